From an optimization exercise on the open Yosys and OpenROAD flow, aimed at small area, a short achievable clock period and few clock cycles per item; shortcuts taken in it are not production practice.
The RTL was checked by simulation tests, not by an equivalence proof against the original design.
Order is by start time. A run may have started before the one above it ended, and the first run may already hold edits.
Some runs may be left out. An edit can pass the tests and still lose a function that they never use.

===== design/flow/design.v =====
package fsd_pkg;
    localparam int SLOT_COUNT  = 8;
    localparam int QUEUE_DEPTH = 64;
    localparam int SLOT_CNT_W = $clog2(SLOT_COUNT + 1);
    localparam int SLOT_IDX_W = (SLOT_COUNT > 1) ? $clog2(SLOT_COUNT) : 1;
    localparam int QPTR_W     = $clog2(QUEUE_DEPTH);
    localparam int QCNT_W     = $clog2(QUEUE_DEPTH + 1);
    localparam int JOB_W  = 16;
    localparam int DUR_W  = 24;
    localparam int TICK_W = 32;
    localparam int QENT_W = JOB_W + DUR_W + TICK_W;
    localparam logic [DUR_W-1:0] ELAPSED_MAX   = '1;
    localparam logic [JOB_W-1:0] COMPLETED_MAX = '1;
    typedef enum logic [1:0] {
        KIND_START    = 2'd0,
        KIND_COMPLETE = 2'd1,
        KIND_SUMMARY  = 2'd2,
        KIND_OVERFLOW = 2'd3
    } kind_t;
    localparam logic CMD_ARRIVAL = 1'b0;
    localparam logic CMD_TICK    = 1'b1;
    localparam logic CFG_SLOTS_IN_USE = 1'b0;
    localparam logic CFG_JOB_LIMIT    = 1'b1;
    typedef enum logic [2:0] {
        ST_IDLE,
        ST_OVF,
        ST_DISP,
        ST_DLOAD,
        ST_ADV,
        ST_SUM
    } state_t;
    typedef struct packed {
        logic accept;
        logic arr_write;
        logic ovf_emit;
        logic idx_clr;
        logic idx_inc;
        logic disp_load;
        logic snap_busy;
        logic adv_step;
        logic sum_emit;
    } dp_cmd_t;
    typedef struct packed {
        logic run_done;
        logic q_full;
        logic disp_end;
        logic disp_take;
        logic adv_end;
        logic adv_emit;
        logic out_free;
    } dp_status_t;
endpackage
module fsd_ram #(
    parameter int WIDTH = 8,
    parameter int DEPTH = 16
) (
    input  logic                     aclk,
    input  logic                     wr_en,
    input  logic [$clog2(DEPTH)-1:0] wr_addr,
    input  logic [WIDTH-1:0]         wr_data,
    input  logic [$clog2(DEPTH)-1:0] rd_addr,
    output logic [WIDTH-1:0]         rd_data
);
    logic [WIDTH-1:0] mem_reg [DEPTH];
    logic [WIDTH-1:0] rd_data_reg;
    always_ff @(posedge aclk) begin
        if (wr_en) begin
            mem_reg[wr_addr] <= wr_data;
        end
        rd_data_reg <= mem_reg[rd_addr];
    end
    assign rd_data = rd_data_reg;
endmodule
import fsd_pkg::*;
module fsd_ctrl (
    input  logic       aclk,
    input  logic       aresetn,
    input  logic       s_valid,
    output logic       s_ready,
    input  logic       s_cmd,
    input  fsd_pkg::dp_status_t status,
    output fsd_pkg::dp_cmd_t    cmd
);
    fsd_pkg::state_t state_reg;
    fsd_pkg::state_t state_next;
    always_ff @(posedge aclk) begin
        if (!aresetn) begin
            state_reg <= ST_IDLE;
        end else begin
            state_reg <= state_next;
        end
    end
    always_comb begin
        state_next = state_reg;
        cmd        = '0;
        s_ready    = 1'b0;
        unique case (state_reg)
            ST_IDLE: begin
                s_ready = 1'b1;
                if (s_valid) begin
                    cmd.accept = 1'b1;
                    if (!status.run_done) begin
                        if (s_cmd == CMD_ARRIVAL) begin
                            if (status.q_full) begin
                                state_next = ST_OVF;
                            end else begin
                                cmd.arr_write = 1'b1;
                            end
                        end else begin
                            cmd.idx_clr = 1'b1;
                            state_next  = ST_DISP;
                        end
                    end
                end
            end
            ST_OVF: begin
                if (status.out_free) begin
                    cmd.ovf_emit = 1'b1;
                    state_next   = ST_IDLE;
                end
            end
            ST_DISP: begin
                if (status.disp_end) begin
                    cmd.idx_clr   = 1'b1;
                    cmd.snap_busy = 1'b1;
                    state_next    = ST_ADV;
                end else if (status.disp_take) begin
                    state_next = ST_DLOAD;
                end else begin
                    cmd.idx_inc = 1'b1;
                end
            end
            ST_DLOAD: begin
                if (status.out_free) begin
                    cmd.disp_load = 1'b1;
                    cmd.idx_inc   = 1'b1;
                    state_next    = ST_DISP;
                end
            end
            ST_ADV: begin
                if (status.run_done || status.adv_end) begin
                    state_next = ST_SUM;
                end else if (!status.adv_emit || status.out_free) begin
                    cmd.adv_step = 1'b1;
                    cmd.idx_inc  = 1'b1;
                end
            end
            ST_SUM: begin
                if (status.out_free) begin
                    cmd.sum_emit = 1'b1;
                    state_next   = ST_IDLE;
                end
            end
            default: state_next = ST_IDLE;
        endcase
    end
endmodule
import fsd_pkg::*;
module fsd_datapath (
    input  logic              aclk,
    input  logic              aresetn,
    input  logic              cfg_valid,
    input  logic              cfg_addr,
    input  logic [15:0]       cfg_data,
    input  logic [JOB_W-1:0]  s_job_id,
    input  logic [DUR_W-1:0]  s_duration,
    output logic              m_valid,
    input  logic              m_ready,
    output logic [1:0]        m_kind,
    output logic [JOB_W-1:0]  m_out_job,
    output logic [2:0]        m_slot,
    output logic [TICK_W-1:0] m_wait_ticks,
    output logic [3:0]        m_busy_slots,
    output logic              m_done_res,
    output logic              m_last,
    input  fsd_pkg::dp_cmd_t           cmd,
    output fsd_pkg::dp_status_t        status
);
    logic [3:0]        slots_in_use_reg;
    logic [JOB_W-1:0]  job_limit_reg;
    logic [QPTR_W-1:0] head_reg, tail_reg;
    logic [QCNT_W-1:0] qcount_reg;
    logic [TICK_W-1:0] tick_reg;
    logic [JOB_W-1:0]  completed_reg;
    logic              done_reg;
    logic [SLOT_COUNT-1:0] busy_reg;
    logic [JOB_W-1:0]      sjob_reg [SLOT_COUNT];
    logic [DUR_W-1:0]      sdur_reg [SLOT_COUNT];
    logic [DUR_W-1:0]      selap_reg [SLOT_COUNT];
    logic [SLOT_CNT_W-1:0] idx_reg;
    logic [SLOT_CNT_W-1:0] busy_snap_reg;
    logic [JOB_W-1:0]      ovf_job_reg;
    logic              mv_reg;
    fsd_pkg::kind_t    kind_reg;
    logic [JOB_W-1:0]  job_o_reg;
    logic [2:0]        slot_o_reg;
    logic [TICK_W-1:0] wait_o_reg;
    logic [3:0]        busy_o_reg;
    logic              done_o_reg;
    logic              last_o_reg;
    logic [QENT_W-1:0]     q_rd;
    logic [JOB_W-1:0]      q_job;
    logic [DUR_W-1:0]      q_dur;
    logic [TICK_W-1:0]     q_arr;
    logic [SLOT_IDX_W-1:0] sidx;
    logic [SLOT_CNT_W-1:0] active;
    logic [SLOT_CNT_W-1:0] busy_cnt;
    logic [DUR_W-1:0]      elap_new;
    logic                  completes;
    logic [JOB_W-1:0]      comp_new;
    logic                  out_free;
    fsd_ram #(
        .WIDTH (QENT_W),
        .DEPTH (QUEUE_DEPTH)
    ) u_queue (
        .aclk    (aclk),
        .wr_en   (cmd.arr_write),
        .wr_addr (tail_reg),
        .wr_data ({s_job_id, s_duration, tick_reg}),
        .rd_addr (head_reg),
        .rd_data (q_rd)
    );
    assign {q_job, q_dur, q_arr} = q_rd;
    assign sidx = SLOT_IDX_W'(idx_reg);
    always_comb begin
        if (32'(slots_in_use_reg) > SLOT_COUNT) begin
            active = SLOT_CNT_W'(SLOT_COUNT);
        end else begin
            active = SLOT_CNT_W'(slots_in_use_reg);
        end
        busy_cnt = '0;
        for (int i = 0; i < SLOT_COUNT; i++) begin
            busy_cnt = busy_cnt + SLOT_CNT_W'(busy_reg[i]);
        end
    end
    assign elap_new  = (selap_reg[sidx] == ELAPSED_MAX) ? ELAPSED_MAX
                                                         : selap_reg[sidx] + 1'b1;
    assign completes = busy_reg[sidx] && (elap_new >= sdur_reg[sidx]);
    assign comp_new  = (completed_reg == COMPLETED_MAX) ? COMPLETED_MAX
                                                        : completed_reg + 1'b1;
    assign out_free  = !mv_reg || m_ready;
    assign status.run_done  = done_reg;
    assign status.q_full    = (qcount_reg == QCNT_W'(QUEUE_DEPTH));
    assign status.disp_end  = (idx_reg >= active);
    assign status.disp_take = !busy_reg[sidx] && (qcount_reg != '0);
    assign status.adv_end   = (idx_reg == SLOT_CNT_W'(SLOT_COUNT));
    assign status.adv_emit  = completes;
    assign status.out_free  = out_free;
    always_ff @(posedge aclk) begin
        if (!aresetn) begin
            slots_in_use_reg <= 4'(SLOT_COUNT);
            job_limit_reg    <= 16'd80;
            head_reg         <= '0;
            tail_reg         <= '0;
            qcount_reg       <= '0;
            tick_reg         <= '0;
            completed_reg    <= '0;
            done_reg         <= 1'b0;
            busy_reg         <= '0;
            idx_reg          <= '0;
            mv_reg           <= 1'b0;
        end else begin
            if (cfg_valid) begin
                unique case (cfg_addr)
                    CFG_SLOTS_IN_USE: slots_in_use_reg <= cfg_data[3:0];
                    CFG_JOB_LIMIT:    job_limit_reg    <= cfg_data;
                    default:          ;
                endcase
            end
            if (cmd.arr_write) begin
                tail_reg   <= (tail_reg == QPTR_W'(QUEUE_DEPTH - 1)) ? '0 : tail_reg + 1'b1;
                qcount_reg <= qcount_reg + 1'b1;
            end
            if (cmd.idx_clr) begin
                idx_reg <= '0;
            end else if (cmd.idx_inc) begin
                idx_reg <= idx_reg + 1'b1;
            end
            if (cmd.disp_load) begin
                busy_reg[sidx] <= 1'b1;
                head_reg   <= (head_reg == QPTR_W'(QUEUE_DEPTH - 1)) ? '0 : head_reg + 1'b1;
                qcount_reg <= qcount_reg - 1'b1;
            end
            if (cmd.adv_step && completes) begin
                busy_reg[sidx] <= 1'b0;
                completed_reg  <= comp_new;
                if (comp_new >= job_limit_reg) begin
                    done_reg <= 1'b1;
                end
            end
            if (cmd.sum_emit && !done_reg) begin
                tick_reg <= tick_reg + 1'b1;
            end
            if (cmd.ovf_emit || cmd.disp_load || cmd.sum_emit
                    || (cmd.adv_step && completes)) begin
                mv_reg <= 1'b1;
            end else if (m_ready) begin
                mv_reg <= 1'b0;
            end
        end
    end
    always_ff @(posedge aclk) begin
        if (cmd.accept) begin
            ovf_job_reg <= s_job_id;
        end
        if (cmd.snap_busy) begin
            busy_snap_reg <= busy_cnt;
        end
        if (cmd.disp_load) begin
            sjob_reg[sidx]  <= q_job;
            sdur_reg[sidx]  <= q_dur;
            selap_reg[sidx] <= '0;
        end
        if (cmd.adv_step && busy_reg[sidx]) begin
            selap_reg[sidx] <= elap_new;
        end
        if (cmd.ovf_emit) begin
            kind_reg   <= KIND_OVERFLOW;
            job_o_reg  <= ovf_job_reg;
            slot_o_reg <= '0;
            wait_o_reg <= '0;
            busy_o_reg <= '0;
            done_o_reg <= done_reg;
            last_o_reg <= 1'b1;
        end else if (cmd.disp_load) begin
            kind_reg   <= KIND_START;
            job_o_reg  <= q_job;
            slot_o_reg <= 3'(idx_reg);
            wait_o_reg <= tick_reg - q_arr;
            busy_o_reg <= '0;
            done_o_reg <= done_reg;
            last_o_reg <= 1'b0;
        end else if (cmd.adv_step && completes) begin
            kind_reg   <= KIND_COMPLETE;
            job_o_reg  <= sjob_reg[sidx];
            slot_o_reg <= 3'(idx_reg);
            wait_o_reg <= '0;
            busy_o_reg <= '0;
            done_o_reg <= done_reg || (comp_new >= job_limit_reg);
            last_o_reg <= 1'b0;
        end else if (cmd.sum_emit) begin
            kind_reg   <= KIND_SUMMARY;
            job_o_reg  <= '0;
            slot_o_reg <= '0;
            wait_o_reg <= '0;
            busy_o_reg <= 4'(busy_snap_reg);
            done_o_reg <= done_reg;
            last_o_reg <= 1'b1;
        end
    end
    assign m_valid      = mv_reg;
    assign m_kind       = kind_reg;
    assign m_out_job    = job_o_reg;
    assign m_slot       = slot_o_reg;
    assign m_wait_ticks = wait_o_reg;
    assign m_busy_slots = busy_o_reg;
    assign m_done_res   = done_o_reg;
    assign m_last       = last_o_reg;
endmodule
import fsd_pkg::*;
module fifo_slot_dispatcher (
    input  logic              aclk,
    input  logic              aresetn,
    input  logic              cfg_valid,
    output logic              cfg_ready,
    input  logic              cfg_addr,
    input  logic [15:0]       cfg_data,
    input  logic              s_valid,
    output logic              s_ready,
    input  logic              s_cmd,
    input  logic [JOB_W-1:0]  s_job_id,
    input  logic [DUR_W-1:0]  s_duration,
    output logic              m_valid,
    input  logic              m_ready,
    output logic [1:0]        m_kind,
    output logic [JOB_W-1:0]  m_out_job,
    output logic [2:0]        m_slot,
    output logic [TICK_W-1:0] m_wait_ticks,
    output logic [3:0]        m_busy_slots,
    output logic              m_done_res,
    output logic              m_last
);
    fsd_pkg::dp_cmd_t    cmd;
    fsd_pkg::dp_status_t status;
    assign cfg_ready = 1'b1;
    fsd_ctrl u_ctrl (
        .aclk    (aclk),
        .aresetn (aresetn),
        .s_valid (s_valid),
        .s_ready (s_ready),
        .s_cmd   (s_cmd),
        .status  (status),
        .cmd     (cmd)
    );
    fsd_datapath u_dp (
        .aclk         (aclk),
        .aresetn      (aresetn),
        .cfg_valid    (cfg_valid),
        .cfg_addr     (cfg_addr),
        .cfg_data     (cfg_data),
        .s_job_id     (s_job_id),
        .s_duration   (s_duration),
        .m_valid      (m_valid),
        .m_ready      (m_ready),
        .m_kind       (m_kind),
        .m_out_job    (m_out_job),
        .m_slot       (m_slot),
        .m_wait_ticks (m_wait_ticks),
        .m_busy_slots (m_busy_slots),
        .m_done_res   (m_done_res),
        .m_last       (m_last),
        .cmd          (cmd),
        .status       (status)
    );
endmodule

===== design/flow/run.sh =====
#!/bin/bash
# synth_recipe.tcl (not shown) runs the flow's synth.tcl, then flattens the netlist and writes it again
# the make line also repeats each setting of config.mk as NAME=value (left out here)
make -C /OpenROAD-flow-scripts/flow DESIGN_CONFIG=/design/flow/config.mk WORK_HOME=/design/flow/orfs CLKGATE_MAP_FILE= SYNTH_SCRIPT=/design/flow/synth_recipe.tcl finish

===== design/flow/config.mk =====
export PLATFORM = sky130hd
export DESIGN_NAME = fifo_slot_dispatcher
export DESIGN_NICKNAME = fifo_slot_dispatcher
export VERILOG_FILES = /design/flow/design.v
export SDC_FILE = /design/flow/constraint.sdc
export NUM_CORES = 4
export LEC_CHECK = 0
export CAP_MARGIN = 20
export CORE_MARGIN = 2
export CORE_UTILIZATION = 40
export SLEW_MARGIN = 20
export SYNTH_MEMORY_MAX_BITS = 8192

===== design/flow/constraint.sdc =====
create_clock -name core_clock -period 10.0 [get_ports {aclk}]
set_input_delay 2.0000 -clock core_clock [delete_from_list [all_inputs] [get_ports {aclk}]]
set_output_delay 2.0000 -clock core_clock [all_outputs]
set_load 0.01 [all_outputs]

==> summary.txt, run 1 <==
pins over their slew limit=0; Starting Density=40.2%; Tightest Hold Check Type=reg -> reg; Area Growth Syn to Fin=13.9%; Root Buffer=clkbuf_16; number of flops mapped to enable cells by yosys=5157; Post-synth top flop=edfxtp_1; ratio of cells with drive above 1 in the final layout=29.6%; Residual DRC=0; Iteration-0 DRC Markers=13400; HPWL after DPL=310 mm; initial antenna violation count=69; leading area contributor after synthesis=edfxtp_1; Worst Path Required=10730 ps; critical path peak fanout=47; Worst Skew=58.9 ps; critical path class=reg -> reg; sequential share of the synthesized area=77.3%; Worst Setup End Kind=flip-flop; vias per std cell=5.95; CP arrival=7820 ps; clock buffer depth=4; Resize count post-CTS=0; Worst-Margin Slew=1130 ps; fin crit share=70.9%; Final Hold Vio Count=0; dominant cells by area after synthesis=edfxtp_1 (75%), mux4_2 (18%), dfxtp_1 (2.1%); Top Family by Delay on Critical Path=simple AND/OR/NAND/NOR gates; global-route wire length before repair=769 mm; row count=263; Worst Path Buf+Inv=4; die area=521000 um^2; GRT Residual Overflow=0; CTS H-Tree Depth=6; CP dominant cell by count=buf_4; final setup vio count=0; Skew-Pair Late Insertion Delay=1080 ps; ANT nets after route=0; fin nets=9375; Slew headroom=24.7%; max incr delay on CP=920 ps; core footprint=513000 um^2; Mapped Nets=8857; Final Critical Period=7090 ps; vias in the first global route=98000; Async S/R FF share, synth=0%; FMAX=141 MHz; syn avg cell area=23.7 um^2; Worst path slowest cell=dfxtp_4; top cell type's share of synthesized area=75.1%; DIE WIDTH=722 um; GRT Util Overall=20.7%; pin count of the biggest net entering global routing=133; Post-CTS Setup Bufs=0; Die Ht=722 um; Syn Std Cell Area=206000 um^2; CTS tree=done; status=finished clean; cts hold-fix bufs=0; clk slew on worst S/H paths=60 ps; I/O Buffers=123; cell count after synthesis=8696; Largest register FFs=4608; drt pass-1 iters=6; RSZ-0062 raised after global routing=no; Avg WL per Cell=33.4 um; total wire length=548 mm; Via Count=97700; Unique masters post-synth=78; critical-path cell list=buf_4 > mux4_2 > mux2i_1 > a211oi_2 > nand2_1 > nor2_2 > nand4_1 > buf_4 > and2_2 > ha_1 > nand2b_1 > a21o_1 > a211oi_1 > o32ai_1 > nor2_1 > o31ai_4 > buf_4 > nand2_1 > nand2_1 > nor2_2 > buf_4; MaxCap Viol Count=0; fill cell count=41700; type of origin of the critical path=flip-flop; FF+latch count, synth=5377; YS warnings=3; CTS buffer count=549; Sum Neg Setup Slack=0 ps; clock sink count=5377; GP Congestion=0.823; number of I/O pins=125
-- path summary, 6_finish.rpt --
kind | startpoint | endpoint | slack (ps) | depth (start not counted)
setup / recovery | flip-flop | u_dp.selap_reg[6][3]$_DFFE_PP_ | 2910 | 21
hold / removal | u_dp.job_limit_reg[8]$_SDFFE_PN0P_ | u_dp.job_limit_reg[8]$_SDFFE_PN0P_ | 460 | 2
setup reg to reg | flip-flop | u_dp.selap_reg[6][3]$_DFFE_PP_ | 2910 | 21
hold reg to reg | u_dp.job_limit_reg[8]$_SDFFE_PN0P_ | u_dp.job_limit_reg[8]$_SDFFE_PN0P_ | 460 | 2
-- synthesized netlist by cell type, types with 48 or more instances --
| master | instances |
|---|---|
| edfxtp_1 | 5157 |
| mux4_2 | 1619 |
| clkbuf_1 | 256 |
| dfxtp_1 | 220 |
| nor2_1 | 196 |
| nand2_1 | 147 |
| buf_2 | 137 |
| a21oi_1 | 119 |
| ha_1 | 92 |
| inv_1 | 78 |
| mux2i_1 | 67 |
| xor2_1 | 51 |
| o21ai_0 | 48 |
-- through the flow --
stage / instance area (um^2) / cells / worst slack [ps] / hold WS, ps / utilization [%]
final: 235000 / 16400 / 2910 / 460 / 45.8
after global routing: 235000 / 16400 / 2310 / 479 / 45.8
after CTS: 235000 / 16400 / 2760 / 462 / 45.7
after detailed placement: 217000 / 15400 / 2790 / 453 / 42.3
after global placement: 217000 / 15400 / 2630 / 448 / 42.3
after floorplan: 206000 / 8696 / 3250 / 436 / -
-- layout make-up --
class	count	area [um^2]	share of cell area, %
diodes	14	35.0	0.0149
inverters	81	305	0.130
flip-flops and latches	5377	159000	67.9
well taps	6757	8450	3.60
repair buffers	404	3800	1.62
clock inverters	290	2740	1.17
multi-input cells	2801	45300	19.3
clock buffers	703	14700	6.28
-- metal layers --
layer | wire length [um] | track usage, % | part of all wire (%)
met1 | 221000 | 29.4 | 40
met2 | 267000 | 33.9 | 49
met3 | 47400 | 3.53 | 8.6
met5 | 284 | 0 | 0.052
met4 | 12200 | 4.52 | 2.2
-- worst min-delay path, delay by kind of cell, from the launching register on --
family	cells	cell delay [ps]
compound gates	1	50
simple gates	1	50
flops	1	310
-- cell families (layout without fill, tap and decap cells) --
group | after synthesis | count (layout) | share of synthesized area, %
flops | 5377 | 5377 | 77.3
mux | 1715 | 1715 | 18.3
simple gates | 542 | 542 | 1.24
buf+inv | 518 | 1478 | 1.05
compound gates | 350 | 350 | 1.10
fa+ha+maj | 98 | 98 | 0.617
xor+xnor | 95 | 95 | 0.404
other cells | 1 | 15 | 0.00182
-- placed cells by master, fill, tap and decap left out, types with 14 or more instances in the layout --
| cell type | synthesis | layout |
|---|---|---|
| edfxtp_1 | 5157 | 5157 |
| mux4_2 | 1619 | 1619 |
| clkbuf_16 | 0 | 563 |
| buf_4 | 4 | 236 |
| dfxtp_1 | 220 | 181 |
| nand2_1 | 147 | 146 |
| clkbuf_1 | 256 | 125 |
| nor2_1 | 196 | 121 |
| a21oi_1 | 119 | 118 |
| clkinv_1 | 0 | 112 |
| ha_1 | 92 | 92 |
| clkdlybuf4s50_1 | 0 | 83 |
| inv_1 | 78 | 78 |
| clkinv_2 | 0 | 78 |
| nor2_4 | 1 | 69 |
| mux2i_1 | 67 | 67 |
| xor2_1 | 51 | 51 |
| o21ai_0 | 48 | 48 |
| xnor2_1 | 44 | 44 |
| buf_12 | 0 | 38 |
| buf_2 | 137 | 36 |
| dfxtp_4 | 0 | 34 |
| bufinv_16 | 0 | 34 |
| nand3_1 | 34 | 32 |
| a21o_1 | 32 | 32 |
| a22o_1 | 31 | 31 |
| o21a_1 | 24 | 24 |
| and2_1 | 22 | 22 |
| nand4_1 | 22 | 22 |
| inv_6 | 0 | 22 |
| and3_1 | 21 | 21 |
| mux4_1 | 21 | 21 |
| a31oi_1 | 19 | 19 |
| o22ai_1 | 17 | 17 |
| or3_1 | 16 | 16 |
| nand2b_1 | 15 | 15 |
| diode_2 | 0 | 14 |
Testbench counts, summed over its fixed seeds: cycles 77,995, items 12,008.
Power of run 1 is not shown: the default activity estimate is doubtful for this run.
==> run 2: changes to the inputs <==
==> design/flow/design.v (replaced) <==
package fsd_pkg;
    localparam int SLOT_COUNT  = 8;
    localparam int QUEUE_DEPTH = 64;
    localparam int QPTR_W = $clog2(QUEUE_DEPTH);
    localparam int QCNT_W = $clog2(QUEUE_DEPTH + 1);
    localparam int JOB_W  = 16;
    localparam int DUR_W  = 24;
    localparam int TICK_W = 32;
    localparam int QENT_W = JOB_W + DUR_W + TICK_W;
    localparam int IN_W  = 1 + JOB_W + DUR_W;
    localparam int OUT_W = 2 + JOB_W + 3 + TICK_W + 4 + 1 + 1;
    localparam logic [1:0] KIND_START    = 2'd0;
    localparam logic [1:0] KIND_COMPLETE = 2'd1;
    localparam logic [1:0] KIND_SUMMARY  = 2'd2;
    localparam logic [1:0] KIND_OVERFLOW = 2'd3;
endpackage
module fsd_ram #(
    parameter int WIDTH = 8,
    parameter int DEPTH = 16
) (
    input  logic                     aclk,
    input  logic                     wr_en,
    input  logic [$clog2(DEPTH)-1:0] wr_addr,
    input  logic [WIDTH-1:0]         wr_data,
    input  logic [$clog2(DEPTH)-1:0] rd_addr,
    output logic [WIDTH-1:0]         rd_data
);
    logic [WIDTH-1:0] mem_reg [DEPTH];
    always_ff @(posedge aclk) begin
        for (int i = 0; i < DEPTH; i++) begin
            if (wr_en && wr_addr == i) begin
                mem_reg[i] <= wr_data;
            end
        end
    end
    always_comb begin
        rd_data = '0;
        for (int i = 0; i < DEPTH; i++) begin
            rd_data = rd_data | (mem_reg[i] & {WIDTH{rd_addr == i}});
        end
    end
endmodule
module fsd_inbuf #(
    parameter int W = 8
) (
    input  logic         aclk,
    input  logic         aresetn,
    input  logic         s_valid,
    output logic         s_ready,
    input  logic [W-1:0] s_data,
    output logic         o_valid,
    output logic [W-1:0] o_data,
    input  logic         o_pop
);
    logic         v0_reg, v1_reg;
    logic [W-1:0] d0_reg, d1_reg;
    logic         push;
    assign s_ready = !v1_reg;
    assign push    = s_valid && !v1_reg;
    assign o_valid = v0_reg;
    assign o_data  = d0_reg;
    always_ff @(posedge aclk) begin
        if (!aresetn) begin
            v0_reg <= 1'b0;
            v1_reg <= 1'b0;
        end else if (o_pop) begin
            if (v1_reg) begin
                v1_reg <= 1'b0;
            end else if (!push) begin
                v0_reg <= 1'b0;
            end
        end else if (push) begin
            if (v0_reg) begin
                v1_reg <= 1'b1;
            end else begin
                v0_reg <= 1'b1;
            end
        end
    end
    always_ff @(posedge aclk) begin
        if ((o_pop && (v1_reg || push)) || (push && !v0_reg)) begin
            d0_reg <= v1_reg ? d1_reg : s_data;
        end
        if (push && v0_reg && !o_pop) begin
            d1_reg <= s_data;
        end
    end
endmodule
module fsd_outbuf #(
    parameter int W = 8
) (
    input  logic         aclk,
    input  logic         aresetn,
    input  logic         i_valid,
    output logic         i_ready,
    input  logic [W-1:0] i_data,
    output logic         m_valid,
    input  logic         m_ready,
    output logic [W-1:0] m_data
);
    logic         mv_reg, sv_reg;
    logic [W-1:0] md_reg, sd_reg;
    logic         take;
    assign i_ready = !sv_reg;
    assign m_valid = mv_reg;
    assign m_data  = md_reg;
    assign take    = !mv_reg || m_ready;
    always_ff @(posedge aclk) begin
        if (!aresetn) begin
            mv_reg <= 1'b0;
            sv_reg <= 1'b0;
        end else if (take) begin
            mv_reg <= sv_reg || i_valid;
            sv_reg <= 1'b0;
        end else if (i_valid) begin
            sv_reg <= 1'b1;
        end
    end
    always_ff @(posedge aclk) begin
        if (take) begin
            md_reg <= sv_reg ? sd_reg : i_data;
        end else if (i_valid) begin
            sd_reg <= i_data;
        end
    end
endmodule
import fsd_pkg::*;
module fsd_datapath (
    input  logic              aclk,
    input  logic              aresetn,
    input  logic              cfg_valid,
    input  logic              cfg_addr,
    input  logic [15:0]       cfg_data,
    input  logic              iv,
    input  logic [IN_W-1:0]   idata,
    output logic              ipop,
    input  logic              ordy,
    output logic              ovalid,
    output logic [OUT_W-1:0]  odata
);
    localparam int NS = SLOT_COUNT;
    logic [NS-1:0]     act_reg;
    logic [15:0]       limit_reg;
    logic [15:0]       cnt_reg;
    logic [15:0]       need_reg;
    logic              lim_upd_reg;
    logic              done_reg;
    logic [TICK_W-1:0] tick_reg;
    logic [QPTR_W-1:0] tail_reg;
    logic [QPTR_W-1:0] rptr_reg;         
    logic [QCNT_W-1:0] qcount_reg;
    logic [QENT_W-1:0] hd_reg;           
    logic [QENT_W-1:0] q_rd;
    logic [NS-1:0]     busy_reg;
    logic [NS-1:0]     c1_reg;           
    logic [JOB_W-1:0]  sid_reg [NS];
    logic [DUR_W-1:0]  rem_reg [NS];
    logic              disp_reg;         
    logic              emit_reg;         
    logic [NS-1:0]     emask_reg;
    logic [3:0]        eleft_reg;
    logic              eend_reg;
    logic [3:0]        bsnap_reg;
    logic              i_cmd;
    logic [JOB_W-1:0]  i_job;
    logic [DUR_W-1:0]  i_dur;
    assign {i_cmd, i_job, i_dur} = idata;
    logic [JOB_W-1:0]  h_job;
    logic [DUR_W-1:0]  h_dur;
    logic [TICK_W-1:0] h_arr;
    assign {h_job, h_dur, h_arr} = hd_reg;
    function automatic logic [2:0] enc8(input logic [7:0] oh);
        enc8 = '0;
        for (int i = 0; i < 8; i++) begin
            if (oh[i]) enc8 = enc8 | 3'(i);
        end
    endfunction
    function automatic logic [3:0] pop8(input logic [7:0] v);
        pop8 = '0;
        for (int i = 0; i < 8; i++) begin
            pop8 = pop8 + 4'(v[i]);
        end
    endfunction
    logic [NS-1:0] idle_act, dsel, comp, csel, esel;
    logic [2:0]    didx, cidx, eidx;
    logic [3:0]    ncomp, nbusy;
    logic          qfull, qempty, can_disp, run_ends;
    logic          idle_st, tick_go, do_start, do_commit, do_emit;
    logic          arr_drop, arr_write, arr_ovf, tick_drop;
    always_comb begin
        idle_act = ~busy_reg & act_reg;
        dsel     = idle_act & (~idle_act + 1'b1);
        didx     = enc8(dsel);
        comp     = busy_reg & c1_reg;
        csel     = comp & (~comp + 1'b1);
        cidx     = enc8(csel);
        esel     = emask_reg & (~emask_reg + 1'b1);
        eidx     = enc8(esel);
        ncomp    = pop8(comp);
        nbusy    = pop8(busy_reg);
        qfull    = qcount_reg[QCNT_W-1];
        qempty   = (qcount_reg == '0);
        can_disp = (|idle_act) && !qempty;
        run_ends = (need_reg[15:4] == '0) && (ncomp >= need_reg[3:0]) && (ncomp != '0);
        idle_st   = !disp_reg && !emit_reg;
        tick_go   = disp_reg || (idle_st && iv && i_cmd && !done_reg);
        do_start  = tick_go && ordy && can_disp;
        do_commit = tick_go && ordy && !can_disp;
        do_emit   = emit_reg && ordy;
        arr_drop  = iv && !i_cmd && !disp_reg && done_reg;
        arr_write = iv && !i_cmd && !disp_reg && !done_reg && !qfull;
        arr_ovf   = iv && !i_cmd && idle_st && !done_reg && qfull && ordy;
        tick_drop = iv && i_cmd && idle_st && done_reg;
        ipop = arr_drop || arr_write || arr_ovf || tick_drop
            || (idle_st && (do_start || do_commit));
    end
    fsd_ram #(
        .WIDTH (QENT_W),
        .DEPTH (QUEUE_DEPTH)
    ) u_queue (
        .aclk    (aclk),
        .wr_en   (arr_write),
        .wr_addr (tail_reg),
        .wr_data ({i_job, i_dur, tick_reg}),
        .rd_addr (rptr_reg),
        .rd_data (q_rd)
    );
    always_comb begin
        ovalid = 1'b0;
        odata  = '0;
        if (arr_ovf) begin
            ovalid = 1'b1;
            odata  = {KIND_OVERFLOW, i_job, 3'd0, 32'd0, 4'd0, 1'b0, 1'b1};
        end else if (do_start) begin
            ovalid = 1'b1;
            odata  = {KIND_START, h_job, didx, tick_reg - h_arr, 4'd0, 1'b0, 1'b0};
        end else if (do_commit) begin
            ovalid = 1'b1;
            if (ncomp != '0) begin
                odata = {KIND_COMPLETE, sid_reg[cidx], cidx, 32'd0, 4'd0,
                         run_ends && (need_reg[3:0] == 4'd1), 1'b0};
            end else begin
                odata = {KIND_SUMMARY, 16'd0, 3'd0, 32'd0, nbusy, 1'b0, 1'b1};
            end
        end else if (do_emit) begin
            ovalid = 1'b1;
            if (eleft_reg != '0) begin
                odata = {KIND_COMPLETE, sid_reg[eidx], eidx, 32'd0, 4'd0,
                         eend_reg && (eleft_reg == 4'd1), 1'b0};
            end else begin
                odata = {KIND_SUMMARY, 16'd0, 3'd0, 32'd0, bsnap_reg, done_reg, 1'b1};
            end
        end
    end
    always_ff @(posedge aclk) begin
        if (!aresetn) begin
            act_reg     <= '1;
            limit_reg   <= 16'd80;
            cnt_reg     <= '0;
            need_reg    <= 16'd80;
            lim_upd_reg <= 1'b0;
            done_reg    <= 1'b0;
            tick_reg    <= '0;
            tail_reg    <= '0;
            rptr_reg    <= QPTR_W'(1);
            qcount_reg  <= '0;
            busy_reg    <= '0;
            disp_reg    <= 1'b0;
            emit_reg    <= 1'b0;
        end else begin
            lim_upd_reg <= 1'b0;
            if (cfg_valid) begin
                if (cfg_addr == 1'b0) begin
                    act_reg <= (cfg_data[3:0] >= 4'd8) ? 8'hFF
                             : 8'((9'd1 << cfg_data[3:0]) - 9'd1);
                end else begin
                    limit_reg   <= cfg_data;
                    lim_upd_reg <= 1'b1;
                end
            end
            if (lim_upd_reg) begin
                need_reg <= (limit_reg > cnt_reg) ? limit_reg - cnt_reg : 16'd1;
            end
            if (arr_write) begin
                tail_reg   <= tail_reg + 1'b1;
                qcount_reg <= qcount_reg + 1'b1;
            end
            if (do_start) begin
                disp_reg   <= 1'b1;
                busy_reg   <= busy_reg | dsel;
                rptr_reg   <= rptr_reg + 1'b1;
                qcount_reg <= qcount_reg - 1'b1;
            end
            if (do_commit) begin
                disp_reg <= 1'b0;
                busy_reg <= busy_reg & ~comp;
                if (run_ends) begin
                    done_reg <= 1'b1;
                end else begin
                    tick_reg <= tick_reg + 1'b1;
                    need_reg <= need_reg - 16'(ncomp);
                    cnt_reg  <= (17'(cnt_reg) + 17'(ncomp) > 17'hFFFF) ? 16'hFFFF
                              : cnt_reg + 16'(ncomp);
                end
                if (ncomp != '0) begin
                    emit_reg <= 1'b1;
                end
            end
            if (do_emit && eleft_reg == '0) begin
                emit_reg <= 1'b0;
            end
        end
    end
    always_ff @(posedge aclk) begin
        if (arr_write && qempty) begin
            hd_reg <= {i_job, i_dur, tick_reg};
        end else if (do_start) begin
            hd_reg <= q_rd;
        end
        for (int s = 0; s < NS; s++) begin
            if (do_start && dsel[s]) begin
                sid_reg[s] <= h_job;
                rem_reg[s] <= h_dur;
                c1_reg[s]  <= (h_dur[DUR_W-1:1] == '0);
            end else if (do_commit && busy_reg[s]) begin
                rem_reg[s] <= rem_reg[s] - 1'b1;
                c1_reg[s]  <= (rem_reg[s] == DUR_W'(2));
            end
        end
        if (do_commit) begin
            bsnap_reg <= nbusy;
            eend_reg  <= run_ends;
            emask_reg <= comp & ~csel;
            eleft_reg <= (run_ends ? need_reg[3:0] : ncomp) - 1'b1;
        end else if (do_emit && eleft_reg != '0) begin
            emask_reg <= emask_reg & ~esel;
            eleft_reg <= eleft_reg - 1'b1;
        end
    end
endmodule
import fsd_pkg::*;
module fifo_slot_dispatcher (
    input  logic              aclk,
    input  logic              aresetn,
    input  logic              cfg_valid,
    output logic              cfg_ready,
    input  logic              cfg_addr,
    input  logic [15:0]       cfg_data,
    input  logic              s_valid,
    output logic              s_ready,
    input  logic              s_cmd,
    input  logic [JOB_W-1:0]  s_job_id,
    input  logic [DUR_W-1:0]  s_duration,
    output logic              m_valid,
    input  logic              m_ready,
    output logic [1:0]        m_kind,
    output logic [JOB_W-1:0]  m_out_job,
    output logic [2:0]        m_slot,
    output logic [TICK_W-1:0] m_wait_ticks,
    output logic [3:0]        m_busy_slots,
    output logic              m_done_res,
    output logic              m_last
);
    logic             iv;
    logic [IN_W-1:0]  idata;
    logic             ipop;
    logic             ordy;
    logic             ovalid;
    logic [OUT_W-1:0] odata;
    assign cfg_ready = 1'b1;
    fsd_inbuf #(
        .W (IN_W)
    ) u_in (
        .aclk    (aclk),
        .aresetn (aresetn),
        .s_valid (s_valid),
        .s_ready (s_ready),
        .s_data  ({s_cmd, s_job_id, s_duration}),
        .o_valid (iv),
        .o_data  (idata),
        .o_pop   (ipop)
    );
    fsd_datapath u_dp (
        .aclk      (aclk),
        .aresetn   (aresetn),
        .cfg_valid (cfg_valid),
        .cfg_addr  (cfg_addr),
        .cfg_data  (cfg_data),
        .iv        (iv),
        .idata     (idata),
        .ipop      (ipop),
        .ordy      (ordy),
        .ovalid    (ovalid),
        .odata     (odata)
    );
    fsd_outbuf #(
        .W (OUT_W)
    ) u_out (
        .aclk    (aclk),
        .aresetn (aresetn),
        .i_valid (ovalid),
        .i_ready (ordy),
        .i_data  (odata),
        .m_valid (m_valid),
        .m_ready (m_ready),
        .m_data  ({m_kind, m_out_job, m_slot, m_wait_ticks, m_busy_slots, m_done_res, m_last})
    );
endmodule
==> run 2 against run 1 <==
- critical path depth shrank 7
- setup slack better by 930 ps
- clock skew decreased by 12 ps
- largest cell class unchanged
- via count increased by 39%
- critical path type unchanged
==> summary.txt, run 2 <==
commonest non-fill, non-tap cell in the layout=edfxtp_1 (unchanged); DIE WIDTH=714 um (was 722 um); max incr delay on CP=690 ps (was 920 ps); Root Buffer=clkbuf_16 (unchanged); pin count of the biggest net entering global routing=72 (was 133); YS warnings=7 (was 3); ratio of cells with drive above 1 in the final layout=11.9% (was 29.6%); multiplexer share of the synthesized area=0.354% (was 18.3%); CP arrival=7190 ps (was 7820 ps); Residual DRC=0 (unchanged); cts hold-fix bufs=0 (unchanged); FF+latch count, synth=5345 (was 5377); R2R setup slack=3830 ps (was 2910 ps); Via Count=136000 (was 97700); Syn Std Cell Area=202000 um^2 (was 206000 um^2); hold depth=1 (was 2); Place WS=3860 ps (was 2790 ps); complex-gate fraction of the synthesized area=11.8% (was 1.10%); pins over their slew limit=0 (unchanged); CTS tree=done (unchanged); Final Hold Vio Count=0 (unchanged); Final Critical Period=6170 ps (was 7090 ps); row count=260 (was 263); type of origin of the critical path=flip-flop (unchanged); leading area contributor after synthesis=edfxtp_1 (unchanged); Worst-Margin Slew=1300 ps (was 1130 ps); core footprint=502000 um^2 (was 513000 um^2); post-synthesis xor/xnor area fraction=1.04% (was 0.404%); Adder-Cell Fraction of Synth Area=0.756% (was 0.617%); Post-CTS Setup Bufs=0 (unchanged); Tightest Hold Check Type=reg -> reg (unchanged); Area Growth Syn to Fin=14.9% (was 13.9%); drt pass-1 iters=9 (was 6); critical path class=reg -> reg (unchanged); final setup vio count=0 (unchanged); initial antenna violation count=52 (was 69); GP Congestion=0.867 (was 0.823); Post-synth top flop=edfxtp_1 (unchanged); CTS buffer count=542 (was 549); clock buffer depth=4 (unchanged); simple-gate share of the synthesized area=5.58% (was 1.24%); Async S/R FF share, synth=0% (unchanged); MaxCap Viol Count=0 (unchanged); FF-to-FF path depth=14 (was 21); critical path peak fanout=31 (was 47); CTS H-Tree Depth=6 (unchanged); Mapped Nets=12200 (was 8857); Unique masters post-synth=92 (was 78); RSZ-0062 raised after global routing=no (unchanged); Starting Density=40.2% (about the same); largest family of logic cells by synthesized area=compound AO/OA/AOI/OAI gates (was multiplexers); Post-synth top cells=edfxtp_1 (5222), a22oi_1 (1740), nand2_1 (593), nor2_1 (556), clkbuf_1 (491) (was edfxtp_1 (5157), mux4_2 (1619), clkbuf_1 (256), dfxtp_1 (220), nor2_1 (196)); dominant cells by area after synthesis=edfxtp_1 (78%), a22oi_1 (6.5%), dfxtp_1 (1.2%) (was edfxtp_1 (75%), mux4_2 (18%), dfxtp_1 (2.1%)); HPWL after DPL=437 mm (was 310 mm); most frequent cell after synthesis=edfxtp_1 (unchanged); vias per std cell=6.87 (was 5.95); Die Ht=714 um (was 722 um); syn avg cell area=16.7 um^2 (was 23.7 um^2); total wire length=846 mm (was 548 mm); global-route wire length before repair=1110 mm (was 769 mm); clock sink count=5345 (was 5377); Sum Neg Setup Slack=0 ps (unchanged); status=finished clean (unchanged); Worst R2R Start=u_dp.busy_reg[0]$_SDFFE_PN0P_; clk slew on worst S/H paths=60 ps (about the same); CP dominant cell by count=fa_1 (was buf_4); GRT Util Overall=32.0% (was 20.7%); setup slack after layout=3830 ps (was 2910 ps); sequential share of the synthesized area=79.0% (was 77.3%); Worst Path Required=11030 ps (was 10730 ps); GRT Residual Overflow=0 (unchanged); Worst Skew=47.2 ps (was 58.9 ps); Slew headroom=13.5% (was 24.7%); FMAX=162 MHz (was 141 MHz); ANT nets after route=0 (unchanged); critical-path cell list=nand2_1 > ha_1 > inv_1 > fa_1 > fa_1 > fa_1 > fa_1 > xnor2_1 > ha_1 > a211o_1 > a311o_2 > or4_4 > or3_1 > a21oi_1 (was buf_4 > mux4_2 > mux2i_1 > a211oi_2 > nand2_1 > nor2_2 > nand4_1 > buf_4 > and2_2 > ha_1 > nand2b_1 > a21o_1 > a211oi_1 > o32ai_1 > nor2_1 > o31ai_4 > buf_4 > nand2_1 > nand2_1 > nor2_2 > buf_4); number of flops mapped to enable cells by yosys=5222 (was 5157); Resize count post-CTS=0 (unchanged); Largest register FFs=4608 (unchanged); hold path endpoint=u_dp.busy_reg[3]$_SDFFE_PN0P_ (was u_dp.job_limit_reg[8]$_SDFFE_PN0P_); Avg WL per Cell=42.9 um (was 33.4 um); commonest non-fill, non-tap cells in the layout=edfxtp_1 (5222), a22oi_1 (1740), nand2_1 (587), clkbuf_16 (566), buf_4 (495) (was edfxtp_1 (5157), mux4_2 (1619), clkbuf_16 (563), buf_4 (236), dfxtp_1 (181)); fin crit share=61.7% (was 70.9%); vias in the first global route=120000 (was 98000); Skew-Pair Late Insertion Delay=1100 ps (was 1080 ps); die area=510000 um^2 (was 521000 um^2); HP Start=u_dp.c1_reg[3]$_DFFE_PP_ (was u_dp.job_limit_reg[8]$_SDFFE_PN0P_); Worst path slowest cell=a311o_2 (was dfxtp_4); fin nets=12800 (was 9375); number of I/O pins=125 (unchanged); reg2reg end=u_dp.tick_reg[30]$_SDFFE_PN0P_ (was u_dp.selap_reg[6][3]$_DFFE_PP_); top cell type's share of synthesized area=77.7% (was 75.1%); I/O Buffers=123 (unchanged); Iteration-0 DRC Markers=32800 (was 13400); Worst Setup End Kind=flip-flop (unchanged); cell count after synthesis=12000 (was 8696)
-- run 2: cell type report --
class	count	area, um^2
multi-input combinational	5896	40500
inverter	160	603
antenna	26	65.1
sequential	5345	159000
clock buffer	673	14600
fill	42500	270000
clock inverter	295	2600
timing repair buffer	655	5720
tap	6681	8360
-- run 2: routing by layer --
metal  global-route usage, %  wire length, um  vias up
met2                    47.1           361000    14000
met4                    16.7            56000       40
met1                    42.5           287000    68300
li1                        -                -    50400
met3                    10.0           142000     2864
met5                       0              270        -
-- run 2: how the worst max path moves through the flow --
| stage | cells past startpoint | slack (ps) | to | start |
|---|---|---|---|---|
| 5_1_grt | 15 | 3580 | u_dp.tick_reg[19]$_SDFFE_PN0P_ | u_dp.busy_reg[0]$_SDFFE_PN0P_ |
| 6_report | 14 | 3830 | u_dp.tick_reg[30]$_SDFFE_PN0P_ | u_dp.busy_reg[0]$_SDFFE_PN0P_ |
| 2_1_floorplan | 2 | 3070 | u_out.sd_reg[0]$_DFFE_PP_ | m_ready |
| 3_5_place_dp | 16 | 3860 | u_dp.tick_reg[17]$_SDFFE_PN0P_ | u_dp.busy_reg[0]$_SDFFE_PN0P_ |
| 3_3_place_gp | 15 | 3820 | u_dp.tick_reg[19]$_SDFFE_PN0P_ | u_dp.busy_reg[0]$_SDFFE_PN0P_ |
| 4_1_cts | 14 | 3870 | u_dp.tick_reg[30]$_SDFFE_PN0P_ | u_dp.busy_reg[0]$_SDFFE_PN0P_ |
-- run 2: cell families after synthesis --
group | count (synthesis)
compound gates | 3189
flops | 5345
fa+ha+maj | 114
buf+inv | 805
mux | 65
other cells | 1
simple gates | 2288
xor+xnor | 239
-- run 2: worst max-delay path: cells and delay by family (launching register included) --
kind	cells	cell delay (ps)
adders and majority gates	6	2540
AOI/OAI and AO/OA	3	1210
and+or+nand+nor	3	1130
xor gates and xnor gates	1	680
DFF	1	450
buffers and inverters	1	60
-- run 2: metrics by stage --
| step | std cells | utilization (%) | cell area [um^2] | hold WS, ps |
|---|---|---|---|---|
| 5_1_grt | 19700 | 46.2 | 232000 | 488 |
| 4_1_cts | 19700 | 46.2 | 232000 | 471 |
| 6_report | 19700 | 46.2 | 232000 | 472 |
| 3_5_place_dp | 18700 | 42.7 | 214000 | 463 |
| 3_3_place_gp | 18700 | 42.7 | 214000 | 447 |
| 2_1_floorplan | 12000 | - | 202000 | 436 |
Testbench counts for the RTL of run 2, summed over its fixed seeds: cycles 19,045, items 12,008.
Power of run 2 is not shown: the default activity estimate is doubtful for this run.
==> run 3: changes to the inputs <==
--- a/design/flow/design.v
+++ b/design/flow/design.v
@@ -158,7 +158,9 @@
     logic              disp_reg;         
+    logic [QCNT_W-1:0] qav_reg;          
     logic              emit_reg;         
-    logic [NS-1:0]     emask_reg;
-    logic [3:0]        eleft_reg;
-    logic              eend_reg;
+    logic [NS-1:0]     emask_reg;        
+    logic [NS-1:0]     nsh_reg;          
     logic [3:0]        bsnap_reg;
+    logic [3:0]        ncomp_reg;        
+    logic              cupd_reg;         
     logic              i_cmd;
@@ -177,2 +179,15 @@
     endfunction
+    function automatic logic [7:0] sort8(input logic [7:0] v);
+        logic [7:0] a;
+        logic       t;
+        a = v;
+        for (int p = 0; p < 8; p++) begin
+            for (int i = p % 2; i + 1 < 8; i += 2) begin
+                t        = a[i] | a[i+1];
+                a[i+1]   = a[i] & a[i+1];
+                a[i]     = t;
+            end
+        end
+        sort8 = a;
+    endfunction
     function automatic logic [3:0] pop8(input logic [7:0] v);
@@ -183,5 +198,5 @@
     endfunction
-    logic [NS-1:0] idle_act, dsel, comp, csel, esel;
+    logic [NS-1:0] idle_act, dsel, comp, csel, esel, need_oh, atleast;
     logic [2:0]    didx, cidx, eidx;
-    logic [3:0]    ncomp, nbusy;
+    logic [3:0]    nbusy;
     logic          qfull, qempty, can_disp, run_ends;
@@ -198,8 +213,11 @@
         eidx     = enc8(esel);
-        ncomp    = pop8(comp);
         nbusy    = pop8(busy_reg);
+        atleast  = sort8(comp);
+        for (int k = 0; k < NS; k++) begin
+            need_oh[k] = (need_reg == 16'(k + 1));
+        end
         qfull    = qcount_reg[QCNT_W-1];
         qempty   = (qcount_reg == '0);
-        can_disp = (|idle_act) && !qempty;
-        run_ends = (need_reg[15:4] == '0) && (ncomp >= need_reg[3:0]) && (ncomp != '0);
+        can_disp = (|idle_act) && (disp_reg ? (qav_reg != '0) : !qempty);
+        run_ends = |(need_oh & atleast);
         idle_st   = !disp_reg && !emit_reg;
@@ -210,3 +228,3 @@
         arr_drop  = iv && !i_cmd && !disp_reg && done_reg;
-        arr_write = iv && !i_cmd && !disp_reg && !done_reg && !qfull;
+        arr_write = iv && !i_cmd && !done_reg && (!qfull || (disp_reg && do_start));
         arr_ovf   = iv && !i_cmd && idle_st && !done_reg && qfull && ordy;
@@ -235,8 +253,8 @@
             ovalid = 1'b1;
-            odata  = {KIND_START, h_job, didx, tick_reg - h_arr, 4'd0, 1'b0, 1'b0};
+            odata  = {KIND_START, h_job, didx, tick_reg + ~h_arr + TICK_W'(!disp_reg),
+                      4'd0, 1'b0, 1'b0};
         end else if (do_commit) begin
             ovalid = 1'b1;
-            if (ncomp != '0) begin
-                odata = {KIND_COMPLETE, sid_reg[cidx], cidx, 32'd0, 4'd0,
-                         run_ends && (need_reg[3:0] == 4'd1), 1'b0};
+            if (comp != '0) begin
+                odata = {KIND_COMPLETE, sid_reg[cidx], cidx, 32'd0, 4'd0, need_oh[0], 1'b0};
             end else begin
@@ -246,5 +264,4 @@
             ovalid = 1'b1;
-            if (eleft_reg != '0) begin
-                odata = {KIND_COMPLETE, sid_reg[eidx], eidx, 32'd0, 4'd0,
-                         eend_reg && (eleft_reg == 4'd1), 1'b0};
+            if (emask_reg != '0) begin
+                odata = {KIND_COMPLETE, sid_reg[eidx], eidx, 32'd0, 4'd0, nsh_reg[0], 1'b0};
             end else begin
@@ -261,2 +278,3 @@
             lim_upd_reg <= 1'b0;
+            cupd_reg    <= 1'b0;
             done_reg    <= 1'b0;
@@ -283,5 +301,18 @@
             end
+            cupd_reg <= do_commit && !run_ends;
+            if (cupd_reg) begin
+                need_reg <= need_reg - 16'(ncomp_reg);
+                cnt_reg  <= (17'(cnt_reg) + 17'(ncomp_reg) > 17'hFFFF) ? 16'hFFFF
+                          : cnt_reg + 16'(ncomp_reg);
+            end
             if (arr_write) begin
-                tail_reg   <= tail_reg + 1'b1;
+                tail_reg <= tail_reg + 1'b1;
+            end
+            if (arr_write && !do_start) begin
                 qcount_reg <= qcount_reg + 1'b1;
+            end else if (do_start && !arr_write) begin
+                qcount_reg <= qcount_reg - 1'b1;
+            end
+            if (tick_go && ordy && !disp_reg) begin
+                tick_reg <= tick_reg + 1'b1;
             end
@@ -291,3 +322,3 @@
                 rptr_reg   <= rptr_reg + 1'b1;
-                qcount_reg <= qcount_reg - 1'b1;
+                qav_reg    <= (disp_reg ? qav_reg : qcount_reg) - 1'b1;
             end
@@ -298,9 +329,4 @@
                     done_reg <= 1'b1;
-                end else begin
-                    tick_reg <= tick_reg + 1'b1;
-                    need_reg <= need_reg - 16'(ncomp);
-                    cnt_reg  <= (17'(cnt_reg) + 17'(ncomp) > 17'hFFFF) ? 16'hFFFF
-                              : cnt_reg + 16'(ncomp);
                 end
-                if (ncomp != '0) begin
+                if (comp != '0) begin
                     emit_reg <= 1'b1;
@@ -308,3 +334,3 @@
             end
-            if (do_emit && eleft_reg == '0) begin
+            if (do_emit && emask_reg == '0) begin
                 emit_reg <= 1'b0;
@@ -314,3 +340,3 @@
     always_ff @(posedge aclk) begin
-        if (arr_write && qempty) begin
+        if (arr_write && (qempty || (do_start && qcount_reg == QCNT_W'(1)))) begin
             hd_reg <= {i_job, i_dur, tick_reg};
@@ -331,8 +357,8 @@
             bsnap_reg <= nbusy;
-            eend_reg  <= run_ends;
-            emask_reg <= comp & ~csel;
-            eleft_reg <= (run_ends ? need_reg[3:0] : ncomp) - 1'b1;
-        end else if (do_emit && eleft_reg != '0) begin
-            emask_reg <= emask_reg & ~esel;
-            eleft_reg <= eleft_reg - 1'b1;
+            ncomp_reg <= pop8(comp);
+            emask_reg <= need_oh[0] ? '0 : comp & ~csel;
+            nsh_reg   <= need_oh >> 1;
+        end else if (do_emit && emask_reg != '0) begin
+            emask_reg <= nsh_reg[0] ? '0 : emask_reg & ~esel;
+            nsh_reg   <= nsh_reg >> 1;
         end
==> run 3 against run 2 <==
- clock skew is 18 ps higher
- still clean on timing, DRC and antenna
- die area up 0.76%
- via count increased by 1.9%
- hold slack got worse by 4.6 ps
- sequential share of layout area fell by 0.22 points
- cell count rose by 3.0%
- fmax is 14% higher
- critical endpoint is now u_dp.u_queue.mem_reg[13][46]$_DFFE_PP_
- global-route usage fell by 0.29 points
- clock-buffer cell count grew 40
- critical path depth is 7 lower
==> summary.txt, run 3 <==
status=finished clean (unchanged); pins over their slew limit=0 (unchanged); vias per std cell=6.80 (was 6.87); drt pass-1 iters=9 (unchanged); GRT Util Overall=31.7% (was 32.0%); fin nets=13300 (was 12800); most frequent cell after synthesis=edfxtp_1 (unchanged); Avg WL per Cell=41.5 um (was 42.9 um); sequential share of the synthesized area=78.6% (was 79.0%); Worst Skew=64.8 ps (was 47.2 ps); fin crit share=54.0% (was 61.7%); Die Ht=717 um (was 714 um); HP Start=u_dp.limit_reg[0]$_SDFFE_PN0P_ (was u_dp.c1_reg[3]$_DFFE_PP_); CTS buffer count=551 (was 542); MaxCap Viol Count=0 (unchanged); Unique masters post-synth=95 (was 92); ANT nets after route=0 (unchanged); Post-synth top flop=edfxtp_1 (unchanged); pin count of the biggest net entering global routing=73 (was 72); fill cell count=43100 (was 42500); final setup vio count=0 (unchanged); GRT Residual Overflow=0 (unchanged); DIE WIDTH=717 um (was 714 um); CTS tree=done (unchanged); FF+latch count, synth=5359 (was 5345); Worst Path Required=10690 ps (was 11030 ps); Tightest Hold Check Type=reg -> reg (unchanged); row count=261 (was 260); initial antenna violation count=55 (was 52); Sum Neg Setup Slack=0 ps (unchanged); Largest register FFs=4608 (unchanged); total wire length=842 mm (was 846 mm); Starting Density=40.2% (about the same); CTS H-Tree Depth=6 (unchanged); area of the multi-input gates=41600 um^2 (was 40500 um^2); type of origin of the critical path=flip-flop (unchanged); Reg area=160000 um^2 (was 159000 um^2); vias in the first global route=123000 (was 120000); top cell type's share of synthesized area=77.4% (was 77.7%); number of I/O pins=125 (unchanged); I/O Buffers=123 (unchanged); critical path peak fanout=27 (was 31); cts hold-fix bufs=0 (unchanged); YS warnings=7 (unchanged); commonest non-fill, non-tap cell in the layout=edfxtp_1 (unchanged); commonest non-fill, non-tap cells in the layout=edfxtp_1 (5235), a22oi_1 (2345), nand2_1 (1186), clkbuf_16 (563), nor2_1 (509) (was edfxtp_1 (5222), a22oi_1 (1740), nand2_1 (587), clkbuf_16 (566), buf_4 (495)); Worst-Margin Slew=1330 ps (was 1300 ps); worst setup path start=u_dp.disp_reg$_SDFFE_PP0P_ (was u_dp.busy_reg[0]$_SDFFE_PN0P_); Async S/R FF share, synth=0% (unchanged); Via Count=138000 (was 136000); critical path class=reg -> reg (unchanged); Syn Std Cell Area=203000 um^2 (was 202000 um^2); Post-synth top cells=edfxtp_1 (5235), a22oi_1 (2345), nand2_1 (1189), nor2_1 (640), clkbuf_1 (608) (was edfxtp_1 (5222), a22oi_1 (1740), nand2_1 (593), nor2_1 (556), clkbuf_1 (491)); clock sink count=5359 (was 5345); FMAX=185 MHz (was 162 MHz); Worst Setup End Kind=flip-flop (unchanged); Worst R2R Start=u_dp.disp_reg$_SDFFE_PP0P_ (was u_dp.busy_reg[0]$_SDFFE_PN0P_); HPWL after DPL=443 mm (was 437 mm); dominant cells by area after synthesis=edfxtp_1 (77%), a22oi_1 (8.7%), nand2_1 (2.2%) (was edfxtp_1 (78%), a22oi_1 (6.5%), dfxtp_1 (1.2%)); global-route wire length before repair=1110 mm (about the same); GP Congestion=0.881 (was 0.867); Skew-Pair Late Insertion Delay=1090 ps (was 1100 ps); Residual DRC=0 (unchanged); syn avg cell area=16.1 um^2 (was 16.7 um^2); core footprint=506000 um^2 (was 502000 um^2); Resize count post-CTS=0 (unchanged); Final Hold Vio Count=0 (unchanged); number of flops mapped to enable cells by yosys=5235 (was 5222); Iteration-0 DRC Markers=32400 (was 32800); Area Growth Syn to Fin=14.7% (was 14.9%); cell count after synthesis=12600 (was 12000); die area=514000 um^2 (was 510000 um^2); clock buffer depth=4 (unchanged); Slew headroom=11.2% (was 13.5%); RSZ-0062 raised after global routing=no (unchanged); Root Buffer=clkbuf_16 (unchanged); ratio of cells with drive above 1 in the final layout=11.0% (was 11.9%); Mapped Nets=12800 (was 12200); leading area contributor after synthesis=edfxtp_1 (unchanged); Final Critical Period=5400 ps (was 6170 ps); Post-CTS Setup Bufs=0 (unchanged); clk slew on worst S/H paths=60 ps (about the same); CP arrival=6090 ps (was 7190 ps)
[run 3: per-stage QoR]
stage	worst slack [ps]	utilization, %	hold WS [ps]	instance area [um^2]	instances
6_report	4600	46.1	467	233000	20300
5_1_grt	4550	46.1	496	233000	20300
4_1_cts	4800	46.1	470	233000	20300
3_5_place_dp	4840	42.7	461	216000	19300
3_3_place_gp	4740	42.7	447	216000	19300
2_1_floorplan	3410	-	436	203000	12600
[run 3: logic make-up after synthesis]
logic type	after synthesis	share of synthesized area, %
flip-flops	5359	78.6
AO/OA/AOI/OAI	3141	11.1
AND/OR/NAND/NOR	2886	6.52
buffers and inverters	801	1.52
XOR/XNOR	252	1.09
adder cells (fa/ha/maj)	109	0.715
multiplexers	83	0.437
other	1	0.00185
[run 3: final timing paths]
kind | slack [ps] | cells after the start | end
worst max register to register | 4600 | 7 | u_dp.u_queue.mem_reg[13][46]$_DFFE_PP_
worst min-delay path | 470 | 2 | u_dp.limit_reg[0]$_SDFFE_PN0P_
worst max-delay path | 4600 | 7 | u_dp.u_queue.mem_reg[13][46]$_DFFE_PP_
worst min register to register | 470 | 2 | u_dp.limit_reg[0]$_SDFFE_PN0P_
[run 3: worst max-delay path, stage by stage (launching register included)]
cell,delay (ps)
dfxtp_1,850
o31a_1,350
nand4_1,190
a21boi_4,840
nand4_1,590
nor2_4,810
buf_4,680
buf_4,580
[run 3: per-layer routing]
metal  GRT usage (%)  routed length [um]  part of all wire, %
met5               0                 106                0.013
met4            17.1               53300                  6.3
met3            10.7              145000                   17
met2            46.0              357000                   42
met1            42.0              287000                   34
[run 3: final cells by class]
cell class	count	share of cell area [%]
Sequential cell	5359	68.5
Tap cell	6706	3.60
Inverter	139	0.230
Clock inverter	265	1.09
Timing Repair Buffer	609	2.36
Clock buffer	713	6.32
Antenna cell	53	0.0569
Multi-Input combinational cell	6472	17.8
Testbench counts for the RTL of run 3, summed over its fixed seeds: cycles 17,533, items 12,008.
Power of run 3 is not shown: the default activity estimate is doubtful for this run.
==> run 4: changes to the inputs <==
--- a/design/flow/config.mk
+++ b/design/flow/config.mk
@@ -9,3 +9,5 @@
 export CORE_MARGIN = 2
-export CORE_UTILIZATION = 40
+export CORE_UTILIZATION = 60
+export PLACE_DENSITY = 0.7
+export SETUP_SLACK_MARGIN = 5
 export SLEW_MARGIN = 20
==> run 4 against run 3 <==
- synthesized cell count unchanged
- via count increased by 3.7%
- area after synthesis unchanged
- final area decreased by 1.2%
- hold slack got worse by 1.8 ps
- fmax increased by 9.1%
==> summary.txt, run 4 <==
status=finished clean (unchanged); FF+latch count, synth=5359 (unchanged); total wire length=832 mm (was 842 mm); CTS tree=done (unchanged); hold depth=2 (unchanged); sequential share of the synthesized area=78.6% (unchanged); number of flops mapped to enable cells by yosys=5235 (unchanged); cell count after synthesis=12600 (unchanged); Worst Skew=76.0 ps (was 64.8 ps); Slew headroom=7.91% (was 11.2%); post-synthesis xor/xnor area fraction=1.09% (unchanged); Worst-Margin Slew=1380 ps (was 1330 ps); Avg WL per Cell=45.9 um (was 41.5 um); Mapped Nets=12800 (unchanged); Post-synth top cells=edfxtp_1 (5235), a22oi_1 (2345), nand2_1 (1189), nor2_1 (640), clkbuf_1 (608) (unchanged); Post-synth top flop=edfxtp_1 (unchanged); number of I/O pins=125 (unchanged); syn avg cell area=16.1 um^2 (unchanged); core footprint=337000 um^2 (was 506000 um^2); Iteration-0 DRC Markers=35400 (was 32400); leading area contributor after synthesis=edfxtp_1 (unchanged); RSZ-0062 raised after global routing=no (unchanged); vias in the first global route=130000 (was 123000); ANT nets after route=0 (unchanged); top cell type's share of synthesized area=77.4% (unchanged); CTS H-Tree Depth=6 (unchanged); Via Count=143000 (was 138000); I/O Buffers=123 (unchanged); Final Critical Period=4950 ps (was 5400 ps); max incr delay on CP=880 ps (was 850 ps); simple-gate share of the synthesized area=6.52% (unchanged); Unique masters post-synth=95 (unchanged); fin cells=18100 (was 20300); YS warnings=7 (unchanged); Root Buffer=clkbuf_16 (unchanged); Hold Slack=465 ps (was 467 ps); GRT Util Overall=47.8% (was 31.7%); Area Growth Syn to Fin=13.3% (was 14.7%); fin nets=13300 (about the same); Tightest Hold Check Type=reg -> reg (unchanged); critical-path cell list=inv_1 > ha_1 > inv_1 > o31a_1 > nand4_1 > a21boi_2 > buf_4 > nand3_1 > nor2_4 > buf_4 > buf_4 (was o31a_1 > nand4_1 > a21boi_4 > nand4_1 > nor2_4 > buf_4 > buf_4); multiplexer share of the synthesized area=0.437% (unchanged); CP dominant cell by count=buf_4; row count=213 (was 261); DIE WIDTH=586 um (was 717 um); most frequent cell after synthesis=edfxtp_1 (unchanged); clock sink count=5359 (unchanged); Adder-Cell Fraction of Synth Area=0.715% (unchanged); complex-gate fraction of the synthesized area=11.1% (unchanged); Skew-Pair Late Insertion Delay=1110 ps (was 1090 ps); clock buffer depth=4 (unchanged); largest family of logic cells by synthesized area=compound AO/OA/AOI/OAI gates (unchanged); FMAX=202 MHz (was 185 MHz); FF-to-FF path depth=11 (was 7); GP Congestion=0.933 (was 0.881); Syn Std Cell Area=203000 um^2 (unchanged); critical path class=reg -> reg (unchanged); cts hold-fix bufs=0 (unchanged); initial antenna violation count=53 (was 55); Final Hold Vio Count=0 (unchanged); commonest non-fill, non-tap cell in the layout=edfxtp_1 (unchanged); HPWL after DPL=429 mm (was 443 mm); fin crit share=49.5% (was 54.0%); Placed Cells=17100 (was 19300); vias per std cell=7.92 (was 6.80); ratio of cells with drive above 1 in the final layout=11.0% (about the same); die area=343000 um^2 (was 514000 um^2); Async S/R FF share, synth=0% (unchanged); Worst Path Required=10700 ps (was 10690 ps); drt pass-1 iters=10 (was 9); critical path peak fanout=27 (unchanged); Sum Neg Setup Slack=0 ps (unchanged); MaxCap Viol Count=0 (unchanged); Worst Setup End Kind=flip-flop (unchanged); Starting Density=60.3% (was 40.2%); final setup vio count=0 (unchanged); global-route wire length before repair=1100 mm (was 1110 mm); pin count of the biggest net entering global routing=73 (unchanged); Die Ht=586 um (was 717 um); Residual DRC=0 (unchanged); type of origin of the critical path=flip-flop (unchanged); commonest non-fill, non-tap cells in the layout=edfxtp_1 (5235), a22oi_1 (2345), nand2_1 (1188), clkbuf_16 (550), nor2_1 (510) (was edfxtp_1 (5235), a22oi_1 (2345), nand2_1 (1186), clkbuf_16 (563), nor2_1 (509)); Largest register FFs=4608 (unchanged); CP arrival=5650 ps (was 6090 ps); GRT Residual Overflow=0 (unchanged); CTS buffer count=535 (was 551); clk slew on worst S/H paths=60 ps (about the same); final core utilization=68.4% (was 46.1%); dominant cells by area after synthesis=edfxtp_1 (77%), a22oi_1 (8.7%), nand2_1 (2.2%) (unchanged); pins over their slew limit=0 (unchanged); Worst path slowest cell=nor2_4 (was dfxtp_1)
run 4: cell counts after synthesis:
Identical to the previous run, type by type.
run 4: worst max-delay path: cells and delay by family, from the launching register on:
kind	cells	cell delay, ps
buf+inv	5	1880
simple gates	3	1470
flops	1	450
fa+ha+maj	1	250
compound gates	2	410
run 4: routing by layer:
layer  up-vias  share of wire, %  wire length (um)  GRT usage [%]
li1      51700                 -                 -              -
met1     68800                30            252000           60.5
met2     18400                41            341000           66.5
met5         -             0.065               542          0.827
met4        38               8.4             69600           31.0
met3      4468                20            170000           22.1
run 4: cells by family after synthesis:
kind of cell,after synthesis
XOR/XNOR,252
adder cells (fa/ha/maj),109
AO/OA/AOI/OAI,3141
AND/OR/NAND/NOR,2886
flip-flops,5359
buffers and inverters,801
other,1
multiplexers,83
run 4: what timing repair did:
action / 4_1_cts / 5_1_grt
gates cloned: 1 / 1
setup buffers: 0 / 7
setup endpoints to repair: 192 / 222
pin swaps: 1 / 2
gates resized for setup: 6 / 4
run 4: area by class of cell:
class                      count  area (um^2)
sequential                  5359       160000
timing repair inverter         2         12.5
antenna                       77          193
timing repair buffer         601         5560
tap                         4515         5650
inverter                     139          544
clock buffer                 683        14300
clock inverter               266         2710
multi-input combinational   6472        41600
fill                       22000       107000
run 4: path summary, 6_finish.rpt:
path / from / to / slack (ps)
hold reg to reg: u_dp.limit_reg[0]$_SDFFE_PN0P_ / u_dp.limit_reg[0]$_SDFFE_PN0P_ / 470
setup / recovery: u_dp.qcount_reg[0]$_SDFFE_PN0P_ / u_dp.u_queue.mem_reg[41][0]$_DFFE_PP_ / 5050
hold / removal: u_dp.limit_reg[0]$_SDFFE_PN0P_ / u_dp.limit_reg[0]$_SDFFE_PN0P_ / 470
setup reg to reg: u_dp.qcount_reg[0]$_SDFFE_PN0P_ / u_dp.u_queue.mem_reg[41][0]$_DFFE_PP_ / 5050
run 4: metrics by stage:
step	cell area (um^2)	worst slack, ps
finish	230000	5050
global route	230000	5010
CTS	230000	5000
detailed placement	213000	4510
global placement	213000	4500
floorplan	203000	4500
Power of run 4 is not shown: the default activity estimate is doubtful for this run.
==> run 5: changes to the inputs <==
--- a/design/flow/design.v
+++ b/design/flow/design.v
@@ -55,6 +55,7 @@
     logic         v0_reg, v1_reg;
+    logic         rdy_reg;           
     logic [W-1:0] d0_reg, d1_reg;
     logic         push;
-    assign s_ready = !v1_reg;
-    assign push    = s_valid && !v1_reg;
+    assign s_ready = rdy_reg;
+    assign push    = s_valid && rdy_reg;
     assign o_valid = v0_reg;
@@ -63,5 +64,7 @@
         if (!aresetn) begin
-            v0_reg <= 1'b0;
-            v1_reg <= 1'b0;
+            v0_reg  <= 1'b0;
+            v1_reg  <= 1'b0;
+            rdy_reg <= 1'b1;
         end else if (o_pop) begin
+            rdy_reg <= 1'b1;
             if (v1_reg) begin
@@ -71,7 +74,10 @@
             end
-        end else if (push) begin
-            if (v0_reg) begin
-                v1_reg <= 1'b1;
-            end else begin
-                v0_reg <= 1'b1;
+        end else begin
+            rdy_reg <= !(push && v0_reg) && !v1_reg;
+            if (push) begin
+                if (v0_reg) begin
+                    v1_reg <= 1'b1;
+                end else begin
+                    v0_reg <= 1'b1;
+                end
             end
@@ -228,3 +234,3 @@
         arr_drop  = iv && !i_cmd && !disp_reg && done_reg;
-        arr_write = iv && !i_cmd && !done_reg && (!qfull || (disp_reg && do_start));
+        arr_write = iv && !i_cmd && !done_reg && !qfull;
         arr_ovf   = iv && !i_cmd && idle_st && !done_reg && qfull && ordy;
==> design/flow/flow/run.sh (new file) <==
#!/bin/bash
set -euo pipefail
bash standard.sh SETUP_SLACK_MARGIN=6.0 finish > standard_flow.log 2>&1
==> design/flow/standard.sh (new file) <==
#!/bin/bash
# synth_recipe.tcl (not shown) runs the flow's synth.tcl, then flattens the netlist and writes it again
# the make line also repeats each setting of config.mk as NAME=value (left out here)
make -C /OpenROAD-flow-scripts/flow DESIGN_CONFIG=/design/flow/config.mk WORK_HOME=/design/flow/orfs CLKGATE_MAP_FILE= SYNTH_SCRIPT=/design/flow/synth_recipe.tcl "${@:-finish}"
--- a/design/flow/config.mk
+++ b/design/flow/config.mk
@@ -10,4 +10,6 @@
 export CORE_UTILIZATION = 60
+export CTS_BUF_LIST = sky130_fd_sc_hd__clkbuf_8 sky130_fd_sc_hd__clkbuf_16
+export CTS_CLUSTER_DIAMETER = 60
+export CTS_CLUSTER_SIZE = 30
 export PLACE_DENSITY = 0.7
-export SETUP_SLACK_MARGIN = 5
 export SLEW_MARGIN = 20
removed: design/flow/run.sh
==> run 5 against run 4 <==
- still clean on timing, DRC and antenna
- synthesized cell count fell by 7.7%
- setup slack improved by 570 ps
- non-clock buffer count rose by 59
- cell count fell by 7.6%
- routed wire length fell by 2.8%
- critical endpoint is now u_dp.hd_reg[22]$_DFFE_PP_
- largest cell class unchanged
==> summary.txt, run 5 <==
critical path peak fanout=25 (was 27); pins over their slew limit=0 (unchanged); fin crit share=43.8% (was 49.5%); Residual DRC=0 (unchanged); syn avg cell area=17.3 um^2 (was 16.1 um^2); vias per std cell=8.23 (was 7.92); Root Buffer=clkbuf_16 (unchanged); Largest register FFs=4608 (unchanged); FF-to-FF path depth=11 (unchanged); Starting Density=60.3% (about the same); row count=212 (was 213); status=finished clean (unchanged); Skew-Pair Late Insertion Delay=1090 ps (was 1110 ps); Sum Neg Setup Slack=0 ps (unchanged); commonest non-fill, non-tap cells in the layout=edfxtp_1 (5235), a221oi_1 (877), a22o_1 (865), a22oi_1 (652), buf_4 (436) (was edfxtp_1 (5235), a22oi_1 (2345), nand2_1 (1188), clkbuf_16 (550), nor2_1 (510)); DIE WIDTH=583 um (was 586 um); cell count after synthesis=11700 (was 12600); clock buffer depth=4 (unchanged); fin nets=12200 (was 13300); MaxCap Viol Count=0 (unchanged); sequential share of the synthesized area=79.3% (was 78.6%); Die Ht=583 um (was 586 um); total wire length=809 mm (was 832 mm); dominant cells by area after synthesis=edfxtp_1 (78%), a221oi_1 (3.8%), a22o_1 (3.8%) (was edfxtp_1 (77%), a22oi_1 (8.7%), nand2_1 (2.2%)); pin count of the biggest net entering global routing=73 (unchanged); Final Hold Vio Count=0 (unchanged); Syn Std Cell Area=201000 um^2 (was 203000 um^2); Worst Setup End Kind=flip-flop (unchanged); Worst Path Required=10720 ps (was 10700 ps); final setup vio count=0 (unchanged); setup slack after layout=5620 ps (was 5050 ps); FMAX=228 MHz (was 202 MHz); Slew headroom=13.8% (was 7.91%); RSZ-0062 raised after global routing=yes (was no); GP Congestion=0.925 (was 0.933); Post-synth top cells=edfxtp_1 (5235), a221oi_1 (881), a22o_1 (865), a22oi_1 (652), clkbuf_1 (541) (was edfxtp_1 (5235), a22oi_1 (2345), nand2_1 (1189), nor2_1 (640), clkbuf_1 (608)); R2R setup slack=5620 ps (was 5050 ps); Worst Skew=105 ps (was 76.0 ps); number of I/O pins=125 (unchanged); cts hold-fix bufs=0 (unchanged); ratio of cells with drive above 1 in the final layout=11.8% (was 11.0%); Worst R2R Start=u_dp.rptr_reg[0]$_SDFFE_PN1P_ (was u_dp.qcount_reg[0]$_SDFFE_PN0P_); clk slew on worst S/H paths=100 ps (was 60 ps); Async S/R FF share, synth=0% (unchanged); Avg WL per Cell=48.4 um (was 45.9 um); hold depth=2 (unchanged); number of flops mapped to enable cells by yosys=5235 (unchanged); Final Critical Period=4380 ps (was 4950 ps); Post-synth top flop=edfxtp_1 (unchanged); Iteration-0 DRC Markers=34900 (was 35400); initial antenna violation count=57 (was 53); core footprint=334000 um^2 (was 337000 um^2); fill cell count=21300 (was 22000); leading area contributor after synthesis=edfxtp_1 (unchanged); hold path endpoint=u_dp.limit_reg[12]$_SDFFE_PN0P_ (was u_dp.limit_reg[0]$_SDFFE_PN0P_); GRT Residual Overflow=0 (unchanged); type of origin of the critical path=flip-flop (unchanged); Hold Slack=467 ps (was 465 ps); CTS tree=done (unchanged); CP arrival=5100 ps (was 5650 ps); CTS H-Tree Depth=5 (was 6); Area Growth Syn to Fin=11.5% (was 13.3%); HP Start=u_dp.limit_reg[12]$_SDFFE_PN0P_ (was u_dp.limit_reg[0]$_SDFFE_PN0P_); FF+latch count, synth=5360 (was 5359); Via Count=138000 (was 143000); critical path class=reg -> reg (unchanged); Tightest Hold Check Type=reg -> reg (unchanged); Place WS=4750 ps (was 4510 ps); CTS buffer count=331 (was 535); YS warnings=7 (unchanged); most frequent cell after synthesis=edfxtp_1 (unchanged); reg2reg end=u_dp.hd_reg[22]$_DFFE_PP_ (was u_dp.u_queue.mem_reg[41][0]$_DFFE_PP_); global-route wire length before repair=1070 mm (was 1100 mm); ANT nets after route=0 (unchanged); I/O Buffers=123 (unchanged); drt pass-1 iters=12 (was 10); clock sink count=5360 (was 5359); vias in the first global route=124000 (was 130000); HPWL after DPL=412 mm (was 429 mm); Mapped Nets=11800 (was 12800); GRT Util Overall=46.8% (was 47.8%); commonest non-fill, non-tap cell in the layout=edfxtp_1 (unchanged); Unique masters post-synth=86 (was 95); Worst-Margin Slew=1290 ps (was 1380 ps); top cell type's share of synthesized area=78.0% (was 77.4%); die area=340000 um^2 (was 343000 um^2)
## run 5: kinds of logic after synthesis
family	Yosys count	synth area share [%]
mux	85	0.449
compound gates	3173	12.3
flops	5360	79.3
xor+xnor	250	1.09
other cells	1	0.00186
fa+ha+maj	110	0.727
simple gates	1881	4.65
buf+inv	795	1.51
## run 5: worst max path at each step
stage | startpoint | endpoint | slack (ps) | depth (start not counted)
after floorplan | u_in.v0_reg$_SDFFE_PN0P_ | u_dp.u_queue.mem_reg[19][0]$_DFFE_PP_ | 4850 | 7
after global placement | u_dp.disp_reg$_SDFFE_PP0P_ | u_dp.hd_reg[68]$_DFFE_PP_ | 4770 | 8
after detailed placement | u_dp.disp_reg$_SDFFE_PP0P_ | u_dp.hd_reg[68]$_DFFE_PP_ | 4750 | 8
after CTS | u_out.md_reg[0]$_DFFE_PP_ | m_kind[1] | 6000 | 1
after global routing | u_dp.rptr_reg[0]$_SDFFE_PN1P_ | u_dp.hd_reg[22]$_DFFE_PP_ | 5790 | 11
final | u_dp.rptr_reg[0]$_SDFFE_PN1P_ | u_dp.hd_reg[22]$_DFFE_PP_ | 5620 | 11
## run 5: worst max-delay path, cell delays in order, from the launching register on
cell and delay, ps:
dfxtp_1 540, inv_1 150, ha_1 300, nand2_1 380, nor2_4 50, buf_4 280, buf_4 460, a22o_1 290
a221oi_1 300, nand4_1 370, nor4_4 770, a21oi_1 180
## run 5: per-stage QoR
step	instances	utilization, %	cell area, um^2
after floorplan	11700	-	202000
after global placement	16000	63.1	211000
after detailed placement	16000	63.2	211000
after CTS	16700	67.1	224000
after global routing	16700	67.3	225000
final	16700	67.3	225000
## run 5: layout make-up
| type | count | area (um^2) | area share (%) |
|---|---|---|---|
| Timing Repair Buffer | 660 | 6100 | 2.72 |
| Tap cell | 4387 | 5490 | 2.44 |
| Clock buffer | 337 | 8430 | 3.75 |
| Multi-Input combinational cell | 5502 | 40300 | 17.9 |
| Clock inverter | 273 | 3920 | 1.74 |
| Sequential cell | 5360 | 160000 | 71.1 |
| Inverter | 147 | 573 | 0.255 |
| Antenna cell | 71 | 178 | 0.0791 |
## run 5: repair_timing
item,in CTS,in global routing
pin swaps,23,6
cloned,2,0
setup endpoints to repair,1578,699
setup buffers,48,13
gates resized for setup,106,62
## run 5: routing by layer
metal / global-route usage (%) / up-vias / wire [um]
met5: 0.780 / - / 754
met4: 32.2 / 54 / 75500
met3: 21.0 / 4667 / 161000
met2: 65.5 / 17100 / 332000
met1: 58.3 / 66700 / 240000
li1: - / 49100 / -
Testbench counts for the RTL of run 5, summed over its fixed seeds: cycles 17,533, items 12,008.
Power of run 5 is not shown: the default activity estimate is doubtful for this run.
==> run 6: changes to the inputs <==
--- a/design/flow/design.v
+++ b/design/flow/design.v
@@ -24,3 +24,3 @@
     input  logic [WIDTH-1:0]         wr_data,
-    input  logic [$clog2(DEPTH)-1:0] rd_addr,
+    input  logic [DEPTH-1:0]         rd_sel,
     output logic [WIDTH-1:0]         rd_data
@@ -38,3 +38,3 @@
         for (int i = 0; i < DEPTH; i++) begin
-            rd_data = rd_data | (mem_reg[i] & {WIDTH{rd_addr == i}});
+            rd_data = rd_data | (mem_reg[i] & {WIDTH{rd_sel[i]}});
         end
@@ -106,9 +106,7 @@
 );
-    logic         mv_reg, sv_reg;
-    logic [W-1:0] md_reg, sd_reg;
-    logic         take;
-    assign i_ready = !sv_reg;
+    logic         mv_reg;
+    logic [W-1:0] md_reg;
+    assign i_ready = !mv_reg || m_ready;
     assign m_valid = mv_reg;
     assign m_data  = md_reg;
-    assign take    = !mv_reg || m_ready;
     always_ff @(posedge aclk) begin
@@ -116,8 +114,4 @@
             mv_reg <= 1'b0;
-            sv_reg <= 1'b0;
-        end else if (take) begin
-            mv_reg <= sv_reg || i_valid;
-            sv_reg <= 1'b0;
-        end else if (i_valid) begin
-            sv_reg <= 1'b1;
+        end else if (i_ready) begin
+            mv_reg <= i_valid;
         end
@@ -125,6 +119,4 @@
     always_ff @(posedge aclk) begin
-        if (take) begin
-            md_reg <= sv_reg ? sd_reg : i_data;
-        end else if (i_valid) begin
-            sd_reg <= i_data;
+        if (i_ready) begin
+            md_reg <= i_data;
         end
@@ -155,3 +147,3 @@
     logic [QPTR_W-1:0] tail_reg;
-    logic [QPTR_W-1:0] rptr_reg;         
+    logic [QUEUE_DEPTH-1:0] rsel_reg;    
     logic [QCNT_W-1:0] qcount_reg;
@@ -245,6 +237,6 @@
         .aclk    (aclk),
-        .wr_en   (arr_write),
+        .wr_en   (1'b1),
         .wr_addr (tail_reg),
         .wr_data ({i_job, i_dur, tick_reg}),
-        .rd_addr (rptr_reg),
+        .rd_sel  (rsel_reg),
         .rd_data (q_rd)
@@ -288,3 +280,3 @@
             tail_reg    <= '0;
-            rptr_reg    <= QPTR_W'(1);
+            rsel_reg    <= QUEUE_DEPTH'(2);
             qcount_reg  <= '0;
@@ -327,3 +319,3 @@
                 busy_reg   <= busy_reg | dsel;
-                rptr_reg   <= rptr_reg + 1'b1;
+                rsel_reg   <= {rsel_reg[QUEUE_DEPTH-2:0], rsel_reg[QUEUE_DEPTH-1]};
                 qav_reg    <= (disp_reg ? qav_reg : qcount_reg) - 1'b1;
==> design/flow/flow/run.sh (replaced) <==
#!/bin/bash
set -euo pipefail
bash standard.sh SETUP_SLACK_MARGIN=6.3 finish > standard_flow.log 2>&1
--- a/design/flow/config.mk
+++ b/design/flow/config.mk
@@ -10,3 +10,3 @@
 export CORE_UTILIZATION = 60
-export CTS_BUF_LIST = sky130_fd_sc_hd__clkbuf_8 sky130_fd_sc_hd__clkbuf_16
+export CTS_BUF_LIST = sky130_fd_sc_hd__clkbuf_16
 export CTS_CLUSTER_DIAMETER = 60
==> run 6 against run 5 <==
- utilization is 0.31 points lower
- largest cell class unchanged
- routed wire length is 3.3% higher
- critical path type unchanged
- flip-flop and latch count is 1 lower
==> summary.txt, run 6 <==
status=finished clean (unchanged); dominant cells by area after synthesis=edfxtp_1 (77%), a22oi_1 (5.1%), a221oi_1 (2.4%) (was edfxtp_1 (78%), a221oi_1 (3.8%), a22o_1 (3.8%)); Final Critical Period=3970 ps (was 4380 ps); commonest non-fill, non-tap cell in the layout=edfxtp_1 (unchanged); row count=212 (unchanged); Worst Skew=117 ps (was 105 ps); max incr delay on CP=1130 ps (was 770 ps); fin nets=12300 (was 12200); FMAX=252 MHz (was 228 MHz); leading area contributor after synthesis=edfxtp_1 (unchanged); YS warnings=7 (unchanged); CP dominant cell by count=buf_4 (unchanged); critical path class=reg -> reg (unchanged); clock buffer depth=4 (unchanged); clk slew on worst S/H paths=110 ps (was 100 ps); GRT Util Overall=48.2% (was 46.8%); top cell type's share of synthesized area=77.4% (was 78.0%); cts hold-fix bufs=0 (unchanged); Worst path slowest cell=buf_4 (was nor4_4); Starting Density=60.3% (about the same); CTS tree=done (unchanged); Mapped Nets=12000 (was 11800); total wire length=836 mm (was 809 mm); commonest non-fill, non-tap cells in the layout=edfxtp_1 (5177), a22oi_1 (1372), a221oi_1 (540), a22o_1 (504), nor2_1 (423) (was edfxtp_1 (5235), a221oi_1 (877), a22o_1 (865), a22oi_1 (652), buf_4 (436)); reg2reg end=u_dp.u_queue.mem_reg[46][66]$_DFFE_PN_ (was u_dp.hd_reg[22]$_DFFE_PP_); FF-to-FF path depth=5 (was 11); number of I/O pins=125 (unchanged); GRT Residual Overflow=0 (unchanged); pin count of the biggest net entering global routing=85 (was 73); initial antenna violation count=64 (was 57); Iteration-0 DRC Markers=37400 (was 34900); sequential share of the synthesized area=79.3% (about the same); I/O Buffers=123 (unchanged); R2R setup slack=6030 ps (was 5620 ps); core footprint=333000 um^2 (was 334000 um^2); Worst Path Required=10630 ps (was 10720 ps); critical path peak fanout=37 (was 25); vias per std cell=8.31 (was 8.23); cell count after synthesis=11900 (was 11700); Avg WL per Cell=49.6 um (was 48.4 um); CP arrival=4600 ps (was 5100 ps); fin crit share=39.7% (was 43.8%); Unique masters post-synth=88 (was 86); die area=339000 um^2 (was 340000 um^2); Worst Path Buf+Inv=2 (was 3); most frequent cell after synthesis=edfxtp_1 (unchanged); critical-path cell list=ha_1 > nand3_1 > nor2_4 > buf_4 > buf_4 (was inv_1 > ha_1 > nand2_1 > nor2_4 > buf_4 > buf_4 > a22o_1 > a221oi_1 > nand4_1 > nor4_4 > a21oi_1); Final Hold Vio Count=0 (unchanged); vias in the first global route=124000 (about the same); DIE WIDTH=582 um (was 583 um); HPWL after DPL=425 mm (was 412 mm); Worst-Margin Slew=1380 ps (was 1290 ps); HP Start=u_dp.limit_reg[0]$_SDFFE_PN0P_ (was u_dp.limit_reg[12]$_SDFFE_PN0P_); Post-synth top flop=edfxtp_1 (unchanged); syn avg cell area=16.9 um^2 (was 17.3 um^2); number of flops mapped to enable cells by yosys=5177 (was 5235); Skew-Pair Late Insertion Delay=1090 ps (about the same); Die Ht=582 um (was 583 um); FF+latch count, synth=5359 (was 5360); Worst Setup End Kind=flip-flop (unchanged); CTS H-Tree Depth=5 (unchanged); Slew headroom=7.99% (was 13.8%); type of origin of the critical path=flip-flop (unchanged); Sum Neg Setup Slack=0 ps (unchanged); global-route wire length before repair=1090 mm (was 1070 mm); GP Congestion=0.924 (was 0.925); clock sink count=5359 (was 5360); Tightest Hold Check Type=reg -> reg (unchanged); Via Count=140000 (was 138000); Worst R2R Start=u_dp.tail_reg[1]$_SDFFE_PN0P_ (was u_dp.rptr_reg[0]$_SDFFE_PN1P_); Residual DRC=0 (unchanged); MaxCap Viol Count=0 (unchanged); drt pass-1 iters=10 (was 12); Syn Std Cell Area=201000 um^2 (about the same); Async S/R FF share, synth=0% (unchanged); hold depth=2 (unchanged); Area Growth Syn to Fin=11.2% (was 11.5%); Root Buffer=clkbuf_16 (unchanged); Largest register FFs=4608 (unchanged); ANT nets after route=0 (unchanged); ratio of cells with drive above 1 in the final layout=11.5% (was 11.8%); CTS buffer count=334 (was 331); pins over their slew limit=0 (unchanged); RSZ-0062 raised after global routing=yes (unchanged); final setup vio count=0 (unchanged); hold path endpoint=u_dp.limit_reg[0]$_SDFFE_PN0P_ (was u_dp.limit_reg[12]$_SDFFE_PN0P_); Top Family by Delay on Critical Path=buffers and inverters (was simple AND/OR/NAND/NOR gates); Post-synth top cells=edfxtp_1 (5177), a22oi_1 (1373), a221oi_1 (540), a22o_1 (504), clkbuf_1 (496) (was edfxtp_1 (5235), a221oi_1 (881), a22o_1 (865), a22oi_1 (652), clkbuf_1 (541))
run 6: cell types whose count changed after synthesis, moves of 57 or more:
cell and change:
a22o_1 -361, dfxtp_1 +57, nand3_1 +124, edfxtp_1 -58
nand2_1 +97, a22oi_1 +721, a221oi_1 -341, buf_1 +111
run 6: cell type report:
type / count / area, um^2
Clock buffer: 336 / 8410
Sequential cell: 5359 / 159000
Antenna cell: 57 / 143
Inverter: 140 / 594
Clock inverter: 287 / 3840
Multi-Input combinational cell: 5669 / 39500
Tap cell: 4387 / 5490
Fill cell: 21500 / 110000
Timing Repair Buffer: 612 / 5790
Timing Repair inverter: 1 / 8.76
run 6: kinds of logic (layout without fill, tap and decap cells):
group	count (synthesis)	after routing	synth area share [%]
buf+inv	859	1376	1.63
mux	66	66	0.358
flops	5359	5359	79.3
simple gates	2053	2062	5.04
other cells	1	58	0.00187
compound gates	3196	3201	12.0
fa+ha+maj	103	103	0.689
xor+xnor	236	236	1.03
run 6: worst reg2reg max path: stages (launching register included):
cell     delay [ps]
dfxtp_1         420
ha_1            260
nand3_1         380
nor2_4          200
buf_4          1040
buf_4          1160
run 6: timing repair:
action                                  in CTS  in global routing
pin swaps                                   17                  3
endpoints found under the setup margin    1109                491
setup buffers                               36                  8
cloned                                      21                  4
gates resized for setup                    250                 28
run 6: per-stage QoR:
stage                     worst slack, ps  area [um^2]  hold WS [ps]  std cells  utilization (%)
after floorplan                      5480       201000           436      11900                -
after global placement               3820       209000           448      16100             62.8
after detailed placement             3740       210000           451      16100             62.9
after CTS                            6160       223000           459      16800             66.8
after global routing                 6210       223000           505      16800             66.9
final                                6030       223000           463      16800             67.0
run 6: worst max path at each step:
stage               slack, ps                            from  cells after the start                                     end
floorplan                5480   u_dp.tail_reg[4]$_SDFFE_PN0P_                      4   u_dp.u_queue.mem_reg[10][0]$_DFFE_PN_
global placement         3820                         m_ready                      9               u_dp.hd_reg[55]$_DFFE_PP_
detailed placement       3740                         m_ready                      9               u_dp.hd_reg[43]$_DFFE_PP_
CTS                      6160  u_out.md_reg[39]$_SDFFCE_PP0N_                      1                               m_slot[1]
global route             6210  u_out.md_reg[39]$_SDFFCE_PP0N_                      1                               m_slot[1]
finish                   6030   u_dp.tail_reg[1]$_SDFFE_PN0P_                      5  u_dp.u_queue.mem_reg[46][66]$_DFFE_PN_
run 6: per-layer routing:
layer | global-route usage, % | share of wire, %
met1 | 61.4 | 30
met2 | 65.8 | 40
met3 | 21.8 | 21
met4 | 33.7 | 9.4
met5 | 0.510 | 0.082
Testbench counts for the RTL of run 6, summed over its fixed seeds: cycles 17,533, items 12,008.
Power of run 6 is not shown: the default activity estimate is doubtful for this run.
==> run 7: changes to the inputs <==
==> design/flow/flow/run.sh (replaced) <==
#!/bin/bash
# The standard layout (standard synthesis, floorplan, placement, CTS, routing), with
# - every input and output port buffered by a buf_4 instead of the default delay buffer
set -euo pipefail
bash standard.sh SETUP_SLACK_MARGIN=6.4 \
    'BUFFER_PORTS_ARGS=-buffer_cell sky130_fd_sc_hd__buf_4' \
    finish > standard_flow.log 2>&1
==> run 7 against run 6 <==
- clock-buffer cell count rose by 2
- critical endpoint is now u_dp.u_queue.mem_reg[22][70]$_DFFE_PN_
- setup slack improved by 140 ps
- final area barely moved
- non-clock buffer count fell by 11
- utilization fell by 0.064 points
- die area unchanged
- routed wire length shrank 0.65%
- fmax rose by 3.7%
- first-iteration DRC count down 3.6%
==> summary.txt, run 7 <==
Top Family by Delay on Critical Path=simple AND/OR/NAND/NOR gates (was buffers and inverters); Final Hold Vio Count=0 (unchanged); CP arrival=4480 ps (was 4600 ps); CTS tree=done (unchanged); initial antenna violation count=50 (was 64); Worst Path Buf+Inv=2 (unchanged); GRT Residual Overflow=0 (unchanged); dominant cells by area after synthesis=edfxtp_1 (77%), a22oi_1 (5.1%), a221oi_1 (2.4%) (unchanged); FF+latch count, synth=5359 (unchanged); CP dominant cell by count=buf_6 (was buf_4); Sum Neg Setup Slack=0 ps (unchanged); total wire length=831 mm (was 836 mm); number of flops mapped to enable cells by yosys=5177 (unchanged); CTS H-Tree Depth=5 (unchanged); FMAX=261 MHz (was 252 MHz); fin crit share=38.3% (was 39.7%); cts hold-fix bufs=0 (unchanged); Die Ht=582 um (unchanged); MaxCap Viol Count=0 (unchanged); drt pass-1 iters=9 (was 10); Post-synth top cells=edfxtp_1 (5177), a22oi_1 (1373), a221oi_1 (540), a22o_1 (504), clkbuf_1 (496) (unchanged); Starting Density=60.3% (unchanged); YS warnings=7 (unchanged); RSZ-0062 raised after global routing=yes (unchanged); syn avg cell area=16.9 um^2 (unchanged); ANT nets after route=0 (unchanged); Tightest Hold Check Type=reg -> reg (unchanged); Post-synth top flop=edfxtp_1 (unchanged); Mapped Nets=12000 (unchanged); row count=212 (unchanged); die area=339000 um^2 (unchanged); HPWL after DPL=428 mm (was 425 mm); Worst Path Required=10650 ps (was 10630 ps); leading area contributor after synthesis=edfxtp_1 (unchanged); Async S/R FF share, synth=0% (unchanged); Unique masters post-synth=88 (unchanged); sequential share of the synthesized area=79.3% (unchanged); CTS buffer count=333 (was 334); top cell type's share of synthesized area=77.4% (unchanged); vias in the first global route=123000 (was 124000); Residual DRC=0 (unchanged); critical path peak fanout=32 (was 37); clock sink count=5359 (unchanged); Worst path slowest cell=nor2_4 (was buf_4); commonest non-fill, non-tap cells in the layout=edfxtp_1 (5177), a22oi_1 (1371), a221oi_1 (535), a22o_1 (504), buf_4 (471) (was edfxtp_1 (5177), a22oi_1 (1372), a221oi_1 (540), a22o_1 (504), nor2_1 (423)); Avg WL per Cell=49.3 um (was 49.6 um); Area Growth Syn to Fin=11.1% (was 11.2%); I/O Buffers=123 (unchanged); core footprint=333000 um^2 (unchanged); Worst Setup End Kind=flip-flop (unchanged); commonest non-fill, non-tap cell in the layout=edfxtp_1 (unchanged); max incr delay on CP=840 ps (was 1130 ps); Worst Skew=91.0 ps (was 117 ps); ratio of cells with drive above 1 in the final layout=12.2% (was 11.5%); vias per std cell=8.30 (was 8.31); critical path class=reg -> reg (unchanged); GRT Util Overall=47.7% (was 48.2%); critical-path cell list=nand2b_2 > nor2_4 > buf_6 > buf_6 (was ha_1 > nand3_1 > nor2_4 > buf_4 > buf_4); Skew-Pair Late Insertion Delay=1080 ps (was 1090 ps); Via Count=140000 (about the same); final setup vio count=0 (unchanged); Iteration-0 DRC Markers=36000 (was 37400); most frequent cell after synthesis=edfxtp_1 (unchanged); number of I/O pins=125 (unchanged); cell count after synthesis=11900 (unchanged); status=finished clean (unchanged); Largest register FFs=4608 (unchanged); clock buffer depth=4 (unchanged); Final Critical Period=3830 ps (was 3970 ps); global-route wire length before repair=1080 mm (was 1090 mm); pin count of the biggest net entering global routing=80 (was 85); fin nets=12300 (about the same); clk slew on worst S/H paths=90 ps (was 110 ps); Worst-Margin Slew=1340 ps (was 1380 ps); DIE WIDTH=582 um (unchanged); GP Congestion=0.943 (was 0.924); Syn Std Cell Area=201000 um^2 (unchanged); Root Buffer=clkbuf_16 (unchanged); Slew headroom=10.5% (was 7.99%); type of origin of the critical path=flip-flop (unchanged); pins over their slew limit=0 (unchanged)
## run 7: cells by family after synthesis
family,synth area share [%]
adder cells (fa/ha/maj),0.689
AO/OA/AOI/OAI,12.0
multiplexers,0.358
other,0.00187
XOR/XNOR,1.03
flip-flops,79.3
AND/OR/NAND/NOR,5.04
buffers and inverters,1.63
## run 7: layout make-up
type                       count  area [um^2]
inverter                     140          578
multi-input combinational   5660        39400
antenna                       69          173
timing repair inverter         1         8.76
clock inverter               281         3800
fill                       21700       110000
sequential                  5359       159000
timing repair buffer         601         5650
tap                         4387         5490
clock buffer                 338         8460
## run 7: timing repair
action | CTS | global route
setup endpoints to repair | 1067 | 415
gates resized for setup | 93 | 33
setup buffers | 26 | 14
endpoints found under the hold margin | 0 | 0
pin swaps | 15 | 9
cloned | 8 | 4
## run 7: worst register-to-register path, delay by kind of cell (launching register included)
kind	cells	cell delay (ps)
buffers and inverters	2	1430
flip-flops	1	360
AND/OR/NAND/NOR	2	1510
## run 7: final timing paths
check	from	slack [ps]	cells past startpoint	endpoint
hold reg to reg	u_dp.limit_reg[3]$_SDFFE_PN0P_	470	2	u_dp.limit_reg[3]$_SDFFE_PN0P_
setup reg to reg	u_dp.tail_reg[5]$_SDFFE_PN0P_	6170	4	u_dp.u_queue.mem_reg[22][70]$_DFFE_PN_
hold / removal	u_dp.limit_reg[3]$_SDFFE_PN0P_	470	2	u_dp.limit_reg[3]$_SDFFE_PN0P_
setup / recovery	u_dp.tail_reg[5]$_SDFFE_PN0P_	6170	4	u_dp.u_queue.mem_reg[22][70]$_DFFE_PN_
## run 7: layer usage
layer  GRT usage, %  up-vias  part of all wire, %
met2           65.0    18200                   40
li1               -    49400                    -
met5          0.170        -                0.045
met3           21.3     4384                   21
met1           61.9    67800                   30
met4           31.9       28                  9.1
## run 7: stage by stage
step / area (um^2) / std cells / setup WS [ps] / utilization (%) / hold slack, ps
after floorplan: 201000 / 11900 / 5480 / - / 436
after global placement: 209000 / 16100 / 4070 / 62.8 / 446
after detailed placement: 209000 / 16100 / 4090 / 62.8 / 458
after CTS: 222000 / 16700 / 6200 / 66.8 / 468
after global routing: 223000 / 16800 / 6210 / 66.9 / 499
final: 223000 / 16800 / 6170 / 66.9 / 469
Power of run 7 is not shown: the default activity estimate is doubtful for this run.
==> run 8: changes to the inputs <==
--- a/design/flow/design.v
+++ b/design/flow/design.v
@@ -146,2 +146,3 @@
     logic [TICK_W-1:0] tick_reg;
+    logic [TICK_W-1:0] tref_reg;         
     logic [QPTR_W-1:0] tail_reg;
@@ -157,2 +158,4 @@
     logic [QCNT_W-1:0] qav_reg;          
+    logic              qnz_reg;          
+    logic              qavnz_reg;        
     logic              emit_reg;         
@@ -200,3 +203,5 @@
     logic          qfull, qempty, can_disp, run_ends;
-    logic          idle_st, tick_go, do_start, do_commit, do_emit;
+    logic          idle_st, tick_go, do_start, do_commit, do_emit, disp_nx;
+    logic [QCNT_W-1:0] qcount_nx, qav_nx;
+    logic [TICK_W-1:0] tick_nx;
     logic          arr_drop, arr_write, arr_ovf, tick_drop;
@@ -217,4 +222,4 @@
         qfull    = qcount_reg[QCNT_W-1];
-        qempty   = (qcount_reg == '0);
-        can_disp = (|idle_act) && (disp_reg ? (qav_reg != '0) : !qempty);
+        qempty   = !qnz_reg;
+        can_disp = (|idle_act) && (disp_reg ? qavnz_reg : qnz_reg);
         run_ends = |(need_oh & atleast);
@@ -229,2 +234,6 @@
         tick_drop = iv && i_cmd && idle_st && done_reg;
+        disp_nx   = do_start || (disp_reg && !do_commit);
+        tick_nx   = (tick_go && ordy && !disp_reg) ? tick_reg + 1'b1 : tick_reg;
+        qcount_nx = qcount_reg + QCNT_W'(arr_write) - QCNT_W'(do_start);
+        qav_nx    = do_start ? (disp_reg ? qav_reg : qcount_reg) - 1'b1 : qav_reg;
         ipop = arr_drop || arr_write || arr_ovf || tick_drop
@@ -251,4 +260,3 @@
             ovalid = 1'b1;
-            odata  = {KIND_START, h_job, didx, tick_reg + ~h_arr + TICK_W'(!disp_reg),
-                      4'd0, 1'b0, 1'b0};
+            odata  = {KIND_START, h_job, didx, tref_reg - h_arr, 4'd0, 1'b0, 1'b0};
         end else if (do_commit) begin
@@ -279,2 +287,4 @@
             tick_reg    <= '0;
+            tref_reg    <= '0;
+            qnz_reg     <= 1'b0;
             tail_reg    <= '0;
@@ -308,9 +318,9 @@
             end
-            if (arr_write && !do_start) begin
-                qcount_reg <= qcount_reg + 1'b1;
-            end else if (do_start && !arr_write) begin
-                qcount_reg <= qcount_reg - 1'b1;
-            end
-            if (tick_go && ordy && !disp_reg) begin
-                tick_reg <= tick_reg + 1'b1;
+            qcount_reg <= qcount_nx;
+            qnz_reg    <= (qcount_nx != '0);
+            tick_reg <= tick_nx;
+            if (!disp_nx) begin
+                tref_reg <= tick_nx;
+            end else if (!disp_reg) begin
+                tref_reg <= tick_reg;
             end
@@ -320,3 +330,2 @@
                 rsel_reg   <= {rsel_reg[QUEUE_DEPTH-2:0], rsel_reg[QUEUE_DEPTH-1]};
-                qav_reg    <= (disp_reg ? qav_reg : qcount_reg) - 1'b1;
             end
@@ -338,2 +347,4 @@
     always_ff @(posedge aclk) begin
+        qav_reg   <= qav_nx;
+        qavnz_reg <= (qav_nx != '0);
         if (arr_write && (qempty || (do_start && qcount_reg == QCNT_W'(1)))) begin
==> run 8 against run 7 <==
- the layout now fails its checks (max-slew violations)
- sequential share of layout area shrank 0.10 points
- first-iteration DRC count grew 0.72%
- final area grew 0.53%
- flip-flop and latch count grew 34
==> summary.txt, run 8 <==
worst setup path start=m_ready (was u_dp.tail_reg[5]$_SDFFE_PN0P_); global-route wire length before repair=1070 mm (was 1080 mm); CP arrival=4770 ps (was 4480 ps); ratio of cells with drive above 1 in the final layout=11.8% (was 12.2%); final setup vio count=0 (unchanged); core footprint=337000 um^2 (was 333000 um^2); Largest register FFs=4608 (unchanged); Worst Skew=67.7 ps (was 91.0 ps); Worst-Margin Slew=1530 ps (was 1340 ps); dominant cells by area after synthesis=edfxtp_1 (77%), a22oi_1 (4.6%), a221oi_1 (2.6%) (was edfxtp_1 (77%), a22oi_1 (5.1%), a221oi_1 (2.4%)); die area=343000 um^2 (was 339000 um^2); vias in the first global route=125000 (was 123000); Mapped Nets=12400 (was 12000); GRT Residual Overflow=0 (unchanged); HPWL after DPL=395 mm (was 428 mm); fin crit share=39.0% (was 38.3%); CTS tree=done (unchanged); leading area contributor after synthesis=edfxtp_1 (unchanged); MaxCap Viol Count=0 (unchanged); Worst Setup End Kind=flip-flop (unchanged); Worst R2R Start=u_dp.tail_reg[4]$_SDFFE_PN0P_ (was u_dp.tail_reg[5]$_SDFFE_PN0P_); Top Family by Delay on Critical Path=compound AO/OA/AOI/OAI gates (was simple AND/OR/NAND/NOR gates); Skew-Pair Late Insertion Delay=1030 ps (was 1080 ps); reg2reg end=u_dp.u_queue.mem_reg[1][26]$_DFFE_PN_ (was u_dp.u_queue.mem_reg[22][70]$_DFFE_PN_); syn avg cell area=16.7 um^2 (was 16.9 um^2); Slew headroom=-2.25% (was 10.5%); FF+latch count, synth=5393 (was 5359); cell count after synthesis=12200 (was 11900); hold path endpoint=u_dp.limit_reg[9]$_SDFFE_PN0P_ (was u_dp.limit_reg[3]$_SDFFE_PN0P_); row count=213 (was 212); top cell type's share of synthesized area=76.5% (was 77.4%); Starting Density=60.3% (about the same); number of flops mapped to enable cells by yosys=5170 (was 5177); FF-to-FF path depth=4 (unchanged); initial antenna violation count=47 (was 50); GRT Util Overall=46.5% (was 47.7%); CTS H-Tree Depth=5 (unchanged); HP Start=u_dp.limit_reg[9]$_SDFFE_PN0P_ (was u_dp.limit_reg[3]$_SDFFE_PN0P_); type of origin of the critical path=input port (was flip-flop); most frequent cell after synthesis=edfxtp_1 (unchanged); max incr delay on CP=400 ps (was 840 ps); Final Hold Vio Count=0 (unchanged); Layout Check Fails=max-slew violations; CTS buffer count=299 (was 333); total wire length=820 mm (was 831 mm); Async S/R FF share, synth=0% (unchanged); Root Buffer=clkbuf_16 (unchanged); hold depth=2 (unchanged); fin nets=12500 (was 12300); fin cells=17200 (was 16800); RSZ-0062 raised after global routing=yes (unchanged); drt pass-1 iters=12 (was 9); ANT nets after route=0 (unchanged); Via Count=141000 (was 140000); Residual DRC=0 (unchanged); critical path class=in -> reg (was reg -> reg); I/O Buffers=123 (unchanged); Placed Cells=16500 (was 16100); DIE WIDTH=586 um (was 582 um); Avg WL per Cell=47.7 um (was 49.3 um); Post-synth top cells=edfxtp_1 (5170), a22oi_1 (1234), a221oi_1 (591), nand2_1 (588), a22o_1 (552) (was edfxtp_1 (5177), a22oi_1 (1373), a221oi_1 (540), a22o_1 (504), clkbuf_1 (496)); sequential share of the synthesized area=78.7% (was 79.3%); pins over their slew limit=10 (was 0); Post-synth top flop=edfxtp_1 (unchanged); fill cell count=22000 (was 21700); critical path peak fanout=4 (was 32); critical-path cell list=buf_8 > nor2b_4 > buf_6 > buf_6 > clkinvlp_4 > o21ai_4 > a211o_4 > inv_12 > ha_4 > inv_2 > ha_4 > inv_2 > fa_2 > inv_2 > a21oi_2 > nor2_2 > o21ai_1 > a21oi_1 > nor2_1 > xnor2_1 > o41a_1 (was nand2b_2 > nor2_4 > buf_6 > buf_6); CP dominant cell by count=inv_2 (was buf_6); clk slew on worst S/H paths=90 ps (about the same); FMAX=257 MHz (was 261 MHz); commonest non-fill, non-tap cells in the layout=edfxtp_1 (5170), a22oi_1 (1234), a221oi_1 (589), nand2_1 (579), a22o_1 (551) (was edfxtp_1 (5177), a22oi_1 (1371), a221oi_1 (535), a22o_1 (504), buf_4 (471)); Unique masters post-synth=93 (was 88); commonest non-fill, non-tap cell in the layout=edfxtp_1 (unchanged); Tightest Hold Check Type=reg -> reg (unchanged); Final Critical Period=3900 ps (was 3830 ps); vias per std cell=8.18 (was 8.30); Worst path slowest cell=a211o_4 (was nor2_4); Worst Path Buf+Inv=8 (was 2); pin count of the biggest net entering global routing=86 (was 80); clock buffer depth=4 (unchanged); Area Growth Syn to Fin=10.5% (was 11.1%); number of I/O pins=125 (unchanged); clock sink count=5393 (was 5359); Die Ht=586 um (was 582 um); YS warnings=7 (unchanged); Iteration-0 DRC Markers=36300 (was 36000); Sum Neg Setup Slack=0 ps (unchanged); R2R setup slack=6150 ps (was 6170 ps); GP Congestion=0.896 (was 0.943); Syn Std Cell Area=203000 um^2 (was 201000 um^2); Worst Path Required=10870 ps (was 10650 ps); status=complete, but fails checks (was finished clean)
[run 8: cell types whose count changed in the layout (fill, tap and decap cells not counted), moves of 28 or more]
cell	delta
dfxtp_1	+45
nor2_2	+28
a221oi_1	+54
o21ai_0	+60
a22oi_1	-137
a22o_1	+47
nand2_1	+160
[run 8: final cells by class]
type	count	area, um^2	share of cell area (%)
tap	4515	5650	2.52
timing repair inverter	3	30.0	0.0134
antenna	62	155	0.0692
inverter	143	614	0.274
timing repair buffer	600	5990	2.67
clock inverter	237	2920	1.30
sequential	5393	160000	71.4
clock buffer	308	7710	3.44
multi-input combinational	5909	41000	18.3
[run 8: kinds of logic after synthesis]
| family | count (synthesis) | synth area share [%] |
|---|---|---|
| xor gates and xnor gates | 259 | 1.12 |
| other | 1 | 0.00185 |
| and+or+nand+nor | 2229 | 5.35 |
| buffers and inverters | 891 | 1.68 |
| muxes | 68 | 0.367 |
| AOI/OAI and AO/OA | 3228 | 12.0 |
| adders and majority gates | 110 | 0.724 |
| DFF | 5393 | 78.7 |
[run 8: how the worst max path moves through the flow]
stage / endpoint / slack, ps / cells after the start
6_report: u_dp.qnz_reg$_SDFF_PN0_ / 6100 / 21
5_1_grt: u_dp.qnz_reg$_SDFF_PN0_ / 6000 / 21
4_1_cts: u_in.d0_reg[2]$_DFFE_PP_ / 6230 / 11
3_5_place_dp: u_dp.sid_reg[4][5]$_DFFE_PP_ / 3700 / 10
3_3_place_gp: u_dp.sid_reg[4][5]$_DFFE_PP_ / 3780 / 10
2_1_floorplan: u_dp.qnz_reg$_SDFF_PN0_ / 4030 / 24
[run 8: worst min-delay path, stage by stage, from the launching register on]
cell     delay (ps)
dfxtp_1         320
nand2_1          50
a21oi_1          50
[run 8: per-layer routing]
metal,global-route usage (%),wire (um),vias up
met1,59.2,245000,68200
met2,64.8,332000,17600
met4,30.2,73100,42
met5,0.911,456,-
met3,20.7,169000,4506
li1,-,-,50200
[run 8: metrics by stage]
| step | setup slack, ps | util (%) | area (um^2) | hold WS, ps |
|---|---|---|---|---|
| after global placement | 3780 | 62.7 | 211000 | 453 |
| after CTS | 6230 | 66.2 | 223000 | 468 |
| final | 6100 | 66.6 | 224000 | 471 |
| after floorplan | 4030 | - | 204000 | 434 |
| after detailed placement | 3700 | 62.8 | 211000 | 457 |
| after global routing | 6000 | 66.5 | 224000 | 490 |
[run 8: timing repair]
item                                     CTS  global route
cloned                                    15            19
hold buffers                               0             0
setup buffers                             30            35
endpoints found under the setup margin  1145           561
resized for setup                        108           103
pin swaps                                 14            21
Testbench counts for the RTL of run 8, summed over its fixed seeds: cycles 17,533, items 12,008.
Power of run 8 is not shown: the default activity estimate is doubtful for this run.
==> run 9: changes to the inputs <==
--- a/design/flow/design.v
+++ b/design/flow/design.v
@@ -22,3 +22,3 @@
     input  logic                     wr_en,
-    input  logic [$clog2(DEPTH)-1:0] wr_addr,
+    input  logic [DEPTH-1:0]         wr_sel,
     input  logic [WIDTH-1:0]         wr_data,
@@ -30,3 +30,3 @@
         for (int i = 0; i < DEPTH; i++) begin
-            if (wr_en && wr_addr == i) begin
+            if (wr_en && wr_sel[i]) begin
                 mem_reg[i] <= wr_data;
@@ -147,3 +147,3 @@
     logic [TICK_W-1:0] tref_reg;         
-    logic [QPTR_W-1:0] tail_reg;
+    logic [QUEUE_DEPTH-1:0] wsel_reg;    
     logic [QUEUE_DEPTH-1:0] rsel_reg;    
@@ -247,3 +247,3 @@
         .wr_en   (1'b1),
-        .wr_addr (tail_reg),
+        .wr_sel  (wsel_reg),
         .wr_data ({i_job, i_dur, tick_reg}),
@@ -289,3 +289,3 @@
             qnz_reg     <= 1'b0;
-            tail_reg    <= '0;
+            wsel_reg    <= QUEUE_DEPTH'(1);
             rsel_reg    <= QUEUE_DEPTH'(2);
@@ -316,3 +316,3 @@
             if (arr_write) begin
-                tail_reg <= tail_reg + 1'b1;
+                wsel_reg <= {wsel_reg[QUEUE_DEPTH-2:0], wsel_reg[QUEUE_DEPTH-1]};
             end
==> run 9 against run 8 <==
- the run now finishes clean
- hold slack improved by 2.0 ps
- register-to-register slack about the same
- fmax increased by 1.0%
- utilization decreased by 0.58 points
- via count increased by 0.72%
- flip-flop and latch count increased by 58
- area after synthesis increased by 0.53%
- final area decreased by 0.17%
- clock-buffer cell count increased by 8
- synthesized cell count increased by 0.52%
- largest cell class unchanged
==> summary.txt, run 9 <==
syn avg cell area=16.7 um^2 (about the same); Area Growth Syn to Fin=9.71% (was 10.5%); critical path peak fanout=28 (was 4); commonest non-fill, non-tap cells in the layout=edfxtp_1 (5170), a22oi_1 (1328), nand2_1 (545), a221oi_1 (533), a22o_1 (511) (was edfxtp_1 (5170), a22oi_1 (1234), a221oi_1 (589), nand2_1 (579), a22o_1 (551)); ANT nets after route=0 (unchanged); Unique masters post-synth=91 (was 93); Largest register FFs=4608 (unchanged); Async S/R FF share, synth=0% (unchanged); Starting Density=60.2% (was 60.3%); HPWL after DPL=424 mm (was 395 mm); top cell type's share of synthesized area=76.1% (was 76.5%); cts hold-fix bufs=0 (unchanged); die area=345000 um^2 (was 343000 um^2); GRT Util Overall=47.0% (was 46.5%); MaxCap Viol Count=0 (unchanged); Tightest Hold Check Type=reg -> reg (unchanged); Root Buffer=clkbuf_16 (unchanged); vias per std cell=8.22 (was 8.18); clock sink count=5451 (was 5393); cell count after synthesis=12200 (about the same); Slew headroom=9.88% (was -2.25%); status=finished clean (was complete, but fails checks); Final Critical Period=3860 ps (was 3900 ps); CTS tree=done (unchanged); Skew-Pair Late Insertion Delay=1020 ps (was 1030 ps); RSZ-0062 raised after global routing=yes (unchanged); vias in the first global route=127000 (was 125000); row count=214 (was 213); sequential share of the synthesized area=78.9% (was 78.7%); number of flops mapped to enable cells by yosys=5170 (unchanged); drt pass-1 iters=11 (was 12); final setup vio count=0 (unchanged); YS warnings=7 (unchanged); Worst-Margin Slew=1350 ps (was 1530 ps); GRT Residual Overflow=0 (unchanged); met1 Track Usage GR=58.5% (was 59.2%); Post-synth top cells=edfxtp_1 (5170), a22oi_1 (1328), nand2_1 (557), a221oi_1 (533), a22o_1 (511) (was edfxtp_1 (5170), a22oi_1 (1234), a221oi_1 (591), nand2_1 (588), a22o_1 (552)); clk slew on worst S/H paths=110 ps (was 90 ps); I/O Buffers=123 (unchanged); CP arrival=4580 ps (was 4770 ps); global-route wire length before repair=1090 mm (was 1070 mm); CTS buffer count=306 (was 299); met2 Use GR=65.6% (was 64.8%); Worst Skew=79.2 ps (was 67.7 ps); DIE WIDTH=587 um (was 586 um); FF+latch count, synth=5451 (was 5393); Avg WL per Cell=48.3 um (was 47.7 um); critical path class=reg -> reg (was in -> reg); core footprint=339000 um^2 (was 337000 um^2); number of I/O pins=125 (unchanged); ratio of cells with drive above 1 in the final layout=11.1% (was 11.8%); pin count of the biggest net entering global routing=91 (was 86); Worst Setup End Kind=flip-flop (unchanged); pins over their slew limit=0 (was 10); global route hottest layer=met2 (unchanged); commonest non-fill, non-tap cell in the layout=edfxtp_1 (unchanged); Sum Neg Setup Slack=0 ps (unchanged); Via Count=142000 (was 141000); initial antenna violation count=45 (was 47); Post-synth top flop=edfxtp_1 (unchanged); dominant cells by area after synthesis=edfxtp_1 (76%), a22oi_1 (4.9%), dfxtp_1 (2.8%) (was edfxtp_1 (77%), a22oi_1 (4.6%), a221oi_1 (2.6%)); CTS H-Tree Depth=5 (unchanged); fin nets=12500 (about the same); leading area contributor after synthesis=edfxtp_1 (unchanged); FF-to-FF path depth=7 (was 4); Die Ht=587 um (was 586 um); clock buffer depth=4 (unchanged); GP Congestion=0.924 (was 0.896); most frequent cell after synthesis=edfxtp_1 (unchanged); type of origin of the critical path=flip-flop (was input port); fin crit share=38.6% (was 39.0%); Mapped Nets=12400 (about the same); Final Hold Vio Count=0 (unchanged); FMAX=259 MHz (was 257 MHz); Residual DRC=0 (unchanged); hold depth=2 (unchanged); Syn Std Cell Area=204000 um^2 (was 203000 um^2); Iteration-0 DRC Markers=35400 (was 36300); total wire length=832 mm (was 820 mm); Worst Path Required=10720 ps (was 10870 ps); grt met3 use=20.6% (was 20.7%)
run 9: cell count changes after synthesis, moves of 21 or more:
cell / before / now
dfxtp_1: 223 / 281
clkbuf_1: 519 / 485
a221o_1: 1 / 22
a22o_1: 552 / 511
a21oi_1: 273 / 387
a22oi_1: 1234 / 1328
o21ai_0: 245 / 178
nand2_1: 588 / 557
a221oi_1: 591 / 533
run 9: critical path, cell delays in order (launching register included):
cell	delay [ps]
dfxtp_4	620
buf_4	490
buf_4	570
a22o_1	340
a221oi_1	250
nand3_1	130
nor4_1	870
a31oi_1	190
run 9: area by class of cell:
class	instances	area [um^2]
flip-flops and latches	5451	161000
fillers	22500	115000
multi-input cells	5909	40300
clock buffers	316	7910
well taps	4536	5680
repair buffers	545	4530
clock inverters	239	3140
inverters	147	639
diodes	64	160
repair inverters	5	33.8
run 9: logic make-up after synthesis:
| logic type | count (synthesis) | synth area share [%] |
|---|---|---|
| AOI/OAI and AO/OA | 3295 | 12.1 |
| and+or+nand+nor | 2167 | 5.18 |
| other | 1 | 0.00184 |
| DFF | 5451 | 78.9 |
| xor gates and xnor gates | 257 | 1.10 |
| muxes | 73 | 0.385 |
| adders and majority gates | 107 | 0.701 |
| buffers and inverters | 891 | 1.68 |
run 9: final timing paths:
check / start / to / slack (ps)
setup / recovery: u_dp.rsel_reg[58]$_SDFFE_PN0P_ / u_dp.hd_reg[52]$_DFFE_PP_ / 6140
hold / removal: u_dp.limit_reg[2]$_SDFFE_PN0P_ / u_dp.limit_reg[2]$_SDFFE_PN0P_ / 470
setup reg to reg: u_dp.rsel_reg[58]$_SDFFE_PN0P_ / u_dp.hd_reg[52]$_DFFE_PP_ / 6140
hold reg to reg: u_dp.limit_reg[2]$_SDFFE_PN0P_ / u_dp.limit_reg[2]$_SDFFE_PN0P_ / 470
run 9: timing repair:
action                     in CTS  in global routing
gates resized for setup        55                 29
pin swaps                       8                 16
setup endpoints to repair     805                203
gates cloned                   11                  5
setup buffers                  18                  9
run 9: layer usage:
metal	wire length, um	vias to the layer above	share of wire, %
met4	83400	30	10
met3	169000	4918	20
met2	336000	17600	40
met5	480	-	0.058
li1	-	50300	-
met1	243000	68700	29
run 9: per-stage QoR:
| step | utilization, % | instance area, um^2 | cells | setup slack (ps) | hold slack [ps] |
|---|---|---|---|---|---|
| 2_1_floorplan | - | 204000 | 12200 | 5370 | 433 |
| 3_3_place_gp | 62.4 | 212000 | 16500 | 3820 | 449 |
| 3_5_place_dp | 62.5 | 212000 | 16500 | 3750 | 463 |
| 4_1_cts | 65.9 | 223000 | 17100 | 6210 | 473 |
| 5_1_grt | 66.0 | 224000 | 17200 | 6230 | 493 |
| 6_report | 66.0 | 224000 | 17200 | 6140 | 473 |
Testbench counts for the RTL of run 9, summed over its fixed seeds: cycles 17,533, items 12,008.
Power of run 9 is not shown: the default activity estimate is doubtful for this run.
==> run 10: changes to the inputs <==
--- a/design/flow/flow/run.sh
+++ b/design/flow/flow/run.sh
@@ -4,3 +4,3 @@
 set -euo pipefail
-bash standard.sh SETUP_SLACK_MARGIN=6.4 \
+bash standard.sh SETUP_SLACK_MARGIN=6.6 \
     'BUFFER_PORTS_ARGS=-buffer_cell sky130_fd_sc_hd__buf_4' \
==> run 10 against run 9 <==
- first-iteration DRC count down 2.7%
- hold slack got worse by 11 ps
- largest cell class unchanged
- sequential share of layout area down 0.19 points
- non-clock buffer count is 7 lower
- still clean
- setup slack gained 99 ps
- highest routed layer unchanged
- critical path depth decreased by 6
- cell count stayed put
==> summary.txt, run 10 <==
Worst R2R Start=u_dp.rsel_reg[1]$_SDFFE_PN1P_ (was u_dp.rsel_reg[58]$_SDFFE_PN0P_); clk slew on worst S/H paths=100 ps (was 110 ps); Async S/R FF share, synth=0% (unchanged); Root Buffer=clkbuf_16 (unchanged); total wire length=830 mm (was 832 mm); Starting Density=60.2% (unchanged); FF-to-FF path depth=7 (unchanged); max incr delay on CP=550 ps (was 870 ps); HPWL after DPL=420 mm (was 424 mm); final core utilization=66.2% (was 66.0%); Sum Neg Setup Slack=0 ps (unchanged); global-route wire length before repair=1090 mm (about the same); Avg WL per Cell=48.2 um (was 48.3 um); Syn Std Cell Area=204000 um^2 (unchanged); YS warnings=7 (unchanged); Final Critical Period=3760 ps (was 3860 ps); Slew headroom=8.52% (was 9.88%); Area Growth Syn to Fin=10.0% (was 9.71%); final setup vio count=0 (unchanged); vias per std cell=8.19 (was 8.22); MaxCap Viol Count=0 (unchanged); Worst Setup End Kind=output port (was flip-flop); vias in the first global route=127000 (about the same); hold path endpoint=u_dp.limit_reg[3]$_SDFFE_PN0P_ (was u_dp.limit_reg[2]$_SDFFE_PN0P_); I/O Buffers=123 (unchanged); critical path class=reg -> out (was reg -> reg); Unique masters post-synth=91 (unchanged); ANT nets after route=0 (unchanged); syn avg cell area=16.7 um^2 (unchanged); Tightest Hold Check Type=reg -> reg (unchanged); FF+latch count, synth=5451 (unchanged); sequential share of the synthesized area=78.9% (unchanged); reg2reg end=u_dp.hd_reg[37]$_DFFE_PP_ (was u_dp.hd_reg[52]$_DFFE_PP_); Mapped Nets=12400 (unchanged); met1 Track Usage GR=58.7% (was 58.5%); Post-synth top flop=edfxtp_1 (unchanged); most frequent cell after synthesis=edfxtp_1 (unchanged); Worst path slowest cell=edfxtp_1 (was nor4_1); number of flops mapped to enable cells by yosys=5170 (unchanged); ratio of cells with drive above 1 in the final layout=11.4% (was 11.1%); critical-path cell list=buf_6 (was buf_4 > buf_4 > a22o_1 > a221oi_1 > nand3_1 > nor4_1 > a31oi_1); CP arrival=1760 ps (was 4580 ps); leading area contributor after synthesis=edfxtp_1 (unchanged); Die Ht=587 um (unchanged); HP Start=u_dp.limit_reg[3]$_SDFFE_PN0P_ (was u_dp.limit_reg[2]$_SDFFE_PN0P_); initial antenna violation count=47 (was 45); commonest non-fill, non-tap cells in the layout=edfxtp_1 (5170), a22oi_1 (1327), nand2_1 (541), a221oi_1 (533), a22o_1 (511) (was edfxtp_1 (5170), a22oi_1 (1328), nand2_1 (545), a221oi_1 (533), a22o_1 (511)); number of I/O pins=125 (unchanged); Via Count=141000 (was 142000); Residual DRC=0 (unchanged); pins over their slew limit=0 (unchanged); CTS H-Tree Depth=5 (unchanged); Final Hold Vio Count=0 (unchanged); DIE WIDTH=587 um (unchanged); Worst Path Required=8000 ps (was 10720 ps); hold depth=2 (unchanged); Skew-Pair Late Insertion Delay=1080 ps (was 1020 ps); Post-synth top cells=edfxtp_1 (5170), a22oi_1 (1328), nand2_1 (557), a221oi_1 (533), a22o_1 (511) (unchanged); top cell type's share of synthesized area=76.1% (unchanged); cell count after synthesis=12200 (unchanged); grt met3 use=21.0% (was 20.6%); clock sink count=5451 (unchanged); dominant cells by area after synthesis=edfxtp_1 (76%), a22oi_1 (4.9%), dfxtp_1 (2.8%) (unchanged); pin count of the biggest net entering global routing=111 (was 91); Iteration-0 DRC Markers=34400 (was 35400); Top Family by Delay on Critical Path=flip-flops (was buffers and inverters); row count=214 (unchanged); drt pass-1 iters=13 (was 11); clock buffer depth=4 (unchanged); critical path peak fanout=1 (was 28); RSZ-0062 raised after global routing=yes (unchanged); CTS tree=done (unchanged); status=finished clean (unchanged); CTS buffer count=314 (was 306); Worst Skew=109 ps (was 79.2 ps); die area=345000 um^2 (unchanged); R2R setup slack=6330 ps (was 6140 ps); commonest non-fill, non-tap cell in the layout=edfxtp_1 (unchanged); Largest register FFs=4608 (unchanged); fin nets=12500 (about the same); global route hottest layer=met2 (unchanged); Worst Path Buf+Inv=1 (was 2); GRT Util Overall=47.0% (about the same); fin crit share=37.6% (was 38.6%); core footprint=339000 um^2 (unchanged); Worst-Margin Slew=1370 ps (was 1350 ps); worst setup path start=u_out.md_reg[52]$_DFFE_PN_ (was u_dp.rsel_reg[58]$_SDFFE_PN0P_); type of origin of the critical path=flip-flop (unchanged); GP Congestion=0.905 (was 0.924); met2 Use GR=66.3% (was 65.6%); FMAX=266 MHz (was 259 MHz); GRT Residual Overflow=0 (unchanged)
run 10: cell types whose count changed in the layout (fill, tap and decap cells not counted), sizes merged:
cell / previous run / this run
and2: 27 / 28
buf: 542 / 536
bufbuf: 0 / 1
bufinv: 12 / 17
clkbuf: 319 / 321
clkinv: 91 / 90
clkinvlp: 20 / 24
diode: 64 / 57
inv: 268 / 275
nand2: 564 / 560
nand3: 297 / 295
run 10: what timing repair did:
item                                    in CTS  in global routing
gates resized for setup                    118                 54
setup buffers                               18                 16
pin swaps                                   11                 15
gates cloned                                 8                  2
endpoints found under the setup margin     857                470
hold buffers                                 0                  0
run 10: kinds of logic (layout without fill, tap and decap cells):
group,count (synthesis),count (layout),share of synthesized area [%]
AO/OA/AOI/OAI,3295,3296,12.1
XOR/XNOR,257,257,1.10
adder cells (fa/ha/maj),107,107,0.701
buffers and inverters,891,1264,1.68
flip-flops,5451,5451,78.9
multiplexers,73,73,0.385
other,1,58,0.00184
AND/OR/NAND/NOR,2167,2170,5.18
run 10: metal layers:
| layer | up-vias | part of all wire (%) | routed length (um) |
|---|---|---|---|
| li1 | 50300 | - | - |
| met4 | 24 | 9.4 | 77700 |
| met1 | 68300 | 29 | 244000 |
| met2 | 17800 | 41 | 338000 |
| met5 | - | 0.087 | 723 |
| met3 | 4669 | 20 | 170000 |
run 10: layout make-up:
class	count	area, um^2
diodes	57	143
clock buffers	320	8010
clock inverters	254	3300
fillers	22500	115000
inverters	147	663
multi-input cells	5904	40400
flip-flops and latches	5451	161000
well taps	4536	5680
repair buffers	538	4750
repair inverters	5	36.3
run 10: worst max-delay path by stage:
stage          slack, ps                 endpoint  cells past startpoint
4_1_cts             6230            m_out_job[11]                      1
3_5_place_dp        4490  u_dp.qnz_reg$_SDFF_PN0_                     20
2_1_floorplan       5370  u_dp.qnz_reg$_SDFF_PN0_                     23
5_1_grt             6250            m_out_job[11]                      1
6_report            6240            m_out_job[11]                      1
3_3_place_gp        4350  u_dp.qnz_reg$_SDFF_PN0_                     20
run 10: stage by stage:
step	std cells	worst slack (ps)	hold slack (ps)	cell area [um^2]
finish	17200	6240	462	224000
global route	17200	6250	490	224000
CTS	17100	6230	463	224000
detailed placement	16500	4490	452	212000
global placement	16500	4350	446	212000
floorplan	12200	5370	433	205000
Power of run 10 is not shown: the default activity estimate is doubtful for this run.
==> run 11: changes to the inputs <==
--- a/design/flow/design.v
+++ b/design/flow/design.v
@@ -319,3 +319,3 @@
             qcount_reg <= qcount_nx;
-            qnz_reg    <= (qcount_nx != '0);
+            qnz_reg    <= arr_write || (qnz_reg && !(do_start && qcount_reg == QCNT_W'(1)));
             tick_reg <= tick_nx;
@@ -348,3 +348,3 @@
         qav_reg   <= qav_nx;
-        qavnz_reg <= (qav_nx != '0);
+        qavnz_reg <= do_start ? ((disp_reg ? qav_reg : qcount_reg) != QCNT_W'(1)) : qavnz_reg;
         if (arr_write && (qempty || (do_start && qcount_reg == QCNT_W'(1)))) begin
--- a/design/flow/flow/run.sh
+++ b/design/flow/flow/run.sh
@@ -4,3 +4,3 @@
 set -euo pipefail
-bash standard.sh SETUP_SLACK_MARGIN=6.6 \
+bash standard.sh SETUP_SLACK_MARGIN=6.5 \
     'BUFFER_PORTS_ARGS=-buffer_cell sky130_fd_sc_hd__buf_4' \
--- a/design/flow/config.mk
+++ b/design/flow/config.mk
@@ -7,3 +7,3 @@
 export LEC_CHECK = 0
-export CAP_MARGIN = 20
+export CAP_MARGIN = 30
 export CORE_MARGIN = 2
@@ -14,3 +14,3 @@
 export PLACE_DENSITY = 0.7
-export SLEW_MARGIN = 20
+export SLEW_MARGIN = 40
 export SYNTH_MEMORY_MAX_BITS = 8192
==> run 11 against run 10 <==
- critical path type unchanged
- clock skew fell by 24 ps
- synthesized cell count barely moved
- hold slack got worse by 2.2 ps
- utilization rose by 0.52 points
- cell count rose by 0.48%
- flip-flop and latch count did not move
- non-clock buffer count rose by 49
- still clean on timing, DRC and antenna
==> summary.txt, run 11 <==
status=finished clean (unchanged); CP arrival=1770 ps (was 1760 ps); HPWL after DPL=426 mm (was 420 mm); die area=345000 um^2 (about the same); Adder-Cell Fraction of Synth Area=0.707% (was 0.701%); Skew-Pair Late Insertion Delay=1070 ps (was 1080 ps); ratio of cells with drive above 1 in the final layout=12.0% (was 11.4%); initial antenna violation count=42 (was 47); Worst Path Required=8000 ps (about the same); max incr delay on CP=560 ps (was 550 ps); CTS tree=done (unchanged); RSZ-0062 raised after global routing=yes (unchanged); vias in the first global route=127000 (about the same); clock sink count=5451 (unchanged); critical path class=reg -> out (unchanged); CTS buffer count=326 (was 314); number of flops mapped to enable cells by yosys=5178 (was 5170); Starting Density=60.2% (about the same); Worst R2R Start=u_dp.rsel_reg[19]$_SDFFE_PN0P_ (was u_dp.rsel_reg[1]$_SDFFE_PN1P_); HP Start=u_dp.limit_reg[0]$_SDFFE_PN0P_ (was u_dp.limit_reg[3]$_SDFFE_PN0P_); ANT nets after route=0 (unchanged); Die Ht=587 um (about the same); cell count after synthesis=12300 (was 12200); Worst path slowest cell=edfxtp_1 (unchanged); pins over their slew limit=0 (unchanged); critical path peak fanout=1 (unchanged); Slew headroom=23.7% (was 8.52%); leading area contributor after synthesis=edfxtp_1 (unchanged); multiplexer share of the synthesized area=0.524% (was 0.385%); clock buffer depth=4 (unchanged); FF+latch count, synth=5451 (unchanged); most frequent cell after synthesis=edfxtp_1 (unchanged); Avg WL per Cell=47.6 um (was 48.2 um); core footprint=339000 um^2 (unchanged); critical-path cell list=buf_6 (unchanged); type of origin of the critical path=flip-flop (unchanged); Largest register FFs=4608 (unchanged); Worst Path Buf+Inv=1 (unchanged); sequential share of the synthesized area=78.9% (about the same); total wire length=822 mm (was 830 mm); vias per std cell=8.11 (was 8.19); final setup vio count=0 (unchanged); largest family of logic cells by synthesized area=compound AO/OA/AOI/OAI gates (unchanged); Syn Std Cell Area=204000 um^2 (about the same); simple-gate share of the synthesized area=5.19% (was 5.18%); fin crit share=37.7% (was 37.6%); Area Growth Syn to Fin=10.9% (was 10.0%); worst setup path start=u_out.md_reg[54]$_DFFE_PN_ (was u_out.md_reg[52]$_DFFE_PN_); commonest non-fill, non-tap cell in the layout=edfxtp_1 (unchanged); Worst Setup End Kind=output port (unchanged); Async S/R FF share, synth=0% (unchanged); syn avg cell area=16.7 um^2 (about the same); row count=214 (unchanged); Iteration-0 DRC Markers=33400 (was 34400); GP Congestion=0.901 (was 0.905); I/O Buffers=123 (unchanged); YS warnings=7 (unchanged); Via Count=140000 (was 141000); fill cell count=22300 (was 22500); Post-synth top cells=edfxtp_1 (5178), a22oi_1 (1331), nand2_1 (596), a221oi_1 (563), clkbuf_1 (529) (was edfxtp_1 (5170), a22oi_1 (1328), nand2_1 (557), a221oi_1 (533), a22o_1 (511)); Top Family by Delay on Critical Path=flip-flops (unchanged); Worst-Margin Slew=1140 ps (was 1370 ps); Tightest Hold Check Type=reg -> reg (unchanged); CTS H-Tree Depth=5 (unchanged); MaxCap Viol Count=0 (unchanged); Hold Slack=460 ps (was 462 ps); clk slew on worst S/H paths=90 ps (was 100 ps); Unique masters post-synth=87 (was 91); global-route wire length before repair=1080 mm (was 1090 mm); Root Buffer=clkbuf_16 (unchanged); Residual DRC=0 (unchanged); Worst Skew=85.0 ps (was 109 ps); pin count of the biggest net entering global routing=76 (was 111); dominant cells by area after synthesis=edfxtp_1 (76%), a22oi_1 (4.9%), dfxtp_1 (2.7%) (was edfxtp_1 (76%), a22oi_1 (4.9%), dfxtp_1 (2.8%)); Post-synth top flop=edfxtp_1 (unchanged); FMAX=265 MHz (was 266 MHz); GRT Residual Overflow=0 (unchanged); complex-gate fraction of the synthesized area=11.9% (was 12.1%); fin nets=12600 (was 12500); Final Critical Period=3770 ps (was 3760 ps); drt pass-1 iters=22 (was 13); Mapped Nets=12400 (about the same); Sum Neg Setup Slack=0 ps (unchanged); DIE WIDTH=587 um (about the same); commonest non-fill, non-tap cells in the layout=edfxtp_1 (5178), a22oi_1 (1331), nand2_1 (586), a221oi_1 (563), a22o_1 (505) (was edfxtp_1 (5170), a22oi_1 (1327), nand2_1 (541), a221oi_1 (533), a22o_1 (511)); Final Hold Vio Count=0 (unchanged); top cell type's share of synthesized area=76.2% (was 76.1%); number of I/O pins=125 (unchanged); post-synthesis xor/xnor area fraction=1.12% (was 1.10%); GRT Util Overall=46.7% (was 47.0%)
[run 11: changes by cell type in the layout (fill, tap and decap cells not counted), sizes merged, moves of 19 or more]
cell    change
nand3      +20
a21oi      -34
a222oi     -22
a211oi     -31
nand2      +40
a221oi     +31
a221o      -19
nor2       -20
o21ai      +26
buf        +49
mux2       +28
[run 11: worst paths after layout]
path,to,slack [ps],cells after the start
worst max-delay path,m_out_job[13],6230,1
worst min-delay path,u_dp.limit_reg[0]$_SDFFE_PN0P_,460,2
worst max register to register,u_dp.hd_reg[63]$_DFFE_PP_,6350,8
worst min register to register,u_dp.limit_reg[0]$_SDFFE_PN0P_,460,2
[run 11: through the flow]
stage / utilization [%] / setup slack (ps) / std cells / cell area (um^2)
after detailed placement: 62.7 / 4100 / 16600 / 213000
after CTS: 66.5 / 6220 / 17200 / 225000
final: 66.7 / 6230 / 17300 / 226000
after global placement: 62.4 / 4180 / 16500 / 212000
after floorplan: - / 5580 / 12300 / 204000
after global routing: 66.7 / 6240 / 17200 / 226000
[run 11: per-layer routing]
layer / GRT usage (%) / share of wire, %
met5: 1.11 / 0.096
met4: 32.0 / 9.3
met3: 21.2 / 20
met2: 65.5 / 41
met1: 58.1 / 29
[run 11: what timing repair did]
item	in CTS	in global routing
gates resized for setup	92	37
endpoints found under the hold margin	0	0
endpoints found under the setup margin	820	365
hold buffers	0	0
cloned	4	2
setup buffers	22	7
pin swaps	11	20
[run 11: area by class of cell]
class	count	area [um^2]	share of cell area, %
antenna	62	155	0.0686
clock buffer	335	8380	3.71
clock inverter	268	3630	1.61
inverter	144	602	0.266
multi-input combinational	5910	40200	17.8
sequential	5451	161000	71.4
tap	4536	5680	2.51
timing repair buffer	587	5980	2.64
timing repair inverter	1	8.76	0.00387
[run 11: logic make-up (layout without fill, tap and decap cells)]
group / after synthesis / after routing
flops: 5451 / 5451
compound gates: 3247 / 3248
simple gates: 2191 / 2194
buf+inv: 893 / 1335
xor+xnor: 261 / 261
fa+ha+maj: 108 / 108
mux: 98 / 98
other cells: 1 / 63
[run 11: worst register-to-register path, delay by kind of cell, from the launching register on]
| family | cells | cell delay (ps) |
|---|---|---|
| AOI/OAI and AO/OA | 3 | 450 |
| DFF | 1 | 940 |
| buffers and inverters | 3 | 1820 |
| and+or+nand+nor | 2 | 280 |
Testbench counts for the RTL of run 11, summed over its fixed seeds: cycles 17,533, items 12,008.
Power of run 11 is not shown: the default activity estimate is doubtful for this run.
==> run 12: changes to the inputs <==
--- a/design/flow/flow/run.sh
+++ b/design/flow/flow/run.sh
@@ -4,3 +4,3 @@
 set -euo pipefail
-bash standard.sh SETUP_SLACK_MARGIN=6.5 \
+bash standard.sh SETUP_SLACK_MARGIN=6.7 \
     'BUFFER_PORTS_ARGS=-buffer_cell sky130_fd_sc_hd__buf_4' \
==> run 12 against run 11 <==
- utilization up 0.41 points
- register-to-register slack improved by 140 ps
- critical endpoint is now m_out_job[9]
- die area unchanged
- clock-buffer cell count is 4 higher
- cell count grew 0.38%
- highest routed layer unchanged
- hold slack improved by 11 ps
- non-clock buffer count up 54
- setup slack improved by 79 ps
- global-route usage is 0.20 points higher
- synthesized cell count stayed put
- flip-flop and latch count unchanged
- still clean
- first-iteration DRC count rose by 3.1%
==> summary.txt, run 12 <==
Top Family by Delay on Critical Path=flip-flops (unchanged); clock buffer depth=4 (unchanged); Async S/R FF share, synth=0% (unchanged); dominant cells by area after synthesis=edfxtp_1 (76%), a22oi_1 (4.9%), dfxtp_1 (2.7%) (unchanged); DIE WIDTH=587 um (unchanged); fill cell count=22100 (was 22300); pins over their slew limit=0 (unchanged); cell count after synthesis=12300 (unchanged); leading area contributor after synthesis=edfxtp_1 (unchanged); Post-synth top cells=edfxtp_1 (5178), a22oi_1 (1331), nand2_1 (596), a221oi_1 (563), clkbuf_1 (529) (unchanged); number of I/O pins=125 (unchanged); Placed Area=213000 um^2 (about the same); CTS H-Tree Depth=5 (unchanged); Mapped Nets=12400 (unchanged); Worst Skew=94.5 ps (was 85.0 ps); Post-synth top flop=edfxtp_1 (unchanged); commonest non-fill, non-tap cells in the layout=edfxtp_1 (5178), a22oi_1 (1331), nand2_1 (585), a221oi_1 (561), a22o_1 (505) (was edfxtp_1 (5178), a22oi_1 (1331), nand2_1 (586), a221oi_1 (563), a22o_1 (505)); Final Hold Vio Count=0 (unchanged); number of flops mapped to enable cells by yosys=5178 (unchanged); Skew-Pair Late Insertion Delay=1040 ps (was 1070 ps); initial antenna violation count=40 (was 42); global-route wire length before repair=1090 mm (was 1080 mm); GP Congestion=0.895 (was 0.901); critical-path cell list=buf_6 (unchanged); clock sink count=5451 (unchanged); Via Count=142000 (was 140000); die area=345000 um^2 (unchanged); commonest non-fill, non-tap cell in the layout=edfxtp_1 (unchanged); ratio of cells with drive above 1 in the final layout=12.8% (was 12.0%); row count=214 (unchanged); GRT Util Overall=46.9% (was 46.7%); Starting Density=60.2% (unchanged); Unique masters post-synth=87 (unchanged); total wire length=834 mm (was 822 mm); vias per std cell=8.16 (was 8.11); critical path peak fanout=1 (unchanged); Worst-Margin Slew=1290 ps (was 1140 ps); Tightest Hold Check Type=reg -> reg (unchanged); status=finished clean (unchanged); vias in the first global route=127000 (about the same); syn avg cell area=16.7 um^2 (unchanged); Residual DRC=0 (unchanged); FF+latch count, synth=5451 (unchanged); fin area=227000 um^2 (was 226000 um^2); sequential share of the synthesized area=78.9% (unchanged); RSZ-0062 raised after global routing=yes (unchanged); Avg WL per Cell=48.0 um (was 47.6 um); Iteration-0 DRC Markers=34400 (was 33400); core footprint=339000 um^2 (unchanged); final setup vio count=0 (unchanged); most frequent cell after synthesis=edfxtp_1 (unchanged); Root Buffer=clkbuf_16 (unchanged); critical path class=reg -> out (unchanged); Worst Path Buf+Inv=1 (unchanged); Largest register FFs=4608 (unchanged); Sum Neg Setup Slack=0 ps (unchanged); I/O Buffers=123 (unchanged); FMAX=271 MHz (was 265 MHz); YS warnings=7 (unchanged); MaxCap Viol Count=0 (unchanged); Worst Setup End Kind=output port (unchanged); clk slew on worst S/H paths=80 ps (was 90 ps); Worst path slowest cell=edfxtp_1 (unchanged); CP arrival=1690 ps (was 1770 ps); CTS tree=done (unchanged); GRT Residual Overflow=0 (unchanged); HPWL after DPL=429 mm (was 426 mm); Area Growth Syn to Fin=11.5% (was 10.9%); cts hold-fix bufs=0 (unchanged); type of origin of the critical path=flip-flop (unchanged); fin nets=12700 (was 12600); Final Critical Period=3690 ps (was 3770 ps); Hold Slack=471 ps (was 460 ps); ANT nets after route=0 (unchanged); drt pass-1 iters=13 (was 22); Worst Path Required=8000 ps (about the same); Syn Std Cell Area=204000 um^2 (unchanged); top cell type's share of synthesized area=76.2% (unchanged); Die Ht=587 um (unchanged); pin count of the biggest net entering global routing=118 (was 76); max incr delay on CP=530 ps (was 560 ps); fin crit share=36.9% (was 37.7%); Slew headroom=14.0% (was 23.7%); CTS buffer count=328 (was 326)
-- run 12: area by class of cell --
cell class	count	area [um^2]	share of cell area [%]
flip-flops and latches	5451	162000	71.0
multi-input cells	5924	40700	17.9
clock buffers	339	8480	3.73
repair buffers	641	6870	3.02
well taps	4536	5680	2.49
clock inverters	267	3450	1.51
inverters	144	643	0.283
diodes	56	140	0.0616
repair inverters	2	20.0	0.00880
-- run 12: worst paths after layout --
| kind | cells after the start | from | slack (ps) | endpoint |
|---|---|---|---|---|
| min reg2reg | 2 | u_dp.limit_reg[0]$_SDFFE_PN0P_ | 470 | u_dp.limit_reg[0]$_SDFFE_PN0P_ |
| max reg2reg | 7 | u_dp.rsel_reg[61]$_SDFFE_PN0P_ | 6490 | u_dp.hd_reg[34]$_DFFE_PP_ |
| max | 1 | u_out.md_reg[50]$_DFFE_PN_ | 6310 | m_out_job[9] |
| min | 2 | u_dp.limit_reg[0]$_SDFFE_PN0P_ | 470 | u_dp.limit_reg[0]$_SDFFE_PN0P_ |
-- run 12: per-stage QoR --
step	setup WS, ps	util [%]	std cells
after global routing	6300	67.1	17300
after floorplan	5580	-	12300
after global placement	4220	62.5	16500
final	6310	67.1	17400
after detailed placement	4140	62.8	16600
after CTS	6270	66.6	17200
-- run 12: cells by family after synthesis --
logic type	Yosys count	synth area share [%]
other	1	0.00184
DFF	5451	78.9
AOI/OAI and AO/OA	3247	11.9
muxes	98	0.524
xor gates and xnor gates	261	1.12
buffers and inverters	893	1.67
and+or+nand+nor	2191	5.19
adders and majority gates	108	0.707
-- run 12: routing by layer --
metal	global-route usage [%]	part of all wire [%]	wire length, um
met3	21.3	20	171000
met2	65.7	41	339000
met1	58.2	29	243000
met5	0.0831	0.035	288
met4	32.7	9.8	81700
-- run 12: repair_timing --
| action | 4_1_cts | 5_1_grt |
|---|---|---|
| setup buffers | 34 | 27 |
| cloned | 13 | 14 |
| endpoints found under the setup margin | 731 | 365 |
| gates resized for setup | 138 | 81 |
| pin swaps | 16 | 32 |
Power of run 12 is not shown: the default activity estimate is doubtful for this run.
==> run 13: changes to the inputs <==
--- a/design/flow/flow/run.sh
+++ b/design/flow/flow/run.sh
@@ -4,3 +4,3 @@
 set -euo pipefail
-bash standard.sh SETUP_SLACK_MARGIN=6.7 \
+bash standard.sh SETUP_SLACK_MARGIN=6.6 \
     'BUFFER_PORTS_ARGS=-buffer_cell sky130_fd_sc_hd__buf_4' \
--- a/design/flow/config.mk
+++ b/design/flow/config.mk
@@ -13,3 +13,3 @@
 export CTS_CLUSTER_SIZE = 30
-export PLACE_DENSITY = 0.7
+export PLACE_DENSITY = 0.76
 export SLEW_MARGIN = 40
==> run 13 against run 12 <==
- cell count shrank 0.54%
- global-route usage is 1.1 points lower
- routed wire length is 2.4% lower
- clock skew fell by 16 ps
- first-iteration DRC count grew 5.6%
- fmax shrank 0.77%
- largest cell class unchanged
==> summary.txt, run 13 <==
critical path peak fanout=26 (was 1); Tightest Hold Check Type=reg -> reg (unchanged); clock sink count=5451 (unchanged); Worst path slowest cell=buf_4 (was edfxtp_1); reg2reg end=u_dp.hd_reg[62]$_DFFE_PP_ (was u_dp.hd_reg[34]$_DFFE_PP_); Final Critical Period=3720 ps (was 3690 ps); number of flops mapped to enable cells by yosys=5178 (unchanged); Iteration-0 DRC Markers=36300 (was 34400); vias in the first global route=129000 (was 127000); final core utilization=66.3% (was 67.1%); CP dominant cell by count=buf_4; complex-gate fraction of the synthesized area=11.9% (unchanged); fin nets=12600 (was 12700); type of origin of the critical path=flip-flop (unchanged); Worst-Margin Slew=1080 ps (was 1290 ps); largest family of logic cells by synthesized area=compound AO/OA/AOI/OAI gates (unchanged); global-route wire length before repair=1070 mm (was 1090 mm); critical-path cell list=buf_4 > buf_4 > buf_12 > a22o_1 > a221oi_1 > nand4_1 > nor3_1 > a31oi_1 (was buf_6); Worst Skew=79.0 ps (was 94.5 ps); Worst Setup End Kind=flip-flop (was output port); number of I/O pins=125 (unchanged); commonest non-fill, non-tap cell in the layout=edfxtp_1 (unchanged); Worst Path Required=10780 ps (was 8000 ps); YS warnings=7 (unchanged); ratio of cells with drive above 1 in the final layout=11.7% (was 12.8%); CTS buffer count=295 (was 328); FF+latch count, synth=5451 (unchanged); Die Ht=587 um (unchanged); FF-to-FF path depth=8 (was 7); die area=345000 um^2 (unchanged); GRT Residual Overflow=0 (unchanged); Avg WL per Cell=47.2 um (was 48.0 um); multiplexer share of the synthesized area=0.524% (unchanged); I/O Buffers=123 (unchanged); syn avg cell area=16.7 um^2 (unchanged); RSZ-0062 raised after global routing=yes (unchanged); Post-synth top flop=edfxtp_1 (unchanged); max incr delay on CP=820 ps (was 530 ps); clk slew on worst S/H paths=110 ps (was 80 ps); critical path class=reg -> reg (was reg -> out); Worst R2R Start=u_dp.rsel_reg[18]$_SDFFE_PN0P_ (was u_dp.rsel_reg[61]$_SDFFE_PN0P_); simple-gate share of the synthesized area=5.19% (unchanged); fin crit share=37.2% (was 36.9%); Via Count=143000 (was 142000); commonest non-fill, non-tap cells in the layout=edfxtp_1 (5178), a22oi_1 (1331), nand2_1 (585), a221oi_1 (563), a22o_1 (505) (was edfxtp_1 (5178), a22oi_1 (1331), nand2_1 (585), a221oi_1 (561), a22o_1 (505)); Adder-Cell Fraction of Synth Area=0.707% (unchanged); status=finished clean (unchanged); CP arrival=4500 ps (was 1690 ps); Async S/R FF share, synth=0% (unchanged); total wire length=814 mm (was 834 mm); Sum Neg Setup Slack=0 ps (unchanged); core footprint=339000 um^2 (unchanged); Area Growth Syn to Fin=10.1% (was 11.5%); R2R setup slack=6280 ps (was 6490 ps); Starting Density=60.2% (unchanged); Skew-Pair Late Insertion Delay=1030 ps (was 1040 ps); Unique masters post-synth=87 (unchanged); ANT nets after route=0 (unchanged); vias per std cell=8.31 (was 8.16); drt pass-1 iters=13 (unchanged); cell count after synthesis=12300 (unchanged); MaxCap Viol Count=0 (unchanged); Syn Std Cell Area=204000 um^2 (unchanged); Slew headroom=27.8% (was 14.0%); pin count of the biggest net entering global routing=92 (was 118); top cell type's share of synthesized area=76.2% (unchanged); DIE WIDTH=587 um (unchanged); CTS tree=done (unchanged); Root Buffer=clkbuf_16 (unchanged); dominant cells by area after synthesis=edfxtp_1 (76%), a22oi_1 (4.9%), dfxtp_1 (2.7%) (unchanged); hold path endpoint=u_dp.cnt_reg[6]$_SDFFE_PN0P_ (was u_dp.limit_reg[0]$_SDFFE_PN0P_); Largest register FFs=4608 (unchanged); most frequent cell after synthesis=edfxtp_1 (unchanged); Post-synth top cells=edfxtp_1 (5178), a22oi_1 (1331), nand2_1 (596), a221oi_1 (563), clkbuf_1 (529) (unchanged); CTS H-Tree Depth=5 (unchanged); GRT Util Overall=45.8% (was 46.9%); hold depth=1 (was 2); Mapped Nets=12400 (unchanged); Residual DRC=0 (unchanged); initial antenna violation count=48 (was 40); final setup vio count=0 (unchanged); post-synthesis xor/xnor area fraction=1.12% (unchanged); HP Start=u_dp.cnt_reg[6]$_SDFFE_PN0P_ (was u_dp.limit_reg[0]$_SDFFE_PN0P_); clock buffer depth=4 (unchanged); leading area contributor after synthesis=edfxtp_1 (unchanged); FMAX=269 MHz (was 271 MHz); GP Congestion=0.900 (was 0.895); HPWL after DPL=417 mm (was 429 mm); row count=214 (unchanged); pins over their slew limit=0 (unchanged); sequential share of the synthesized area=78.9% (unchanged); Final Hold Vio Count=0 (unchanged)
run 13: cell counts after synthesis:
No cell type changed its count.
run 13: what timing repair did:
item | CTS | global route
cloned | 9 | 5
endpoints found under the hold margin | 0 | 0
setup buffers | 17 | 32
endpoints found under the setup margin | 858 | 278
hold buffers | 0 | 0
pin swaps | 8 | 37
gates resized for setup | 102 | 63
run 13: final cells by class:
class	count	area, um^2
clock buffer	308	7710
multi-input combinational	5918	40400
fill	21600	114000
timing repair inverter	2	17.5
antenna	85	213
timing repair buffer	596	5860
sequential	5451	162000
inverter	144	622
clock inverter	226	2680
tap	4536	5680
run 13: worst max-delay path: cells and delay by family, from the launching register on:
kind	cells	cell delay (ps)
AO/OA/AOI/OAI	3	460
buffers and inverters	3	1770
AND/OR/NAND/NOR	2	290
flip-flops	1	800
run 13: worst max path at each step:
stage	from	to	slack [ps]	cells past startpoint
after floorplan	m_ready	u_out.md_reg[47]$_DFFE_PN_	5580	7
after global placement	m_ready	u_dp.hd_reg[43]$_DFFE_PP_	4510	7
after detailed placement	m_ready	u_dp.rem_reg[1][10]$_DFFE_PP_	4520	9
after CTS	u_out.md_reg[50]$_DFFE_PN_	m_out_job[9]	6260	1
after global routing	u_out.md_reg[51]$_DFFE_PN_	m_out_job[10]	6290	1
final	u_dp.rsel_reg[18]$_SDFFE_PN0P_	u_dp.hd_reg[62]$_DFFE_PP_	6280	8
run 13: per-layer routing:
metal	track usage, %	up-vias	part of all wire (%)
li1	-	50300	-
met1	54.8	67800	28
met2	63.1	19500	40
met3	23.4	5803	22
met4	34.1	44	11
met5	2.24	-	0.16
run 13: through the flow:
step / setup WS, ps / cells / cell area [um^2] / hold WS, ps
2_1_floorplan: 5580 / 12300 / 205000 / 431
3_3_place_gp: 4510 / 16500 / 212000 / 446
3_5_place_dp: 4520 / 16600 / 212000 / 456
4_1_cts: 6260 / 17100 / 223000 / 471
5_1_grt: 6290 / 17200 / 224000 / 492
6_report: 6280 / 17300 / 225000 / 467
run 13: kinds of logic (layout without fill, tap and decap cells):
group	after synthesis	after routing
DFF	5451	5451
adders and majority gates	108	108
buffers and inverters	893	1276
and+or+nand+nor	2191	2200
AOI/OAI and AO/OA	3247	3250
muxes	98	98
xor gates and xnor gates	261	261
other	1	86
Power of run 13 is not shown: the default activity estimate is doubtful for this run.

[afterwards: timing with drivers on the ports]
How much do the figures lean on ideal ports? The routed layouts below were timed once more, with nothing changed but the port constraints. Step 1, drivers: a clkbuf_16 drives aclk and a buf_2 each remaining input, both assumed. Step 2, shift: input delay + t, output delay - t, t = (earliest + latest rising clock arrival at the registers) / 2. This alone moves slack from input paths to output paths. Slacks: no drivers / after step 1 / after step 2; pairs: no drivers / after step 1.
run	t, ns	setup WS [ns]	worst slew at a driven data input, ns
run 1	1.183	2.909 / 2.909 / 2.909	0.15
run 2	1.208	3.835 / 3.835 / 3.835	0.10
run 3	1.187	4.599 / 4.599 / 4.599	0.10
run 4	1.187	5.049 / 5.049 / 5.049	0.18
run 5	1.135	5.621 / 5.621 / 5.359	0.10
run 6	1.144	6.029 / 6.029 / 5.171	0.12
run 7	1.147	6.169 / 6.125 / 5.352	0.10
run 8	1.103	6.103 / 6.151 / 5.052	0.16
run 9	1.095	6.141 / 6.111 / 5.371	0.09
run 10	1.135	6.241 / 6.131 / 5.305	0.06
run 11	1.135	6.228 / 6.119 / 5.355	0.10
run 12	1.126	6.307 / 6.179 / 5.430	0.07
run 13	1.091	6.279 / 6.185 / 5.468	0.09
The setup slack of run 8, which loses most, moves by +0.048 ns with the drivers and by -1.051 ns with both steps.
